Background: an optimization exercise with open tools, aiming at small area, a short achievable clock period and few clock cycles per item. Do not read the settings as production practice.
Function was checked by simulation only, so behaviour that the tests miss may differ from the original.
The runs stand in the order in which they began. Some may have run side by side, so a run need not build on the results above it, and the first need not be the original design.
Not every run is shown, and edits may drop behaviour that the tests do not exercise.
Power figures rest on the tool's default switching activity, not on a simulated workload.

[flow/config.mk]
export PLATFORM = sky130hd
export DESIGN_NAME = diff_drive_odometry_unit
export DESIGN_NICKNAME = diff_drive_odometry_unit
export VERILOG_FILES = /design/flow/design.v
export SDC_FILE = /design/flow/constraint.sdc
export NUM_CORES = 4
export LEC_CHECK = 0
export CAP_MARGIN = 20
export CORE_MARGIN = 2
export CORE_UTILIZATION = 40
export PLACE_DENSITY = 0.6
export SLEW_MARGIN = 20
[flow/constraint.sdc]
create_clock -name core_clock -period 11.0 [get_ports {clock}]
set_input_delay 2.2000 -clock core_clock [delete_from_list [all_inputs] [get_ports {clock}]]
set_output_delay 2.2000 -clock core_clock [all_outputs]
set_load 0.01 [all_outputs]
[flow/design.v]
`timescale 1ns / 1ps
package ddo_pkg;
   localparam int COUNT_BITS   = 24;
   localparam int SUM_BITS     = COUNT_BITS + 1;
   localparam int MPT_BITS     = 24;
   localparam int POS_BITS     = 32;
   localparam int HEADING_BITS = 7;
   localparam int CMD_BITS     = 2;
   localparam logic [MPT_BITS-1:0] MPT_RESET = MPT_BITS'(64281);
   localparam int HEADING_STEPS = 1 << HEADING_BITS;
   localparam int QUARTER_BITS  = HEADING_BITS - 2;
   localparam int QUARTER_STEPS = HEADING_STEPS / 4;
   localparam int TRIG_BITS     = 17;
   localparam int PROD_BITS   = SUM_BITS + MPT_BITS;
   localparam int DIST_SHIFT  = 9;
   localparam int DIST_BITS   = PROD_BITS - DIST_SHIFT;
   localparam int SLICE_BITS  = DIST_BITS / 2;
   localparam int ACC_BITS    = DIST_BITS + TRIG_BITS + 1;
   localparam int ROUND_SHIFT = 16;
   localparam int STEP_BITS   = ACC_BITS - ROUND_SHIFT;
   localparam int WIDE_BITS   = STEP_BITS + 2;
   localparam logic [ACC_BITS-1:0] ROUND_HALF = ACC_BITS'(1) << (ROUND_SHIFT - 1);
   localparam logic ACTION_SAMPLE  = 1'b0;
   localparam logic ACTION_COMMAND = 1'b1;
   localparam logic [CMD_BITS-1:0] CMD_FORWARD = 2'd0;
   localparam logic [CMD_BITS-1:0] CMD_LEFT    = 2'd1;
   localparam logic [CMD_BITS-1:0] CMD_RIGHT   = 2'd2;
   localparam logic [CMD_BITS-1:0] CMD_STOP    = 2'd3;
   localparam logic [1:0] PEND_NONE = 2'd0;
   localparam logic [1:0] PEND_MOVE = 2'd1;
   localparam logic [1:0] PEND_TURN = 2'd2;
endpackage
`timescale 1ns / 1ps
import ddo_pkg::*;
module diff_drive_odometry_unit (
   input  logic                                    clock,
   input  logic                                    reset,
   input  logic                                    req_valid,
   output logic                                    req_ready,
   input  logic                                    req_action,
   input  logic [ddo_pkg::COUNT_BITS-1:0]          req_left_count,
   input  logic [ddo_pkg::COUNT_BITS-1:0]          req_right_count,
   input  logic [ddo_pkg::CMD_BITS-1:0]            req_command,
   output logic                                    rsp_valid,
   input  logic                                    rsp_ready,
   output logic signed [ddo_pkg::POS_BITS-1:0]     rsp_pos_x,
   output logic signed [ddo_pkg::POS_BITS-1:0]     rsp_pos_y,
   output logic        [ddo_pkg::HEADING_BITS-1:0] rsp_heading,
   output logic                                    rsp_updated,
   input  logic                                    csr_valid,
   output logic                                    csr_ready,
   input  logic [ddo_pkg::MPT_BITS-1:0]            csr_metres_per_tick
);
   localparam logic [2:0] ST_IDLE = 3'd0;
   localparam logic [2:0] ST_DIST = 3'd1;
   localparam logic [2:0] ST_LO   = 3'd2;
   localparam logic [2:0] ST_HI   = 3'd3;
   localparam logic [2:0] ST_ADD  = 3'd4;
   localparam logic [2:0] ST_DONE = 3'd5;
   logic [2:0]                     state_ff, state_in;
   logic [MPT_BITS-1:0]            mpt_ff, mpt_in;
   logic [CMD_BITS-1:0]            mode_ff, mode_in;
   logic [1:0]                     pending_ff, pending_in;
   logic [SUM_BITS-1:0]            prev_sum_ff, prev_sum_in;
   logic [HEADING_BITS-1:0]        arc_ff, arc_in;
   logic [HEADING_BITS-1:0]        heading_ff, heading_in;
   logic signed [POS_BITS-1:0]     pos_x_ff, pos_x_in;
   logic signed [POS_BITS-1:0]     pos_y_ff, pos_y_in;
   logic                           axis_ff, axis_in;
   logic                           upd_ff, upd_in;
   logic                           rsp_valid_ff, rsp_valid_in;
   logic [SUM_BITS-1:0]            mag_ff, mag_in;
   logic                           delta_neg_ff, delta_neg_in;
   logic [DIST_BITS-1:0]           dist_ff, dist_in;
   logic [TRIG_BITS:0]             trig_ff, trig_in;    
   logic [ACC_BITS-1:0]            acc_ff, acc_in;
   logic signed [POS_BITS-1:0]     rsp_x_ff, rsp_x_in;
   logic signed [POS_BITS-1:0]     rsp_y_ff, rsp_y_in;
   logic [HEADING_BITS-1:0]        rsp_heading_ff, rsp_heading_in;
   logic                           rsp_updated_ff, rsp_updated_in;
   logic [SUM_BITS-1:0]            cur_sum;
   logic [SUM_BITS-1:0]            delta;
   logic [SUM_BITS:0]              delta_ext;
   logic [SUM_BITS:0]              arc_src;
   logic [SUM_BITS:0]              arc_trunc;
   logic [HEADING_BITS-1:0]        arc_bits;
   logic [HEADING_BITS-1:0]        trig_idx;
   logic [QUARTER_BITS:0]          trig_r;
   logic [QUARTER_BITS:0]          trig_m;
   logic [TRIG_BITS-1:0]           trig_mag;
   logic [TRIG_BITS:0]             trig_val;
   logic [SUM_BITS-1:0]            mul_a;
   logic [MPT_BITS-1:0]            mul_b;
   logic [PROD_BITS-1:0]           prod;
   logic [ACC_BITS-1:0]            prod_wide;
   logic [STEP_BITS-1:0]           step;
   logic                           step_neg;
   logic signed [POS_BITS-1:0]     pos_cur;
   logic [WIDE_BITS-1:0]           pos_wide;
   logic [WIDE_BITS-1:0]           step_wide;
   logic [WIDE_BITS-1:0]           pos_sum;
   logic signed [POS_BITS-1:0]     pos_sat;
   logic                           rsp_free;
   assign req_ready   = (state_ff == ST_IDLE);
   assign csr_ready   = 1'b1;
   assign rsp_valid   = rsp_valid_ff;
   assign rsp_pos_x   = rsp_x_ff;
   assign rsp_pos_y   = rsp_y_ff;
   assign rsp_heading = rsp_heading_ff;
   assign rsp_updated = rsp_updated_ff;
   always_comb begin
      cur_sum   = {1'b0, req_left_count} + {1'b0, req_right_count};
      delta     = cur_sum - prev_sum_ff;
      delta_ext = {delta[SUM_BITS-1], delta};
      arc_src   = (mode_ff == CMD_RIGHT) ? delta_ext : ((SUM_BITS+1)'(0) - delta_ext);
      arc_trunc = arc_src + {{SUM_BITS{1'b0}}, arc_src[SUM_BITS]};
      arc_bits  = arc_trunc[HEADING_BITS:1];
   end
   always_comb begin
      if (state_ff == ST_DIST) begin
         mul_a = mag_ff;
         mul_b = mpt_ff;
      end else if (state_ff == ST_HI) begin
         mul_a = SUM_BITS'(dist_ff[DIST_BITS-1:SLICE_BITS]);
         mul_b = MPT_BITS'(trig_ff[TRIG_BITS-1:0]);
      end else begin
         mul_a = SUM_BITS'(dist_ff[SLICE_BITS-1:0]);
         mul_b = MPT_BITS'(trig_ff[TRIG_BITS-1:0]);
      end
      prod      = {{MPT_BITS{1'b0}}, mul_a} * {{SUM_BITS{1'b0}}, mul_b};
      prod_wide = {{(ACC_BITS-PROD_BITS){1'b0}}, prod};
   end
   always_comb begin
      trig_idx = (state_ff == ST_ADD) ? (heading_ff + HEADING_BITS'(QUARTER_STEPS)) : heading_ff;
      trig_r   = {1'b0, trig_idx[QUARTER_BITS-1:0]};
      trig_m   = trig_idx[QUARTER_BITS] ? ((QUARTER_BITS+1)'(QUARTER_STEPS) - trig_r) : trig_r;
      case (trig_m)
         6'd0:    trig_mag = 17'd0;
         6'd1:    trig_mag = 17'd3216;
         6'd2:    trig_mag = 17'd6424;
         6'd3:    trig_mag = 17'd9616;
         6'd4:    trig_mag = 17'd12785;
         6'd5:    trig_mag = 17'd15924;
         6'd6:    trig_mag = 17'd19024;
         6'd7:    trig_mag = 17'd22078;
         6'd8:    trig_mag = 17'd25080;
         6'd9:    trig_mag = 17'd28020;
         6'd10:   trig_mag = 17'd30893;
         6'd11:   trig_mag = 17'd33692;
         6'd12:   trig_mag = 17'd36410;
         6'd13:   trig_mag = 17'd39040;
         6'd14:   trig_mag = 17'd41576;
         6'd15:   trig_mag = 17'd44011;
         6'd16:   trig_mag = 17'd46341;
         6'd17:   trig_mag = 17'd48559;
         6'd18:   trig_mag = 17'd50660;
         6'd19:   trig_mag = 17'd52639;
         6'd20:   trig_mag = 17'd54491;
         6'd21:   trig_mag = 17'd56212;
         6'd22:   trig_mag = 17'd57798;
         6'd23:   trig_mag = 17'd59244;
         6'd24:   trig_mag = 17'd60547;
         6'd25:   trig_mag = 17'd61705;
         6'd26:   trig_mag = 17'd62714;
         6'd27:   trig_mag = 17'd63572;
         6'd28:   trig_mag = 17'd64277;
         6'd29:   trig_mag = 17'd64827;
         6'd30:   trig_mag = 17'd65221;
         6'd31:   trig_mag = 17'd65457;
         6'd32:   trig_mag = 17'd65536;
         default: trig_mag = 17'd0;
      endcase
      trig_val = {trig_idx[HEADING_BITS-1], trig_mag};
   end
   always_comb begin
      step      = acc_ff[ACC_BITS-1:ROUND_SHIFT];
      step_neg  = delta_neg_ff ^ trig_ff[TRIG_BITS];
      pos_cur   = axis_ff ? pos_y_ff : pos_x_ff;
      pos_wide  = {{(WIDE_BITS-POS_BITS){pos_cur[POS_BITS-1]}}, pos_cur};
      step_wide = {2'b00, step};
      pos_sum   = step_neg ? (pos_wide - step_wide) : (pos_wide + step_wide);
      if (pos_sum[WIDE_BITS-1:POS_BITS-1] == {(WIDE_BITS-POS_BITS+1){1'b0}} ||
          pos_sum[WIDE_BITS-1:POS_BITS-1] == {(WIDE_BITS-POS_BITS+1){1'b1}}) begin
         pos_sat = signed'(pos_sum[POS_BITS-1:0]);
      end else if (pos_sum[WIDE_BITS-1]) begin
         pos_sat = signed'({1'b1, {(POS_BITS-1){1'b0}}});
      end else begin
         pos_sat = signed'({1'b0, {(POS_BITS-1){1'b1}}});
      end
   end
   assign rsp_free = !rsp_valid_ff || rsp_ready;
   always_comb begin
      state_in       = state_ff;
      mpt_in         = mpt_ff;
      mode_in        = mode_ff;
      pending_in     = pending_ff;
      prev_sum_in    = prev_sum_ff;
      arc_in         = arc_ff;
      heading_in     = heading_ff;
      pos_x_in       = pos_x_ff;
      pos_y_in       = pos_y_ff;
      axis_in        = axis_ff;
      upd_in         = upd_ff;
      rsp_valid_in   = rsp_valid_ff && !rsp_ready;
      mag_in         = mag_ff;
      delta_neg_in   = delta_neg_ff;
      dist_in        = dist_ff;
      trig_in        = trig_ff;
      acc_in         = acc_ff;
      rsp_x_in       = rsp_x_ff;
      rsp_y_in       = rsp_y_ff;
      rsp_heading_in = rsp_heading_ff;
      rsp_updated_in = rsp_updated_ff;
      if (csr_valid) begin
         mpt_in = csr_metres_per_tick;
      end
      unique case (state_ff)
         ST_IDLE: begin
            if (req_valid) begin
               upd_in   = 1'b0;
               state_in = ST_DONE;
               if (req_action == ACTION_COMMAND) begin
                  mode_in = req_command;
               end else begin
                  unique case (mode_ff)
                     CMD_RIGHT, CMD_LEFT: begin
                        arc_in     = arc_bits;
                        pending_in = PEND_TURN;
                     end
                     CMD_FORWARD: begin
                        pending_in = PEND_MOVE;
                     end
                     default: begin
                        if (pending_ff == PEND_MOVE) begin
                           mag_in       = delta[SUM_BITS-1] ? (SUM_BITS'(0) - delta) : delta;
                           delta_neg_in = delta[SUM_BITS-1];
                           pending_in   = PEND_NONE;
                           prev_sum_in  = cur_sum;
                           upd_in       = 1'b1;
                           state_in     = ST_DIST;
                        end else if (pending_ff == PEND_TURN) begin
                           heading_in  = heading_ff + arc_ff;
                           pending_in  = PEND_NONE;
                           prev_sum_in = cur_sum;
                           upd_in      = 1'b1;
                        end
                     end
                  endcase
               end
            end
         end
         ST_DIST: begin
            dist_in  = prod[PROD_BITS-1:DIST_SHIFT];
            trig_in  = trig_val;
            axis_in  = 1'b0;
            state_in = ST_LO;
         end
         ST_LO: begin
            acc_in   = prod_wide;
            state_in = ST_HI;
         end
         ST_HI: begin
            acc_in   = acc_ff + (prod_wide << SLICE_BITS) + ROUND_HALF;
            state_in = ST_ADD;
         end
         ST_ADD: begin
            if (axis_ff) begin
               pos_y_in = pos_sat;
               state_in = ST_DONE;
            end else begin
               pos_x_in = pos_sat;
               axis_in  = 1'b1;
               trig_in  = trig_val;
               state_in = ST_LO;
            end
         end
         ST_DONE: begin
            if (rsp_free) begin
               rsp_valid_in   = 1'b1;
               rsp_x_in       = pos_x_ff;
               rsp_y_in       = pos_y_ff;
               rsp_heading_in = heading_ff;
               rsp_updated_in = upd_ff;
               state_in       = ST_IDLE;
            end
         end
         default: begin
            state_in = ST_IDLE;
         end
      endcase
   end
   always_ff @(posedge clock) begin
      if (reset) begin
         state_ff     <= ST_IDLE;
         mpt_ff       <= MPT_RESET;
         mode_ff      <= CMD_STOP;
         pending_ff   <= PEND_NONE;
         prev_sum_ff  <= '0;
         arc_ff       <= '0;
         heading_ff   <= '0;
         pos_x_ff     <= '0;
         pos_y_ff     <= '0;
         axis_ff      <= 1'b0;
         upd_ff       <= 1'b0;
         rsp_valid_ff <= 1'b0;
      end else begin
         state_ff     <= state_in;
         mpt_ff       <= mpt_in;
         mode_ff      <= mode_in;
         pending_ff   <= pending_in;
         prev_sum_ff  <= prev_sum_in;
         arc_ff       <= arc_in;
         heading_ff   <= heading_in;
         pos_x_ff     <= pos_x_in;
         pos_y_ff     <= pos_y_in;
         axis_ff      <= axis_in;
         upd_ff       <= upd_in;
         rsp_valid_ff <= rsp_valid_in;
      end
   end
   always_ff @(posedge clock) begin
      mag_ff         <= mag_in;
      delta_neg_ff   <= delta_neg_in;
      dist_ff        <= dist_in;
      trig_ff        <= trig_in;
      acc_ff         <= acc_in;
      rsp_x_ff       <= rsp_x_in;
      rsp_y_ff       <= rsp_y_in;
      rsp_heading_ff <= rsp_heading_in;
      rsp_updated_ff <= rsp_updated_in;
   end
endmodule
[flow/run.sh]
#!/bin/bash
# synth_recipe.tcl (not shown) runs the flow's synth.tcl, then flattens the netlist and writes it again
# the make line also repeats each setting of config.mk as NAME=value (left out here)
make -C /OpenROAD-flow-scripts/flow DESIGN_CONFIG=/design/flow/config.mk WORK_HOME=/design/flow/orfs CLKGATE_MAP_FILE= SYNTH_SCRIPT=/design/flow/synth_recipe.tcl finish
==> results.py, run 1 <==
metrics = {
    "status": {
        "status": "no timing/DRC/antenna violations",
    },
    "clocking": {
        "ctsHoldBuffers": 0,
        "cts_tree": "built",
        "clkLatencyLatePin_ps": 610,
        "post_cts_buffers": 0,
        "cts_buffers": 40,
        "htree_levels": 2,
        "clkTransAtPathRegs_ps": 60,
        "root_buffer": "clkbuf_16",
        "cts_buffer_depth": 3,
        "ctsResizeCount": 0,
        "cts_sinks": 336,
    },
    "synthesis": {
        "synth_nets": 5513,
        "post-synth-top-area-fraction": 0.247,
        "synth.top_cells.by_area": "fa_1 (25%), edfxtp_1 (14%), ha_1 (10%)",
        "ys.flop_type": "edfxtp_1",
        "syn_inst": 4595,
        "netlist_area_sq_mm": 0.0412,
        "ys_warn_count": 1,
        "synth.distinct_cells": 90,
        "synth-edff-count": 199,
        "ys_ff_latch": 336,
        "postSynthAreaPerCell_sq_um": 8.97,
        "synth_seq_area_share": 0.211,
        "synth_common_cells": "inv_1 (625), fa_1 (508), nand2_1 (486)",
        "yosys.area.top_type": "fa_1",
        "synthArstFlopShare": 0,
        "yosysMostFrequentCell": "inv_1",
    },
    "die": {
        "io_pins": 155,
        "num_rows": 117,
        "core_area_sq_mm": 0.102,
        "die-area_sq_mm": 0.106,
        "initial_core_util": 0.404,
        "die_h_microns": 325,
        "die_w_microns": 325,
    },
    "sta": {
        "worst_slew_pin_slew_ps": 989,
        "fin_crit_sh": 0.954,
        "fin_worst_skew_ps": 39.0,
        "drv_slew": 0,
        "period_minus_slack_ps": 10490,
        "fmax_mhz": 95.3,
        "rsz0062_at_grt": "no",
        "timing.setup.tns_ps": 0,
        "hold_violations": 0,
        "slew_headroom": 0.341,
        "setup_viol": 0,
    },
    "setup_path": {
        "reg2reg_slack_ps": 510,
        "cp-startpoint": "state_ff[1]$_SDFFE_PP0P_",
        "critical_path_class": "register to register",
        "worstPathMaxFanout": 12,
        "cp-end-kind": "register",
        "rr_endpoint": "acc_ff[55]$_SDFFCE_PN0P_",
        "worst_path_most_repeated_cell": "fa_1",
        "rr_startpoint": "state_ff[1]$_SDFFE_PP0P_",
        "slowest_delay_ps": 640,
        "cp.required_ps": 11320,
        "worstPathArrival_ps": 10810,
        "slowest_stage": "o21ai_0",
        "reg2reg_depth": 32,
        "crit_path_start_kind": "register",
    },
    "placement": {
        "io_buffer_count": 153,
        "routabilityCongestion": 0.964,
        "dpl.hpwl_microns": 99700,
    },
    "grt": {
        "overflow": 0,
        "track_usage": 0.233,
        "grt_max_degree": 107,
        "grt_pass1_wl_microns": 193000,
        "antenna_found_initial": 2,
        "grt_pass1_vias": 33200,
    },
    "worst_hold_path": {
        "hold_path.class": "register to register",
        "whs_path_depth": 0,
        "hp-start": "upd_ff$_SDFFE_PP0P_",
        "hold_end": "rsp_updated_ff$_DFFE_PP_",
    },
    "detailed_routing": {
        "first_iter_violations": 2674,
        "drc": 0,
        "wl_microns": 123000,
        "ant_nets": 0,
        "vias": 33000,
        "wire_per_inst_microns": 20.2,
        "routed_via_density": 5.42,
        "firstDrtPassIters": 6,
    },
    "finish": {
        "nNetsFinal": 5615,
        "fillerInstances": 9949,
        "syn2layout_area_growth_pct": 11.4,
        "drive_gt1_frac": 0.0615,
    },
    "flow_run": {
        "drv_cap": 0,
    },
}
==> cell type report <==
class / count / area (sq um) / share of cell area
flip-flops and latches: 336 / 8720 / 0.190
clock inverters: 19 / 239 / 0.00520
repair buffers: 256 / 2320 / 0.0505
diodes: 1 / 2.50 / 0.0000544
clock buffers: 54 / 1130 / 0.0245
multi-input cells: 3436 / 29500 / 0.642
well taps: 1368 / 1710 / 0.0372
inverters: 627 / 2350 / 0.0512
==> cell families after synthesis <==
kind of cell | Yosys count | share of synthesized area
simple gates | 1395 | 0.153
compound gates | 839 | 0.131
fa+ha+maj | 838 | 0.347
buf+inv | 823 | 0.0757
flops | 336 | 0.211
xor+xnor | 243 | 0.0516
mux | 120 | 0.0305
other cells | 1 | 0.0000909
==> registers in the layout (all words and copies together) (netlist names) <==
signal / cells
acc_ff: 43
arc_ff: 7
axis_ff: 1
delta_neg_ff: 1
dist_ff: 40
heading_ff: 7
mag_ff: 25
mode_ff: 2
mpt_ff: 24
pending_ff: 2
pos_x_ff: 32
pos_y_ff: 32
prev_sum_ff: 25
rsp_heading_ff: 7
rsp_updated_ff: 1
rsp_valid_ff: 1
rsp_x_ff: 32
rsp_y_ff: 32
state_ff: 3
trig_ff: 18
upd_ff: 1
==> metal layers <==
metal / GRT usage / wire [microns] / up-vias
li1: - / - / 15500
met1: 0.312 / 52700 / 16400
met2: 0.386 / 58400 / 1009
met3: 0.0323 / 7400 / 175
met4: 0.0851 / 4790 / 0
met5: 0 / 0 / -
==> worst max-delay path by stage <==
stage,endpoint,slack (ps)
after floorplan,acc_ff[56]$_SDFFCE_PN0P_,610
after global placement,acc_ff[55]$_SDFFCE_PN0P_,740
after detailed placement,acc_ff[55]$_SDFFCE_PN0P_,650
after CTS,acc_ff[55]$_SDFFCE_PN0P_,600
after global routing,acc_ff[55]$_SDFFCE_PN0P_,50
final,acc_ff[55]$_SDFFCE_PN0P_,510
==> layout by cell type (no fill, tap or decap), types with 49 or more instances in the layout <==
cell             synthesis  final
nand3_1                 57     57
nand2_1                486    486
a21oi_1                235    235
buf_4                    1    101
fa_1                   508    508
xor2_1                  87     85
nor3_1                  51     49
inv_1                  625    625
a211oi_1                62     62
ha_1                   330    330
edfxtp_1               199    199
and3_1                 137    137
a21o_1                  77     77
xnor2_1                156    156
dfxtp_1                137    136
o21ai_0                150    149
nor2_1                 468    464
clkdlybuf4s50_1          0    151
mux2i_1                 74     67
==> stage by stage <==
stage | instance area (sq um) | hold slack [ps] | utilization | setup WS [ps] | std cells
detailed placement | 44600 | 422 | 0.437 | 647 | 6023
CTS | 45900 | 437 | 0.450 | 596 | 6096
finish | 46000 | 431 | 0.450 | 506 | 6097
floorplan | 41200 | 408 | - | 613 | 4595
global route | 46000 | 458 | 0.450 | 45.1 | 6096
global placement | 44600 | 422 | 0.437 | 741 | 6023
==> worst max-delay path: cells and delay by family, from the launching register on <==
family	cells	cell delay, ps
buffers and inverters	4	660
DFF	1	570
muxes	1	290
AOI/OAI and AO/OA	10	3140
and+or+nand+nor	6	610
adders and majority gates	9	4190
xor gates and xnor gates	2	700
Testbench counts, summed over its fixed seeds: cycles 41,617, items 16,013.
Power of run 1 is left out: the tool's default activity adds up to more than one toggle a clock period on the data nets, which glitch-free logic cannot reach.
==> run 2, diff against run 1 <==
==> flow/design.v (replaced) <==
`timescale 1ns / 1ps
package ddo_pkg;
   localparam int COUNT_BITS   = 24;
   localparam int SUM_BITS     = COUNT_BITS + 1;
   localparam int MPT_BITS     = 24;
   localparam int POS_BITS     = 32;
   localparam int HEADING_BITS = 7;
   localparam int CMD_BITS     = 2;
   localparam logic [MPT_BITS-1:0] MPT_RESET = MPT_BITS'(64281);
   localparam int DIST_BITS  = 40;    
   localparam int CHUNK_BITS = 8;     
   localparam int MSUM_BITS  = DIST_BITS + CHUNK_BITS;
   localparam logic ACTION_SAMPLE  = 1'b0;
   localparam logic ACTION_COMMAND = 1'b1;
   localparam logic [CMD_BITS-1:0] CMD_FORWARD = 2'd0;
   localparam logic [CMD_BITS-1:0] CMD_LEFT    = 2'd1;
   localparam logic [CMD_BITS-1:0] CMD_RIGHT   = 2'd2;
   localparam logic [CMD_BITS-1:0] CMD_STOP    = 2'd3;
   localparam logic [1:0] PEND_NONE = 2'd0;
   localparam logic [1:0] PEND_MOVE = 2'd1;
   localparam logic [1:0] PEND_TURN = 2'd2;
endpackage
`timescale 1ns / 1ps
import ddo_pkg::*;
module diff_drive_odometry_unit (
   input  logic                                    clock,
   input  logic                                    reset,
   input  logic                                    req_valid,
   output logic                                    req_ready,
   input  logic                                    req_action,
   input  logic [ddo_pkg::COUNT_BITS-1:0]          req_left_count,
   input  logic [ddo_pkg::COUNT_BITS-1:0]          req_right_count,
   input  logic [ddo_pkg::CMD_BITS-1:0]            req_command,
   output logic                                    rsp_valid,
   input  logic                                    rsp_ready,
   output logic signed [ddo_pkg::POS_BITS-1:0]     rsp_pos_x,
   output logic signed [ddo_pkg::POS_BITS-1:0]     rsp_pos_y,
   output logic        [ddo_pkg::HEADING_BITS-1:0] rsp_heading,
   output logic                                    rsp_updated,
   input  logic                                    csr_valid,
   output logic                                    csr_ready,
   input  logic [ddo_pkg::MPT_BITS-1:0]            csr_metres_per_tick
);
   localparam int DL_LEN = 8;             
   localparam int ENT    = 3 + HEADING_BITS;    
   localparam logic [3:0] MU_IDLE = 4'd0;
   localparam logic [3:0] MU_A0   = 4'd1;    
   localparam logic [3:0] MU_A1   = 4'd2;    
   localparam logic [3:0] MU_A2   = 4'd3;    
   localparam logic [3:0] MU_X0   = 4'd4;    
   localparam logic [3:0] MU_X1   = 4'd5;    
   localparam logic [3:0] MU_Y0   = 4'd6;    
   localparam logic [3:0] MU_Y1   = 4'd7;    
   localparam logic [3:0] MU_DONE = 4'd8;
   logic                      s0_v;
   logic                      s0_act;
   logic [CMD_BITS-1:0]       s0_cmd;
   logic [SUM_BITS-1:0]       s0_cur;
   logic [MPT_BITS-1:0]       mpt_ff;
   logic [CMD_BITS-1:0]       mode_ff;
   logic [1:0]                pend_ff;
   logic [SUM_BITS-1:0]       prev_ff;
   logic [HEADING_BITS-1:0]   arc_ff;
   logic [HEADING_BITS-1:0]   h_ff;
   logic [DL_LEN-1:0][ENT-1:0] dl_ff;
   logic [ENT-1:0]            skid_ff;
   logic                      out_v_ff;
   logic [HEADING_BITS-1:0]   out_h_ff;
   logic                      out_u_ff;
   logic signed [POS_BITS-1:0] x_ff;
   logic signed [POS_BITS-1:0] y_ff;
   logic [3:0]                mu_ph;
   logic [DIST_BITS-1:0]      mc_ff;      
   logic [CHUNK_BITS-1:0]     ch_ff;      
   logic [DIST_BITS-1:0]      acc_ff;
   logic [6:0]                sv_ff;      
   logic [POS_BITS:0]         sx_ff;      
   logic                      dneg_ff;
   logic [HEADING_BITS-1:0]   mh_ff;
   assign csr_ready   = 1'b1;
   assign rsp_valid   = out_v_ff;
   assign rsp_pos_x   = x_ff;
   assign rsp_pos_y   = y_ff;
   assign rsp_heading = out_h_ff;
   assign rsp_updated = out_u_ff;
   logic [ENT-1:0] last;
   logic           last_v, last_mv;
   logic           mu_done, mu_busy;
   logic           adv;         
   logic           s1_move;     
   logic           fire1;       
   logic           out_free;
   assign last     = dl_ff[DL_LEN-1];
   assign last_v   = last[ENT-1];
   assign last_mv  = last[ENT-2];
   assign mu_done  = (mu_ph == MU_DONE);
   assign mu_busy  = (mu_ph != MU_IDLE);
   assign adv      = !skid_ff[ENT-1] && !(last_v && last_mv && !mu_done);
   assign s1_move  = (s0_act == ACTION_SAMPLE) && (mode_ff == CMD_STOP) && (pend_ff == PEND_MOVE);
   assign fire1    = adv && s0_v && !(s1_move && mu_busy);
   assign req_ready = !s0_v || fire1;
   assign out_free = !out_v_ff || rsp_ready;
   logic [SUM_BITS-1:0]     d, nd, dabs;
   logic [7:0]              arc_t;
   logic [HEADING_BITS-1:0] arc_r;
   always_comb begin
      d     = s0_cur - prev_ff;
      nd    = prev_ff - s0_cur;
      dabs  = d[SUM_BITS-1] ? nd : d;
      arc_t = d[7:0] + {7'd0, d[SUM_BITS-1]};
      arc_r = arc_t[7:1];
   end
   logic                    ty_sel;
   logic [HEADING_BITS-1:0] t_idx;
   logic [5:0]              t_r, t_m;
   logic [15:0]             t_mag;
   always_comb begin
      ty_sel = (mu_ph == MU_X1) || (mu_ph == MU_Y0);
      t_idx  = ty_sel ? (mh_ff + 7'd32) : mh_ff;
      t_r    = {1'b0, t_idx[4:0]};
      t_m    = t_idx[5] ? (6'd32 - t_r) : t_r;
      case (t_m)
         6'd1:    t_mag = 16'd3216;
         6'd2:    t_mag = 16'd6424;
         6'd3:    t_mag = 16'd9616;
         6'd4:    t_mag = 16'd12785;
         6'd5:    t_mag = 16'd15924;
         6'd6:    t_mag = 16'd19024;
         6'd7:    t_mag = 16'd22078;
         6'd8:    t_mag = 16'd25080;
         6'd9:    t_mag = 16'd28020;
         6'd10:   t_mag = 16'd30893;
         6'd11:   t_mag = 16'd33692;
         6'd12:   t_mag = 16'd36410;
         6'd13:   t_mag = 16'd39040;
         6'd14:   t_mag = 16'd41576;
         6'd15:   t_mag = 16'd44011;
         6'd16:   t_mag = 16'd46341;
         6'd17:   t_mag = 16'd48559;
         6'd18:   t_mag = 16'd50660;
         6'd19:   t_mag = 16'd52639;
         6'd20:   t_mag = 16'd54491;
         6'd21:   t_mag = 16'd56212;
         6'd22:   t_mag = 16'd57798;
         6'd23:   t_mag = 16'd59244;
         6'd24:   t_mag = 16'd60547;
         6'd25:   t_mag = 16'd61705;
         6'd26:   t_mag = 16'd62714;
         6'd27:   t_mag = 16'd63572;
         6'd28:   t_mag = 16'd64277;
         6'd29:   t_mag = 16'd64827;
         6'd30:   t_mag = 16'd65221;
         6'd31:   t_mag = 16'd65457;
         default: t_mag = 16'd0;       
      endcase
   end
   logic [MSUM_BITS-1:0] msum;
   logic [DIST_BITS-1:0] mshift;
   logic                 spx, spy;      
   always_comb begin
      msum   = {{CHUNK_BITS{1'b0}}, acc_ff} + mc_ff * ch_ff;
      mshift = msum[MSUM_BITS-1:CHUNK_BITS];
      spx    = (mh_ff[5:0] == 6'd32);
      spy    = (mh_ff[5:0] == 6'd0);
   end
   function automatic logic signed [POS_BITS-1:0] sat_add(input logic signed [POS_BITS-1:0] p,
                                                          input logic [POS_BITS:0] st,
                                                          input logic neg);
      logic [POS_BITS+1:0] w, s;
      w = {{2{p[POS_BITS-1]}}, p};
      s = neg ? (w - {2'b00, st[POS_BITS-1:0]}) : (w + {2'b00, st[POS_BITS-1:0]});
      if (st[POS_BITS] || (s[POS_BITS+1:POS_BITS-1] != 3'b000 && s[POS_BITS+1:POS_BITS-1] != 3'b111))
         sat_add = neg ? {1'b1, {(POS_BITS-1){1'b0}}} : {1'b0, {(POS_BITS-1){1'b1}}};
      else
         sat_add = s[POS_BITS-1:0];
   endfunction
   logic              negx, negy;
   logic [POS_BITS:0] sy;
   assign negx = dneg_ff ^ mh_ff[6];
   assign negy = dneg_ff ^ mh_ff[6] ^ mh_ff[5];
   assign sy   = {(|acc_ff[DIST_BITS-1:POS_BITS]), acc_ff[POS_BITS-1:0]};
   logic [ENT-1:0] s1_ent;
   logic [ENT-1:0] take;        
   logic           take_v;
   logic           mu_launch;
   logic [HEADING_BITS-1:0] h_next;
   logic                    s1_turn;
   always_comb begin
      s1_turn = (s0_act == ACTION_SAMPLE) && (mode_ff == CMD_STOP) && (pend_ff == PEND_TURN);
      h_next  = (pend_ff == PEND_TURN) ? (h_ff + arc_ff) : h_ff;
      s1_ent  = {fire1, s1_move, s1_move || s1_turn, s1_turn ? (h_ff + arc_ff) : h_ff};
   end
   always_comb begin
      take   = skid_ff[ENT-1] ? skid_ff : last;
      take_v = skid_ff[ENT-1] || (adv && last_v);
   end
   always_ff @(posedge clock) begin
      if (reset) begin
         s0_v     <= 1'b0;
         mpt_ff   <= MPT_RESET;
         mode_ff  <= CMD_STOP;
         pend_ff  <= PEND_NONE;
         prev_ff  <= '0;
         arc_ff   <= '0;
         h_ff     <= '0;
         dl_ff    <= '0;
         skid_ff  <= '0;
         out_v_ff <= 1'b0;
         x_ff     <= '0;
         y_ff     <= '0;
         mu_ph    <= MU_IDLE;
      end else begin
         if (csr_valid) mpt_ff <= csr_metres_per_tick;
         if (req_ready) begin
            s0_v <= req_valid;
            if (req_valid) begin
               s0_act <= req_action;
               s0_cmd <= req_command;
               s0_cur <= {1'b0, req_left_count} + {1'b0, req_right_count};
            end
         end
         if (adv) begin
            if (fire1) begin
               if (s0_act == ACTION_COMMAND) begin
                  mode_ff <= s0_cmd;
               end else begin
                  unique case (mode_ff)
                     CMD_RIGHT: begin
                        arc_ff  <= arc_r;
                        pend_ff <= PEND_TURN;
                     end
                     CMD_LEFT: begin
                        arc_ff  <= 7'd0 - arc_r;
                        pend_ff <= PEND_TURN;
                     end
                     CMD_FORWARD: begin
                        pend_ff <= PEND_MOVE;
                     end
                     default: begin
                        if (pend_ff != PEND_NONE) begin
                           pend_ff <= PEND_NONE;
                           prev_ff <= s0_cur;
                           h_ff    <= h_next;
                        end
                     end
                  endcase
               end
            end
            dl_ff <= {dl_ff[DL_LEN-2:0], s1_ent};
         end
         if (out_free) begin
            out_v_ff <= take_v;
            if (take_v) begin
               out_h_ff <= take[HEADING_BITS-1:0];
               out_u_ff <= take[ENT-3];
               if (take[ENT-2]) begin
                  x_ff <= sat_add(x_ff, sx_ff, negx);
                  y_ff <= sat_add(y_ff, sy, negy);
               end
            end
            skid_ff <= '0;
         end else if (adv && last_v) begin
            skid_ff <= last;
         end
         unique case (mu_ph)
            MU_IDLE: if (fire1 && s1_move) mu_ph <= MU_A0;
            MU_A0:   mu_ph <= MU_A1;
            MU_A1:   mu_ph <= MU_A2;
            MU_A2:   mu_ph <= MU_X0;
            MU_X0:   mu_ph <= MU_X1;
            MU_X1:   mu_ph <= MU_Y0;
            MU_Y0:   mu_ph <= MU_Y1;
            MU_Y1:   mu_ph <= MU_DONE;
            MU_DONE: if (out_free && take_v && take[ENT-2]) mu_ph <= MU_IDLE;
            default: mu_ph <= MU_IDLE;
         endcase
      end
   end
   assign mu_launch = (mu_ph == MU_IDLE) && fire1 && s1_move;
   always_ff @(posedge clock) begin
      if (mu_launch) begin
         mc_ff   <= DIST_BITS'(dabs);
         acc_ff  <= '0;
         ch_ff   <= mpt_ff[7:0];
         dneg_ff <= d[SUM_BITS-1];
         mh_ff   <= h_ff;
      end
      unique case (mu_ph)
         MU_A0: begin
            acc_ff <= mshift;
            ch_ff  <= mpt_ff[15:8];
         end
         MU_A1: begin
            acc_ff <= mshift;
            sv_ff  <= msum[7:1];
            ch_ff  <= mpt_ff[23:16];
         end
         MU_A2: begin
            mc_ff  <= {msum[32:0], sv_ff};
            acc_ff <= DIST_BITS'(32768);
            ch_ff  <= t_mag[7:0];
         end
         MU_X0: begin
            acc_ff <= mshift;
            ch_ff  <= t_mag[15:8];
         end
         MU_X1: begin
            sx_ff  <= spx ? {(|mc_ff[DIST_BITS-1:POS_BITS]), mc_ff[POS_BITS-1:0]}
                          : {(|mshift[DIST_BITS-1:POS_BITS]), mshift[POS_BITS-1:0]};
            acc_ff <= DIST_BITS'(32768);
            ch_ff  <= t_mag[7:0];
         end
         MU_Y0: begin
            acc_ff <= mshift;
            ch_ff  <= t_mag[15:8];
         end
         MU_Y1: begin
            acc_ff <= spy ? mc_ff : mshift;
         end
         default: ;
      endcase
   end
endmodule
==> run 2 against run 1 <==
  * Still clean
  * Global-route usage shrank 0.97 points
  * First-iteration DRC count fell by 16%
  * Worst setup slack gained 3800 ps
  * Critical path type unchanged
  * Largest cell class unchanged
==> results.py, run 2 <==
metrics = {
    "detailed_routing": {
        "first_iter_violations": 2255,
        "vias": 29900,
        "wire_per_inst_microns": 19.2,
        "routed_via_density": 5.49,
        "firstDrtPassIters": 5,
        "drc": 0,
        "ant_nets": 0,
        "wl_microns": 105000,
    },
    "clocking": {
        "cts_buffers": 49,
        "cts_tree": "built",
        "root_buffer": "clkbuf_16",
        "clkLatencyLatePin_ps": 610,
        "cts_sinks": 399,
        "htree_levels": 2,
        "ctsHoldBuffers": 0,
        "clkTransAtPathRegs_ps": 60,
        "cts_buffer_depth": 3,
        "ctsResizeCount": 0,
        "post_cts_buffers": 0,
    },
    "power_and_ir_drop": {
        "internal-power_mw": 2.68,
        "power.density_mw_per_mm2": 87.6,
        "p_seq_frac": 0.445,
        "p_leak_nw": 17.1,
        "ir_drop_v": 0.000105,
        "p_clk_frac": 0.474,
        "swShare": 0.243,
        "power_switching_mw": 0.861,
        "pwr-share-comb": 0.082,
    },
    "placement": {
        "io_buffer_count": 153,
        "routabilityCongestion": 0.951,
        "dpl.hpwl_microns": 78700,
    },
    "finish": {
        "seq_area_sq_mm": 0.00971,
        "top_register": "dl_ff",
        "nNetsFinal": 4817,
        "finish.utilization": 0.449,
        "syn2layout_area_growth_pct": 11.3,
        "multi_input_area_sq_mm": 0.0241,
        "drive_gt1_frac": 0.0428,
        "final_common_cell": "nand2_1",
        "fillerInstances": 8967,
        "top_regs": "dl_ff x80, acc_ff x40, mc_ff x40",
        "layout.cells.most_common_list": "nand2_1 (531), inv_1 (425), a21oi_1 (387)",
        "largest_reg_flops": 80,
    },
    "setup_path": {
        "cp.required_ps": 11350,
        "path_cells": "buf_4 > nand2_1 > fa_1 > inv_1 > fa_1 > inv_1 > fa_1 > fa_1 > inv_1 > ha_1 > o21ai_0 > o21ai_0 > a31oi_1 > o31a_1 > o31ai_1 > a31o_2 > nand3_1 > o21ai_0 > xnor2_1 > nand4b_1 > o41a_1",
        "path_buf_inv": 4,
        "crit_path_start_kind": "register",
        "slowest_stage": "o31ai_1",
        "cp-end-kind": "register",
        "worstPathMaxFanout": 40,
        "worstPathArrival_ps": 7090,
        "critical_path_class": "register to register",
        "worst_path_most_repeated_cell": "fa_1",
        "critPathTopFamily": "compound AO/OA/AOI/OAI gates",
        "slowest_delay_ps": 630,
    },
    "die": {
        "die_h_microns": 305,
        "io_pins": 155,
        "num_rows": 110,
        "die_w_microns": 305,
        "die-area_sq_mm": 0.0932,
        "initial_core_util": 0.403,
        "core_area_sq_mm": 0.0900,
    },
    "synthesis": {
        "synth-edff-count": 172,
        "synth_seq_area_share": 0.267,
        "syn_inst": 4230,
        "ys.flop_type": "dfxtp_1",
        "yosys.area_share.xor_xnor": 0.0552,
        "postSynthAreaPerCell_sq_um": 8.58,
        "synthAdderAreaFrac": 0.231,
        "synth_common_cells": "nand2_1 (533), inv_1 (425), a21oi_1 (387)",
        "synth.top_cells.by_area": "fa_1 (15%), edfxtp_1 (14%), dfxtp_1 (13%)",
        "ys_warn_count": 1,
        "synth_comb_area_leader": "adder cells",
        "yosys.area.top_type": "fa_1",
        "synth.distinct_cells": 92,
        "post-synth-top-area-fraction": 0.151,
        "ys_ff_latch": 399,
        "netlist_area_sq_mm": 0.0363,
        "synthMuxAreaShare": 0.0194,
        "synthArstFlopShare": 0,
        "synth_simple_gate_area_frac": 0.171,
        "yosysMostFrequentCell": "nand2_1",
        "synth_nets": 4816,
        "synth-compound-area-share": 0.185,
    },
    "grt": {
        "track_usage": 0.224,
        "grt_pass1_vias": 29600,
        "grt_max_degree": 85,
        "overflow": 0,
        "grt_pass1_wl_microns": 167000,
        "antenna_found_initial": 3,
    },
    "sta": {
        "timing.setup.tns_ps": 0,
        "setup_viol": 0,
        "worst_slew_pin_slew_ps": 1030,
        "drv_slew": 0,
        "hold_violations": 0,
        "rsz0062_at_grt": "no",
        "slew_headroom": 0.313,
        "period_minus_slack_ps": 6740,
        "fin_worst_skew_ps": 37.9,
        "fin_crit_sh": 0.612,
        "fmax_mhz": 148,
    },
    "status": {
        "status": "no timing/DRC/antenna violations",
    },
    "worst_hold_path": {
        "hold_path.class": "register to register",
    },
    "flow_run": {
        "drv_cap": 0,
    },
}
[run 2: per-layer routing]
layer / wire [microns] / GRT usage
met5: 0 / 0
met4: 3150 / 0.0679
met3: 5820 / 0.0296
met2: 47900 / 0.365
met1: 47700 / 0.309
[run 2: stage by stage]
| step | std cells | area [sq um] | total power [mW] | worst slack, ps | hold WS [ps] |
|---|---|---|---|---|---|
| finish | 5448 | 40400 | 3.54 | 4260 | 446 |
| global route | 5447 | 40400 | 3.67 | 3930 | 465 |
| CTS | 5447 | 40400 | 3.58 | 4330 | 450 |
| detailed placement | 5356 | 38700 | 1.89 | 4340 | 444 |
| global placement | 5355 | 38700 | 1.89 | 4400 | 438 |
| floorplan | 4230 | 36300 | 1.79 | 5310 | 432 |
[run 2: power by group through the flow]
stage | clock, mW | sequential (mW) | combinational (mW)
floorplan | 0 | 1.60 | 0.192
global placement | 0 | 1.60 | 0.286
detailed placement | 0 | 1.61 | 0.286
CTS | 1.72 | 1.57 | 0.288
global route | 1.78 | 1.57 | 0.320
finish | 1.68 | 1.57 | 0.289
[run 2: final timing paths]
check	from	endpoint	slack, ps	cells past startpoint
hold reg to reg	dl_ff[16]$_SDFFE_PP0P_	dl_ff[26]$_SDFFE_PP0P_	450	2
hold / removal	dl_ff[16]$_SDFFE_PP0P_	dl_ff[26]$_SDFFE_PP0P_	450	2
setup / recovery	ch_ff[0]$_DFFE_PP_	sx_ff[32]$_DFFE_PP_	4260	21
setup reg to reg	ch_ff[0]$_DFFE_PP_	sx_ff[32]$_DFFE_PP_	4260	21
[run 2: kinds of logic (layout without fill, tap and decap cells)]
kind of cell,Yosys count,after routing
AND/OR/NAND/NOR,1305,1305
AO/OA/AOI/OAI,1053,1053
buffers and inverters,670,711
adder cells (fa/ha/maj),506,506
flip-flops,399,399
XOR/XNOR,229,229
multiplexers,67,67
other,1,2
[run 2: cell type report]
type | instances | share of cell area
diodes | 1 | 0.0000619
clock inverters | 24 | 0.00675
well taps | 1176 | 0.0364
flip-flops and latches | 399 | 0.240
clock buffers | 67 | 0.0348
repair buffers | 194 | 0.0456
inverters | 426 | 0.0396
multi-input cells | 3161 | 0.597
[run 2: tightest hold or removal path, delay by kind of cell (launching register included)]
kind	cells	cell delay, ps
AOI/OAI and AO/OA	1	50
DFF	1	310
and+or+nand+nor	1	50
Testbench counts for the RTL of run 2, summed over its fixed seeds: cycles 17,943, items 16,013.
==> run 3, diff against run 2 <==
--- a/flow/design.v
+++ b/flow/design.v
@@ -9,5 +9,7 @@
    localparam logic [MPT_BITS-1:0] MPT_RESET = MPT_BITS'(64281);
-   localparam int DIST_BITS  = 40;    
+   localparam int DIST_BITS  = 39;    
    localparam int CHUNK_BITS = 8;     
-   localparam int MSUM_BITS  = DIST_BITS + CHUNK_BITS;
+   localparam int ACC_BITS   = 49;    
+   localparam int MSUM_BITS  = ACC_BITS + 1;
+   localparam int RX_BITS    = MSUM_BITS - CHUNK_BITS;    
    localparam logic ACTION_SAMPLE  = 1'b0;
@@ -24,2 +26,33 @@
 import ddo_pkg::*;
+module ddo_add #(parameter int N = 8) (
+   input  logic [N-1:0] a,
+   input  logic [N-1:0] b,
+   input  logic         ci,
+   output logic [N-1:0] s
+);
+   function automatic int top_pow2(input int n);    
+      top_pow2 = 1;
+      while (2 * top_pow2 < n) top_pow2 = 2 * top_pow2;
+   endfunction
+   localparam int TOPD = top_pow2(N);
+   logic [N-1:0] g, p, t;
+   always_comb begin
+      t    = a ^ b;
+      g    = a & b;
+      p    = t;
+      g[0] = g[0] | (p[0] & ci);
+      for (int d = 1; d < N; d = d * 2)
+         for (int i = 2 * d - 1; i < N; i += 2 * d) begin
+            g[i] = g[i] | (p[i] & g[i - d]);
+            p[i] = p[i] & p[i - d];
+         end
+      for (int d = TOPD; d >= 1; d = d / 2)
+         for (int i = 3 * d - 1; i < N; i += 2 * d) begin
+            g[i] = g[i] | (p[i] & g[i - d]);
+            p[i] = p[i] & p[i - d];
+         end
+      s[0] = t[0] ^ ci;
+      for (int i = 1; i < N; i++) s[i] = t[i] ^ g[i-1];
+   end
+endmodule
 module diff_drive_odometry_unit (
@@ -44,12 +77,11 @@
    localparam int DL_LEN = 8;             
-   localparam int ENT    = 3 + HEADING_BITS;    
-   localparam logic [3:0] MU_IDLE = 4'd0;
-   localparam logic [3:0] MU_A0   = 4'd1;    
-   localparam logic [3:0] MU_A1   = 4'd2;    
-   localparam logic [3:0] MU_A2   = 4'd3;    
-   localparam logic [3:0] MU_X0   = 4'd4;    
-   localparam logic [3:0] MU_X1   = 4'd5;    
-   localparam logic [3:0] MU_Y0   = 4'd6;    
-   localparam logic [3:0] MU_Y1   = 4'd7;    
-   localparam logic [3:0] MU_DONE = 4'd8;
+   localparam int ENT    = 3;             
+   localparam logic [2:0] MU_IDLE = 3'd0;
+   localparam logic [2:0] MU_A0   = 3'd1;    
+   localparam logic [2:0] MU_A1   = 3'd2;    
+   localparam logic [2:0] MU_A2   = 3'd3;    
+   localparam logic [2:0] MU_X0   = 3'd4;    
+   localparam logic [2:0] MU_X1   = 3'd5;    
+   localparam logic [2:0] MU_Y0   = 3'd6;    
+   localparam logic [2:0] MU_Y1   = 3'd7;    
    logic                      s0_v;
@@ -66,2 +98,5 @@
    logic [ENT-1:0]            skid_ff;
+   logic [1:0][HEADING_BITS-1:0] hq_ff;
+   logic                      hq_wp, hq_rp;
+   logic [1:0]                hq_n;
    logic                      out_v_ff;
@@ -71,10 +106,13 @@
    logic signed [POS_BITS-1:0] y_ff;
-   logic [3:0]                mu_ph;
+   logic [2:0]                mu_ph;
    logic [DIST_BITS-1:0]      mc_ff;      
    logic [CHUNK_BITS-1:0]     ch_ff;      
-   logic [DIST_BITS-1:0]      acc_ff;
+   logic [ACC_BITS-1:0]       acc_ff;
    logic [6:0]                sv_ff;      
-   logic [POS_BITS:0]         sx_ff;      
    logic                      dneg_ff;
    logic [HEADING_BITS-1:0]   mh_ff;
+   logic                      res_v;
+   logic [RX_BITS-1:0]        sx_ff;
+   logic [RX_BITS-1:0]        sy_ff;
+   logic                      sxn_ff, syn_ff;
    assign csr_ready   = 1'b1;
@@ -87,24 +125,28 @@
    logic           last_v, last_mv;
-   logic           mu_done, mu_busy;
    logic           adv;         
    logic           s1_move;     
+   logic           s1_turn;     
    logic           fire1;       
    logic           out_free;
+   logic           mu_stall;
+   logic           mu_free;     
    assign last     = dl_ff[DL_LEN-1];
-   assign last_v   = last[ENT-1];
-   assign last_mv  = last[ENT-2];
-   assign mu_done  = (mu_ph == MU_DONE);
-   assign mu_busy  = (mu_ph != MU_IDLE);
-   assign adv      = !skid_ff[ENT-1] && !(last_v && last_mv && !mu_done);
+   assign last_v   = last[2];
+   assign last_mv  = last[1];
+   assign adv      = !skid_ff[2] && !(last_v && last_mv && !res_v);
    assign s1_move  = (s0_act == ACTION_SAMPLE) && (mode_ff == CMD_STOP) && (pend_ff == PEND_MOVE);
-   assign fire1    = adv && s0_v && !(s1_move && mu_busy);
+   assign s1_turn  = (s0_act == ACTION_SAMPLE) && (mode_ff == CMD_STOP) && (pend_ff == PEND_TURN);
+   assign mu_free  = (mu_ph == MU_IDLE) || (mu_ph == MU_Y1);
+   assign fire1    = adv && s0_v && !(s1_move && !mu_free) && !(s1_turn && hq_n[1]);
    assign req_ready = !s0_v || fire1;
    assign out_free = !out_v_ff || rsp_ready;
-   logic [SUM_BITS-1:0]     d, nd, dabs;
+   assign mu_stall = (mu_ph == MU_A2) && res_v;
+   logic [SUM_BITS-1:0]     cur_in;
+   logic [SUM_BITS-1:0]     d;
    logic [7:0]              arc_t;
    logic [HEADING_BITS-1:0] arc_r;
+   ddo_add #(SUM_BITS) u_cur (.a({1'b0, req_left_count}), .b({1'b0, req_right_count}), .ci(1'b0),
+                              .s(cur_in));
+   ddo_add #(SUM_BITS) u_d (.a(s0_cur), .b(~prev_ff), .ci(1'b1), .s(d));
    always_comb begin
-      d     = s0_cur - prev_ff;
-      nd    = prev_ff - s0_cur;
-      dabs  = d[SUM_BITS-1] ? nd : d;
       arc_t = d[7:0] + {7'd0, d[SUM_BITS-1]};
@@ -156,41 +198,66 @@
    end
-   logic [MSUM_BITS-1:0] msum;
-   logic [DIST_BITS-1:0] mshift;
-   logic                 spx, spy;      
+   logic [MSUM_BITS-1:0]  pr [CHUNK_BITS+1];
+   logic [MSUM_BITS-1:0]  l1 [6];
+   logic [MSUM_BITS-1:0]  l2 [4];
+   logic [MSUM_BITS-1:0]  l3 [3];
+   logic [MSUM_BITS-1:0]  l4 [2];
+   logic [MSUM_BITS-1:0]  msum;
+   logic [RX_BITS-1:0]    mshift;      
+   logic [ACC_BITS-1:0]   mnext;       
+   logic                  spx, spy;    
+   logic                  negx, negy;  
+   logic [POS_BITS-1:0]   xo, yo;      
+   logic [ACC_BITS-1:0]   xinit, yinit;
    always_comb begin
-      msum   = {{CHUNK_BITS{1'b0}}, acc_ff} + mc_ff * ch_ff;
+      pr[0] = {acc_ff[ACC_BITS-1], acc_ff};
+      for (int j = 0; j < CHUNK_BITS; j++)
+         pr[j+1] = MSUM_BITS'(mc_ff & {DIST_BITS{ch_ff[j]}}) << j;
+      for (int k = 0; k < 3; k++) begin
+         l1[2*k]   = pr[3*k] ^ pr[3*k+1] ^ pr[3*k+2];
+         l1[2*k+1] = ((pr[3*k] & pr[3*k+1]) | (pr[3*k] & pr[3*k+2]) | (pr[3*k+1] & pr[3*k+2])) << 1;
+      end
+      for (int k = 0; k < 2; k++) begin
+         l2[2*k]   = l1[3*k] ^ l1[3*k+1] ^ l1[3*k+2];
+         l2[2*k+1] = ((l1[3*k] & l1[3*k+1]) | (l1[3*k] & l1[3*k+2]) | (l1[3*k+1] & l1[3*k+2])) << 1;
+      end
+      l3[0] = l2[0] ^ l2[1] ^ l2[2];
+      l3[1] = ((l2[0] & l2[1]) | (l2[0] & l2[2]) | (l2[1] & l2[2])) << 1;
+      l3[2] = l2[3];
+      l4[0] = l3[0] ^ l3[1] ^ l3[2];
+      l4[1] = ((l3[0] & l3[1]) | (l3[0] & l3[2]) | (l3[1] & l3[2])) << 1;
+      msum   = l4[0] + l4[1];
       mshift = msum[MSUM_BITS-1:CHUNK_BITS];
+      mnext  = {{(ACC_BITS-RX_BITS){mshift[RX_BITS-1]}}, mshift};
       spx    = (mh_ff[5:0] == 6'd32);
       spy    = (mh_ff[5:0] == 6'd0);
+      negx   = dneg_ff ^ mh_ff[6];
+      negy   = dneg_ff ^ mh_ff[6] ^ mh_ff[5];
+      xo     = x_ff ^ {POS_BITS{negx}};
+      yo     = y_ff ^ {POS_BITS{negy}};
+      xinit  = spx ? {{(ACC_BITS-POS_BITS-8){xo[POS_BITS-1]}}, xo, 8'h00}
+                   : {xo[POS_BITS-1], xo, 16'h8000};
+      yinit  = spy ? {{(ACC_BITS-POS_BITS-8){yo[POS_BITS-1]}}, yo, 8'h00}
+                   : {yo[POS_BITS-1], yo, 16'h8000};
    end
-   function automatic logic signed [POS_BITS-1:0] sat_add(input logic signed [POS_BITS-1:0] p,
-                                                          input logic [POS_BITS:0] st,
+   function automatic logic signed [POS_BITS-1:0] sat_pos(input logic [RX_BITS-1:0] r,
                                                           input logic neg);
-      logic [POS_BITS+1:0] w, s;
-      w = {{2{p[POS_BITS-1]}}, p};
-      s = neg ? (w - {2'b00, st[POS_BITS-1:0]}) : (w + {2'b00, st[POS_BITS-1:0]});
-      if (st[POS_BITS] || (s[POS_BITS+1:POS_BITS-1] != 3'b000 && s[POS_BITS+1:POS_BITS-1] != 3'b111))
-         sat_add = neg ? {1'b1, {(POS_BITS-1){1'b0}}} : {1'b0, {(POS_BITS-1){1'b1}}};
+      logic [RX_BITS-1:0] v;
+      v = r ^ {RX_BITS{neg}};
+      if (v[RX_BITS-1:POS_BITS-1] == '0 || v[RX_BITS-1:POS_BITS-1] == '1)
+         sat_pos = v[POS_BITS-1:0];
       else
-         sat_add = s[POS_BITS-1:0];
+         sat_pos = v[RX_BITS-1] ? {1'b1, {(POS_BITS-1){1'b0}}} : {1'b0, {(POS_BITS-1){1'b1}}};
    endfunction
-   logic              negx, negy;
-   logic [POS_BITS:0] sy;
-   assign negx = dneg_ff ^ mh_ff[6];
-   assign negy = dneg_ff ^ mh_ff[6] ^ mh_ff[5];
-   assign sy   = {(|acc_ff[DIST_BITS-1:POS_BITS]), acc_ff[POS_BITS-1:0]};
    logic [ENT-1:0] s1_ent;
    logic [ENT-1:0] take;        
-   logic           take_v;
+   logic           take_v, take_mv, take_tn;
    logic           mu_launch;
-   logic [HEADING_BITS-1:0] h_next;
-   logic                    s1_turn;
-   always_comb begin
-      s1_turn = (s0_act == ACTION_SAMPLE) && (mode_ff == CMD_STOP) && (pend_ff == PEND_TURN);
-      h_next  = (pend_ff == PEND_TURN) ? (h_ff + arc_ff) : h_ff;
-      s1_ent  = {fire1, s1_move, s1_move || s1_turn, s1_turn ? (h_ff + arc_ff) : h_ff};
-   end
+   logic [HEADING_BITS-1:0] h_turn;
    always_comb begin
-      take   = skid_ff[ENT-1] ? skid_ff : last;
-      take_v = skid_ff[ENT-1] || (adv && last_v);
+      h_turn  = h_ff + arc_ff;
+      s1_ent  = {fire1, s1_move, s1_turn};
+      take    = skid_ff[2] ? skid_ff : last;
+      take_v  = skid_ff[2] || (adv && last_v);
+      take_mv = take_v && take[1] && out_free;
+      take_tn = take_v && take[0] && out_free;
    end
@@ -207,3 +274,7 @@
          skid_ff  <= '0;
+         hq_wp    <= 1'b0;
+         hq_rp    <= 1'b0;
+         hq_n     <= 2'd0;
          out_v_ff <= 1'b0;
+         out_h_ff <= '0;
          x_ff     <= '0;
@@ -211,2 +282,3 @@
          mu_ph    <= MU_IDLE;
+         res_v    <= 1'b0;
       end else begin
@@ -218,3 +290,3 @@
                s0_cmd <= req_command;
-               s0_cur <= {1'b0, req_left_count} + {1'b0, req_right_count};
+               s0_cur <= cur_in;
             end
@@ -242,3 +314,5 @@
                            prev_ff <= s0_cur;
-                           h_ff    <= h_next;
+                        end
+                        if (pend_ff == PEND_TURN) begin
+                           h_ff <= h_turn;
                         end
@@ -250,2 +324,8 @@
          end
+         if (fire1 && s1_turn) begin
+            hq_ff[hq_wp] <= h_turn;
+            hq_wp        <= !hq_wp;
+         end
+         if (take_tn) hq_rp <= !hq_rp;
+         hq_n <= hq_n + {1'b0, (fire1 && s1_turn)} - {1'b0, take_tn};
          if (out_free) begin
@@ -253,7 +333,7 @@
             if (take_v) begin
-               out_h_ff <= take[HEADING_BITS-1:0];
-               out_u_ff <= take[ENT-3];
-               if (take[ENT-2]) begin
-                  x_ff <= sat_add(x_ff, sx_ff, negx);
-                  y_ff <= sat_add(y_ff, sy, negy);
+               out_u_ff <= take[1] || take[0];
+               if (take[0]) out_h_ff <= hq_ff[hq_rp];
+               if (take[1]) begin
+                  x_ff <= sat_pos(sx_ff, sxn_ff);
+                  y_ff <= sat_pos(sy_ff, syn_ff);
                end
@@ -265,20 +345,16 @@
          unique case (mu_ph)
-            MU_IDLE: if (fire1 && s1_move) mu_ph <= MU_A0;
-            MU_A0:   mu_ph <= MU_A1;
-            MU_A1:   mu_ph <= MU_A2;
-            MU_A2:   mu_ph <= MU_X0;
-            MU_X0:   mu_ph <= MU_X1;
-            MU_X1:   mu_ph <= MU_Y0;
-            MU_Y0:   mu_ph <= MU_Y1;
-            MU_Y1:   mu_ph <= MU_DONE;
-            MU_DONE: if (out_free && take_v && take[ENT-2]) mu_ph <= MU_IDLE;
-            default: mu_ph <= MU_IDLE;
+            MU_IDLE: if (mu_launch) mu_ph <= MU_A0;
+            MU_A2:   if (!mu_stall) mu_ph <= MU_X0;
+            MU_Y1:   mu_ph <= mu_launch ? MU_A0 : MU_IDLE;
+            default: mu_ph <= mu_ph + 3'd1;
          endcase
+         if (mu_ph == MU_Y1) res_v <= 1'b1;
+         else if (take_mv)   res_v <= 1'b0;
       end
    end
-   assign mu_launch = (mu_ph == MU_IDLE) && fire1 && s1_move;
+   assign mu_launch = fire1 && s1_move;
    always_ff @(posedge clock) begin
       if (mu_launch) begin
-         mc_ff   <= DIST_BITS'(dabs);
-         acc_ff  <= '0;
+         mc_ff   <= DIST_BITS'(d ^ {SUM_BITS{d[SUM_BITS-1]}});
+         acc_ff  <= d[SUM_BITS-1] ? ACC_BITS'(mpt_ff) : '0;
          ch_ff   <= mpt_ff[7:0];
@@ -289,3 +365,3 @@
          MU_A0: begin
-            acc_ff <= mshift;
+            acc_ff <= mnext;
             ch_ff  <= mpt_ff[15:8];
@@ -293,3 +369,3 @@
          MU_A1: begin
-            acc_ff <= mshift;
+            acc_ff <= mnext;
             sv_ff  <= msum[7:1];
@@ -298,14 +374,16 @@
          MU_A2: begin
-            mc_ff  <= {msum[32:0], sv_ff};
-            acc_ff <= DIST_BITS'(32768);
-            ch_ff  <= t_mag[7:0];
+            if (!mu_stall) begin
+               mc_ff  <= {msum[31:0], sv_ff};
+               acc_ff <= xinit;
+               ch_ff  <= t_mag[7:0];
+            end
          end
          MU_X0: begin
-            acc_ff <= mshift;
-            ch_ff  <= t_mag[15:8];
+            acc_ff <= mnext;
+            ch_ff  <= spx ? 8'd1 : t_mag[15:8];
          end
          MU_X1: begin
-            sx_ff  <= spx ? {(|mc_ff[DIST_BITS-1:POS_BITS]), mc_ff[POS_BITS-1:0]}
-                          : {(|mshift[DIST_BITS-1:POS_BITS]), mshift[POS_BITS-1:0]};
-            acc_ff <= DIST_BITS'(32768);
+            sx_ff  <= spx ? msum[RX_BITS-1:0] : mshift;
+            sxn_ff <= negx;
+            acc_ff <= yinit;
             ch_ff  <= t_mag[7:0];
@@ -313,7 +391,8 @@
          MU_Y0: begin
-            acc_ff <= mshift;
-            ch_ff  <= t_mag[15:8];
+            acc_ff <= mnext;
+            ch_ff  <= spy ? 8'd1 : t_mag[15:8];
          end
          MU_Y1: begin
-            acc_ff <= spy ? mc_ff : mshift;
+            sy_ff  <= spy ? msum[RX_BITS-1:0] : mshift;
+            syn_ff <= negy;
          end
==> run 3 against run 2 <==
  * Die area decreased by 8.4%
  * Non-clock buffer count is 12 higher
  * Final cell count fell by 11%
  * Worst hold slack improved by 4.8 ps
  * Count of clock-buffer cells in the layout is 6 lower
  * Maximum frequency grew 11%
  * Clock skew is 1.9 ps higher
  * First-iteration DRC count increased by 8.4%
  * Sequential cell count increased by 16
  * Register-to-register slack improved by 690 ps
  * Largest cell class unchanged
==> results.py, run 3 <==
metrics = {
    "setup_path": {
        "crit_path_start_kind": "register",
        "critical_path_class": "register to register",
        "rr_endpoint": "sy_ff[33]$_DFFE_PP_",
        "rr_startpoint": "ch_ff[6]$_DFF_P_",
        "cp-end-kind": "register",
        "cp.required_ps": 11300,
        "worstPathArrival_ps": 6350,
        "worstPathMaxFanout": 40,
        "reg2reg_depth": 18,
        "reg2reg_slack_ps": 4950,
    },
    "synthesis": {
        "synth.distinct_cells": 82,
        "syn_inst": 3712,
        "ys_warn_count": 7,
        "synth_common_cells": "nand2_1 (523), inv_1 (330), and2_1 (313)",
        "netlist_area_sq_mm": 0.0332,
        "synth_seq_area_share": 0.294,
        "synth-edff-count": 144,
        "yosys.area.top_type": "fa_1",
        "synthArstFlopShare": 0,
        "ys_ff_latch": 415,
        "yosysMostFrequentCell": "nand2_1",
        "post-synth-top-area-fraction": 0.177,
        "postSynthAreaPerCell_sq_um": 8.94,
        "synth_nets": 4230,
        "synth.top_cells.by_area": "fa_1 (18%), dfxtp_1 (16%), edfxtp_1 (13%)",
        "ys.flop_type": "dfxtp_1",
    },
    "finish": {
        "finish.utilization": 0.456,
        "top_register": "acc_ff",
        "top_regs": "acc_ff x49, sx_ff x42, sy_ff x42",
        "final_common_cell": "nand2_1",
        "syn2layout_area_growth_pct": 12.9,
        "nNetsFinal": 4271,
        "layout.cells.most_common_list": "nand2_1 (522), inv_1 (330), and2_1 (313)",
        "multi_input_area_sq_mm": 0.0214,
        "fillerInstances": 7843,
        "largest_reg_flops": 49,
        "seq_area_sq_mm": 0.00975,
        "drive_gt1_frac": 0.0525,
    },
    "sta": {
        "setup_viol": 0,
        "fin_crit_sh": 0.550,
        "period_minus_slack_ps": 6050,
        "timing.setup.tns_ps": 0,
        "hold_ws_ps": 451,
        "rsz0062_at_grt": "no",
        "fin_worst_skew_ps": 39.8,
        "hold_violations": 0,
        "fmax_mhz": 165,
        "slew_headroom": 0.170,
        "worst_slew_pin_slew_ps": 1240,
        "drv_slew": 0,
    },
    "clocking": {
        "cts_sinks": 415,
        "cts_tree": "built",
        "ctsResizeCount": 0,
        "root_buffer": "clkbuf_16",
        "htree_levels": 2,
        "post_cts_buffers": 0,
        "clkLatencyLatePin_ps": 610,
        "cts_buffer_depth": 3,
        "cts_buffers": 48,
        "clkTransAtPathRegs_ps": 60,
        "ctsHoldBuffers": 0,
    },
    "placement": {
        "dpl.hpwl_microns": 75700,
        "routabilityCongestion": 0.917,
        "io_buffer_count": 153,
    },
    "grt": {
        "track_usage": 0.244,
        "grt_pass1_vias": 26400,
        "grt_max_degree": 86,
        "grt_pass1_wl_microns": 162000,
        "overflow": 0,
        "antenna_found_initial": 2,
    },
    "detailed_routing": {
        "wl_met1_microns": 47400,
        "highest_layer": "met4",
        "ant_nets": 0,
        "firstDrtPassIters": 5,
        "wl_met2_microns": 44900,
        "first_iter_violations": 2444,
        "vias": 26700,
        "routed-wl-met3_microns": 8320,
        "wire_per_inst_microns": 21.4,
        "routed_via_density": 5.50,
        "wl_microns": 104000,
        "drc": 0,
    },
    "die": {
        "die_w_microns": 292,
        "num_rows": 105,
        "initial_core_util": 0.404,
        "die-area_sq_mm": 0.0853,
        "die_h_microns": 292,
        "core_area_sq_mm": 0.0821,
        "io_pins": 155,
    },
    "worst_hold_path": {
        "hold_path.class": "register to register",
        "hp-start": "dl_ff[8]$_SDFFE_PP0P_",
        "hold_end": "dl_ff[11]$_SDFFE_PP0P_",
        "whs_path_depth": 2,
    },
    "flow_run": {
        "drv_cap": 0,
    },
    "status": {
        "status": "no timing/DRC/antenna violations",
    },
}
## run 3: cell types whose count changed after synthesis, sizes merged, moves of 30 or more
cell	before	now
a21oi	387	300
a221o	54	12
xor2	77	113
mux2i	54	109
nand2b	45	15
a21o	99	46
ha	232	144
nor2	232	162
clkbuf	219	160
inv	425	336
buf	25	55
dfxtp	227	271
and2	228	313
## run 3: cell type report
class	count	area share
multi-input combinational	2745	0.572
sequential	415	0.260
timing repair buffer	206	0.0515
clock buffer	61	0.0367
tap	1070	0.0357
inverter	337	0.0338
clock inverter	28	0.00972
antenna	1	0.0000668
## run 3: metrics by stage
stage	cell area [sq um]	setup WS, ps	cells
after global routing	37500	4620	4862
after global placement	35700	5030	4773
final	37500	4950	4863
after CTS	37500	4940	4862
after detailed placement	35700	5030	4773
after floorplan	33200	5800	3712
## run 3: logic make-up (layout without fill, tap and decap cells)
kind of cell,after synthesis,after routing,synth area share
buf+inv,552,632,0.0641
compound gates,776,776,0.142
fa+ha+maj,438,438,0.232
other cells,1,2,0.000113
simple gates,1159,1159,0.165
mux,109,109,0.0329
xor+xnor,262,262,0.0702
flops,415,415,0.294
## run 3: how the worst max path moves through the flow
| stage | from | end | slack (ps) | depth (start not counted) |
|---|---|---|---|---|
| after floorplan | ch_ff[6]$_DFF_P_ | sx_ff[34]$_DFFE_PP_ | 5800 | 20 |
| after global placement | ch_ff[6]$_DFF_P_ | sx_ff[40]$_DFFE_PP_ | 5030 | 18 |
| after detailed placement | ch_ff[1]$_DFF_P_ | sy_ff[25]$_DFFE_PP_ | 5030 | 17 |
| after CTS | ch_ff[5]$_DFF_P_ | sx_ff[40]$_DFFE_PP_ | 4940 | 18 |
| after global routing | ch_ff[1]$_DFF_P_ | sx_ff[38]$_DFFE_PP_ | 4620 | 18 |
| final | ch_ff[6]$_DFF_P_ | sy_ff[33]$_DFFE_PP_ | 4950 | 18 |
## run 3: layer usage
layer | global-route usage | up-vias
met3 | 0.0413 | 174
met2 | 0.370 | 1033
met4 | 0.0790 | 0
met5 | 0 | -
met1 | 0.354 | 13100
li1 | - | 12400
## run 3: critical path: stages, from the launching register on
cell and delay (ps):
dfxtp_1 300, buf_4 380, and2_1 230, fa_1 440, fa_1 520, inv_1 60, fa_1 540, inv_1 50
fa_1 440, ha_1 410, a21oi_1 300, o211ai_1 170, o21ai_2 160, a21oi_4 110, o31ai_2 450, nor2b_1 330
o21bai_1 130, xnor2_1 540, mux2i_1 170
Testbench counts for the RTL of run 3, summed over its fixed seeds: cycles 16,732, items 16,013.
Power of run 3 is not shown: default switching activity piles up to over one toggle a cycle in this logic, so the estimate is an artifact.
==> run 4, diff against run 3 <==
--- a/flow/config.mk
+++ b/flow/config.mk
@@ -9,4 +9,5 @@
 export CORE_MARGIN = 2
-export CORE_UTILIZATION = 40
-export PLACE_DENSITY = 0.6
+export CORE_UTILIZATION = 65
+export PLACE_DENSITY = 0.8
+export SETUP_SLACK_MARGIN = 5
 export SLEW_MARGIN = 20
==> run 4 against run 3 <==
  * Utilization grew 28 points
  * Highest routed layer unchanged
  * Sequential cell count unchanged
  * Non-clock buffer count is 5 lower
  * Largest cell class unchanged
==> results.py, run 4 <==
metrics = {
    "status": {
        "status": "no timing/DRC/antenna violations",
    },
    "finish": {
        "syn2layout_area_growth_pct": 10.9,
        "layout.cells.non_filler": 4455,
        "layout.cells.most_common_list": "nand2_1 (522), inv_1 (330), and2_1 (312)",
        "seq_area_sq_mm": 0.00975,
        "top_regs": "acc_ff x49, sx_ff x42, sy_ff x42",
        "final_common_cell": "nand2_1",
        "largest_reg_flops": 49,
        "num_antenna_cells": 0,
        "nNetsFinal": 4264,
        "drive_gt1_frac": 0.0500,
        "top_register": "acc_ff",
        "multi_input_area_sq_mm": 0.0215,
        "finish.utilization": 0.732,
        "fillerInstances": 3767,
    },
    "grt": {
        "track_usage": 0.378,
        "antenna_found_initial": 1,
        "overflow": 0,
        "grt_pass1_wl_microns": 156000,
        "grt_max_degree": 92,
        "grt_pass1_vias": 28000,
    },
    "synthesis": {
        "synthArstFlopShare": 0,
        "synth.distinct_cells": 82,
        "synth-compound-area-share": 0.142,
        "postSynthAreaPerCell_sq_um": 8.94,
        "ys_ff_latch": 415,
        "yosys.area_share.xor_xnor": 0.0702,
        "synth_simple_gate_area_frac": 0.165,
        "synth_comb_area_leader": "adder cells",
        "yosysMostFrequentCell": "nand2_1",
        "synthAdderAreaFrac": 0.232,
        "syn_inst": 3712,
        "synth_nets": 4230,
        "netlist_area_sq_mm": 0.0332,
        "post-synth-top-area-fraction": 0.177,
        "yosys.area.top_type": "fa_1",
        "synth-edff-count": 144,
        "ys_warn_count": 7,
        "synth_common_cells": "nand2_1 (523), inv_1 (330), and2_1 (313)",
        "ys.flop_type": "dfxtp_1",
        "synth_seq_area_share": 0.294,
        "synthMuxAreaShare": 0.0329,
        "synth.top_cells.by_area": "fa_1 (18%), dfxtp_1 (16%), edfxtp_1 (13%)",
    },
    "setup_path": {
        "path_cells": "buf_6 > and2_1 > fa_1 > fa_1 > inv_1 > fa_1 > inv_1 > fa_1 > ha_1 > nand4_1 > or3_1 > o21a_4 > a21oi_4 > o31ai_2 > o31ai_2 > a41oi_2 > xor2_1 > o21ai_1",
        "slowest_stage": "fa_1",
        "rr_endpoint": "sy_ff[37]$_DFFE_PP_",
        "reg2reg_depth": 18,
        "critical_path_class": "register to register",
        "worst_path_most_repeated_cell": "fa_1",
        "worstPathMaxFanout": 40,
        "cp.required_ps": 11310,
        "rr_startpoint": "ch_ff[5]$_DFF_P_",
        "slowest_delay_ps": 540,
        "reg2reg_slack_ps": 5140,
        "crit_path_start_kind": "register",
        "cp-end-kind": "register",
        "worstPathArrival_ps": 6160,
    },
    "die": {
        "initial_core_util": 0.660,
        "die_w_microns": 230,
        "die-area_sq_mm": 0.0529,
        "io_pins": 155,
        "num_rows": 82,
        "core_area_sq_mm": 0.0503,
        "die_h_microns": 230,
    },
    "sta": {
        "setup_viol": 0,
        "fin_worst_skew_ps": 21.2,
        "fin_crit_sh": 0.532,
        "worst_slew_pin_slew_ps": 1210,
        "slew_headroom": 0.188,
        "hold_violations": 0,
        "fmax_mhz": 171,
        "period_minus_slack_ps": 5860,
        "drv_slew": 0,
        "rsz0062_at_grt": "no",
        "timing.setup.tns_ps": 0,
    },
    "detailed_routing": {
        "ant_nets": 0,
        "wire_per_inst_microns": 22.4,
        "highest_layer": "met4",
        "vias": 27500,
        "wl_met2_microns": 45600,
        "firstDrtPassIters": 7,
        "routed-wl-met3_microns": 9750,
        "first_iter_violations": 2963,
        "wl_met1_microns": 37200,
        "routed_via_density": 6.18,
        "wl_microns": 99900,
        "drc": 0,
    },
    "clocking": {
        "clkLatencyLatePin_ps": 600,
        "cts_buffer_depth": 3,
        "post_cts_buffers": 0,
        "htree_levels": 2,
        "cts_buffers": 46,
        "clkTransAtPathRegs_ps": 60,
        "root_buffer": "clkbuf_16",
        "cts_sinks": 415,
        "ctsHoldBuffers": 0,
        "cts_tree": "built",
    },
    "worst_hold_path": {
        "hold_end": "mc_ff[1]$_DFF_P_",
        "hp-start": "sv_ff[1]$_DFFE_PP_",
        "whs_path_depth": 2,
        "hold_path.class": "register to register",
    },
    "placement": {
        "dpl.hpwl_microns": 73600,
        "routabilityCongestion": 0.992,
        "io_buffer_count": 153,
        "place_inst": 4369,
    },
    "flow_run": {
        "drv_cap": 0,
    },
}
## run 4: stage by stage
| stage | setup slack, ps | hold WS [ps] | area (sq um) |
|---|---|---|---|
| detailed placement | 5040 | 431 | 35200 |
| finish | 5140 | 433 | 36800 |
| global placement | 4530 | 419 | 35100 |
| CTS | 5050 | 442 | 36700 |
| global route | 4940 | 470 | 36800 |
| floorplan | 5800 | 418 | 33200 |
## run 4: layout make-up
type | instances | area share
Inverter | 337 | 0.0344
Sequential cell | 415 | 0.265
Clock inverter | 28 | 0.00887
Multi-Input combinational cell | 2745 | 0.584
Clock buffer | 57 | 0.0335
Timing Repair Buffer | 201 | 0.0517
Tap cell | 672 | 0.0228
## run 4: worst max-delay path, delay by kind of cell (launching register included)
kind | cells | cell delay, ps
compound gates | 6 | 1230
xor+xnor | 1 | 380
fa+ha+maj | 5 | 2390
buf+inv | 3 | 450
flops | 1 | 340
simple gates | 3 | 760
## run 4: cell families (layout without fill, tap and decap cells)
| logic type | count (synthesis) | after routing |
|---|---|---|
| and+or+nand+nor | 1159 | 1159 |
| buffers and inverters | 552 | 623 |
| adders and majority gates | 438 | 438 |
| muxes | 109 | 109 |
| other | 1 | 1 |
| DFF | 415 | 415 |
| xor gates and xnor gates | 262 | 262 |
| AOI/OAI and AO/OA | 776 | 776 |
## run 4: worst max path at each step
| stage | start | to | slack (ps) | cells after the start |
|---|---|---|---|---|
| 2_1_floorplan | ch_ff[6]$_DFF_P_ | sx_ff[34]$_DFFE_PP_ | 5800 | 20 |
| 3_3_place_gp | ch_ff[7]$_DFF_P_ | acc_ff[24]$_DFF_P_ | 4530 | 17 |
| 3_5_place_dp | ch_ff[7]$_DFF_P_ | acc_ff[24]$_DFF_P_ | 5040 | 17 |
| 4_1_cts | ch_ff[5]$_DFF_P_ | sy_ff[32]$_DFFE_PP_ | 5050 | 18 |
| 5_1_grt | ch_ff[5]$_DFF_P_ | acc_ff[24]$_DFF_P_ | 4940 | 18 |
| 6_report | ch_ff[5]$_DFF_P_ | sy_ff[37]$_DFFE_PP_ | 5140 | 18 |
## run 4: timing repair
item | in CTS | in global routing
gates resized for setup | 1 | 11
endpoints found under the setup margin | 2 | 47
pin swaps | 0 | 0
## run 4: routing by layer
layer | up-vias | track usage
li1 | 12300 | -
met4 | 0 | 0.240
met5 | - | 0
met2 | 1566 | 0.600
met3 | 331 | 0.0703
met1 | 13300 | 0.479
Power of run 4 is left out for the same reason.
==> run 5, diff against run 4 <==
--- a/flow/design.v
+++ b/flow/design.v
@@ -208,4 +208,7 @@
    logic                  negx, negy;  
-   logic [POS_BITS-1:0]   xo, yo;      
-   logic [ACC_BITS-1:0]   xinit, yinit;
+   logic                  y_sel;       
+   logic                  sp, neg;     
+   logic [POS_BITS-1:0]   po;          
+   logic [ACC_BITS-1:0]   pinit;       
+   logic [RX_BITS-1:0]    rx;          
    always_comb begin
@@ -234,8 +237,9 @@
       negy   = dneg_ff ^ mh_ff[6] ^ mh_ff[5];
-      xo     = x_ff ^ {POS_BITS{negx}};
-      yo     = y_ff ^ {POS_BITS{negy}};
-      xinit  = spx ? {{(ACC_BITS-POS_BITS-8){xo[POS_BITS-1]}}, xo, 8'h00}
-                   : {xo[POS_BITS-1], xo, 16'h8000};
-      yinit  = spy ? {{(ACC_BITS-POS_BITS-8){yo[POS_BITS-1]}}, yo, 8'h00}
-                   : {yo[POS_BITS-1], yo, 16'h8000};
+      y_sel  = (mu_ph == MU_X1) || (mu_ph == MU_Y0) || (mu_ph == MU_Y1);
+      sp     = y_sel ? spy : spx;
+      neg    = y_sel ? negy : negx;
+      po     = (y_sel ? y_ff : x_ff) ^ {POS_BITS{neg}};
+      pinit  = sp ? {{(ACC_BITS-POS_BITS-8){po[POS_BITS-1]}}, po, 8'h00}
+                  : {po[POS_BITS-1], po, 16'h8000};
+      rx     = ((mu_ph == MU_X1) ? spx : spy) ? msum[RX_BITS-1:0] : mshift;
    end
@@ -376,3 +380,3 @@
                mc_ff  <= {msum[31:0], sv_ff};
-               acc_ff <= xinit;
+               acc_ff <= pinit;
                ch_ff  <= t_mag[7:0];
@@ -385,5 +389,5 @@
          MU_X1: begin
-            sx_ff  <= spx ? msum[RX_BITS-1:0] : mshift;
+            sx_ff  <= rx;
             sxn_ff <= negx;
-            acc_ff <= yinit;
+            acc_ff <= pinit;
             ch_ff  <= t_mag[7:0];
@@ -395,3 +399,3 @@
          MU_Y1: begin
-            sy_ff  <= spy ? msum[RX_BITS-1:0] : mshift;
+            sy_ff  <= rx;
             syn_ff <= negy;
--- a/flow/config.mk
+++ b/flow/config.mk
@@ -9,5 +9,4 @@
 export CORE_MARGIN = 2
-export CORE_UTILIZATION = 65
-export PLACE_DENSITY = 0.8
-export SETUP_SLACK_MARGIN = 5
+export CORE_UTILIZATION = 40
+export PLACE_DENSITY = 0.6
 export SLEW_MARGIN = 20
==> run 5 against run 4 <==
  * Utilization shrank 28 points
  * Synthesized area shrank 2.9%
  * Maximum frequency shrank 13%
==> results.py, run 5 <==
metrics = {
    "placement": {
        "dpl.hpwl_microns": 69100,
        "place_ws_ps": 4360,
        "io_buffer_count": 153,
        "placed_area_sq_mm": 0.0347,
        "routabilityCongestion": 0.929,
    },
    "finish": {
        "top_register": "acc_ff",
        "largest_reg_flops": 49,
        "layout.cells.most_common_list": "nand2_1 (514), inv_1 (332), and2_1 (315)",
        "drive_gt1_frac": 0.0507,
        "final_common_cell": "nand2_1",
        "postLayoutCellArea_sq_mm": 0.0363,
        "top_regs": "acc_ff x49, sx_ff x42, sy_ff x42",
        "fillerInstances": 7837,
        "num_antenna_cells": 0,
        "nNetsFinal": 4091,
        "finish.utilization": 0.453,
        "syn2layout_area_growth_pct": 12.6,
    },
    "detailed_routing": {
        "routed_via_density": 5.31,
        "wl_microns": 91600,
        "wire_per_inst_microns": 19.6,
        "drc": 0,
        "first_iter_violations": 1773,
        "ant_nets": 0,
        "firstDrtPassIters": 8,
        "vias": 24800,
    },
    "die": {
        "die_w_microns": 288,
        "initial_core_util": 0.402,
        "core_area_sq_mm": 0.0802,
        "die_h_microns": 288,
        "num_rows": 104,
        "io_pins": 155,
        "die-area_sq_mm": 0.0829,
    },
    "clocking": {
        "clkTransAtPathRegs_ps": 60,
        "root_buffer": "clkbuf_16",
        "post_cts_buffers": 0,
        "htree_levels": 2,
        "cts_sinks": 415,
        "cts_tree": "built",
        "cts_buffer_depth": 3,
        "ctsHoldBuffers": 0,
        "cts_buffers": 48,
        "clkLatencyLatePin_ps": 600,
        "ctsResizeCount": 0,
    },
    "synthesis": {
        "ys_ff_latch": 415,
        "synth_seq_area_share": 0.302,
        "synthArstFlopShare": 0,
        "yosysMostFrequentCell": "nand2_1",
        "post-synth-top-area-fraction": 0.182,
        "synth_common_cells": "nand2_1 (514), inv_1 (332), and2_1 (315)",
        "syn_inst": 3527,
        "synth-edff-count": 144,
        "netlist_area_sq_mm": 0.0323,
        "ys.flop_type": "dfxtp_1",
        "synth.top_cells.by_area": "fa_1 (18%), dfxtp_1 (17%), edfxtp_1 (13%)",
        "yosys.area.top_type": "fa_1",
        "synth.distinct_cells": 77,
        "ys_warn_count": 7,
        "postSynthAreaPerCell_sq_um": 9.14,
        "synth_nets": 4045,
    },
    "grt": {
        "overflow": 0,
        "antenna_found_initial": 1,
        "grt_pass1_wl_microns": 144000,
        "track_usage": 0.223,
        "grt_max_degree": 105,
        "grt_pass1_vias": 24400,
    },
    "sta": {
        "period_minus_slack_ps": 6760,
        "rsz0062_at_grt": "no",
        "setup_viol": 0,
        "setup_slack_ps": 4240,
        "timing.setup.tns_ps": 0,
        "fmax_mhz": 148,
        "slew_headroom": 0.310,
        "worst_slew_pin_slew_ps": 1030,
        "drv_slew": 0,
        "hold_violations": 0,
        "fin_worst_skew_ps": 31.4,
        "fin_crit_sh": 0.615,
    },
    "status": {
        "status": "no timing/DRC/antenna violations",
    },
    "setup_path": {
        "critical_path_class": "register to register",
        "reg2reg_depth": 18,
        "reg2reg_slack_ps": 4240,
        "rr_endpoint": "sx_ff[39]$_DFFE_PP_",
        "worstPathMaxFanout": 21,
        "crit_path_start_kind": "register",
        "crit_end": "sx_ff[39]$_DFFE_PP_",
        "worstPathArrival_ps": 7070,
        "cp.required_ps": 11310,
        "cp-end-kind": "register",
        "cp-startpoint": "ch_ff[7]$_DFF_P_",
        "rr_startpoint": "ch_ff[7]$_DFF_P_",
    },
    "worst_hold_path": {
        "hold_path.class": "register to register",
    },
    "flow_run": {
        "drv_cap": 0,
    },
}
## run 5: cell count changes after synthesis, sizes merged, moves of 14 or more
| cell | delta |
|---|---|
| a21oi | -71 |
| xnor2 | -52 |
| o21ai | -48 |
| nor2 | -31 |
| mux2i | -28 |
| o22ai | -23 |
| a21o | +15 |
| xor2 | +15 |
| a221o | +14 |
| buf | -14 |
## run 5: per-stage QoR
stage	hold WS [ps]	std cells
floorplan	418	3527
global placement	426	4583
detailed placement	432	4583
CTS	448	4672
global route	471	4672
finish	449	4672
## run 5: worst min-delay path by stage
stage	endpoint	depth (start not counted)	from
after CTS	mc_ff[4]$_DFF_P_	2	sv_ff[4]$_DFFE_PP_
after detailed placement	mc_ff[4]$_DFF_P_	2	sv_ff[4]$_DFFE_PP_
after global routing	dl_ff[18]$_SDFFE_PP0P_	2	dl_ff[18]$_SDFFE_PP0P_
after global placement	mc_ff[2]$_DFF_P_	2	sv_ff[2]$_DFFE_PP_
final	mc_ff[4]$_DFF_P_	2	sv_ff[4]$_DFFE_PP_
after floorplan	mc_ff[1]$_DFF_P_	2	sv_ff[1]$_DFFE_PP_
## run 5: worst max-delay path, stage by stage (launching register included)
cell	delay, ps
dfxtp_1	750
buf_4	360
and2_1	200
fa_1	420
fa_1	510
inv_1	50
fa_1	520
inv_1	50
fa_1	450
ha_1	510
nand4_1	190
nor3_1	370
nand4_1	210
a2111oi_0	860
nor4_1	190
o31ai_1	350
a21o_1	170
xnor2_1	160
o21ai_1	160
## run 5: layout make-up
cell class / instances / area, sq um / area share
inverters: 335 / 1260 / 0.0346
multi-input cells: 2577 / 20500 / 0.565
well taps: 1060 / 1330 / 0.0365
repair buffers: 196 / 1850 / 0.0509
clock buffers: 64 / 1360 / 0.0375
clock inverters: 25 / 245 / 0.00675
flip-flops and latches: 415 / 9750 / 0.268
## run 5: logic make-up after synthesis
logic type,after synthesis,share of synthesized area
AO/OA/AOI/OAI,686,0.135
AND/OR/NAND/NOR,1133,0.168
XOR/XNOR,225,0.0622
multiplexers,94,0.0307
flip-flops,415,0.302
adder cells (fa/ha/maj),438,0.238
buffers and inverters,535,0.0637
other,1,0.000116
## run 5: metal layers
metal	part of all wire	wire length, microns	vias up	global-route usage
li1	-	-	11800	-
met1	0.46	42600	12100	0.321
met2	0.44	40500	808	0.349
met3	0.073	6700	112	0.0418
met4	0.020	1880	0	0.0479
met5	0	0	-	0
Testbench counts for the RTL of run 5, summed over its fixed seeds: cycles 16,732, items 16,013.
Power of run 5 is left out for the same reason.
==> run 6, diff against run 5 <==
--- a/flow/config.mk
+++ b/flow/config.mk
@@ -7,6 +7,8 @@
 export LEC_CHECK = 0
-export CAP_MARGIN = 20
+export CAP_MARGIN = 10
 export CORE_MARGIN = 2
-export CORE_UTILIZATION = 40
-export PLACE_DENSITY = 0.6
-export SLEW_MARGIN = 20
+export CORE_UTILIZATION = 65
+export CTS_BUF_LIST = sky130_fd_sc_hd__clkbuf_8
+export PLACE_DENSITY = 0.8
+export SETUP_SLACK_MARGIN = 5
+export SLEW_MARGIN = 10
==> run 6 against run 5 <==
  * First-iteration DRC count grew 16%
  * Wire length increased by 1.5%
  * Register-to-register slack gained 860 ps
  * Maximum frequency up 15%
  * Non-clock buffer count is 11 higher
  * Via count increased by 4.5%
  * Critical path depth unchanged
  * Worst hold slack gained 2.5 ps
  * Critical endpoint is now sy_ff[37]$_DFFE_PP_
  * Largest cell class unchanged
  * Highest routed layer unchanged
==> results.py, run 6 <==
metrics = {
    "sta": {
        "fmax_mhz": 169,
        "drv_slew": 0,
        "hold_violations": 0,
        "timing.setup.tns_ps": 0,
        "slew_headroom": 0.198,
        "worst_slew_pin_slew_ps": 1200,
        "period_minus_slack_ps": 5900,
        "fin_worst_skew_ps": 41.6,
        "setup_viol": 0,
        "rsz0062_at_grt": "yes",
        "fin_crit_sh": 0.537,
    },
    "synthesis": {
        "postSynthAreaPerCell_sq_um": 9.14,
        "synthArstFlopShare": 0,
        "synth_common_cells": "nand2_1 (514), inv_1 (332), and2_1 (315)",
        "synth_nets": 4045,
        "ys_warn_count": 7,
        "yosys.area.top_type": "fa_1",
        "synth.distinct_cells": 77,
        "yosysMostFrequentCell": "nand2_1",
        "synth_seq_area_share": 0.302,
        "ys.flop_type": "dfxtp_1",
        "netlist_area_sq_mm": 0.0323,
        "synth-edff-count": 144,
        "post-synth-top-area-fraction": 0.182,
        "synth.top_cells.by_area": "fa_1 (18%), dfxtp_1 (17%), edfxtp_1 (13%)",
        "ys_ff_latch": 415,
        "syn_inst": 3527,
    },
    "flow_run": {
        "drv_cap": 0,
    },
    "finish": {
        "top_regs": "acc_ff x49, sx_ff x42, sy_ff x42",
        "layout.cells.non_filler": 4326,
        "nNetsFinal": 4125,
        "top_register": "acc_ff",
        "num_antenna_cells": 0,
        "final_common_cell": "nand2_1",
        "drive_gt1_frac": 0.0642,
        "syn2layout_area_growth_pct": 11.4,
        "fillerInstances": 3605,
        "layout.cells.most_common_list": "nand2_1 (513), inv_1 (351), and2_1 (315)",
        "multi_input_area_sq_mm": 0.0207,
        "largest_reg_flops": 49,
        "seq_area_sq_mm": 0.00978,
    },
    "setup_path": {
        "reg2reg_slack_ps": 5100,
        "slowest_delay_ps": 530,
        "worst_path_most_repeated_cell": "fa_1",
        "cp-end-kind": "register",
        "critical_path_class": "register to register",
        "critPathTopFamily": "adder cells",
        "reg2reg_depth": 18,
        "path_cells": "buf_6 > and2_1 > fa_1 > fa_1 > inv_1 > fa_1 > inv_1 > fa_1 > ha_1 > a21oi_1 > o21ai_1 > a2111oi_4 > a211oi_1 > nor3_2 > o21bai_1 > xnor2_1 > nor2_1 > a21o_1",
        "cp.required_ps": 11410,
        "worstPathMaxFanout": 22,
        "slowest_stage": "fa_1",
        "crit_cells": 18,
        "worstPathArrival_ps": 6320,
        "path_buf_inv": 3,
        "crit_path_start_kind": "register",
    },
    "placement": {
        "routabilityCongestion": 0.948,
        "place_inst": 4186,
        "io_buffer_count": 153,
        "dpl.hpwl_microns": 69800,
    },
    "die": {
        "num_rows": 81,
        "core_area_sq_mm": 0.0490,
        "die-area_sq_mm": 0.0514,
        "initial_core_util": 0.659,
        "io_pins": 155,
        "die_w_microns": 227,
        "die_h_microns": 227,
    },
    "detailed_routing": {
        "firstDrtPassIters": 8,
        "vias": 25900,
        "routed_via_density": 5.99,
        "wire_per_inst_microns": 21.5,
        "ant_nets": 0,
        "first_iter_violations": 2049,
        "wl_microns": 93100,
        "drc": 0,
    },
    "status": {
        "status": "no timing/DRC/antenna violations",
    },
    "grt": {
        "gr-usage-met1": 0.466,
        "grt_pass1_wl_microns": 145000,
        "antenna_found_initial": 2,
        "grt_busiest_layer": "met2",
        "grtUsageMet2": 0.606,
        "grt_pass1_vias": 26100,
        "gr-usage-met3": 0.0870,
        "track_usage": 0.368,
        "overflow": 0,
        "grt_max_degree": 88,
    },
    "clocking": {
        "clkTransAtPathRegs_ps": 70,
        "ctsHoldBuffers": 0,
        "cts_buffer_depth": 3,
        "cts_sinks": 415,
        "cts_buffers": 71,
        "clkLatencyLatePin_ps": 690,
        "cts_tree": "built",
        "htree_levels": 3,
        "root_buffer": "clkbuf_8",
    },
    "worst_hold_path": {
        "hold_path.class": "register to register",
        "whs_path_depth": 2,
    },
}
## run 6: cell count changes in the layout (fill, tap and decap cells not counted), sizes merged
cell           change
buf                +9
clkbuf            +17
clkdlybuf4s50      +1
clkinv             +6
inv               +17
## run 6: layout make-up
type | count | share of cell area
Tap cell | 664 | 0.0231
Timing Repair Buffer | 207 | 0.0548
Inverter | 335 | 0.0350
Multi-Input combinational cell | 2577 | 0.576
Clock inverter | 48 | 0.00867
Clock buffer | 80 | 0.0307
Sequential cell | 415 | 0.272
## run 6: cell families after synthesis
family | share of synthesized area
simple gates | 0.168
compound gates | 0.135
buf+inv | 0.0637
fa+ha+maj | 0.238
flops | 0.302
xor+xnor | 0.0622
mux | 0.0307
other cells | 0.000116
## run 6: through the flow
step | worst slack [ps] | hold slack (ps) | instance area, sq um | util
2_1_floorplan | 5470 | 418 | 32300 | -
3_3_place_gp | 4490 | 428 | 34200 | 0.699
3_5_place_dp | 4440 | 443 | 34200 | 0.699
4_1_cts | 5000 | 453 | 35800 | 0.731
5_1_grt | 4950 | 469 | 35900 | 0.734
6_report | 5100 | 452 | 35900 | 0.734
## run 6: worst register-to-register path, stage by stage, from the launching register on
cell	delay (ps)
dfxtp_4	470
buf_6	220
and2_1	170
fa_1	440
fa_1	520
inv_1	60
fa_1	530
inv_1	50
fa_1	450
ha_1	400
a21oi_1	240
o21ai_1	220
a2111oi_4	470
a211oi_1	150
nor3_2	380
o21bai_1	150
xnor2_1	420
nor2_1	110
a21o_1	210
## run 6: final timing paths
| check | to | from |
|---|---|---|
| min | dl_ff[13]$_SDFFE_PP0P_ | dl_ff[10]$_SDFFE_PP0P_ |
| min reg2reg | dl_ff[13]$_SDFFE_PP0P_ | dl_ff[10]$_SDFFE_PP0P_ |
| max | sy_ff[37]$_DFFE_PP_ | ch_ff[6]$_DFF_P_ |
| max reg2reg | sy_ff[37]$_DFFE_PP_ | ch_ff[6]$_DFF_P_ |
## run 6: what timing repair did
action,4_1_cts,5_1_grt
setup buffers,6,6
pin swaps,6,9
gates resized for setup,24,24
endpoints found under the setup margin,111,87
endpoints found under the hold margin,0,0
## run 6: per-layer routing
layer | vias to the layer above | share of wire
met4 | 0 | 0.044
li1 | 11800 | -
met2 | 1156 | 0.47
met5 | - | 0
met3 | 261 | 0.091
met1 | 12700 | 0.40
Power of run 6 is left out for the same reason.
==> run 7, diff against run 6 <==
--- a/flow/design.v
+++ b/flow/design.v
@@ -11,3 +11,3 @@
    localparam int CHUNK_BITS = 8;     
-   localparam int ACC_BITS   = 49;    
+   localparam int ACC_BITS   = 48;    
    localparam int MSUM_BITS  = ACC_BITS + 1;
@@ -242,3 +242,3 @@
       pinit  = sp ? {{(ACC_BITS-POS_BITS-8){po[POS_BITS-1]}}, po, 8'h00}
-                  : {po[POS_BITS-1], po, 16'h8000};
+                  : {po, 16'h8000};
       rx     = ((mu_ph == MU_X1) ? spx : spy) ? msum[RX_BITS-1:0] : mshift;
@@ -290,8 +290,6 @@
          if (req_ready) begin
-            s0_v <= req_valid;
-            if (req_valid) begin
-               s0_act <= req_action;
-               s0_cmd <= req_command;
-               s0_cur <= cur_in;
-            end
+            s0_v   <= req_valid;
+            s0_act <= req_action;
+            s0_cmd <= req_command;
+            s0_cur <= cur_in;
          end
==> run 7 against run 6 <==
  * Synthesized area down 0.52%
  * Critical endpoint is now sy_ff[23]$_DFFE_PP_
  * Utilization decreased by 0.47 points
  * Worst setup slack gained 48 ps
  * Count of clock-buffer cells in the layout down 2
  * Final cell count decreased by 3.4%
  * Via count is 2.2% lower
  * Design area is 0.84% lower
==> results.py, run 7 <==
metrics = {
    "status": {
        "status": "no timing/DRC/antenna violations",
    },
    "placement": {
        "dpl.hpwl_microns": 66800,
        "io_buffer_count": 153,
        "placed_area_sq_mm": 0.0341,
        "routabilityCongestion": 0.992,
    },
    "detailed_routing": {
        "firstDrtPassIters": 8,
        "drc": 0,
        "routed_via_density": 6.07,
        "ant_nets": 0,
        "wire_per_inst_microns": 21.3,
        "vias": 25400,
        "wl_microns": 89100,
        "first_iter_violations": 2585,
    },
    "synthesis": {
        "synth.top_cells.by_area": "fa_1 (18%), dfxtp_1 (17%), edfxtp_1 (13%)",
        "ys.flop_type": "dfxtp_1",
        "yosys.area_share.xor_xnor": 0.0709,
        "post-synth-top-area-fraction": 0.183,
        "synthArstFlopShare": 0,
        "synth.distinct_cells": 89,
        "syn_inst": 3374,
        "synth_simple_gate_area_frac": 0.156,
        "synth-compound-area-share": 0.128,
        "synth-edff-count": 142,
        "synthMuxAreaShare": 0.0410,
        "netlist_area_sq_mm": 0.0321,
        "synth_comb_area_leader": "adder cells",
        "yosysMostFrequentCell": "inv_1",
        "synthAdderAreaFrac": 0.240,
        "ys_warn_count": 7,
        "yosys.area.top_type": "fa_1",
        "synth_nets": 3893,
        "synth_seq_area_share": 0.301,
        "ys_ff_latch": 412,
        "postSynthAreaPerCell_sq_um": 9.51,
        "synth_common_cells": "inv_1 (337), and2_1 (317), fa_1 (294)",
    },
    "setup_path": {
        "critPathTopFamily": "adder cells",
        "slowest_delay_ps": 610,
        "worstPathArrival_ps": 6190,
        "slowest_stage": "xnor2_1",
        "path_cells": "buf_6 > and2_1 > fa_1 > fa_1 > inv_1 > fa_1 > inv_1 > fa_1 > ha_1 > nand4_1 > nor3_1 > o2111a_1 > o21ai_0 > and2_1 > xnor2_1 > o21ai_0",
        "critical_path_class": "register to register",
        "path_buf_inv": 3,
        "worstPathMaxFanout": 40,
        "cp.required_ps": 11330,
        "cp-end-kind": "register",
        "worst_path_most_repeated_cell": "fa_1",
        "crit_cells": 16,
        "reg2reg_depth": 16,
        "crit_path_start_kind": "register",
    },
    "finish": {
        "top_register": "acc_ff",
        "layout.cells.most_common_list": "inv_1 (354), and2_1 (317), fa_1 (294)",
        "syn2layout_area_growth_pct": 11.0,
        "final_common_cell": "inv_1",
        "drive_gt1_frac": 0.0561,
        "top_regs": "acc_ff x48, sx_ff x41, sy_ff x41",
        "nNetsFinal": 3974,
        "multi_input_area_sq_mm": 0.0206,
        "fillerInstances": 3652,
        "seq_area_sq_mm": 0.00967,
        "postLayoutCellArea_sq_mm": 0.0356,
        "largest_reg_flops": 48,
        "num_antenna_cells": 0,
    },
    "grt": {
        "antenna_found_initial": 0,
        "grt_pass1_wl_microns": 140000,
        "track_usage": 0.353,
        "grt_max_degree": 94,
        "grt_pass1_vias": 25800,
        "overflow": 0,
    },
    "sta": {
        "setup_viol": 0,
        "drv_slew": 0,
        "timing.setup.tns_ps": 0,
        "fin_worst_skew_ps": 32.6,
        "fmax_mhz": 171,
        "worst_slew_pin_slew_ps": 1190,
        "fin_crit_sh": 0.532,
        "period_minus_slack_ps": 5860,
        "slew_headroom": 0.204,
        "hold_violations": 0,
        "rsz0062_at_grt": "no",
    },
    "clocking": {
        "cts_sinks": 412,
        "root_buffer": "clkbuf_8",
        "cts_tree": "built",
        "htree_levels": 3,
        "cts_buffers": 70,
        "clkLatencyLatePin_ps": 680,
        "cts_buffer_depth": 3,
        "clkTransAtPathRegs_ps": 60,
        "ctsHoldBuffers": 0,
    },
    "die": {
        "die-area_sq_mm": 0.0512,
        "io_pins": 155,
        "die_h_microns": 226,
        "core_area_sq_mm": 0.0488,
        "num_rows": 81,
        "die_w_microns": 226,
        "initial_core_util": 0.657,
    },
    "worst_hold_path": {
        "hold_path.class": "register to register",
        "whs_path_depth": 2,
    },
    "flow_run": {
        "drv_cap": 0,
    },
}
## run 7: cell count changes in the layout (fill, tap and decap cells not counted), sizes merged, moves of 23 or more
cell / change
xnor3: +23
nor3: +56
nand2: -279
mux2i: +43
nor2: +111
xnor2: -31
## run 7: stage by stage
step / util / cells / hold WS, ps / setup slack [ps]
global route: 0.729 / 4177 / 462 / 4940
floorplan: - / 3374 / 418 / 5850
detailed placement: 0.697 / 4046 / 442 / 4510
finish: 0.729 / 4177 / 445 / 5140
global placement: 0.697 / 4046 / 423 / 4670
CTS: 0.727 / 4176 / 446 / 5010
## run 7: worst min-delay path, cell delays in order, from the launching register on
cell and delay (ps):
dfxtp_1 300, nand2_1 50, a21oi_1 50
## run 7: kinds of logic after synthesis
group	after synthesis
simple gates	1015
compound gates	644
buf+inv	515
fa+ha+maj	439
flops	412
xor+xnor	219
mux	129
other cells	1
## run 7: layout make-up
type / instances / area share
Multi-Input combinational cell: 2447 / 0.579
Timing Repair Buffer: 186 / 0.0501
Sequential cell: 412 / 0.272
Inverter: 338 / 0.0356
Clock buffer: 78 / 0.0301
Clock inverter: 52 / 0.0104
Tap cell: 664 / 0.0233
## run 7: path summary, 6_finish.rpt
| kind | start | end | slack, ps |
|---|---|---|---|
| min | dl_ff[4]$_SDFFE_PP0P_ | dl_ff[7]$_SDFFE_PP0P_ | 450 |
| max | ch_ff[6]$_DFF_P_ | sy_ff[23]$_DFFE_PP_ | 5140 |
| min reg2reg | dl_ff[4]$_SDFFE_PP0P_ | dl_ff[7]$_SDFFE_PP0P_ | 450 |
| max reg2reg | ch_ff[6]$_DFF_P_ | sy_ff[23]$_DFFE_PP_ | 5140 |
## run 7: per-layer routing
metal	wire, microns	vias up	GRT usage	part of all wire
met2	42600	1183	0.584	0.48
met5	0	-	0	0
met1	34600	12400	0.443	0.39
li1	-	11500	-	-
met4	5630	0	0.196	0.063
met3	6320	287	0.0548	0.071
## run 7: what timing repair did
action                     in CTS  in global routing
setup buffers                   0                  1
setup endpoints to repair      96                 47
resized for setup               2                 18
Testbench counts for the RTL of run 7, summed over its fixed seeds: cycles 16,732, items 16,013.
Power of run 7 is left out for the same reason.
==> run 8, diff against run 7 <==
--- a/flow/config.mk
+++ b/flow/config.mk
@@ -9,5 +9,5 @@
 export CORE_MARGIN = 2
-export CORE_UTILIZATION = 65
+export CORE_UTILIZATION = 75
 export CTS_BUF_LIST = sky130_fd_sc_hd__clkbuf_8
-export PLACE_DENSITY = 0.8
+export PLACE_DENSITY = 0.85
 export SETUP_SLACK_MARGIN = 5
==> run 8 against run 7 <==
  * Final cell count shrank 3.0%
  * Synthesized cell count unchanged
  * Synthesized area unchanged
  * Sequential share of layout area up 0.18 points
  * Count of clock-buffer cells in the layout is 3 higher
  * Global-route usage increased by 5.9 points
  * First-iteration DRC count increased by 12%
  * Non-clock buffer count increased by 4
  * Critical path depth is 1 lower
  * Worst setup slack worse by 17 ps
  * Clock skew shrank 1.4 ps
==> results.py, run 8 <==
metrics = {
    "synthesis": {
        "ys.flop_type": "dfxtp_1",
        "synth_seq_area_share": 0.301,
        "synth.distinct_cells": 89,
        "netlist_area_sq_mm": 0.0321,
        "synth-edff-count": 142,
        "synth_common_cells": "inv_1 (337), and2_1 (317), fa_1 (294)",
        "ys_warn_count": 7,
        "synth.top_cells.by_area": "fa_1 (18%), dfxtp_1 (17%), edfxtp_1 (13%)",
        "ys_ff_latch": 412,
        "syn_inst": 3374,
        "yosysMostFrequentCell": "inv_1",
        "synthArstFlopShare": 0,
        "yosys.area.top_type": "fa_1",
        "postSynthAreaPerCell_sq_um": 9.51,
        "post-synth-top-area-fraction": 0.183,
        "synth_nets": 3893,
    },
    "finish": {
        "multi_input_area_sq_mm": 0.0206,
        "final_common_cell": "inv_1",
        "nNetsFinal": 3977,
        "top_register": "acc_ff",
        "layout.cells.non_filler": 4052,
        "num_antenna_cells": 0,
        "seq_area_sq_mm": 0.00968,
        "fillerInstances": 2399,
        "drive_gt1_frac": 0.0561,
        "largest_reg_flops": 48,
        "syn2layout_area_growth_pct": 10.3,
        "top_regs": "acc_ff x48, sx_ff x41, sy_ff x41",
        "layout.cells.most_common_list": "inv_1 (361), and2_1 (317), fa_1 (294)",
        "finish.utilization": 0.842,
    },
    "sta": {
        "timing.setup.tns_ps": 0,
        "slew_headroom": 0.182,
        "fmax_mhz": 170,
        "hold_violations": 0,
        "setup_viol": 0,
        "period_minus_slack_ps": 5870,
        "rsz0062_at_grt": "no",
        "fin_crit_sh": 0.534,
        "fin_worst_skew_ps": 31.2,
        "drv_slew": 0,
        "hold_ws_ps": 448,
        "worst_slew_pin_slew_ps": 1220,
    },
    "setup_path": {
        "crit_path_start_kind": "register",
        "reg2reg_depth": 15,
        "reg2reg_slack_ps": 5130,
        "cp-end-kind": "register",
        "rr_startpoint": "ch_ff[4]$_DFF_P_",
        "critical_path_class": "register to register",
        "rr_endpoint": "sy_ff[19]$_DFFE_PP_",
        "worstPathArrival_ps": 6180,
        "worstPathMaxFanout": 40,
        "cp.required_ps": 11310,
    },
    "detailed_routing": {
        "vias": 26000,
        "routed_via_density": 6.41,
        "ant_nets": 0,
        "first_iter_violations": 2894,
        "drc": 0,
        "wl_microns": 89500,
        "firstDrtPassIters": 7,
        "wire_per_inst_microns": 22.1,
    },
    "grt": {
        "grt_max_degree": 73,
        "track_usage": 0.412,
        "grt_busiest_layer": "met2",
        "grtUsageMet2": 0.675,
        "overflow": 0,
        "grt_pass1_wl_microns": 142000,
        "antenna_found_initial": 2,
        "gr-usage-met1": 0.510,
        "gr-usage-met3": 0.0734,
        "grt_pass1_vias": 26600,
    },
    "placement": {
        "place_inst": 3923,
        "io_buffer_count": 153,
        "dpl.hpwl_microns": 65800,
        "routabilityCongestion": 0.999,
    },
    "clocking": {
        "cts_sinks": 412,
        "root_buffer": "clkbuf_8",
        "cts_buffers": 69,
        "cts_buffer_depth": 3,
        "clkTransAtPathRegs_ps": 60,
        "ctsHoldBuffers": 0,
        "clkLatencyLatePin_ps": 660,
        "cts_tree": "built",
        "htree_levels": 3,
    },
    "worst_hold_path": {
        "whs_path_depth": 2,
        "hp-start": "dl_ff[10]$_SDFFE_PP0P_",
        "hold_end": "dl_ff[13]$_SDFFE_PP0P_",
        "hold_path.class": "register to register",
    },
    "flow_run": {
        "drv_cap": 0,
    },
    "status": {
        "status": "no timing/DRC/antenna violations",
    },
    "die": {
        "core_area_sq_mm": 0.0420,
        "io_pins": 155,
        "die_h_microns": 211,
        "die-area_sq_mm": 0.0444,
        "num_rows": 75,
        "initial_core_util": 0.763,
        "die_w_microns": 211,
    },
}
==> run 8: final cells by class <==
cell class	count	area share
timing repair buffer	190	0.0512
inverter	338	0.0358
multi-input combinational	2447	0.582
tap	539	0.0190
sequential	412	0.273
clock inverter	45	0.00728
clock buffer	81	0.0315
==> run 8: per-stage QoR <==
step,setup slack (ps),instance area (sq um)
finish,5130,35400
CTS,5010,35300
global route,4990,35400
detailed placement,4580,33900
floorplan,5850,32100
global placement,4660,33900
==> run 8: routing by layer <==
metal	vias up	wire length, microns
met5	-	28
met4	4	6790
met3	404	7910
met2	1519	42600
met1	12600	32200
li1	11500	-
==> run 8: critical path, stage by stage, from the launching register on <==
cell,delay [ps]
dfxtp_1,300
buf_4,280
and2_1,240
fa_1,540
inv_1,60
fa_1,570
fa_1,430
fa_1,490
inv_1,40
ha_1,240
a211oi_1,270
o21ai_1,190
o2111ai_1,400
a21oi_1,200
xnor2_1,980
mux2i_1,290
==> run 8: kinds of logic after synthesis <==
group,share of synthesized area
XOR/XNOR,0.0709
flip-flops,0.301
AND/OR/NAND/NOR,0.156
buffers and inverters,0.0623
multiplexers,0.0409
adder cells (fa/ha/maj),0.240
AO/OA/AOI/OAI,0.128
other,0.000117
==> run 8: what timing repair did <==
item,CTS,global route
pin swaps,0,0
setup buffers,0,3
endpoints found under the setup margin,99,82
resized for setup,3,17
==> run 8: worst max-delay path by stage <==
stage	from	endpoint	depth (start not counted)
2_1_floorplan	ch_ff[4]$_DFF_P_	sx_ff[26]$_DFFE_PP_	18
3_3_place_gp	ch_ff[7]$_DFF_P_	sx_ff[15]$_DFFE_PP_	16
3_5_place_dp	ch_ff[7]$_DFF_P_	sy_ff[22]$_DFFE_PP_	16
4_1_cts	ch_ff[7]$_DFF_P_	sy_ff[15]$_DFFE_PP_	16
5_1_grt	ch_ff[4]$_DFF_P_	sy_ff[32]$_DFFE_PP_	18
6_report	ch_ff[4]$_DFF_P_	sy_ff[19]$_DFFE_PP_	15
Power of run 8 is left out for the same reason.
==> run 9, diff against run 8 <==
--- a/flow/config.mk
+++ b/flow/config.mk
@@ -9,5 +9,7 @@
 export CORE_MARGIN = 2
-export CORE_UTILIZATION = 75
-export CTS_BUF_LIST = sky130_fd_sc_hd__clkbuf_8
-export PLACE_DENSITY = 0.85
+export CORE_UTILIZATION = 65
+export CTS_BUF_LIST = sky130_fd_sc_hd__clkbuf_8 sky130_fd_sc_hd__clkbuf_16
+export CTS_CLUSTER_DIAMETER = 80
+export CTS_CLUSTER_SIZE = 30
+export PLACE_DENSITY = 0.8
 export SETUP_SLACK_MARGIN = 5
==> run 9 against run 8 <==
  * Final cell count increased by 0.86%
  * Non-clock buffer count shrank 4
  * Via count is 4.2% lower
  * Utilization is 13 points lower
  * Count of clock-buffer cells in the layout decreased by 58
  * Clock skew increased by 33 ps
  * Critical path type unchanged
  * Largest cell class unchanged
  * Highest routed layer unchanged
==> results.py, run 9 <==
metrics = {
    "status": {
        "status": "no timing/DRC/antenna violations",
    },
    "synthesis": {
        "synth-edff-count": 142,
        "ys_warn_count": 7,
        "synthArstFlopShare": 0,
        "yosysMostFrequentCell": "inv_1",
        "ys.flop_type": "dfxtp_1",
        "synth_nets": 3893,
        "synth.top_cells.by_area": "fa_1 (18%), dfxtp_1 (17%), edfxtp_1 (13%)",
        "ys_ff_latch": 412,
        "synth.distinct_cells": 89,
        "synth_common_cells": "inv_1 (337), and2_1 (317), fa_1 (294)",
        "postSynthAreaPerCell_sq_um": 9.51,
        "post-synth-top-area-fraction": 0.183,
        "yosys.area.top_type": "fa_1",
        "netlist_area_sq_mm": 0.0321,
        "synth_seq_area_share": 0.301,
        "syn_inst": 3374,
    },
    "detailed_routing": {
        "vias": 24900,
        "highest_layer": "met5",
        "wl_met2_microns": 42100,
        "routed_via_density": 6.09,
        "ant_nets": 0,
        "firstDrtPassIters": 8,
        "wl_met1_microns": 34700,
        "routed-wl-met3_microns": 5660,
        "wl_microns": 87700,
        "first_iter_violations": 2570,
        "drc": 0,
        "wire_per_inst_microns": 21.5,
    },
    "grt": {
        "overflow": 0,
        "grt_pass1_vias": 25400,
        "grt_pass1_wl_microns": 138000,
        "antenna_found_initial": 1,
        "track_usage": 0.346,
        "grt_max_degree": 94,
    },
    "clocking": {
        "cts_sinks": 412,
        "htree_levels": 1,
        "ctsHoldBuffers": 0,
        "cts_tree": "built",
        "cts_buffer_depth": 3,
        "clkLatencyLatePin_ps": 620,
        "clkTransAtPathRegs_ps": 110,
        "cts_buffers": 22,
        "root_buffer": "clkbuf_16",
    },
    "setup_path": {
        "cp-startpoint": "ch_ff[6]$_DFF_P_",
        "worstPathArrival_ps": 6230,
        "reg2reg_depth": 16,
        "worst_path_most_repeated_cell": "fa_1",
        "rr_startpoint": "ch_ff[6]$_DFF_P_",
        "slowest_stage": "xnor2_1",
        "path_cells": "buf_4 > and2_1 > fa_1 > fa_1 > inv_1 > fa_1 > inv_1 > fa_1 > ha_1 > nand4_1 > nor3_1 > o2111a_1 > o21ai_0 > and2_1 > xnor2_1 > o21ai_0",
        "slowest_delay_ps": 600,
        "worstPathMaxFanout": 40,
        "rr_endpoint": "sx_ff[23]$_DFFE_PP_",
        "critical_path_class": "register to register",
        "cp.required_ps": 11300,
        "cp-end-kind": "register",
        "crit_path_start_kind": "register",
        "reg2reg_slack_ps": 5070,
        "crit_end": "sx_ff[23]$_DFFE_PP_",
    },
    "die": {
        "initial_core_util": 0.657,
        "num_rows": 81,
        "io_pins": 155,
        "die-area_sq_mm": 0.0512,
        "die_w_microns": 226,
        "core_area_sq_mm": 0.0488,
        "die_h_microns": 226,
    },
    "sta": {
        "timing.setup.tns_ps": 0,
        "rsz0062_at_grt": "yes",
        "drv_slew": 0,
        "hold_violations": 0,
        "fmax_mhz": 169,
        "hold_ws_ps": 458,
        "fin_crit_sh": 0.539,
        "setup_viol": 0,
        "period_minus_slack_ps": 5930,
        "worst_slew_pin_slew_ps": 1260,
        "slew_headroom": 0.157,
        "fin_worst_skew_ps": 64.0,
    },
    "finish": {
        "top_regs": "acc_ff x48, sx_ff x41, sy_ff x41",
        "final_common_cell": "inv_1",
        "drive_gt1_frac": 0.0386,
        "nNetsFinal": 3926,
        "syn2layout_area_growth_pct": 8.99,
        "fillerInstances": 3724,
        "multi_input_area_sq_mm": 0.0206,
        "num_antenna_cells": 0,
        "layout.cells.most_common_list": "inv_1 (342), and2_1 (317), fa_1 (294)",
        "largest_reg_flops": 48,
        "seq_area_sq_mm": 0.00967,
        "top_register": "acc_ff",
    },
    "flow_run": {
        "drv_cap": 0,
    },
    "worst_hold_path": {
        "hold_path.class": "register to register",
    },
    "placement": {
        "routabilityCongestion": 0.992,
        "dpl.hpwl_microns": 66800,
        "io_buffer_count": 153,
    },
}
-- run 9: cell counts after synthesis --
No cell type changed its count.
-- run 9: what timing repair did --
action,in CTS,in global routing
pin swaps,0,1
endpoints found under the setup margin,97,39
gates resized for setup,2,17
setup buffers,0,1
-- run 9: how the worst min path moves through the flow --
| stage | slack [ps] | endpoint | startpoint | cells after the start |
|---|---|---|---|---|
| 3_5_place_dp | 440 | mc_ff[4]$_DFF_P_ | sv_ff[4]$_DFFE_PP_ | 2 |
| 3_3_place_gp | 420 | mc_ff[1]$_DFF_P_ | sv_ff[1]$_DFFE_PP_ | 2 |
| 6_report | 460 | dl_ff[3]$_SDFFE_PP0P_ | dl_ff[0]$_SDFFE_PP0P_ | 2 |
| 2_1_floorplan | 420 | mc_ff[1]$_DFF_P_ | sv_ff[1]$_DFFE_PP_ | 2 |
| 5_1_grt | 470 | dl_ff[3]$_SDFFE_PP0P_ | dl_ff[0]$_SDFFE_PP0P_ | 2 |
| 4_1_cts | 460 | dl_ff[3]$_SDFFE_PP0P_ | dl_ff[0]$_SDFFE_PP0P_ | 2 |
-- run 9: metrics by stage --
| stage | setup WS [ps] | instances | utilization | cell area, sq um |
|---|---|---|---|---|
| detailed placement | 4510 | 4046 | 0.697 | 34100 |
| CTS | 5010 | 4086 | 0.714 | 34900 |
| global route | 4970 | 4087 | 0.716 | 35000 |
| floorplan | 5850 | 3374 | - | 32100 |
| finish | 5070 | 4087 | 0.716 | 35000 |
| global placement | 4670 | 4046 | 0.697 | 34100 |
-- run 9: cells by family (layout without fill, tap and decap cells) --
logic type      Yosys count  count (layout)  share of synthesized area
compound gates          644             644                      0.128
xor+xnor                219             219                     0.0709
fa+ha+maj               439             439                      0.240
buf+inv                 515             564                     0.0623
flops                   412             412                      0.301
mux                     129             129                     0.0409
other cells               1               1                   0.000117
simple gates           1015            1015                      0.156
-- run 9: layout make-up --
type                            count  area share
Sequential cell                   412       0.277
Multi-Input combinational cell   2447       0.590
Clock buffer                       23      0.0165
Inverter                          338      0.0363
Timing Repair Buffer              186      0.0507
Tap cell                          664      0.0238
Clock inverter                     17     0.00598
-- run 9: critical path: cells and delay by family (launching register included) --
family | cells | cell delay, ps
AO/OA/AOI/OAI | 3 | 750
adder cells (fa/ha/maj) | 5 | 2430
flip-flops | 1 | 340
XOR/XNOR | 1 | 600
AND/OR/NAND/NOR | 4 | 970
buffers and inverters | 3 | 500
-- run 9: routing by layer --
layer	GRT usage	vias up
li1	-	11300
met1	0.440	12300
met2	0.581	998
met3	0.0444	251
met4	0.177	2
met5	0	-
Power of run 9 is left out for the same reason.
==> run 10, diff against run 9 <==
--- a/flow/config.mk
+++ b/flow/config.mk
@@ -9,7 +9,7 @@
 export CORE_MARGIN = 2
-export CORE_UTILIZATION = 65
-export CTS_BUF_LIST = sky130_fd_sc_hd__clkbuf_8 sky130_fd_sc_hd__clkbuf_16
+export CORE_UTILIZATION = 75
+export CTS_BUF_LIST = sky130_fd_sc_hd__clkbuf_16
 export CTS_CLUSTER_DIAMETER = 80
 export CTS_CLUSTER_SIZE = 30
-export PLACE_DENSITY = 0.8
+export PLACE_DENSITY = 0.85
 export SETUP_SLACK_MARGIN = 5
==> run 10 against run 9 <==
  * Final cell count shrank 3.0%
  * Register-to-register slack gained 60 ps
  * Maximum frequency grew 1.1%
  * Non-clock buffer count grew 2
  * Design area shrank 0.44%
==> results.py, run 10 <==
metrics = {
    "status": {
        "status": "no timing/DRC/antenna violations",
    },
    "setup_path": {
        "worst_path_most_repeated_cell": "fa_1",
        "cp.required_ps": 11290,
        "reg2reg_slack_ps": 5140,
        "worstPathMaxFanout": 40,
        "slowest_stage": "fa_1",
        "critical_path_class": "register to register",
        "reg2reg_depth": 18,
        "cp-end-kind": "register",
        "rr_startpoint": "ch_ff[4]$_DFF_P_",
        "rr_endpoint": "sx_ff[40]$_DFFE_PP_",
        "worstPathArrival_ps": 6160,
        "path_cells": "buf_4 > and2_1 > fa_1 > inv_1 > fa_1 > inv_1 > fa_1 > ha_1 > ha_1 > fa_1 > a211oi_1 > o21ai_2 > o2111a_1 > o21ai_2 > o211ai_1 > a21oi_1 > xnor2_1 > mux2i_1",
        "crit_path_start_kind": "register",
        "slowest_delay_ps": 530,
    },
    "synthesis": {
        "synth.distinct_cells": 89,
        "synth-edff-count": 142,
        "synth_nets": 3893,
        "synth_seq_area_share": 0.301,
        "post-synth-top-area-fraction": 0.183,
        "postSynthAreaPerCell_sq_um": 9.51,
        "synthArstFlopShare": 0,
        "syn_inst": 3374,
        "ys.flop_type": "dfxtp_1",
        "yosysMostFrequentCell": "inv_1",
        "synth.top_cells.by_area": "fa_1 (18%), dfxtp_1 (17%), edfxtp_1 (13%)",
        "yosys.area.top_type": "fa_1",
        "ys_warn_count": 7,
        "netlist_area_sq_mm": 0.0321,
        "synth_common_cells": "inv_1 (337), and2_1 (317), fa_1 (294)",
        "ys_ff_latch": 412,
    },
    "placement": {
        "dpl.hpwl_microns": 65800,
        "routabilityCongestion": 0.999,
        "placed_area_sq_mm": 0.0339,
        "io_buffer_count": 153,
    },
    "grt": {
        "grt_max_degree": 73,
        "track_usage": 0.400,
        "gr-usage-met1": 0.502,
        "grt_pass1_vias": 26000,
        "antenna_found_initial": 1,
        "grt_busiest_layer": "met2",
        "grt_pass1_wl_microns": 139000,
        "gr-usage-met3": 0.0605,
        "overflow": 0,
        "grtUsageMet2": 0.667,
    },
    "worst_hold_path": {
        "hold_end": "dl_ff[14]$_SDFFE_PP0P_",
        "whs_path_depth": 2,
        "hp-start": "dl_ff[11]$_SDFFE_PP0P_",
        "hold_path.class": "register to register",
    },
    "clocking": {
        "clkTransAtPathRegs_ps": 110,
        "clkLatencyLatePin_ps": 600,
        "cts_tree": "built",
        "cts_sinks": 412,
        "cts_buffer_depth": 3,
        "ctsHoldBuffers": 0,
        "cts_buffers": 22,
        "root_buffer": "clkbuf_16",
        "htree_levels": 1,
    },
    "die": {
        "io_pins": 155,
        "die_w_microns": 211,
        "core_area_sq_mm": 0.0420,
        "die-area_sq_mm": 0.0444,
        "num_rows": 75,
        "initial_core_util": 0.763,
        "die_h_microns": 211,
    },
    "detailed_routing": {
        "firstDrtPassIters": 8,
        "ant_nets": 0,
        "drc": 0,
        "wire_per_inst_microns": 22.1,
        "routed_via_density": 6.43,
        "first_iter_violations": 3049,
        "vias": 25500,
        "wl_microns": 87500,
    },
    "sta": {
        "period_minus_slack_ps": 5870,
        "setup_viol": 0,
        "timing.setup.tns_ps": 0,
        "worst_slew_pin_slew_ps": 1160,
        "hold_violations": 0,
        "rsz0062_at_grt": "no",
        "slew_headroom": 0.222,
        "fin_worst_skew_ps": 42.5,
        "drv_slew": 0,
        "fin_crit_sh": 0.533,
        "fmax_mhz": 171,
    },
    "finish": {
        "top_register": "acc_ff",
        "num_antenna_cells": 0,
        "postLayoutCellArea_sq_mm": 0.0348,
        "final_common_cell": "inv_1",
        "drive_gt1_frac": 0.0394,
        "syn2layout_area_growth_pct": 8.51,
        "top_regs": "acc_ff x48, sx_ff x41, sy_ff x41",
        "layout.cells.most_common_list": "inv_1 (340), and2_1 (317), fa_1 (294)",
        "nNetsFinal": 3928,
        "largest_reg_flops": 48,
    },
    "flow_run": {
        "drv_cap": 0,
    },
}
[run 10: stage by stage]
step	hold slack, ps	cells	util	worst slack, ps
3_5_place_dp	444	3923	0.807	4580
3_3_place_gp	422	3923	0.807	4660
4_1_cts	457	3963	0.826	5010
5_1_grt	480	3964	0.828	5010
2_1_floorplan	418	3374	-	5850
6_report	458	3964	0.828	5140
[run 10: critical path, delay by kind of cell (launching register included)]
family,cells,cell delay [ps]
compound gates,6,1540
mux,1,240
xor+xnor,1,320
fa+ha+maj,6,2540
simple gates,1,230
flops,1,320
buf+inv,3,390
[run 10: kinds of logic after synthesis]
kind of cell,synth area share
XOR/XNOR,0.0709
AND/OR/NAND/NOR,0.156
AO/OA/AOI/OAI,0.128
flip-flops,0.301
other,0.000117
adder cells (fa/ha/maj),0.240
buffers and inverters,0.0623
multiplexers,0.0409
[run 10: routing by layer]
metal  vias up  share of wire
li1      11300              -
met1     12400           0.37
met2      1399           0.48
met3       360          0.084
met4         0          0.071
met5         -              0
[run 10: worst max path at each step]
stage | from | to | slack, ps | depth (start not counted)
3_3_place_gp | ch_ff[7]$_DFF_P_ | sx_ff[15]$_DFFE_PP_ | 4660 | 16
2_1_floorplan | ch_ff[4]$_DFF_P_ | sx_ff[26]$_DFFE_PP_ | 5850 | 18
4_1_cts | ch_ff[4]$_DFF_P_ | sy_ff[28]$_DFFE_PP_ | 5010 | 18
6_report | ch_ff[4]$_DFF_P_ | sx_ff[40]$_DFFE_PP_ | 5140 | 18
3_5_place_dp | ch_ff[7]$_DFF_P_ | sy_ff[22]$_DFFE_PP_ | 4580 | 16
5_1_grt | ch_ff[4]$_DFF_P_ | sy_ff[40]$_DFFE_PP_ | 5010 | 18
[run 10: timing repair]
item	in CTS	in global routing
gates resized for setup	4	18
setup buffers	0	1
pin swaps	0	2
setup endpoints to repair	104	74
gates cloned	0	0
[run 10: cell type report]
| class | count | area, sq um |
|---|---|---|
| clock buffers | 23 | 576 |
| clock inverters | 17 | 206 |
| fillers | 2504 | 7230 |
| inverters | 338 | 1270 |
| multi-input cells | 2447 | 20600 |
| flip-flops and latches | 412 | 9680 |
| well taps | 539 | 674 |
| repair buffers | 188 | 1800 |
Power of run 10 is left out for the same reason.
==> run 11, diff against run 10 <==
--- a/flow/config.mk
+++ b/flow/config.mk
@@ -11,4 +11,4 @@
 export CTS_BUF_LIST = sky130_fd_sc_hd__clkbuf_16
-export CTS_CLUSTER_DIAMETER = 80
-export CTS_CLUSTER_SIZE = 30
+export CTS_CLUSTER_DIAMETER = 60
+export CTS_CLUSTER_SIZE = 22
 export PLACE_DENSITY = 0.85
==> run 11 against run 10 <==
  * Count of clock-buffer cells in the layout rose by 11
  * Register-to-register slack improved by 20 ps
  * Still clean
  * Critical path depth shrank 2
  * Non-clock buffer count increased by 1
  * Wire length rose by 1.2%
  * Highest routed layer unchanged
  * Clock skew grew 2.7 ps
  * Design area increased by 0.89%
==> results.py, run 11 <==
metrics = {
    "status": {
        "status": "no timing/DRC/antenna violations",
    },
    "detailed_routing": {
        "drc": 0,
        "wire_per_inst_microns": 22.2,
        "ant_nets": 0,
        "firstDrtPassIters": 9,
        "vias": 25700,
        "routed_via_density": 6.46,
        "first_iter_violations": 3165,
        "wl_microns": 88600,
    },
    "clocking": {
        "htree_levels": 1,
        "cts_buffers": 31,
        "ctsHoldBuffers": 0,
        "clkTransAtPathRegs_ps": 90,
        "cts_tree": "built",
        "clkLatencyLatePin_ps": 640,
        "root_buffer": "clkbuf_16",
        "cts_buffer_depth": 3,
        "cts_sinks": 412,
    },
    "finish": {
        "nNetsFinal": 3938,
        "syn2layout_area_growth_pct": 9.47,
        "top_regs": "acc_ff x48, sx_ff x41, sy_ff x41",
        "largest_reg_flops": 48,
        "final_common_cell": "inv_1",
        "postLayoutCellArea_sq_mm": 0.0351,
        "drive_gt1_frac": 0.0436,
        "layout.cells.most_common_list": "inv_1 (344), and2_1 (317), fa_1 (294)",
        "top_register": "acc_ff",
        "num_antenna_cells": 0,
    },
    "grt": {
        "grt_max_degree": 73,
        "grtUsageMet2": 0.672,
        "grt_busiest_layer": "met2",
        "antenna_found_initial": 0,
        "overflow": 0,
        "gr-usage-met1": 0.511,
        "grt_pass1_wl_microns": 141000,
        "gr-usage-met3": 0.0595,
        "grt_pass1_vias": 26200,
        "track_usage": 0.406,
    },
    "synthesis": {
        "ys_ff_latch": 412,
        "synth.top_cells.by_area": "fa_1 (18%), dfxtp_1 (17%), edfxtp_1 (13%)",
        "yosysMostFrequentCell": "inv_1",
        "synth_seq_area_share": 0.301,
        "synth_nets": 3893,
        "postSynthAreaPerCell_sq_um": 9.51,
        "post-synth-top-area-fraction": 0.183,
        "ys_warn_count": 7,
        "synthArstFlopShare": 0,
        "synth.distinct_cells": 89,
        "yosys.area.top_type": "fa_1",
        "ys.flop_type": "dfxtp_1",
        "synth-edff-count": 142,
        "synth_common_cells": "inv_1 (337), and2_1 (317), fa_1 (294)",
        "syn_inst": 3374,
        "netlist_area_sq_mm": 0.0321,
    },
    "setup_path": {
        "reg2reg_slack_ps": 5160,
        "critical_path_class": "register to register",
        "worstPathArrival_ps": 6140,
        "cp-startpoint": "ch_ff[4]$_DFF_P_",
        "cp-end-kind": "register",
        "cp.required_ps": 11300,
        "rr_startpoint": "ch_ff[4]$_DFF_P_",
        "crit_path_start_kind": "register",
        "reg2reg_depth": 16,
        "rr_endpoint": "sx_ff[6]$_DFFE_PP_",
        "crit_end": "sx_ff[6]$_DFFE_PP_",
        "worstPathMaxFanout": 40,
    },
    "placement": {
        "routabilityCongestion": 0.999,
        "io_buffer_count": 153,
        "dpl.hpwl_microns": 65800,
        "placed_area_sq_mm": 0.0339,
    },
    "sta": {
        "hold_violations": 0,
        "rsz0062_at_grt": "no",
        "worst_slew_pin_slew_ps": 1190,
        "slew_headroom": 0.202,
        "fin_worst_skew_ps": 45.2,
        "period_minus_slack_ps": 5840,
        "fmax_mhz": 171,
        "drv_slew": 0,
        "timing.setup.tns_ps": 0,
        "setup_viol": 0,
        "fin_crit_sh": 0.531,
    },
    "flow_run": {
        "drv_cap": 0,
    },
    "die": {
        "die_h_microns": 211,
        "core_area_sq_mm": 0.0420,
        "io_pins": 155,
        "die_w_microns": 211,
        "initial_core_util": 0.763,
        "die-area_sq_mm": 0.0444,
        "num_rows": 75,
    },
    "worst_hold_path": {
        "hold_path.class": "register to register",
    },
}
-- run 11: what timing repair did --
item                       CTS  global route
setup buffers                0             2
hold endpoints to repair     0             0
pin swaps                    0             1
gates cloned                 0             0
gates resized for setup      3            18
setup endpoints to repair   99            80
-- run 11: layer usage --
metal / vias up / wire, microns
li1: 11400 / -
met1: 12500 / 31800
met2: 1473 / 42200
met3: 377 / 8030
met4: 0 / 6580
met5: - / 0
-- run 11: how the worst min path moves through the flow --
stage / start / endpoint / slack, ps / cells past startpoint
after CTS: dl_ff[10]$_SDFFE_PP0P_ / dl_ff[13]$_SDFFE_PP0P_ / 460 / 2
after global routing: dl_ff[6]$_SDFFE_PP0P_ / dl_ff[9]$_SDFFE_PP0P_ / 480 / 2
after floorplan: sv_ff[1]$_DFFE_PP_ / mc_ff[1]$_DFF_P_ / 420 / 2
after global placement: sv_ff[1]$_DFFE_PP_ / mc_ff[1]$_DFF_P_ / 420 / 2
final: sv_ff[1]$_DFFE_PP_ / mc_ff[1]$_DFF_P_ / 450 / 2
after detailed placement: sv_ff[1]$_DFFE_PP_ / mc_ff[1]$_DFF_P_ / 440 / 2
-- run 11: layout make-up --
cell class	count	area, sq um
multi-input combinational	2447	20600
sequential	412	9680
fill	2440	6920
timing repair buffer	189	1810
inverter	338	1270
clock buffer	34	851
tap	539	674
clock inverter	24	241
-- run 11: metrics by stage --
step	hold slack (ps)	setup WS, ps	utilization	instances
after global placement	422	4660	0.807	3923
after CTS	458	5040	0.833	3981
after global routing	478	5010	0.835	3983
after detailed placement	444	4580	0.807	3923
after floorplan	418	5850	-	3374
final	451	5160	0.835	3983
-- run 11: worst max-delay path, stage by stage (launching register included) --
cell	delay, ps
dfxtp_1	300
buf_4	280
and2_1	230
fa_1	540
inv_1	60
fa_1	520
inv_1	50
fa_1	440
ha_1	290
ha_1	250
fa_1	490
a211oi_1	310
o21ai_2	150
o21ai_0	180
nand2_1	80
xnor2_1	920
o21ai_0	430
-- run 11: cells by family after synthesis --
| group | count (synthesis) | share of synthesized area |
|---|---|---|
| xor+xnor | 219 | 0.0709 |
| compound gates | 644 | 0.128 |
| other cells | 1 | 0.000117 |
| buf+inv | 515 | 0.0623 |
| fa+ha+maj | 439 | 0.240 |
| simple gates | 1015 | 0.156 |
| mux | 129 | 0.0409 |
| flops | 412 | 0.301 |
Power of run 11 is left out for the same reason.
==> run 12, diff against run 11 <==
--- a/flow/config.mk
+++ b/flow/config.mk
@@ -7,3 +7,3 @@
 export LEC_CHECK = 0
-export CAP_MARGIN = 10
+export CAP_MARGIN = 0
 export CORE_MARGIN = 2
@@ -15,2 +15,2 @@
 export SETUP_SLACK_MARGIN = 5
-export SLEW_MARGIN = 10
+export SLEW_MARGIN = 0
==> run 12 against run 11 <==
  * Wire length is the same
  * Utilization is the same
  * Worst setup slack is the same
  * Global-route usage is the same
  * Non-clock buffer count is the same
  * Clock skew is the same
  * Worst hold slack is the same
  * Register-to-register slack is essentially flat
  * Sequential cell count is the same
  * Die area is the same
  * Synthesized cell count is the same
  * Critical path type unchanged
  * Highest routed layer unchanged
==> results.py, run 12 <==
metrics = {
    "grt": {
        "grt_pass1_wl_microns": 141000,
        "grt_pass1_vias": 26200,
        "antenna_found_initial": 0,
        "grt_max_degree": 73,
        "overflow": 0,
        "track_usage": 0.406,
    },
    "setup_path": {
        "slowest_stage": "xnor2_1",
        "worstPathMaxFanout": 40,
        "path_cells": "buf_4 > and2_1 > fa_1 > inv_1 > fa_1 > inv_1 > fa_1 > ha_1 > ha_1 > fa_1 > a211oi_1 > o21ai_2 > o21ai_0 > nand2_1 > xnor2_1 > o21ai_0",
        "cp-end-kind": "register",
        "cp.required_ps": 11300,
        "worstPathArrival_ps": 6140,
        "reg2reg_depth": 16,
        "crit_path_start_kind": "register",
        "critical_path_class": "register to register",
        "worst_path_most_repeated_cell": "fa_1",
        "rr_startpoint": "ch_ff[4]$_DFF_P_",
        "path_buf_inv": 3,
        "reg2reg_slack_ps": 5160,
        "critPathTopFamily": "adder cells",
        "rr_endpoint": "sx_ff[6]$_DFFE_PP_",
        "slowest_delay_ps": 920,
    },
    "synthesis": {
        "synth_nets": 3893,
        "synth_seq_area_share": 0.301,
        "ys_warn_count": 7,
        "synthArstFlopShare": 0,
        "synth_common_cells": "inv_1 (337), and2_1 (317), fa_1 (294)",
        "yosysMostFrequentCell": "inv_1",
        "synth.distinct_cells": 89,
        "post-synth-top-area-fraction": 0.183,
        "netlist_area_sq_mm": 0.0321,
        "ys.flop_type": "dfxtp_1",
        "synth-edff-count": 142,
        "synth.top_cells.by_area": "fa_1 (18%), dfxtp_1 (17%), edfxtp_1 (13%)",
        "yosys.area.top_type": "fa_1",
        "syn_inst": 3374,
        "postSynthAreaPerCell_sq_um": 9.51,
        "ys_ff_latch": 412,
    },
    "sta": {
        "fmax_mhz": 171,
        "setup_viol": 0,
        "rsz0062_at_grt": "no",
        "drv_slew": 0,
        "hold_violations": 0,
        "fin_worst_skew_ps": 45.2,
        "timing.setup.tns_ps": 0,
        "fin_crit_sh": 0.531,
        "period_minus_slack_ps": 5840,
        "slew_headroom": 0.202,
        "worst_slew_pin_slew_ps": 1190,
    },
    "finish": {
        "fillerInstances": 2440,
        "final_common_cell": "inv_1",
        "largest_reg_flops": 48,
        "layout.cells.most_common_list": "inv_1 (344), and2_1 (317), fa_1 (294)",
        "drive_gt1_frac": 0.0436,
        "top_register": "acc_ff",
        "syn2layout_area_growth_pct": 9.47,
        "top_regs": "acc_ff x48, sx_ff x41, sy_ff x41",
        "num_antenna_cells": 0,
        "nNetsFinal": 3938,
    },
    "detailed_routing": {
        "wire_per_inst_microns": 22.2,
        "firstDrtPassIters": 9,
        "drc": 0,
        "routed_via_density": 6.46,
        "first_iter_violations": 3165,
        "vias": 25700,
        "ant_nets": 0,
        "wl_microns": 88600,
    },
    "clocking": {
        "cts_sinks": 412,
        "cts_buffers": 31,
        "ctsHoldBuffers": 0,
        "clkLatencyLatePin_ps": 640,
        "cts_tree": "built",
        "cts_buffer_depth": 3,
        "htree_levels": 1,
        "root_buffer": "clkbuf_16",
        "clkTransAtPathRegs_ps": 90,
    },
    "die": {
        "num_rows": 75,
        "die-area_sq_mm": 0.0444,
        "io_pins": 155,
        "initial_core_util": 0.763,
        "die_h_microns": 211,
        "die_w_microns": 211,
        "core_area_sq_mm": 0.0420,
    },
    "worst_hold_path": {
        "hold_end": "mc_ff[1]$_DFF_P_",
        "hold_path.class": "register to register",
        "hp-start": "sv_ff[1]$_DFFE_PP_",
        "whs_path_depth": 2,
    },
    "status": {
        "status": "no timing/DRC/antenna violations",
    },
    "placement": {
        "io_buffer_count": 153,
        "routabilityCongestion": 0.999,
        "dpl.hpwl_microns": 65800,
    },
    "flow_run": {
        "drv_cap": 0,
    },
}
[run 12: kinds of logic after synthesis]
family	share of synthesized area
AOI/OAI and AO/OA	0.128
xor gates and xnor gates	0.0709
adders and majority gates	0.240
buffers and inverters	0.0623
DFF	0.301
muxes	0.0409
other	0.000117
and+or+nand+nor	0.156
[run 12: per-stage QoR]
| stage | utilization | cells | hold slack [ps] | setup slack [ps] | area [sq um] |
|---|---|---|---|---|---|
| 5_1_grt | 0.835 | 3983 | 478 | 5010 | 35100 |
| 2_1_floorplan | - | 3374 | 418 | 5850 | 32100 |
| 4_1_cts | 0.833 | 3981 | 458 | 5040 | 35000 |
| 3_3_place_gp | 0.807 | 3923 | 422 | 4660 | 33900 |
| 6_report | 0.835 | 3983 | 451 | 5160 | 35100 |
| 3_5_place_dp | 0.807 | 3923 | 444 | 4580 | 33900 |
[run 12: repair_timing]
action / 4_1_cts / 5_1_grt
endpoints found under the setup margin: 99 / 80
gates resized for setup: 3 / 18
pin swaps: 0 / 1
setup buffers: 0 / 2
gates cloned: 0 / 0
[run 12: tightest hold or removal path, delay by kind of cell, from the launching register on]
| kind | cells | cell delay, ps |
|---|---|---|
| DFF | 1 | 330 |
| AOI/OAI and AO/OA | 1 | 60 |
| and+or+nand+nor | 1 | 40 |
[run 12: cell type report]
cell class	count	area [sq um]	area share
clock inverter	24	241	0.00688
multi-input combinational	2447	20600	0.586
inverter	338	1270	0.0361
tap	539	674	0.0192
timing repair buffer	189	1810	0.0514
sequential	412	9680	0.276
clock buffer	34	851	0.0242
[run 12: worst max path at each step]
stage,from,end,slack (ps),cells past startpoint
after floorplan,ch_ff[4]$_DFF_P_,sx_ff[26]$_DFFE_PP_,5850,18
after global placement,ch_ff[7]$_DFF_P_,sx_ff[15]$_DFFE_PP_,4660,16
after detailed placement,ch_ff[7]$_DFF_P_,sy_ff[22]$_DFFE_PP_,4580,16
after CTS,ch_ff[7]$_DFF_P_,sx_ff[14]$_DFFE_PP_,5040,16
after global routing,ch_ff[4]$_DFF_P_,sx_ff[40]$_DFFE_PP_,5010,18
final,ch_ff[4]$_DFF_P_,sx_ff[6]$_DFFE_PP_,5160,16
[run 12: metal layers]
metal  vias up  share of wire  GRT usage
met2      1473           0.48      0.672
li1      11400              -          -
met4         0          0.074      0.237
met5         -              0          0
met3       377          0.091     0.0595
met1     12500           0.36      0.511
Power of run 12 is left out for the same reason.
==> run 13, diff against run 12 <==
--- a/flow/design.v
+++ b/flow/design.v
@@ -198,2 +198,5 @@
    end
+   logic [MSUM_BITS-1:0] l4s0, l4s1;
+   logic [MSUM_BITS-1:0] msum_bk;
+   ddo_add #(MSUM_BITS) u_msum (.a(l4s0), .b(l4s1), .ci(1'b0), .s(msum_bk));
    logic [MSUM_BITS-1:0]  pr [CHUNK_BITS+1];
@@ -230,3 +233,5 @@
       l4[1] = ((l3[0] & l3[1]) | (l3[0] & l3[2]) | (l3[1] & l3[2])) << 1;
-      msum   = l4[0] + l4[1];
+      l4s0   = l4[0];
+      l4s1   = l4[1];
+      msum   = msum_bk;
       mshift = msum[MSUM_BITS-1:CHUNK_BITS];
--- a/flow/config.mk
+++ b/flow/config.mk
@@ -7,3 +7,3 @@
 export LEC_CHECK = 0
-export CAP_MARGIN = 0
+export CAP_MARGIN = 10
 export CORE_MARGIN = 2
@@ -15,2 +15,2 @@
 export SETUP_SLACK_MARGIN = 5
-export SLEW_MARGIN = 0
+export SLEW_MARGIN = 10
==> run 13 against run 12 <==
  * Still clean on timing, DRC and antenna
  * Critical path depth rose by 2
  * Non-clock buffer count rose by 3
  * Count of clock-buffer cells in the layout fell by 1
  * Utilization rose by 0.51 points
  * Design area fell by 1.8%
==> results.py, run 13 <==
metrics = {
    "flow_run": {
        "drv_cap": 0,
    },
    "finish": {
        "multi_input_area_sq_mm": 0.0195,
        "layout.cells.most_common_list": "inv_1 (435), fa_1 (313), nand2_1 (310)",
        "seq_area_sq_mm": 0.00968,
        "fillerInstances": 2336,
        "nNetsFinal": 3880,
        "drive_gt1_frac": 0.0523,
        "top_regs": "acc_ff x48, sx_ff x41, sy_ff x41",
        "largest_reg_flops": 48,
        "final_common_cell": "inv_1",
        "top_register": "acc_ff",
        "syn2layout_area_growth_pct": 10.1,
    },
    "sta": {
        "fmax_mhz": 169,
        "drv_slew": 0,
        "timing.setup.tns_ps": 0,
        "slew_headroom": 0.210,
        "period_minus_slack_ps": 5930,
        "worst_slew_pin_slew_ps": 1180,
        "fin_crit_sh": 0.539,
        "hold_violations": 0,
        "fin_worst_skew_ps": 24.1,
        "setup_viol": 0,
        "rsz0062_at_grt": "yes",
    },
    "placement": {
        "routabilityCongestion": 0.936,
        "dpl.hpwl_microns": 63600,
        "io_buffer_count": 153,
    },
    "grt": {
        "antenna_found_initial": 0,
        "grt_pass1_wl_microns": 138000,
        "track_usage": 0.404,
        "overflow": 0,
        "grt_max_degree": 87,
        "grt_pass1_vias": 25600,
    },
    "synthesis": {
        "post-synth-top-area-fraction": 0.201,
        "yosysMostFrequentCell": "inv_1",
        "synthArstFlopShare": 0,
        "synth-edff-count": 142,
        "postSynthAreaPerCell_sq_um": 9.50,
        "synth.distinct_cells": 83,
        "yosys.area.top_type": "fa_1",
        "ys_ff_latch": 412,
        "ys_warn_count": 8,
        "synth_common_cells": "inv_1 (431), fa_1 (315), nand2_1 (312)",
        "netlist_area_sq_mm": 0.0313,
        "ys.flop_type": "dfxtp_1",
        "synth.top_cells.by_area": "fa_1 (20%), dfxtp_1 (17%), edfxtp_1 (14%)",
        "synth_nets": 3835,
        "syn_inst": 3296,
        "synth_seq_area_share": 0.309,
    },
    "detailed_routing": {
        "first_iter_violations": 3000,
        "wl_microns": 87700,
        "vias": 25100,
        "wire_per_inst_microns": 22.5,
        "firstDrtPassIters": 8,
        "routed_via_density": 6.45,
        "ant_nets": 0,
        "drc": 0,
    },
    "die": {
        "initial_core_util": 0.763,
        "die-area_sq_mm": 0.0434,
        "die_h_microns": 208,
        "num_rows": 74,
        "core_area_sq_mm": 0.0410,
        "die_w_microns": 208,
        "io_pins": 155,
    },
    "clocking": {
        "htree_levels": 1,
        "clkTransAtPathRegs_ps": 90,
        "cts_tree": "built",
        "root_buffer": "clkbuf_16",
        "ctsHoldBuffers": 0,
        "cts_sinks": 412,
        "clkLatencyLatePin_ps": 600,
        "cts_buffer_depth": 3,
        "cts_buffers": 30,
    },
    "setup_path": {
        "cp.required_ps": 11310,
        "crit_path_start_kind": "register",
        "cp-end-kind": "register",
        "worstPathMaxFanout": 21,
        "slowest_delay_ps": 550,
        "worstPathArrival_ps": 6240,
        "slowest_stage": "fa_1",
        "worst_path_most_repeated_cell": "fa_1",
        "critical_path_class": "register to register",
        "path_cells": "buf_8 > nand2_1 > fa_1 > fa_1 > inv_1 > fa_1 > fa_1 > ha_1 > and4_1 > a21oi_1 > nand3_1 > a41o_4 > a21o_1 > a21o_1 > a21oi_1 > fa_1 > xor2_2 > o21ai_0",
    },
    "status": {
        "status": "no timing/DRC/antenna violations",
    },
    "worst_hold_path": {
        "hold_path.class": "register to register",
    },
}
==> run 13: changes by cell type in the layout (fill, tap and decap cells not counted), moves of 11 or more <==
cell,previous run,this run
o211ai_1,29,12
and2_1,317,224
fa_1,294,313
o21ai_0,133,79
mux2i_1,122,89
nand2_1,235,310
nor2_1,237,183
or4_1,0,11
inv_1,344,435
nand3b_1,1,12
nand4_1,15,27
xnor3_1,23,0
mux4_2,0,17
==> run 13: final timing paths <==
path / start / endpoint / slack, ps / cells past startpoint
worst max-delay path: ch_ff[4]$_DFF_P_ / sy_ff[35]$_DFFE_PP_ / 5070 / 18
worst min register to register: dl_ff[10]$_SDFFE_PP0P_ / dl_ff[13]$_SDFFE_PP0P_ / 450 / 2
worst max register to register: ch_ff[4]$_DFF_P_ / sy_ff[35]$_DFFE_PP_ / 5070 / 18
worst min-delay path: dl_ff[10]$_SDFFE_PP0P_ / dl_ff[13]$_SDFFE_PP0P_ / 450 / 2
==> run 13: kinds of logic (layout without fill, tap and decap cells) <==
kind of cell,after synthesis,count (layout),share of synthesized area
XOR/XNOR,183,183,0.0519
buffers and inverters,614,683,0.0754
AO/OA/AOI/OAI,520,520,0.107
other,1,2,0.000120
AND/OR/NAND/NOR,996,996,0.156
flip-flops,412,412,0.309
multiplexers,111,111,0.0423
adder cells (fa/ha/maj),459,459,0.259
==> run 13: routing by layer <==
| layer | GRT usage | wire length (microns) | up-vias | share of wire |
|---|---|---|---|---|
| met3 | 0.0610 | 7780 | 440 | 0.089 |
| met2 | 0.679 | 42100 | 1481 | 0.48 |
| met1 | 0.484 | 30400 | 12300 | 0.35 |
| li1 | - | - | 11000 | - |
| met4 | 0.273 | 7430 | 0 | 0.085 |
| met5 | 0 | 0 | - | 0 |
==> run 13: layout make-up <==
cell class	count	share of cell area
flip-flops and latches	412	0.281
repair buffers	192	0.0544
diodes	1	0.0000726
multi-input cells	2270	0.567
clock inverters	23	0.00722
well taps	532	0.0193
clock buffers	33	0.0240
inverters	435	0.0474
==> run 13: per-stage QoR <==
step                      hold slack, ps  worst slack [ps]  utilization  area [sq um]  instances
after floorplan                      426              5250            -         31300       3296
after global placement               435              4700        0.808         33100       3834
after detailed placement             445              4630        0.808         33100       3834
after CTS                            458              5000        0.837         34300       3893
after global routing                 465              4890        0.840         34500       3897
final                                453              5070        0.841         34500       3898
==> run 13: worst max-delay path: cells and delay by family, from the launching register on <==
family,cells,cell delay [ps]
buffers and inverters,2,310
and+or+nand+nor,3,520
AOI/OAI and AO/OA,6,1250
xor gates and xnor gates,1,290
DFF,1,540
adders and majority gates,6,2710
==> run 13: timing repair <==
item                       CTS  global route
setup endpoints to repair   80            74
setup buffers                3             4
gates resized for setup     14            27
pin swaps                    0             5
Testbench counts for the RTL of run 13, summed over its fixed seeds: cycles 16,732, items 16,013.
Power of run 13 is left out for the same reason.
==> run 14, diff against run 13 <==
--- a/flow/design.v
+++ b/flow/design.v
@@ -353,3 +353,3 @@
             MU_IDLE: if (mu_launch) mu_ph <= MU_A0;
-            MU_A2:   if (!mu_stall) mu_ph <= MU_X0;
+            MU_A2:   mu_ph <= mu_stall ? MU_A0 : MU_X0;
             MU_Y1:   mu_ph <= mu_launch ? MU_A0 : MU_IDLE;
@@ -365,4 +365,2 @@
          mc_ff   <= DIST_BITS'(d ^ {SUM_BITS{d[SUM_BITS-1]}});
-         acc_ff  <= d[SUM_BITS-1] ? ACC_BITS'(mpt_ff) : '0;
-         ch_ff   <= mpt_ff[7:0];
          dneg_ff <= d[SUM_BITS-1];
@@ -370,15 +368,29 @@
       end
-      unique case (mu_ph)
-         MU_A0: begin
-            acc_ff <= mnext;
-            ch_ff  <= mpt_ff[15:8];
-         end
-         MU_A1: begin
-            acc_ff <= mnext;
-            sv_ff  <= msum[7:1];
-            ch_ff  <= mpt_ff[23:16];
-         end
-         MU_A2: begin
-            if (!mu_stall) begin
-               mc_ff  <= {msum[31:0], sv_ff};
+      if (mu_launch) begin
+         acc_ff <= d[SUM_BITS-1] ? ACC_BITS'(mpt_ff) : '0;
+         ch_ff  <= mpt_ff[7:0];
+      end else begin
+         unique case (mu_ph)
+            MU_A0: begin
+               acc_ff <= mnext;
+               ch_ff  <= mpt_ff[15:8];
+            end
+            MU_A1: begin
+               acc_ff <= mnext;
+               ch_ff  <= mpt_ff[23:16];
+            end
+            MU_A2: begin
+               if (mu_stall) begin
+                  acc_ff <= dneg_ff ? ACC_BITS'(mpt_ff) : '0;
+                  ch_ff  <= mpt_ff[7:0];
+               end else begin
+                  acc_ff <= pinit;
+                  ch_ff  <= t_mag[7:0];
+               end
+            end
+            MU_X0: begin
+               acc_ff <= mnext;
+               ch_ff  <= spx ? 8'd1 : t_mag[15:8];
+            end
+            MU_X1: begin
                acc_ff <= pinit;
@@ -386,23 +398,22 @@
             end
-         end
-         MU_X0: begin
-            acc_ff <= mnext;
-            ch_ff  <= spx ? 8'd1 : t_mag[15:8];
-         end
-         MU_X1: begin
-            sx_ff  <= rx;
-            sxn_ff <= negx;
-            acc_ff <= pinit;
-            ch_ff  <= t_mag[7:0];
-         end
-         MU_Y0: begin
-            acc_ff <= mnext;
-            ch_ff  <= spy ? 8'd1 : t_mag[15:8];
-         end
-         MU_Y1: begin
-            sy_ff  <= rx;
-            syn_ff <= negy;
-         end
-         default: ;
-      endcase
+            MU_Y0: begin
+               acc_ff <= mnext;
+               ch_ff  <= spy ? 8'd1 : t_mag[15:8];
+            end
+            default: begin
+               acc_ff <= mnext;
+               ch_ff  <= t_mag[15:8];
+            end
+         endcase
+      end
+      if (mu_ph == MU_A1) sv_ff <= msum[7:1];
+      if ((mu_ph == MU_A2) && !mu_stall) mc_ff <= {msum[31:0], sv_ff};
+      if (mu_ph == MU_X1) begin
+         sx_ff  <= rx;
+         sxn_ff <= negx;
+      end
+      if (mu_ph == MU_Y1) begin
+         sy_ff  <= rx;
+         syn_ff <= negy;
+      end
    end
--- a/flow/config.mk
+++ b/flow/config.mk
@@ -9,3 +9,3 @@
 export CORE_MARGIN = 2
-export CORE_UTILIZATION = 75
+export CORE_UTILIZATION = 65
 export CTS_BUF_LIST = sky130_fd_sc_hd__clkbuf_16
@@ -13,3 +13,3 @@
 export CTS_CLUSTER_SIZE = 22
-export PLACE_DENSITY = 0.85
+export PLACE_DENSITY = 0.8
 export SETUP_SLACK_MARGIN = 5
==> run 14 against run 13 <==
  * Maximum frequency is 2.7% lower
  * First-iteration DRC count shrank 21%
  * Sequential cell count did not move
  * Via count is 5.1% lower
  * Final cell count grew 0.46%
  * Synthesized area is 0.63% lower
  * Highest routed layer unchanged
  * Worst setup slack lost 170 ps
  * Still clean on timing, DRC and antenna
  * Global-route usage shrank 5.2 points
  * Non-clock buffer count rose by 25
  * Synthesized cell count decreased by 3.6%
  * Critical path type unchanged
  * Sequential share of layout area rose by 0.58 points
==> results.py, run 14 <==
metrics = {
    "setup_path": {
        "cp-end-kind": "register",
        "worstPathMaxFanout": 8,
        "slowest_delay_ps": 570,
        "path_cells": "and2_4 > fa_1 > fa_1 > inv_1 > fa_1 > inv_1 > fa_1 > ha_4 > o211ai_1 > nor3_2 > nand2_2 > o311ai_4 > a211o_1 > a31oi_4 > fa_1 > xor2_2 > mux2i_1",
        "critical_path_class": "register to register",
        "worstPathArrival_ps": 6380,
        "slowest_stage": "fa_1",
        "crit_path_start_kind": "register",
        "path_buf_inv": 2,
        "critPathTopFamily": "adder cells",
        "cp.required_ps": 11290,
        "worst_path_most_repeated_cell": "fa_1",
    },
    "finish": {
        "largest_reg_flops": 48,
        "top_register": "acc_ff",
        "drive_gt1_frac": 0.0724,
        "top_regs": "acc_ff x48, sx_ff x41, sy_ff x41",
        "layout.cells.most_common_list": "inv_1 (385), fa_1 (308), and2_1 (263)",
        "final_common_cell": "inv_1",
        "num_antenna_cells": 0,
        "syn2layout_area_growth_pct": 12.8,
        "nNetsFinal": 3812,
        "fillerInstances": 3368,
    },
    "sta": {
        "hold_ws_ps": 453,
        "hold_violations": 0,
        "drv_slew": 0,
        "timing.setup.tns_ps": 0,
        "period_minus_slack_ps": 6090,
        "rsz0062_at_grt": "yes",
        "fin_crit_sh": 0.554,
        "setup_viol": 0,
        "slew_headroom": 0.228,
        "setup_slack_ps": 4910,
        "worst_slew_pin_slew_ps": 1150,
        "fin_worst_skew_ps": 39.2,
        "fmax_mhz": 164,
    },
    "die": {
        "io_pins": 155,
        "die_h_microns": 223,
        "initial_core_util": 0.654,
        "die_w_microns": 223,
        "num_rows": 80,
        "die-area_sq_mm": 0.0496,
        "core_area_sq_mm": 0.0475,
    },
    "clocking": {
        "clkLatencyLatePin_ps": 590,
        "cts_buffers": 36,
        "cts_tree": "built",
        "cts_buffer_depth": 3,
        "cts_sinks": 412,
        "htree_levels": 2,
        "ctsHoldBuffers": 0,
        "root_buffer": "clkbuf_16",
        "clkTransAtPathRegs_ps": 90,
    },
    "detailed_routing": {
        "firstDrtPassIters": 6,
        "routed_via_density": 6.09,
        "drc": 0,
        "wl_microns": 87200,
        "vias": 23800,
        "first_iter_violations": 2381,
        "wire_per_inst_microns": 22.3,
        "ant_nets": 0,
    },
    "synthesis": {
        "synth.distinct_cells": 77,
        "synth_nets": 3717,
        "syn_inst": 3178,
        "yosysMostFrequentCell": "inv_1",
        "ys.flop_type": "dfxtp_1",
        "netlist_area_sq_mm": 0.0311,
        "postSynthAreaPerCell_sq_um": 9.79,
        "synth.top_cells.by_area": "fa_1 (20%), edfxtp_1 (17%), dfxtp_1 (15%)",
        "synth_common_cells": "inv_1 (384), fa_1 (315), and2_1 (279)",
        "post-synth-top-area-fraction": 0.203,
        "synthArstFlopShare": 0,
        "yosys.area.top_type": "fa_1",
        "ys_ff_latch": 412,
        "synth_seq_area_share": 0.323,
        "synth-edff-count": 181,
        "ys_warn_count": 8,
    },
    "grt": {
        "grt_max_degree": 105,
        "grt_pass1_vias": 24500,
        "overflow": 0,
        "track_usage": 0.352,
        "grt_pass1_wl_microns": 135000,
        "antenna_found_initial": 0,
    },
    "placement": {
        "routabilityCongestion": 0.984,
        "dpl.hpwl_microns": 64200,
        "place_ws_ps": 4290,
        "io_buffer_count": 153,
    },
    "status": {
        "status": "no timing/DRC/antenna violations",
    },
    "worst_hold_path": {
        "hold_path.class": "register to register",
    },
    "flow_run": {
        "drv_cap": 0,
    },
}
-- run 14: cell types whose count changed after synthesis, sizes merged, moves of 15 or more --
cell | previous run | this run
a211oi | 15 | 30
a21oi | 218 | 184
a221o | 21 | 3
and2 | 224 | 279
dfxtp | 270 | 231
edfxtp | 142 | 181
inv | 433 | 386
mux2i | 93 | 116
nand2 | 313 | 215
nand3 | 56 | 40
nand4 | 27 | 11
nor2 | 188 | 257
xnor2 | 55 | 76
-- run 14: area by class of cell --
cell class,instances,area [sq um],share of cell area
multi-input combinational,2220,19400,0.553
tap,615,769,0.0219
clock inverter,29,329,0.00937
clock buffer,37,926,0.0264
timing repair buffer,217,2170,0.0618
sequential,412,10100,0.287
inverter,386,1450,0.0413
-- run 14: per-layer routing --
layer / up-vias / routed length, microns / track usage
met5: - / 0 / 0
met4: 0 / 6240 / 0.203
met3: 321 / 6110 / 0.0512
met2: 1132 / 42500 / 0.597
met1: 11800 / 32400 / 0.431
li1: 10600 / - / -
-- run 14: cells by family after synthesis --
kind of cell	Yosys count	share of synthesized area
other cells	1	0.000121
flops	412	0.323
mux	121	0.0402
buf+inv	546	0.0676
simple gates	952	0.150
xor+xnor	201	0.0568
fa+ha+maj	459	0.261
compound gates	486	0.102
-- run 14: final timing paths --
path | cells past startpoint | start | end | slack [ps]
hold / removal | 2 | dl_ff[10]$_SDFFE_PP0P_ | dl_ff[13]$_SDFFE_PP0P_ | 450
setup reg to reg | 17 | mc_ff[5]$_DFFE_PP_ | sy_ff[25]$_DFFE_PP_ | 4910
setup / recovery | 17 | mc_ff[5]$_DFFE_PP_ | sy_ff[25]$_DFFE_PP_ | 4910
hold reg to reg | 2 | dl_ff[10]$_SDFFE_PP0P_ | dl_ff[13]$_SDFFE_PP0P_ | 450
-- run 14: worst register-to-register path: stages (launching register included) --
cell and delay [ps]:
edfxtp_1 520, and2_4 220, fa_1 470, fa_1 570
inv_1 60, fa_1 530, inv_1 50, fa_1 490
ha_4 340, o211ai_1 130, nor3_2 210, nand2_2 140
o311ai_4 490, a211o_1 290, a31oi_4 130, fa_1 490
xor2_2 430, mux2i_1 270
-- run 14: stage by stage --
stage | cells | instance area [sq um] | util
5_1_grt | 3916 | 35100 | 0.739
3_3_place_gp | 3822 | 33100 | 0.696
4_1_cts | 3893 | 34700 | 0.729
3_5_place_dp | 3822 | 33100 | 0.696
2_1_floorplan | 3178 | 31100 | -
6_report | 3916 | 35100 | 0.739
-- run 14: repair_timing --
action,CTS,global route
setup buffers,4,20
resized for setup,59,56
setup endpoints to repair,101,88
pin swaps,18,27
cloned,1,1
Testbench counts for the RTL of run 14, summed over its fixed seeds: cycles 16,732, items 16,013.
Power of run 14 is left out for the same reason.

-- what the ideal ports hide --
In the flow no input, the clock included, has a driving cell. The finished layouts below were timed again as built, in two steps.
Step 1 (the two cells are an assumption about what drives the block):
set clk [get_ports {clock}]
set_driving_cell -lib_cell sky130_fd_sc_hd__clkbuf_16 $clk
set_driving_cell -lib_cell sky130_fd_sc_hd__buf_2 [delete_from_list [all_inputs] $clk]
Step 2 adds t to the input delays and takes it off the output delays; t is the mean of the earliest and latest rising clock arrival at the registers after step 1. Input paths then give back, and output paths get back, about the clock's delay inside the block.
Slacks: ideal / step 1 / step 2; pairs: ideal / step 1.
| run | t, ns | setup slack, ns | hold WS [ns] | cell pins on the clock port's net |
|---|---|---|---|---|
| run 1 | 0.651 | 0.506 / 0.506 / 0.506 | 0.431 / 0.431 / 0.431 | 1 |
| run 2 | 0.660 | 4.263 / 4.263 / 4.263 | 0.446 / 0.446 / 0.446 | 1 |
| run 3 | 0.652 | 4.950 / 4.950 / 4.950 | 0.451 / 0.451 / 0.451 | 1 |
| run 4 | 0.647 | 5.143 / 5.143 / 5.143 | 0.433 / 0.433 / 0.433 | 1 |
| run 5 | 0.641 | 4.236 / 4.236 / 4.236 | 0.449 / 0.449 / 0.449 | 1 |
| run 6 | 0.724 | 5.095 / 5.095 / 5.027 | 0.452 / 0.452 / 0.452 | 1 |
| run 7 | 0.716 | 5.143 / 5.143 / 5.143 | 0.445 / 0.445 / 0.445 | 1 |
| run 8 | 0.697 | 5.126 / 5.126 / 5.126 | 0.448 / 0.448 / 0.448 | 1 |
| run 9 | 0.654 | 5.071 / 5.071 / 5.071 | 0.458 / 0.458 / 0.458 | 1 |
| run 10 | 0.634 | 5.135 / 5.135 / 5.135 | 0.458 / 0.458 / 0.458 | 1 |
| run 11 | 0.675 | 5.158 / 5.158 / 5.158 | 0.451 / 0.451 / 0.451 | 1 |
| run 12 | 0.675 | 5.158 / 5.158 / 5.158 | 0.451 / 0.451 / 0.451 | 1 |
| run 13 | 0.651 | 5.072 / 5.072 / 5.072 | 0.453 / 0.453 / 0.453 | 1 |
| run 14 | 0.631 | 4.905 / 4.905 / 4.905 | 0.453 / 0.453 / 0.453 | 1 |
After both steps setup and hold are still met in every run listed. The setup slack of run 6, which loses most, moves by 0.000 ns with the drivers and by -0.068 ns with both steps.
